From an optimization exercise on the open Yosys and OpenROAD flow, aimed at small area, a short achievable clock period and few clock cycles per item; shortcuts taken in it are not production practice. At most, simulation tests tie the RTL to the original design; equivalence was not proved. Runs are listed by start time; runs that overlapped did not see each other's results, and the first one shown may already differ from the original design. The series may have gaps, and a smaller design here may also do less where the tests do not look. Function not checked in runs 3 to 6, 8 to 11, 13, 14, 16 and 17: the RTL went through the layout flow alone. No activity file was given, so power comes from the tool's default toggle rates.

`flow/design.v`:
```
`timescale 1ns / 1ps
`default_nettype none
package rprc_pkg;
  localparam int MAX_RING_BITS = 16;
  localparam int CFG_INDEX_W   = 3;
  localparam int CFG_DATA_W    = 64;
  typedef enum logic [CFG_INDEX_W-1:0] {
    REG_RING_SIZE_LOG2    = 3'd0,
    REG_MAX_MESSAGE_BYTES = 3'd1,
    REG_MESSAGES_TOTAL    = 3'd2,
    REG_BYTES_TOTAL       = 3'd3,
    REG_FAILED_TOTAL      = 3'd4
  } reg_index_t;
  localparam logic [4:0]  RESET_RING_SIZE_LOG2    = 5'd10;
  localparam logic [16:0] RESET_MAX_MESSAGE_BYTES = 17'd4096;
  typedef enum logic [1:0] {
    ACT_RESERVE  = 2'd0,
    ACT_COMMIT   = 2'd1,
    ACT_ROLLBACK = 2'd2,
    ACT_PUSH     = 2'd3
  } action_t;
  typedef enum logic [2:0] {
    ST_OK     = 3'd0,
    ST_SIZE   = 3'd1,
    ST_CLOSED = 3'd2,
    ST_FULL   = 3'd3,
    ST_BUSY   = 3'd4,
    ST_NORES  = 3'd5
  } status_t;
  typedef struct packed {
    action_t     action;
    logic [19:0] message_length;
    logic [15:0] consumer_read_index;
    logic        reader_attached;
  } rprc_in_t;
  typedef struct packed {
    status_t     status;
    logic [15:0] slot_number;
    logic        prefix_write;
    logic [16:0] prefix_value;
    logic [15:0] published_write_index;
    logic [15:0] free_slots;
    logic [63:0] messages_total;
    logic [63:0] bytes_total;
    logic [63:0] failed_total;
  } rprc_out_t;
  typedef struct packed {
    logic [4:0]  ring_size_log2;
    logic [16:0] max_message_bytes;
  } rprc_cfg_t;
endpackage
`default_nettype wire
`timescale 1ns / 1ps
`default_nettype none
import rprc_pkg::*;
module rprc_core
#(
  parameter int INDEX_BITS = 16
) (
  input  wire logic      clk,
  input  wire logic      rst,
  input  rprc_pkg::rprc_cfg_t      cfg,
  input  wire logic      cfg_we,
  input  wire logic [rprc_pkg::CFG_INDEX_W-1:0] cfg_index,
  input  wire logic [rprc_pkg::CFG_DATA_W-1:0]  cfg_data,
  input  wire logic      fire,
  input  rprc_pkg::rprc_in_t       req,
  output rprc_pkg::rprc_out_t      result
);
  localparam int CAP_INT = (INDEX_BITS < MAX_RING_BITS) ? INDEX_BITS : MAX_RING_BITS;
  localparam logic [4:0] CAP_BITS = 5'(CAP_INT);
  logic [INDEX_BITS-1:0] write_position, write_position_next;
  logic                  holding_reservation, holding_reservation_next;
  logic [15:0]           held_slot, held_slot_next;
  logic [63:0]           sent_messages, sent_messages_next;
  logic [63:0]           sent_bytes, sent_bytes_next;
  logic [63:0]           push_failures, push_failures_next;
  logic [4:0]  eff_bits;
  logic [15:0] mask;
  logic [15:0] wp16;
  logic [15:0] wp16_next;
  logic [15:0] read_m;
  logic [15:0] used;
  logic        len_ok;
  logic        full;
  logic        publish;
  logic        fail;
  rprc_pkg::status_t     status;
  logic [15:0] slot;
  always_comb begin
    if (cfg.ring_size_log2 == 5'd0) begin
      eff_bits = 5'd1;
    end else if (cfg.ring_size_log2 > CAP_BITS) begin
      eff_bits = CAP_BITS;
    end else begin
      eff_bits = cfg.ring_size_log2;
    end
  end
  assign mask   = ~(16'hFFFF << eff_bits);
  assign wp16   = 16'(32'(write_position));
  assign read_m = req.consumer_read_index & mask;
  assign len_ok = (req.message_length != 20'd0) &&
                  (req.message_length <= {3'b000, cfg.max_message_bytes});
  assign full   = (((wp16 + 16'd1) & mask) == read_m);
  always_comb begin
    status                   = ST_OK;
    slot                     = 16'd0;
    publish                  = 1'b0;
    fail                     = 1'b0;
    holding_reservation_next = holding_reservation;
    held_slot_next           = held_slot;
    case (req.action)
      ACT_RESERVE: begin
        if (!len_ok) begin
          status = ST_SIZE;
        end else if (holding_reservation) begin
          status = ST_BUSY;
        end else if (!req.reader_attached) begin
          status = ST_CLOSED;
        end else if (full) begin
          status = ST_FULL;
        end else begin
          slot                     = wp16 & mask;
          holding_reservation_next = 1'b1;
          held_slot_next           = wp16 & mask;
        end
      end
      ACT_COMMIT: begin
        if (!len_ok) begin
          status = ST_SIZE;
        end else if (!holding_reservation) begin
          status = ST_NORES;
        end else begin
          slot                     = held_slot;
          publish                  = 1'b1;
          holding_reservation_next = 1'b0;
          held_slot_next           = 16'd0;
        end
      end
      ACT_ROLLBACK: begin
        holding_reservation_next = 1'b0;
        held_slot_next           = 16'd0;
      end
      default: begin  
        if (!len_ok) begin
          status = ST_SIZE;
        end else if (!req.reader_attached) begin
          status = ST_CLOSED;
          fail   = 1'b1;
        end else if (holding_reservation || full) begin
          status = ST_FULL;
          fail   = 1'b1;
        end else begin
          slot    = wp16 & mask;
          publish = 1'b1;
        end
      end
    endcase
  end
  assign write_position_next = publish ? write_position + INDEX_BITS'(1) : write_position;
  assign sent_messages_next  = publish ? sent_messages + 64'd1 : sent_messages;
  assign sent_bytes_next     = publish ? sent_bytes + 64'(req.message_length) : sent_bytes;
  assign push_failures_next  = fail ? push_failures + 64'd1 : push_failures;
  assign wp16_next = 16'(32'(write_position_next));
  assign used      = (wp16_next - req.consumer_read_index) & mask;
  always_comb begin
    result.status                = status;
    result.slot_number           = slot;
    result.prefix_write          = publish;
    result.prefix_value          = publish ? req.message_length[16:0] : 17'd0;
    result.published_write_index = wp16_next;
    result.free_slots            = mask - used;
    result.messages_total        = sent_messages_next;
    result.bytes_total           = sent_bytes_next;
    result.failed_total          = push_failures_next;
  end
  always_ff @(posedge clk) begin
    if (rst) begin
      write_position      <= '0;
      holding_reservation <= 1'b0;
      held_slot           <= 16'd0;
      sent_messages       <= 64'd0;
      sent_bytes          <= 64'd0;
      push_failures       <= 64'd0;
    end else if (cfg_we) begin
      case (cfg_index)
        REG_MESSAGES_TOTAL: sent_messages <= cfg_data;
        REG_BYTES_TOTAL:    sent_bytes    <= cfg_data;
        REG_FAILED_TOTAL:   push_failures <= cfg_data;
        default: ;
      endcase
    end else if (fire) begin
      write_position      <= write_position_next;
      holding_reservation <= holding_reservation_next;
      held_slot           <= held_slot_next;
      sent_messages       <= sent_messages_next;
      sent_bytes          <= sent_bytes_next;
      push_failures       <= push_failures_next;
    end
  end
endmodule
`default_nettype wire
`timescale 1ns / 1ps
`default_nettype none
import rprc_pkg::*;
module ring_producer_reserve_commit
#(
  parameter int INDEX_BITS = 16
) (
  input  wire logic                   clk,
  input  wire logic                   rst,
  input  wire logic                   in_valid,
  output logic                        in_ready,
  input  wire logic [38:0]            in_data,
  output logic                        out_valid,
  input  wire logic                   out_ready,
  output logic [260:0]                out_data,
  input  wire logic                   cfg_we,
  input  wire logic [rprc_pkg::CFG_INDEX_W-1:0] cfg_index,
  input  wire logic [rprc_pkg::CFG_DATA_W-1:0]  cfg_data
);
  rprc_pkg::rprc_cfg_t cfg;
  rprc_pkg::rprc_in_t  in_req;
  rprc_pkg::rprc_out_t out_reg;
  rprc_pkg::rprc_in_t  s1_data;
  logic      s1_valid;
  logic      s1_fire;
  rprc_pkg::rprc_out_t result;
  assign in_req   = in_data;
  assign out_data = out_reg;
  always_ff @(posedge clk) begin
    if (rst) begin
      cfg.ring_size_log2    <= RESET_RING_SIZE_LOG2;
      cfg.max_message_bytes <= RESET_MAX_MESSAGE_BYTES;
    end else if (cfg_we) begin
      case (cfg_index)
        REG_RING_SIZE_LOG2:    cfg.ring_size_log2    <= cfg_data[4:0];
        REG_MAX_MESSAGE_BYTES: cfg.max_message_bytes <= cfg_data[16:0];
        default: ;
      endcase
    end
  end
  assign s1_fire  = s1_valid && (!out_valid || out_ready);
  assign in_ready = !rst && (!s1_valid || s1_fire);
  always_ff @(posedge clk) begin
    if (rst) begin
      s1_valid <= 1'b0;
    end else if (in_ready) begin
      s1_valid <= in_valid;
    end
  end
  always_ff @(posedge clk) begin
    if (in_valid && in_ready) begin
      s1_data <= in_req;
    end
  end
  rprc_core #(
    .INDEX_BITS(INDEX_BITS)
  ) u_core (
    .clk    (clk),
    .rst    (rst),
    .cfg    (cfg),
    .cfg_we   (cfg_we),
    .cfg_index(cfg_index),
    .cfg_data (cfg_data),
    .fire   (s1_fire),
    .req    (s1_data),
    .result (result)
  );
  always_ff @(posedge clk) begin
    if (rst) begin
      out_valid <= 1'b0;
    end else if (s1_fire) begin
      out_valid <= 1'b1;
    end else if (out_ready) begin
      out_valid <= 1'b0;
    end
  end
  always_ff @(posedge clk) begin
    if (s1_fire) begin
      out_reg <= result;
    end
  end
endmodule
`default_nettype wire
```
`flow/constraint.sdc`:
```
create_clock -name core_clock -period 6.0 [get_ports {clk}]
set_input_delay 1.2000 -clock core_clock [delete_from_list [all_inputs] [get_ports {clk}]]
set_output_delay 1.2000 -clock core_clock [all_outputs]
set_load 0.01 [all_outputs]
```
`flow/run.sh`:
```
#!/bin/bash
# synth_recipe.tcl (not shown) runs the flow's synth.tcl, then flattens the netlist and writes it again
# the make line also repeats each setting of config.mk as NAME=value (left out here)
make -C /OpenROAD-flow-scripts/flow DESIGN_CONFIG=/design/flow/config.mk WORK_HOME=/design/flow/orfs CLKGATE_MAP_FILE= SYNTH_SCRIPT=/design/flow/synth_recipe.tcl finish
```
`flow/config.mk`:
```
export PLATFORM = sky130hd
export DESIGN_NAME = ring_producer_reserve_commit
export DESIGN_NICKNAME = ring_producer_reserve_commit
export VERILOG_FILES = /design/flow/design.v
export SDC_FILE = /design/flow/constraint.sdc
export NUM_CORES = 4
export LEC_CHECK = 0
export CAP_MARGIN = 20
export CORE_MARGIN = 2
export CORE_UTILIZATION = 40
export SLEW_MARGIN = 20
```
==> results of run 1 <==
==> per-stage QoR <==
step / hold WS, ns / std cells
floorplan: 0.436 / 3202
global placement: 0.445 / 4354
detailed placement: 0.449 / 4354
CTS: 0.457 / 4474
global route: 0.474 / 4476
finish: 0.456 / 4476
==> report_power, final <==
group          switching (uW)  internal (uW)  leakage, uW  total (uW)
registers                 130           4140      0.00487        4270
clock network            1660           2290      0.00101        3950
logic                     610            413      0.00697        1020
total                    2410           6840       0.0128        9240
==> cells in the mapped netlist (11+ instances only) <==
master	n	area [sq um]
nor3_1	95	475
nand4_1	65	407
a31oi_1	54	338
inv_1	100	375
edfxtp_1	300	9010
o21a_1	11	82.6
nand2_1	305	1140
nand3_1	122	611
and4_1	24	210
clkbuf_1	187	702
o31ai_1	35	263
o211ai_1	16	120
o2bb2ai_1	11	96.3
a32o_1	15	150
a21o_1	41	308
o41ai_1	14	123
a31o_2	14	123
dfxtp_1	249	4980
xor2_1	89	780
o22ai_1	25	156
nand2b_1	18	113
mux2_2	11	124
nor2_1	263	987
mux2i_1	60	601
and3_1	86	538
o21ai_0	142	711
nor4_1	54	338
nor2b_1	18	113
a211oi_1	35	263
buf_2	42	210
a221oi_1	28	245
or4_1	21	158
a21oi_1	160	801
ha_1	60	751
or3_1	22	138
xnor2_1	163	1430
and2_1	46	288
==> metal layers <==
metal	up-vias	track usage (%)	routed length, microns	share of wire (%)
met5	-	0	13	0.012
met4	2	9.79	3680	3.4
met3	183	4.38	8470	7.9
met2	1154	40.3	47100	44
met1	12710	38.4	47900	45
li1	12318	-	-	-
==> repair_timing <==
action                                 CTS  global route
endpoints found under the hold margin    0             0
gates resized for setup                  0             4
setup buffers                            0             0
setup endpoints to repair                0             1
==> worst max-delay path: cells and delay by family, from the launching register on <==
family          cells  cell delay (ns)
mux                 1             0.20
fa+ha+maj           2             0.61
buf+inv             1             0.14
xor+xnor            3             0.41
flops               1             0.43
simple gates        8             2.77
compound gates      4             0.78
==> placed cells by master, fill, tap and decap left out, types with 53 or more instances in the layout <==
cell             count
ha_1                60
nor3_1              93
xnor2_1            163
a31oi_1             54
o21ai_0            142
and3_1              86
xor2_1              89
clkdlybuf4s50_1    371
nand2_1            304
edfxtp_1           300
nor4_1              53
a21oi_1            160
inv_1               99
clkbuf_16           71
dfxtp_1            249
nand3_1            121
mux2i_1             60
buf_4               53
nor2_1             259
nand4_1             65
==> final cells by class <==
cell class,instances,area (sq um)
multi-input combinational,2304,14800
timing repair buffer,429,4200
fill,6983,37800
tap,969,1210
antenna,2,5.00
sequential,549,14000
clock inverter,28,208
inverter,103,397
clock buffer,92,1890
==> how the worst max path moves through the flow <==
stage / to / slack [ns] / cells past startpoint
detailed placement: out_reg[206] / 0.24 / 19
global placement: out_reg[206] / 0.33 / 19
CTS: out_reg[206] / 0.21 / 19
finish: out_reg[206] / 0.39 / 19
global route: out_reg[206] / 0.04 / 20
floorplan: u_core.push_failures[40] / 0.40 / 6
==> cells by family after synthesis <==
logic type,count (synthesis)
compound gates,730
buf+inv,349
simple gates,1188
flops,549
mux,71
other cells,1
fa+ha+maj,62
xor+xnor,252
==> impl_metrics.ini, run 1 <==
[sta]
final-hold-violation-count = 0
worst_clock_skew_ns = 0.0315
finalCriticalPeriod_ns = 5.61
worst_slack_ns = 0.392
relSlewSlack_pct = 30.6
setup_violations = 0
setup_tns_ns = 0
timing.final.max_slew_violations = 0
setup_repair_after_global_routing_missed_its_margin = no
final_min_period_over_clock_period_pct = 93.5
worst-slew-pin-transition_ns = 1.04
achievable-frequency_mhz = 178

[detailed_routing]
drt_pass1_iterations = 6
drt_iter0_markers = 2939
routed_wirelength_mm = 107
post_drt_via_cell_ratio = 5.89
drt.antenna.violating_nets = 0
post_detailed_route_wirelength_per_cell_microns = 23.9
post-route-drc-count = 0
detailroute.via_count = 26367

[critical_path]
timing.critical_path.arrival_ns = 5.97
worst_path_most_repeated_cell = xnor2_1
element_type_at_the_critical_path_start = flop
crit_fanout = 13
crit_path_max_incr_delay_ns = 0.67
regToRegSetupSlack_ns = 0.39
worst-setup-path-type = flop to flop
reg2regPathDepth = 19
worstPathRequired_ns = 6.36
setup.worst_path.start = u_core.write_position[1]
worstPathCellList = nand4_2, or4_1, mux2i_1, nor4_4, nand4_4, o21ai_4, inv_2, xnor2_1, ha_1, fa_1, nand2b_1, a21oi_1, o21ai_0, or3b_2, a31oi_1, xnor2_1, and2_1, or4b_1, xor2_1
cp-end-kind = flop
reg_to_reg_start = u_core.write_position[1]
critPathSlowestCell = or4_1
worstReg2RegEnd = out_reg[206]

[status]
outcome = finished clean

[synthesis]
synth_xor_area_share_pct = 7.32
synth_seq_area_share_pct = 46.4
yosys.area_share.adder_pct = 2.62
syn_area_per_cell_sq_um = 9.42
ys_dominant_reg_cell = edfxtp_1
post_synth_num_cell_types = 98
ys_seq_elements = 549
syn_nets = 3375
synthMuxAreaShare_pct = 2.40
synth.yosys.warnings = 2
synth_comb_area_leader = simple AND/OR/NAND/NOR gates
post_synthesis_instance_area_sq_mm = 0.0302
post_synth_inst_count = 3202
synth_async_sr_flop_share_pct = 0
synthesized_area_fraction_occupied_by_ao_oa_aoi_and_oai_cells_pct = 16.8
synthSimpleGateAreaFrac_pct = 19.9
synth_edf_count = 300

[die]
fp.dieH_microns = 279
dieWidth_microns = 279
fp.coreArea_sq_mm = 0.0746
row_count = 100
number_of_ports_placed_on_the_die_boundary = 374
design.die.area_sq_mm = 0.0776
start_util_pct = 40.5

[clock_network]
clock_insertion_delay_worst_skew_ns = 0.61
tritoncts = done
post_cts_hold_buffer_count = 0
max-clock-path-buffers = 3
cts.sinks = 549
numCtsBuffers = 66
root_buffer = clkbuf_16
worst_setup_hold_path_clk_slew_ns = 0.06
cts_max_level = 3

[layout]
syn_to_final_growth_pct = 21.8
proportion_of_layout_cells_with_a_drive_suffix_above_1_pct = 6.93
fin_util_pct = 49.3
nets = 3626
number_of_flip_flops_under_the_largest_register_name = 261
layout.cell_area.non_filler_sq_mm = 0.0367

[placed_design]
postPlaceCellArea_sq_mm = 0.0346
gp_congestion = 0.906
dpl_worst_slack_ns = 0.235
place_hpwl_mm = 75.6
port-buffer-count = 373

[job]
cap_violations = 0

[min_path]
holdCritStartpoint = cfg[4]
timing.hold.worst_path_depth = 2
worstHoldPathType = flop to flop
hold_end = cfg[4]

[global_routing]
grt_pass1_vias = 24417
initial_antenna_violation_count = 5
grt_use_total_pct = 26.7
largest_net_degree_at_the_start_of_global_routing = 175
grt_total_ovfl = 0
grt_first_pass_wirelength_mm = 158

[power]
ir_drop_uv = 179
static_leak_uw = 0.0128
power.total_uw = 9240
pwr_density_cell_mw_per_mm2 = 252
Testbench counts, summed over its fixed seeds: cycles 24,016, items 24,000.
==> run 2, diff against run 1 <==
==> flow/design.v (replaced) <==
`timescale 1ns / 1ps
`default_nettype none
package rprc_pkg;
  localparam int MAX_RING_BITS = 16;
  localparam int CFG_INDEX_W   = 3;
  localparam int CFG_DATA_W    = 64;
  typedef enum logic [CFG_INDEX_W-1:0] {
    REG_RING_SIZE_LOG2    = 3'd0,
    REG_MAX_MESSAGE_BYTES = 3'd1,
    REG_MESSAGES_TOTAL    = 3'd2,
    REG_BYTES_TOTAL       = 3'd3,
    REG_FAILED_TOTAL      = 3'd4
  } reg_index_t;
  localparam logic [4:0]  RESET_RING_SIZE_LOG2    = 5'd10;
  localparam logic [16:0] RESET_MAX_MESSAGE_BYTES = 17'd4096;
  typedef enum logic [1:0] {
    ACT_RESERVE  = 2'd0,
    ACT_COMMIT   = 2'd1,
    ACT_ROLLBACK = 2'd2,
    ACT_PUSH     = 2'd3
  } action_t;
  typedef enum logic [2:0] {
    ST_OK     = 3'd0,
    ST_SIZE   = 3'd1,
    ST_CLOSED = 3'd2,
    ST_FULL   = 3'd3,
    ST_BUSY   = 3'd4,
    ST_NORES  = 3'd5
  } status_t;
  typedef struct packed {
    action_t     action;
    logic [19:0] message_length;
    logic [15:0] consumer_read_index;
    logic        reader_attached;
  } rprc_in_t;
  typedef struct packed {
    status_t     status;
    logic [15:0] slot_number;
    logic        prefix_write;
    logic [16:0] prefix_value;
    logic [15:0] published_write_index;
    logic [15:0] free_slots;
    logic [63:0] messages_total;
    logic [63:0] bytes_total;
    logic [63:0] failed_total;
  } rprc_out_t;
  typedef struct packed {
    logic [4:0]  ring_size_log2;
    logic [16:0] max_message_bytes;
  } rprc_cfg_t;
endpackage
`default_nettype wire
`timescale 1ns / 1ps
`default_nettype none
import rprc_pkg::*;
module rprc_core (
  input  wire logic         clk,
  input  wire logic         rst,
  input  wire logic         in_valid,
  output logic              in_ready,
  input  wire logic [38:0]  in_data,
  output logic              out_valid,
  input  wire logic         out_ready,
  output logic [260:0]      out_data,
  input  wire logic         cfg_we,
  input  wire logic [rprc_pkg::CFG_INDEX_W-1:0] cfg_index,
  input  wire logic [rprc_pkg::CFG_DATA_W-1:0]  cfg_data
);
  logic [3:0]  e_m1;
  logic [16:0] max_len;
  logic [4:0]  cfg_l;
  logic [3:0]  cfg_e_m1;
  logic [15:0] mask;
  assign cfg_l    = cfg_data[4:0];
  assign cfg_e_m1 = (cfg_l == 5'd0) ? 4'd0 : (cfg_l[4] ? 4'd15 : 4'(cfg_l - 5'd1));
  always_ff @(posedge clk) begin
    if (rst) begin
      e_m1    <= 4'(RESET_RING_SIZE_LOG2 - 5'd1);
      max_len <= RESET_MAX_MESSAGE_BYTES;
    end else if (cfg_we) begin
      case (cfg_index)
        REG_RING_SIZE_LOG2:    e_m1    <= cfg_e_m1;
        REG_MAX_MESSAGE_BYTES: max_len <= cfg_data[16:0];
        default: ;
      endcase
    end
  end
  always_comb begin
    for (int i = 0; i < 16; i++) mask[i] = (i == 0) || (e_m1 >= 4'(i));
  end
  logic accept;
  assign in_ready = !rst && (!out_valid || out_ready);
  assign accept   = in_valid && in_ready;
  logic [15:0] wp;
  logic        hold;
  logic [15:0] held;
  logic [63:0] msgs, bytes, fails;
  logic [1:0]  act;
  logic [19:0] len;
  logic [15:0] rdi;
  logic        att;
  logic [15:0] wp1;
  logic        len_ok, full;
  logic [2:0]  status;
  logic        publish, fail, take_slot, slot_flag, hold_next;
  logic [15:0] free0, free1, free_new;
  assign act = in_data[38:37];
  assign len = in_data[36:17];
  assign rdi = in_data[16:1];
  assign att = in_data[0];
  assign wp1    = wp + 16'd1;
  assign len_ok = (len != 20'd0) && (len <= {3'b000, max_len});
  assign full   = ((wp1 ^ rdi) & mask) == 16'd0;
  always_comb begin
    status    = ST_OK;
    publish   = 1'b0;
    fail      = 1'b0;
    take_slot = 1'b0;
    slot_flag = 1'b0;
    hold_next = hold;
    case (act)
      ACT_RESERVE: begin
        if (!len_ok)          status = ST_SIZE;
        else if (hold)        status = ST_BUSY;
        else if (!att)        status = ST_CLOSED;
        else if (full)        status = ST_FULL;
        else begin
          take_slot = 1'b1;
          slot_flag = 1'b1;
          hold_next = 1'b1;
        end
      end
      ACT_COMMIT: begin
        if (!len_ok)          status = ST_SIZE;
        else if (!hold)       status = ST_NORES;
        else begin
          slot_flag = 1'b1;
          publish   = 1'b1;
          hold_next = 1'b0;
        end
      end
      ACT_ROLLBACK: begin
        hold_next = 1'b0;
      end
      default: begin
        if (!len_ok)          status = ST_SIZE;
        else if (!att)        begin status = ST_CLOSED; fail = 1'b1; end
        else if (hold || full) begin status = ST_FULL; fail = 1'b1; end
        else begin
          take_slot = 1'b1;
          slot_flag = 1'b1;
          publish   = 1'b1;
        end
      end
    endcase
  end
  assign free0    = (rdi + ~wp) & mask;
  assign free1    = (rdi + ~wp1) & mask;
  assign free_new = publish ? free1 : free0;
  logic ld_msgs, ld_bytes, ld_fails;
  assign ld_msgs  = cfg_we && (cfg_index == REG_MESSAGES_TOTAL);
  assign ld_bytes = cfg_we && (cfg_index == REG_BYTES_TOTAL);
  assign ld_fails = cfg_we && (cfg_index == REG_FAILED_TOTAL);
  logic inc_pub, inc_fail;
  assign inc_pub  = accept && publish;
  assign inc_fail = accept && fail;
  always_ff @(posedge clk) begin
    if (rst) begin
      wp   <= 16'd0;
      hold <= 1'b0;
    end else if (accept) begin
      if (publish) wp <= wp1;
      hold <= hold_next;
    end
  end
  always_ff @(posedge clk) begin
    if (accept && take_slot) held <= wp & mask;
  end
  always_ff @(posedge clk) begin
    if (rst)           msgs <= 64'd0;
    else if (ld_msgs)  msgs <= cfg_data;
    else               msgs <= msgs + 64'(inc_pub);
  end
  always_ff @(posedge clk) begin
    if (rst)           fails <= 64'd0;
    else if (ld_fails) fails <= cfg_data;
    else               fails <= fails + 64'(inc_fail);
  end
  always_ff @(posedge clk) begin
    if (rst)           bytes <= 64'd0;
    else if (ld_bytes) bytes <= cfg_data;
    else if (inc_pub)  bytes <= bytes + 64'(len[16:0]);
  end
  logic [2:0]  r_status;
  logic        r_slot;
  logic        r_pw;
  logic [16:0] r_len;
  logic [15:0] r_free;
  always_ff @(posedge clk) begin
    if (rst)         out_valid <= 1'b0;
    else if (accept) out_valid <= 1'b1;
    else if (out_ready) out_valid <= 1'b0;
  end
  always_ff @(posedge clk) begin
    if (accept) begin
      r_status <= status;
      r_slot   <= slot_flag;
      r_pw     <= publish;
      r_len    <= len[16:0];
      r_free   <= free_new;
    end
  end
  assign out_data = {r_status,
                     held & {16{r_slot}},
                     r_pw,
                     r_len & {17{r_pw}},
                     wp,
                     r_free,
                     msgs,
                     bytes,
                     fails};
endmodule
`default_nettype wire
`timescale 1ns / 1ps
`default_nettype none
import rprc_pkg::*;
module ring_producer_reserve_commit
#(
  parameter int INDEX_BITS = 16
) (
  input  wire logic                   clk,
  input  wire logic                   rst,
  input  wire logic                   in_valid,
  output logic                        in_ready,
  input  wire logic [38:0]            in_data,
  output logic                        out_valid,
  input  wire logic                   out_ready,
  output logic [260:0]                out_data,
  input  wire logic                   cfg_we,
  input  wire logic [rprc_pkg::CFG_INDEX_W-1:0] cfg_index,
  input  wire logic [rprc_pkg::CFG_DATA_W-1:0]  cfg_data
);
  rprc_core u_core (
    .clk       (clk),
    .rst       (rst),
    .in_valid  (in_valid),
    .in_ready  (in_ready),
    .in_data   (in_data),
    .out_valid (out_valid),
    .out_ready (out_ready),
    .out_data  (out_data),
    .cfg_we    (cfg_we),
    .cfg_index (cfg_index),
    .cfg_data  (cfg_data)
  );
endmodule
`default_nettype wire
==> run 2 against run 1 <==
Against the previous run: non-clock buffer count fell by 15; count of clock-buffer cells in the layout fell by 38; critical path type unchanged; die area down 44%; cell count fell by 35%; register-to-register slack better by 0.05 ns; highest routed layer is now met4.
==> impl_metrics.ini, run 2 <==
[status]
outcome = finished clean

[critical_path]
worstPathRequired_ns = 6.45
timing.critical_path.arrival_ns = 6.01
reg_to_reg_start = u_core.wp[1]
element_type_at_the_critical_path_start = flop
crit_fanout = 14
setup.worst_path.start = u_core.wp[1]
worst-setup-path-type = flop to flop
cp-end-kind = flop

[synthesis]
ys_seq_elements = 285
post_synthesis_instance_area_sq_mm = 0.0167
ys_top_cells_by_count = 308 x nor2_1, 231 x dfxtp_1, 173 x nand2_1, 149 x a211oi_1, 107 x xnor2_1
synth_edf_count = 54
post_synth_inst_count = 2008
yosys.area.top_type_share_pct = 27.7
synth.yosys.warnings = 1
synth_seq_area_share_pct = 37.4
synth.largest_area_cell = dfxtp_1
syn_nets = 2196
synth_async_sr_flop_share_pct = 0
syn_area_per_cell_sq_um = 8.32
post_synth_num_cell_types = 73
synthTopCellsByArea = dfxtp_1 28%, edfxtp_1 9.7%, nor2_1 6.9%
ys_dominant_reg_cell = dfxtp_1
synth.most_common_cell = nor2_1

[sta]
relSlewSlack_pct = 31.6
final-hold-violation-count = 0
setup_violations = 0
setup_repair_after_global_routing_missed_its_margin = no
setup_tns_ns = 0
achievable-frequency_mhz = 180
worst_slack_ns = 0.445
worst_clock_skew_ns = 0.0231
finalCriticalPeriod_ns = 5.55
worst-slew-pin-transition_ns = 1.03
final_min_period_over_clock_period_pct = 92.6
timing.final.max_slew_violations = 0

[clock_network]
cts.sinks = 285
post_cts_hold_buffer_count = 0
postCtsSetupRepairBufs = 0
tritoncts = done
cts_max_level = 2
worst_setup_hold_path_clk_slew_ns = 0.06
cts_resized = 0
clock_insertion_delay_worst_skew_ns = 0.56
root_buffer = clkbuf_16
max-clock-path-buffers = 3
numCtsBuffers = 35

[die]
dieWidth_microns = 208
fp.coreArea_sq_mm = 0.0410
row_count = 74
start_util_pct = 40.7
number_of_ports_placed_on_the_die_boundary = 374
fp.dieH_microns = 208
design.die.area_sq_mm = 0.0434

[layout]
nets = 2544
fin_util_pct = 54.3
post_layout_nonfiller_instances = 2915
nFillCells = 3874
layout_top_registers = u_core.bytes (64), u_core.fails (64), u_core.msgs (64)
layout.cell_area.non_filler_sq_mm = 0.0223
diodes = 0
syn_to_final_growth_pct = 33.3
proportion_of_layout_cells_with_a_drive_suffix_above_1_pct = 5.54
most-common-layout-cells = 372 x clkdlybuf4s50_1, 304 x nor2_1, 231 x dfxtp_1
final_common_cell = clkdlybuf4s50_1

[detailed_routing]
drt.antenna.violating_nets = 0
drt_iter0_markers = 1137
post_drt_via_cell_ratio = 5.55
post_detailed_route_wirelength_per_cell_microns = 21.1
drt_pass1_iterations = 5
routed_wirelength_mm = 61.4
detailroute.via_count = 16183
post-route-drc-count = 0

[global_routing]
grt_pass1_vias = 15793
grt_total_ovfl = 0
largest_net_degree_at_the_start_of_global_routing = 194
grt_first_pass_wirelength_mm = 94.3
initial_antenna_violation_count = 0
grt_use_total_pct = 27.7

[placed_design]
place_hpwl_mm = 46.2
postPlaceCellArea_sq_mm = 0.0210
gp_congestion = 0.892
port-buffer-count = 373
place.detailed.instances = 2850
dpl_worst_slack_ns = 0.0719

[power]
pwr_density_cell_mw_per_mm2 = 220
ir_drop_uv = 159
static_leak_uw = 0.00769

[job]
cap_violations = 0

[min_path]
worstHoldPathType = flop to flop
holdCritStartpoint = u_core.max_len[11]
run 2: cell count changes after synthesis, sizes merged, moves of 45 or more:
cell / before / now
clkbuf: 188 / 92
xnor2: 163 / 107
edfxtp: 300 / 54
nand3: 124 / 77
and3: 86 / 36
o21ai: 145 / 60
a21oi: 160 / 80
mux2i: 60 / 9
nand2: 305 / 173
a211oi: 37 / 149
nor2: 264 / 309
a31oi: 54 / 7
buf: 58 / 11
run 2: area by class of cell:
class / count / area, sq um / share of cell area (%)
flip-flops and latches: 285 / 6250 / 28.1
clock inverters: 10 / 123 / 0.551
repair buffers: 414 / 4080 / 18.3
inverters: 70 / 263 / 1.18
multi-input cells: 1550 / 9830 / 44.2
well taps: 532 / 666 / 2.99
clock buffers: 54 / 1050 / 4.74
run 2: final timing paths:
kind              slack (ns)  cells past startpoint                 end
setup / recovery        0.45                     25    u_core.fails[56]
hold / removal          0.46                      2  u_core.max_len[11]
setup reg to reg        0.45                     25    u_core.fails[56]
hold reg to reg         0.46                      2  u_core.max_len[11]
run 2: per-stage QoR:
step / total power, uW / hold WS (ns)
detailed placement: 2730 / 0.449
finish: 4900 / 0.455
global placement: 2730 / 0.444
CTS: 4930 / 0.457
floorplan: 2400 / 0.436
global route: 5080 / 0.480
run 2: kinds of logic (layout without fill, tap and decap cells):
| kind of cell | Yosys count | in the layout | synth area share, % |
|---|---|---|---|
| buffers and inverters | 173 | 548 | 4.13 |
| flip-flops | 285 | 285 | 37.4 |
| AND/OR/NAND/NOR | 859 | 859 | 24.9 |
| AO/OA/AOI/OAI | 399 | 399 | 16.3 |
| adder cells (fa/ha/maj) | 77 | 77 | 5.90 |
| XOR/XNOR | 206 | 206 | 10.8 |
| multiplexers | 9 | 9 | 0.539 |
run 2: routing by layer:
layer | share of wire (%) | up-vias | global-route usage [%]
met5 | 0 | - | 0
li1 | - | 7864 | -
met4 | 3.5 | 0 | 10.6
met2 | 45 | 536 | 44.0
met1 | 44 | 7674 | 36.1
met3 | 7.8 | 109 | 6.91
run 2: critical path: stages, from the launching register on:
cell	delay [ns]
dfxtp_1	0.45
ha_1	0.29
nand3_2	0.18
nor2_2	0.23
nand3_1	0.21
nor2_1	0.17
xnor2_1	0.08
ha_1	0.30
nand3_1	0.09
o21a_1	0.18
o32ai_1	0.25
nand4_1	0.25
nor2_2	0.22
nor2_1	0.07
and2_1	0.20
and3b_1	0.22
ha_1	0.20
ha_1	0.20
nand3_1	0.15
nor2_2	0.22
nand2_2	0.17
nor2_1	0.21
nand4_1	0.12
buf_4	0.20
or3_1	0.32
a311oi_1	0.27
run 2: report_power, final:
group | leakage [uW] | total [uW] | switching (uW) | internal, uW
logic | 0.00471 | 623 | 326 | 297
registers | 0.00240 | 2080 | 64.6 | 2010
clock network | 0.000578 | 2200 | 893 | 1310
Testbench counts for the RTL of run 2, summed over its fixed seeds: cycles 24,008, items 24,000.
==> run 3, diff against run 2 <==
--- a/flow/design.v
+++ b/flow/design.v
@@ -108,7 +108,10 @@
   assign len = in_data[36:17];
   assign rdi = in_data[16:1];
   assign att = in_data[0];
-  assign wp1    = wp + 16'd1;
+  always_comb begin
+    wp1[0] = ~wp[0];
+    for (int i = 1; i < 16; i++) wp1[i] = wp[i] ^ (&(wp | (16'hFFFF << i)));
+  end
   assign len_ok = (len != 20'd0) && (len <= {3'b000, max_len});
   assign full   = ((wp1 ^ rdi) & mask) == 16'd0;
   always_comb begin
@@ -157,13 +160,35 @@
   assign free0    = (rdi + ~wp) & mask;
   assign free1    = (rdi + ~wp1) & mask;
   assign free_new = publish ? free1 : free0;
+  logic [63:0] cfg_z;
   logic ld_msgs, ld_bytes, ld_fails;
-  assign ld_msgs  = cfg_we && (cfg_index == REG_MESSAGES_TOTAL);
-  assign ld_bytes = cfg_we && (cfg_index == REG_BYTES_TOTAL);
-  assign ld_fails = cfg_we && (cfg_index == REG_FAILED_TOTAL);
+  assign cfg_z    = rst ? 64'd0 : cfg_data;
+  assign ld_msgs  = rst || (cfg_we && (cfg_index == REG_MESSAGES_TOTAL));
+  assign ld_bytes = rst || (cfg_we && (cfg_index == REG_BYTES_TOTAL));
+  assign ld_fails = rst || (cfg_we && (cfg_index == REG_FAILED_TOTAL));
   logic inc_pub, inc_fail;
   assign inc_pub  = accept && publish;
   assign inc_fail = accept && fail;
+  logic [63:0] msgs_ones, fails_ones;
+  logic [46:0] bytes_ones;
+  logic [17:0] bytes_lo;
+  logic [63:0] msgs_next, fails_next, bytes_next;
+  always_comb begin
+    msgs_ones[0]  = 1'b1;
+    fails_ones[0] = 1'b1;
+    for (int i = 1; i < 64; i++) begin
+      msgs_ones[i]  = &(msgs  | (64'hFFFF_FFFF_FFFF_FFFF << i));
+      fails_ones[i] = &(fails | (64'hFFFF_FFFF_FFFF_FFFF << i));
+    end
+    bytes_ones[0] = 1'b1;
+    for (int i = 1; i < 47; i++)
+      bytes_ones[i] = &(bytes[63:17] | (47'h7FFF_FFFF_FFFF << i));
+  end
+  assign bytes_lo   = {1'b0, bytes[16:0]} + {1'b0, len[16:0]};
+  assign msgs_next  = msgs  ^ (msgs_ones  & {64{inc_pub}});
+  assign fails_next = fails ^ (fails_ones & {64{inc_fail}});
+  assign bytes_next = {bytes[63:17] ^ (bytes_ones & {47{inc_pub && bytes_lo[17]}}),
+                       inc_pub ? bytes_lo[16:0] : bytes[16:0]};
   always_ff @(posedge clk) begin
     if (rst) begin
       wp   <= 16'd0;
@@ -177,19 +202,9 @@
     if (accept && take_slot) held <= wp & mask;
   end
   always_ff @(posedge clk) begin
-    if (rst)           msgs <= 64'd0;
-    else if (ld_msgs)  msgs <= cfg_data;
-    else               msgs <= msgs + 64'(inc_pub);
-  end
-  always_ff @(posedge clk) begin
-    if (rst)           fails <= 64'd0;
-    else if (ld_fails) fails <= cfg_data;
-    else               fails <= fails + 64'(inc_fail);
-  end
-  always_ff @(posedge clk) begin
-    if (rst)           bytes <= 64'd0;
-    else if (ld_bytes) bytes <= cfg_data;
-    else if (inc_pub)  bytes <= bytes + 64'(len[16:0]);
+    msgs  <= ld_msgs  ? cfg_z : msgs_next;
+    bytes <= ld_bytes ? cfg_z : bytes_next;
+    fails <= ld_fails ? cfg_z : fails_next;
   end
   logic [2:0]  r_status;
   logic        r_slot;
==> flow/flow/run.sh (new file) <==
#!/bin/bash
# Standard layout, but the port buffers that global placement inserts on
# every input and output are the smallest buffer (buf_1) instead of the
# clkdlybuf4s50_1 the resizer picks by default.
set -euo pipefail
bash standard.sh finish BUFFER_PORTS_ARGS="-buffer_cell sky130_fd_sc_hd__buf_1" > flow_make.log 2>&1
==> flow/standard.sh (new file) <==
#!/bin/bash
# synth_recipe.tcl (not shown) runs the flow's synth.tcl, then flattens the netlist and writes it again
# the make line also repeats each setting of config.mk as NAME=value (left out here)
make -C /OpenROAD-flow-scripts/flow DESIGN_CONFIG=/design/flow/config.mk WORK_HOME=/design/flow/orfs CLKGATE_MAP_FILE= SYNTH_SCRIPT=/design/flow/synth_recipe.tcl "${@:-finish}"
removed: flow/run.sh
==> run 3 against run 2 <==
Against the previous run: clock power down 9.1%; register-to-register slack about the same; synthesized cell count about the same; worst hold slack better by 0.0014 ns; clock skew up 0.011 ns; sequential power up 2%; via count down 1.1%; critical path type unchanged; still clean on timing, DRC and antenna.
==> impl_metrics.ini, run 3 <==
[detailed_routing]
routed_wirelength_mm = 57.6
post_detailed_route_wirelength_per_cell_microns = 19.8
drt.antenna.violating_nets = 0
drt_pass1_iterations = 7
post_drt_via_cell_ratio = 5.52
post-route-drc-count = 0
detailroute.via_count = 16013
drt_iter0_markers = 917

[synthesis]
synthTopCellsByArea = dfxtp_1 25%, edfxtp_1 13%, a211oi_1 7.0%
ys_seq_elements = 285
post_synth_inst_count = 2010
synth.largest_area_cell = dfxtp_1
synth_async_sr_flop_share_pct = 0
post_synth_num_cell_types = 70
post_synthesis_instance_area_sq_mm = 0.0168
synth_edf_count = 71
synth.most_common_cell = nor2_1
syn_area_per_cell_sq_um = 8.37
syn_nets = 2200
synth.yosys.warnings = 1
yosys.area.top_type_share_pct = 25.4
ys_top_cells_by_count = 250 x nor2_1, 214 x dfxtp_1, 208 x nand2_1, 157 x a211oi_1, 108 x a21oi_1
synth_seq_area_share_pct = 38.1
ys_dominant_reg_cell = dfxtp_1

[sta]
achievable-frequency_mhz = 180
final_min_period_over_clock_period_pct = 92.7
timing.final.max_slew_violations = 0
setup_repair_after_global_routing_missed_its_margin = no
setup_violations = 0
worst-slew-pin-transition_ns = 0.977
final-hold-violation-count = 0
worst_clock_skew_ns = 0.0337
relSlewSlack_pct = 34.6
finalCriticalPeriod_ns = 5.56
setup_tns_ns = 0

[global_routing]
grt_use_total_pct = 25.7
grt_total_ovfl = 0
grt_pass1_vias = 15145
initial_antenna_violation_count = 0
largest_net_degree_at_the_start_of_global_routing = 172
grt_first_pass_wirelength_mm = 88.3

[clock_network]
numCtsBuffers = 34
cts_max_level = 2
cts.sinks = 285
worst_setup_hold_path_clk_slew_ns = 0.06
clock_insertion_delay_worst_skew_ns = 0.54
postCtsSetupRepairBufs = 0
max-clock-path-buffers = 3
tritoncts = done
cts_resized = 0
post_cts_hold_buffer_count = 0
root_buffer = clkbuf_16

[die]
fp.dieH_microns = 209
design.die.area_sq_mm = 0.0437
fp.coreArea_sq_mm = 0.0418
start_util_pct = 40.3
row_count = 75
number_of_ports_placed_on_the_die_boundary = 374
dieWidth_microns = 209

[placed_design]
port-buffer-count = 373
place_hpwl_mm = 42.7
gp_congestion = 0.871

[layout]
layout_top_registers = u_core.bytes (64), u_core.fails (64), u_core.msgs (64)
final_common_cell = buf_1
register_area_sq_mm = 0.00642
fin_util_pct = 47.4
syn_to_final_growth_pct = 17.6
nets = 2527
diodes = 0
proportion_of_layout_cells_with_a_drive_suffix_above_1_pct = 4.40
nFillCells = 4157
most-common-layout-cells = 372 x buf_1, 249 x nor2_1, 214 x dfxtp_1
multi_input_comb_area_sq_mm = 0.00974

[power]
power.share.combinational_pct = 14.1
pwr_density_cell_mw_per_mm2 = 243
power.clock.fraction_pct = 41.7
power.share.switching_pct = 27.9
pwr-share-seq_pct = 44.2
switching_power_uw = 1340
static_leak_uw = 0.00675
internal-power_uw = 3470
power.total_uw = 4810
ir_drop_uv = 143

[critical_path]
cp-end-kind = flop
element_type_at_the_critical_path_start = flop
worstPathRequired_ns = 6.30
timing.critical_path.arrival_ns = 5.86
worst-setup-path-type = flop to flop
reg2regPathDepth = 17
crit_fanout = 20

[job]
cap_violations = 0

[status]
outcome = finished clean

[min_path]
timing.hold.worst_path_depth = 2
worstHoldPathType = flop to flop
## run 3: worst max-delay path: stages (launching register included)
cell and delay, ns:
dfxtp_1 0.41, ha_1 0.21, nand3_1 0.21, nor3_1 0.38
nand3_1 0.19, nor2_1 0.28, nand4_1 0.19, xnor2_1 0.17
ha_1 0.38, o221a_2 0.22, o221ai_1 0.14, o21a_1 0.28
nor2_1 0.76, or2_2 0.56, inv_1 0.41, o211ai_1 0.25
nand3_1 0.10, and3b_1 0.18
## run 3: cell type report
type	instances	share of cell area, %
multi-input cells	1536	49.2
flip-flops and latches	285	32.4
repair buffers	395	8.07
clock buffers	53	5.10
well taps	539	3.41
inverters	85	1.61
clock inverters	7	0.190
## run 3: path summary, 6_finish.rpt
path                      start                 end  slack (ns)
max                u_core.wp[1]   u_core.r_free[15]        0.44
min          u_core.max_len[11]  u_core.max_len[11]        0.46
max reg2reg        u_core.wp[1]   u_core.r_free[15]        0.44
min reg2reg  u_core.max_len[11]  u_core.max_len[11]        0.46
## run 3: layer usage
| metal | GRT usage (%) | share of wire, % |
|---|---|---|
| met5 | 0 | 0 |
| met4 | 7.71 | 2.4 |
| met3 | 6.36 | 7.2 |
| met2 | 42.8 | 47 |
| met1 | 33.0 | 43 |
## run 3: kinds of logic (layout without fill, tap and decap cells)
| logic type | count (synthesis) | in the layout | synth area share [%] |
|---|---|---|---|
| and+or+nand+nor | 861 | 861 | 25.2 |
| AOI/OAI and AO/OA | 394 | 394 | 15.8 |
| DFF | 285 | 285 | 38.1 |
| xor gates and xnor gates | 195 | 195 | 10.1 |
| buffers and inverters | 189 | 540 | 4.27 |
| adders and majority gates | 79 | 79 | 6.01 |
| muxes | 7 | 7 | 0.416 |
## run 3: power by group through the flow
stage	combinational, uW	sequential [uW]	clock [uW]
finish	677	2130	2000
global route	754	2140	2110
CTS	677	2130	2040
detailed placement	671	2170	0
global placement	665	2160	0
floorplan	409	2180	0
## run 3: through the flow
stage / instance area (sq um) / hold slack [ns] / setup WS [ns] / std cells
after floorplan: 16800 / 0.436 / 1.47 / 2010
after global placement: 18700 / 0.443 / 0.571 / 2839
after detailed placement: 18700 / 0.451 / 0.465 / 2839
after CTS: 19800 / 0.459 / 0.456 / 2899
after global routing: 19800 / 0.481 / 0.00548 / 2900
final: 19800 / 0.456 / 0.437 / 2900
==> run 4, diff against run 3 <==
--- a/flow/config.mk
+++ b/flow/config.mk
@@ -7,5 +7,7 @@
 export LEC_CHECK = 0
 export CAP_MARGIN = 20
 export CORE_MARGIN = 2
-export CORE_UTILIZATION = 40
+export CORE_UTILIZATION = 65
+export CTS_BUF_LIST = sky130_fd_sc_hd__clkbuf_4 sky130_fd_sc_hd__clkbuf_8
+export CTS_CLUSTER_SIZE = 24
 export SLEW_MARGIN = 20
==> run 4 against run 3 <==
Against the previous run: sequential share of layout area is 0.50 points higher; clock power is 3% lower; clock skew is 0.0064 ns lower; die area decreased by 38%; count of clock-buffer cells in the layout is 16 higher; first-iteration DRC count grew 59%; sequential power hardly changed; routed wire length down 9.7%; area after synthesis did not move; non-clock buffer count fell by 5; power is 1.6% lower; critical path depth is 1 higher; critical path type unchanged; largest cell class unchanged.
==> impl_metrics.ini, run 4 <==
[status]
outcome = finished clean

[synthesis]
syn_nets = 2200
synthTopCellsByArea = dfxtp_1 25%, edfxtp_1 13%, a211oi_1 7.0%
synth_seq_area_share_pct = 38.1
post_synth_inst_count = 2010
post_synthesis_instance_area_sq_mm = 0.0168
ys_top_cells_by_count = 250 x nor2_1, 214 x dfxtp_1, 208 x nand2_1, 157 x a211oi_1, 108 x a21oi_1
synth_edf_count = 71
ys_dominant_reg_cell = dfxtp_1
yosys.area.top_type_share_pct = 25.4
ys_seq_elements = 285
synth_async_sr_flop_share_pct = 0
syn_area_per_cell_sq_um = 8.37
synth.yosys.warnings = 1
synth.most_common_cell = nor2_1
synth.largest_area_cell = dfxtp_1
post_synth_num_cell_types = 70

[layout]
proportion_of_layout_cells_with_a_drive_suffix_above_1_pct = 5.62
syn_to_final_growth_pct = 15.8
layout.cell_area.non_filler_sq_mm = 0.0195
fin_util_pct = 77.0
nets = 2536
nFillCells = 1908
most-common-layout-cells = 372 x buf_1, 249 x nor2_1, 214 x dfxtp_1
register_area_sq_mm = 0.00642
final_common_cell = buf_1
multi_input_comb_area_sq_mm = 0.00974
post_layout_nonfiller_instances = 2718
layout_top_registers = u_core.bytes (64), u_core.fails (64), u_core.msgs (64)

[sta]
setup_violations = 0
worst_clock_skew_ns = 0.0273
finalCriticalPeriod_ns = 5.27
setup_repair_after_global_routing_missed_its_margin = no
timing.final.max_slew_violations = 0
final_min_period_over_clock_period_pct = 87.8
final-hold-violation-count = 0
setup_tns_ns = 0
worst-slew-pin-transition_ns = 1.05
achievable-frequency_mhz = 190
relSlewSlack_pct = 29.9

[power]
static_leak_uw = 0.00676
ir_drop_uv = 235
pwr_density_cell_mw_per_mm2 = 243

[global_routing]
grt_use_total_pct = 37.1
grt_pass1_vias = 15416
initial_antenna_violation_count = 4
largest_net_degree_at_the_start_of_global_routing = 98
grt_first_pass_wirelength_mm = 80.4
grt_total_ovfl = 0

[detailed_routing]
drt.antenna.violating_nets = 0
post_detailed_route_wirelength_per_cell_microns = 19.1
drt_pass1_iterations = 5
routed_wirelength_mm = 52.0
drt_iter0_markers = 1461
detailroute.via_count = 16642
post-route-drc-count = 0
post_drt_via_cell_ratio = 6.12

[clock_network]
postCtsSetupRepairBufs = 0
root_buffer = clkbuf_8
post_cts_hold_buffer_count = 0
cts_resized = 0
worst_setup_hold_path_clk_slew_ns = 0.06
clock_insertion_delay_worst_skew_ns = 0.58
max-clock-path-buffers = 3
tritoncts = done
cts_max_level = 2
cts.sinks = 285
numCtsBuffers = 48

[min_path]
worstHoldPathType = flop to flop

[critical_path]
worst-setup-path-type = flop to flop
worstPathRequired_ns = 6.30
cp-end-kind = flop
crit_fanout = 20
element_type_at_the_critical_path_start = flop
critPathSlowestCell = or2_2
timing.critical_path.arrival_ns = 5.57
crit_path_max_incr_delay_ns = 0.55
worstPathCellList = ha_1, nand3_1, nor3_1, nand3_1, nor2_1, nand2_1, xnor2_1, ha_1, and3_1, a311o_1, o211ai_1, o21a_1, nor2_1, or2_2, inv_1, buf_4, nor3_1, a2111oi_0

[die]
row_count = 58
dieWidth_microns = 165
fp.dieH_microns = 165
start_util_pct = 66.5
design.die.area_sq_mm = 0.0272
fp.coreArea_sq_mm = 0.0253
number_of_ports_placed_on_the_die_boundary = 374

[placed_design]
postPlaceCellArea_sq_mm = 0.0184
port-buffer-count = 373
place.detailed.instances = 2625
gp_congestion = 0.976
place_hpwl_mm = 37.9

[job]
cap_violations = 0
==> run 4: final timing paths <==
path,start,endpoint,slack (ns),cells past startpoint
setup / recovery,u_core.wp[1],u_core.r_free[11],0.73,18
hold reg to reg,u_core.max_len[1],u_core.max_len[1],0.45,2
setup reg to reg,u_core.wp[1],u_core.r_free[11],0.73,18
hold / removal,u_core.max_len[1],u_core.max_len[1],0.45,2
==> run 4: stage by stage <==
step	power, uW	hold WS [ns]	worst slack, ns
4_1_cts	4730	0.456	0.855
6_report	4730	0.453	0.734
5_1_grt	4900	0.480	0.375
2_1_floorplan	2590	0.436	1.47
3_5_place_dp	2820	0.448	0.887
3_3_place_gp	2800	0.443	1.13
==> run 4: area by class of cell <==
cell class                      instances  area share, %
Inverter                               85           1.64
Multi-Input combinational cell       1536           50.0
Clock inverter                         20           1.01
Sequential cell                       285           32.9
Antenna cell                            3         0.0385
Tap cell                              330           2.12
Timing Repair Buffer                  390           7.84
Clock buffer                           69           4.49
==> run 4: cell families (layout without fill, tap and decap cells) <==
| logic type | after synthesis | in the layout | synth area share (%) |
|---|---|---|---|
| compound gates | 394 | 394 | 15.8 |
| xor+xnor | 195 | 195 | 10.1 |
| fa+ha+maj | 79 | 79 | 6.01 |
| buf+inv | 189 | 564 | 4.27 |
| flops | 285 | 285 | 38.1 |
| mux | 7 | 7 | 0.416 |
| other cells | 0 | 3 | 0 |
| simple gates | 861 | 861 | 25.2 |
==> run 4: metal layers <==
layer / GRT usage, % / vias to the layer above / wire length, microns
met2: 60.7 / 811 / 24100
met1: 46.6 / 7812 / 20400
met4: 15.7 / 2 / 2280
met5: 0 / - / 13
li1: - / 7866 / -
met3: 9.39 / 151 / 5150
==> run 4: worst max-delay path: cells and delay by family (launching register included) <==
family                   cells  cell delay [ns]
AND/OR/NAND/NOR              9             2.27
buffers and inverters        2             0.37
flip-flops                   1             0.40
XOR/XNOR                     1             0.17
adder cells (fa/ha/maj)      2             0.57
AO/OA/AOI/OAI                4             1.21
==> run 4: where the power goes <==
part | total, uW | switching [uW] | internal [uW]
logic | 670 | 418 | 252
registers | 2130 | 75.4 | 2050
clock network | 1940 | 823 | 1110
total | 4730 | 1320 | 3420
==> run 5, diff against run 4 <==
--- a/flow/config.mk
+++ b/flow/config.mk
@@ -10,4 +10,5 @@
 export CORE_UTILIZATION = 65
 export CTS_BUF_LIST = sky130_fd_sc_hd__clkbuf_4 sky130_fd_sc_hd__clkbuf_8
 export CTS_CLUSTER_SIZE = 24
+export SETUP_SLACK_MARGIN = 2.5
 export SLEW_MARGIN = 20
==> run 5 against run 4 <==
Against the previous run: critical path depth grew 2; core utilization rose by 12 points; area after synthesis unchanged; final area up 15%; via count grew 15%; die area did not move; largest cell class unchanged; largest power group unchanged.
==> impl_metrics.ini, run 5 <==
[die]
fp.coreArea_sq_mm = 0.0253
design.die.area_sq_mm = 0.0272
fp.dieH_microns = 165
row_count = 58
number_of_ports_placed_on_the_die_boundary = 374
dieWidth_microns = 165
start_util_pct = 66.5

[sta]
relSlewSlack_pct = 14.7
worst_slack_ns = 1.77
achievable-frequency_mhz = 236
setup_violations = 0
worst-slew-pin-transition_ns = 1.28
worst_clock_skew_ns = 0.0209
setup_repair_after_global_routing_missed_its_margin = yes
timing.final.max_slew_violations = 0
finalCriticalPeriod_ns = 4.23
setup_tns_ns = 0
final-hold-violation-count = 0
final_min_period_over_clock_period_pct = 70.5

[global_routing]
grt_most_used_layer = met2
grt_pass1_vias = 17142
grt_util_met3_pct = 10.9
grt_first_pass_wirelength_mm = 91.7
grtUsageMet2_pct = 69.9
grt_total_ovfl = 0
largest_net_degree_at_the_start_of_global_routing = 104
grt_use_total_pct = 42.7
initial_antenna_violation_count = 1
use_met1_pct = 52.0

[power]
power.share.switching_pct = 30.5
pwr-share-seq_pct = 45.4
power.clock.fraction_pct = 37.6
switching_power_uw = 1440
pwr_density_cell_mw_per_mm2 = 210
power.share.combinational_pct = 17.0
static_leak_uw = 0.00831
internal-power_uw = 3270
power.total_uw = 4710
ir_drop_uv = 238

[layout]
proportion_of_layout_cells_with_a_drive_suffix_above_1_pct = 19.4
layout_top_registers = u_core.bytes (64), u_core.fails (64), u_core.msgs (64)
syn_to_final_growth_pct = 33.4
final_common_cell = buf_1
layout.cell_area.non_filler_sq_mm = 0.0225
nets = 2674
most-common-layout-cells = 364 x buf_1, 236 x nor2_1, 208 x dfxtp_1

[detailed_routing]
post-route-drc-count = 0
drt_iter0_markers = 2617
post_drt_via_cell_ratio = 6.70
routed_wirelength_mm = 67.3
drt.antenna.violating_nets = 0
detailroute.via_count = 19131
drt_pass1_iterations = 7
post_detailed_route_wirelength_per_cell_microns = 23.6

[critical_path]
timing.critical_path.arrival_ns = 4.67
worst-setup-path-type = flop to flop
crit_fanout = 4
regToRegSetupSlack_ns = 1.77
reg2regPathDepth = 20
element_type_at_the_critical_path_start = flop
reg_to_reg_start = u_core.wp[0]
setup.worst_path.start = u_core.wp[0]
critical_path.endpoint = u_core.fails[14]
cp-end-kind = flop
worstReg2RegEnd = u_core.fails[14]
worstPathRequired_ns = 6.44

[synthesis]
ys_seq_elements = 285
ys_dominant_reg_cell = dfxtp_1
synth.most_common_cell = nor2_1
synthMuxAreaShare_pct = 0.416
synth.yosys.warnings = 1
post_synth_inst_count = 2010
synth_seq_area_share_pct = 38.1
yosys.area_share.adder_pct = 6.01
post_synth_num_cell_types = 70
synth_edf_count = 71
synth_async_sr_flop_share_pct = 0
synthSimpleGateAreaFrac_pct = 25.2
yosys.area.top_type_share_pct = 25.4
synth_comb_area_leader = simple AND/OR/NAND/NOR gates
post_synthesis_instance_area_sq_mm = 0.0168
syn_area_per_cell_sq_um = 8.37
synthesized_area_fraction_occupied_by_ao_oa_aoi_and_oai_cells_pct = 15.8
syn_nets = 2200
ys_top_cells_by_count = 250 x nor2_1, 214 x dfxtp_1, 208 x nand2_1, 157 x a211oi_1, 108 x a21oi_1
synth.largest_area_cell = dfxtp_1
synth_xor_area_share_pct = 10.1
synthTopCellsByArea = dfxtp_1 25%, edfxtp_1 13%, a211oi_1 7.0%

[clock_network]
numCtsBuffers = 47
root_buffer = clkbuf_8
tritoncts = done
cts_max_level = 2
cts.sinks = 285
worst_setup_hold_path_clk_slew_ns = 0.07
max-clock-path-buffers = 3
clock_insertion_delay_worst_skew_ns = 0.58

[placed_design]
place_hpwl_mm = 39.3
gp_congestion = 0.957
port-buffer-count = 373
dpl_worst_slack_ns = 1.13
postPlaceCellArea_sq_mm = 0.0190

[job]
cap_violations = 0

[min_path]
worstHoldPathType = flop to flop

[status]
outcome = finished clean
-- run 5: final cells by class --
cell class	instances	area [sq um]
Inverter	85	327
Fill cell	1204	2880
Multi-Input combinational cell	1541	11400
Tap cell	330	413
Sequential cell	285	6430
Timing Repair Buffer	524	2940
Clock inverter	20	97.6
Antenna cell	2	5.00
Clock buffer	67	853
-- run 5: kinds of logic after synthesis --
logic type                 count (synthesis)
muxes                                      7
buffers and inverters                    189
adders and majority gates                 79
DFF                                      285
xor gates and xnor gates                 195
AOI/OAI and AO/OA                        394
and+or+nand+nor                          861
-- run 5: routing by layer --
layer	up-vias	routed length (microns)
li1	8137	-
met1	8953	22900
met2	1587	31000
met3	452	8520
met4	2	4940
met5	-	11
-- run 5: power by group through the flow --
stage          Sequential (uW)  Clock (uW)  Combinational [uW]
2_1_floorplan             2180           0                 425
3_3_place_gp              2160           0                 662
3_5_place_dp              2170           0                 677
4_1_cts                   2130        1740                 725
5_1_grt                   2140        1840                 850
6_report                  2140        1770                 801
-- run 5: worst min-delay path by stage --
stage                            start            endpoint  slack (ns)  depth (start not counted)
floorplan           u_core.max_len[10]  u_core.max_len[10]        0.44                          2
global placement     u_core.max_len[2]   u_core.max_len[2]        0.44                          2
detailed placement   u_core.max_len[1]   u_core.max_len[1]        0.45                          2
CTS                  u_core.max_len[1]   u_core.max_len[1]        0.46                          2
global route         u_core.max_len[1]   u_core.max_len[1]        0.47                          2
finish               u_core.max_len[1]   u_core.max_len[1]        0.46                          2
-- run 5: what timing repair did --
action | 4_1_cts | 5_1_grt
gates resized for setup | 134 | 152
setup endpoints to repair | 244 | 246
setup buffers | 105 | 29
hold buffers | 0 | 0
gates cloned | 7 | 3
pin swaps | 96 | 119
-- run 5: per-stage QoR --
step / hold slack, ns / util, % / std cells
after floorplan: 0.436 / - / 2010
after global placement: 0.443 / 75.0 / 2620
after detailed placement: 0.450 / 75.0 / 2620
after CTS: 0.459 / 84.7 / 2819
after global routing: 0.474 / 88.6 / 2852
final: 0.459 / 88.6 / 2854
-- run 5: worst max-delay path, stage by stage (launching register included) --
cell	delay (ns)
dfxtp_4	0.36
ha_4	0.15
nand3_4	0.11
nor3_4	0.16
buf_4	0.14
ha_2	0.22
xnor2_2	0.10
ha_4	0.30
or3b_4	0.38
o311ai_1	0.10
o211ai_1	0.18
buf_4	0.19
a211oi_4	0.22
buf_6	0.16
o31ai_4	0.09
buf_6	0.18
buf_16	0.14
nor4_4	0.22
nand3_1	0.16
xor2_1	0.18
a211oi_1	0.37
==> run 6, diff against run 5 <==
--- a/flow/config.mk
+++ b/flow/config.mk
@@ -5,6 +5,7 @@
 export SDC_FILE = /design/flow/constraint.sdc
 export NUM_CORES = 4
 export LEC_CHECK = 0
+export ABC_CLOCK_PERIOD_IN_PS = 3000
 export CAP_MARGIN = 20
 export CORE_MARGIN = 2
 export CORE_UTILIZATION = 65
==> run 6 against run 5 <==
Against the previous run: die area stayed put; critical endpoint unchanged; combinational power about the same; synthesized cell count unchanged; non-clock buffer count did not move; routed wire length did not move; final area is the same.
==> impl_metrics.ini, run 6 <==
[status]
outcome = finished clean

[global_routing]
grt_first_pass_wirelength_mm = 91.7
grt_pass1_vias = 17142
grt_total_ovfl = 0
initial_antenna_violation_count = 1
largest_net_degree_at_the_start_of_global_routing = 104
grt_use_total_pct = 42.7

[placed_design]
dpl_worst_slack_ns = 1.13
gp_congestion = 0.957
place_hpwl_mm = 39.3
postPlaceCellArea_sq_mm = 0.0190
port-buffer-count = 373

[synthesis]
synth_edf_count = 71
syn_nets = 2200
post_synth_inst_count = 2010
synth.most_common_cell = nor2_1
post_synth_num_cell_types = 70
syn_area_per_cell_sq_um = 8.37
synth_async_sr_flop_share_pct = 0
post_synthesis_instance_area_sq_mm = 0.0168
synthTopCellsByArea = dfxtp_1 25%, edfxtp_1 13%, a211oi_1 7.0%
ys_top_cells_by_count = 250 x nor2_1, 214 x dfxtp_1, 208 x nand2_1, 157 x a211oi_1, 108 x a21oi_1
ys_dominant_reg_cell = dfxtp_1
yosys.area.top_type_share_pct = 25.4
synth.yosys.warnings = 1
synth.largest_area_cell = dfxtp_1
ys_seq_elements = 285
synth_seq_area_share_pct = 38.1

[sta]
final_min_period_over_clock_period_pct = 70.5
worst-slew-pin-transition_ns = 1.28
setup_violations = 0
relSlewSlack_pct = 14.7
finalCriticalPeriod_ns = 4.23
worst_slack_ns = 1.77
final-hold-violation-count = 0
achievable-frequency_mhz = 236
timing.final.max_slew_violations = 0
setup_repair_after_global_routing_missed_its_margin = yes
setup_tns_ns = 0
worst_clock_skew_ns = 0.0209

[power]
static_leak_uw = 0.00831
power.total_uw = 4710
pwr_density_cell_mw_per_mm2 = 210
ir_drop_uv = 238

[critical_path]
worstReg2RegEnd = u_core.fails[14]
worst-setup-path-type = flop to flop
element_type_at_the_critical_path_start = flop
crit_fanout = 4
setup.worst_path.start = u_core.wp[0]
regToRegSetupSlack_ns = 1.77
worstPathRequired_ns = 6.44
reg2regPathDepth = 20
reg_to_reg_start = u_core.wp[0]
timing.critical_path.arrival_ns = 4.67
cp-end-kind = flop

[die]
design.die.area_sq_mm = 0.0272
fp.dieH_microns = 165
row_count = 58
dieWidth_microns = 165
start_util_pct = 66.5
fp.coreArea_sq_mm = 0.0253
number_of_ports_placed_on_the_die_boundary = 374

[min_path]
worstHoldPathType = flop to flop
holdCritStartpoint = u_core.max_len[1]
timing.hold.worst_path_depth = 2
hold_end = u_core.max_len[1]

[layout]
syn_to_final_growth_pct = 33.4
nets = 2674
layout_top_registers = u_core.bytes (64), u_core.fails (64), u_core.msgs (64)
most-common-layout-cells = 364 x buf_1, 236 x nor2_1, 208 x dfxtp_1
final_common_cell = buf_1
proportion_of_layout_cells_with_a_drive_suffix_above_1_pct = 19.4
layout.cell_area.non_filler_sq_mm = 0.0225

[clock_network]
worst_setup_hold_path_clk_slew_ns = 0.07
clock_insertion_delay_worst_skew_ns = 0.58
root_buffer = clkbuf_8
cts_max_level = 2
max-clock-path-buffers = 3
tritoncts = done
post_cts_hold_buffer_count = 0
numCtsBuffers = 47
cts.sinks = 285

[job]
cap_violations = 0

[detailed_routing]
drt_iter0_markers = 2617
drt_pass1_iterations = 7
post-route-drc-count = 0
detailroute.via_count = 19131
routed_wirelength_mm = 67.3
post_detailed_route_wirelength_per_cell_microns = 23.6
drt.antenna.violating_nets = 0
post_drt_via_cell_ratio = 6.70
run 6: cell counts in the layout (fill, tap and decap cells not counted):
No cell type changed its count.
run 6: power breakdown:
| part | leakage, uW | switching (uW) | internal [uW] | total (uW) |
|---|---|---|---|---|
| registers | 0.00242 | 86.1 | 2050 | 2140 |
| logic | 0.00537 | 501 | 300 | 801 |
| clock network | 0.000517 | 849 | 923 | 1770 |
run 6: timing repair:
| action | CTS | global route |
|---|---|---|
| endpoints found under the setup margin | 244 | 246 |
| gates cloned | 7 | 3 |
| gates resized for setup | 134 | 152 |
| pin swaps | 96 | 119 |
| setup buffers | 105 | 29 |
run 6: cell families (layout without fill, tap and decap cells):
| kind of cell | after synthesis | in the layout | synth area share, % |
|---|---|---|---|
| and+or+nand+nor | 861 | 866 | 25.2 |
| other | 0 | 2 | 0 |
| xor gates and xnor gates | 195 | 195 | 10.1 |
| adders and majority gates | 79 | 79 | 6.01 |
| muxes | 7 | 7 | 0.416 |
| buffers and inverters | 189 | 696 | 4.27 |
| AOI/OAI and AO/OA | 394 | 394 | 15.8 |
| DFF | 285 | 285 | 38.1 |
run 6: stage by stage:
stage / utilization [%] / cells / hold WS [ns]
floorplan: - / 2010 / 0.436
global placement: 75.0 / 2620 / 0.443
detailed placement: 75.0 / 2620 / 0.450
CTS: 84.7 / 2819 / 0.459
global route: 88.6 / 2852 / 0.474
finish: 88.6 / 2854 / 0.459
run 6: area by class of cell:
class | count | area (sq um)
Clock buffer | 67 | 853
Clock inverter | 20 | 97.6
Antenna cell | 2 | 5.00
Sequential cell | 285 | 6430
Timing Repair Buffer | 524 | 2940
Multi-Input combinational cell | 1541 | 11400
Fill cell | 1204 | 2880
Tap cell | 330 | 413
Inverter | 85 | 327
run 6: worst max-delay path: stages, from the launching register on:
cell and delay [ns]:
dfxtp_4 0.36, ha_4 0.15, nand3_4 0.11, nor3_4 0.16
buf_4 0.14, ha_2 0.22, xnor2_2 0.10, ha_4 0.30
or3b_4 0.38, o311ai_1 0.10, o211ai_1 0.18, buf_4 0.19
a211oi_4 0.22, buf_6 0.16, o31ai_4 0.09, buf_6 0.18
buf_16 0.14, nor4_4 0.22, nand3_1 0.16, xor2_1 0.18
a211oi_1 0.37
run 6: worst max-delay path by stage:
stage          cells after the start               end
6_report                          20  u_core.fails[14]
5_1_grt                           20   u_core.msgs[42]
3_3_place_gp                      12  u_core.bytes[17]
3_5_place_dp                      12  u_core.bytes[18]
2_1_floorplan                      9  u_core.bytes[30]
4_1_cts                           18  u_core.bytes[30]
run 6: routing by layer:
layer	vias to the layer above	track usage [%]	share of wire (%)
met5	-	0	0.016
met4	2	22.1	7.3
met3	452	10.9	13
met2	1587	69.9	46
met1	8953	52.0	34
li1	8137	-	-
==> run 7, diff against run 6 <==
--- a/flow/design.v
+++ b/flow/design.v
@@ -92,6 +92,7 @@
   assign in_ready = !rst && (!out_valid || out_ready);
   assign accept   = in_valid && in_ready;
   logic [15:0] wp;
+  logic [15:0] wp1;        
   logic        hold;
   logic [15:0] held;
   logic [63:0] msgs, bytes, fails;
@@ -99,7 +100,6 @@
   logic [19:0] len;
   logic [15:0] rdi;
   logic        att;
-  logic [15:0] wp1;
   logic        len_ok, full;
   logic [2:0]  status;
   logic        publish, fail, take_slot, slot_flag, hold_next;
@@ -108,10 +108,6 @@
   assign len = in_data[36:17];
   assign rdi = in_data[16:1];
   assign att = in_data[0];
-  always_comb begin
-    wp1[0] = ~wp[0];
-    for (int i = 1; i < 16; i++) wp1[i] = wp[i] ^ (&(wp | (16'hFFFF << i)));
-  end
   assign len_ok = (len != 20'd0) && (len <= {3'b000, max_len});
   assign full   = ((wp1 ^ rdi) & mask) == 16'd0;
   always_comb begin
@@ -192,9 +188,13 @@
   always_ff @(posedge clk) begin
     if (rst) begin
       wp   <= 16'd0;
+      wp1  <= 16'd1;
       hold <= 1'b0;
     end else if (accept) begin
-      if (publish) wp <= wp1;
+      if (publish) begin
+        wp  <= wp1;
+        wp1 <= wp1 + 16'd1;
+      end
       hold <= hold_next;
     end
   end
--- a/flow/config.mk
+++ b/flow/config.mk
@@ -5,7 +5,6 @@
 export SDC_FILE = /design/flow/constraint.sdc
 export NUM_CORES = 4
 export LEC_CHECK = 0
-export ABC_CLOCK_PERIOD_IN_PS = 3000
 export CAP_MARGIN = 20
 export CORE_MARGIN = 2
 export CORE_UTILIZATION = 65
==> run 7 against run 6 <==
Against the previous run: die area rose by 4.0%; count of clock-buffer cells in the layout up 16; worst setup slack improved by 0.50 ns; routed wire length down 11%; global-route usage fell by 4.3 points; critical path depth is 9 lower; final area is essentially flat; clock skew is 0.016 ns higher.
==> impl_metrics.ini, run 7 <==
[synthesis]
synth_edf_count = 71
yosys.area.top_type_share_pct = 26.3
synth_seq_area_share_pct = 38.4
synth.yosys.warnings = 1
synth_async_sr_flop_share_pct = 0
post_synth_num_cell_types = 73
syn_nets = 2292
syn_area_per_cell_sq_um = 8.33
ys_seq_elements = 301
synthTopCellsByArea = dfxtp_1 26%, edfxtp_1 12%, a211oi_1 7.0%
synth.most_common_cell = nor2_1
post_synth_inst_count = 2105
ys_dominant_reg_cell = dfxtp_1
ys_top_cells_by_count = 255 x nor2_1, 234 x nand2_1, 230 x dfxtp_1, 163 x a211oi_1, 107 x a21oi_1
synth.largest_area_cell = dfxtp_1
post_synthesis_instance_area_sq_mm = 0.0175

[layout]
proportion_of_layout_cells_with_a_drive_suffix_above_1_pct = 15.2
most-common-layout-cells = 357 x buf_1, 245 x nor2_1, 229 x dfxtp_1
nFillCells = 1676
multi_input_comb_area_sq_mm = 0.0113
final_common_cell = buf_1
syn_to_final_growth_pct = 28.2
register_area_sq_mm = 0.00674
fin_util_pct = 84.1
nets = 2712
layout_top_registers = u_core.bytes (64), u_core.fails (64), u_core.msgs (64)

[detailed_routing]
drt_pass1_iterations = 6
post-route-drc-count = 0
detailroute.via_count = 18456
drt.antenna.violating_nets = 0
drt_iter0_markers = 2080
post_detailed_route_wirelength_per_cell_microns = 20.7
post_drt_via_cell_ratio = 6.35
routed_wirelength_mm = 60.3

[power]
power.total_uw = 4970
static_leak_uw = 0.00802
ir_drop_uv = 204
pwr_density_cell_mw_per_mm2 = 221

[global_routing]
grt_total_ovfl = 0
grt_pass1_vias = 16805
grt_use_total_pct = 38.4
largest_net_degree_at_the_start_of_global_routing = 92
grt_first_pass_wirelength_mm = 87.9
initial_antenna_violation_count = 5

[critical_path]
critical_path.top_delay_family = simple AND/OR/NAND/NOR gates
crit_fanout = 14
critical_path.n_buffers_inverters = 4
element_type_at_the_critical_path_start = primary input
regToRegSetupSlack_ns = 2.46
reg_to_reg_start = u_core.e_m1[2]
crit_path_max_incr_delay_ns = 0.67
cp-end-kind = flop
timing.critical_path.arrival_ns = 4.20
worstPathCellList = buf_1, inv_1, ha_1, nor2b_1, nand2_1, a2111oi_4, buf_4, buf_12, nand4_1, or3_1, a311oi_1
worst-setup-path-type = primary input to flop
worstReg2RegEnd = u_core.bytes[61]
critPathSlowestCell = nand2_1
worstPathRequired_ns = 6.47
reg2regPathDepth = 11
setup.worst_path.start = in_data[38]

[clock_network]
root_buffer = clkbuf_8
cts.sinks = 301
cts_max_level = 2
post_cts_hold_buffer_count = 0
worst_setup_hold_path_clk_slew_ns = 0.06
clock_insertion_delay_worst_skew_ns = 0.60
max-clock-path-buffers = 3
tritoncts = done
numCtsBuffers = 49

[placed_design]
place_hpwl_mm = 39.0
gp_congestion = 0.956
port-buffer-count = 373
dpl_worst_slack_ns = 1.21

[die]
number_of_ports_placed_on_the_die_boundary = 374
fp.coreArea_sq_mm = 0.0267
dieWidth_microns = 168
row_count = 60
design.die.area_sq_mm = 0.0283
start_util_pct = 65.6
fp.dieH_microns = 168

[sta]
worst_hold_slack_ns = 0.456
setup_tns_ns = 0
final-hold-violation-count = 0
setup_repair_after_global_routing_missed_its_margin = yes
worst_clock_skew_ns = 0.0374
worst_slack_ns = 2.27
setup_violations = 0
achievable-frequency_mhz = 268
worst-slew-pin-transition_ns = 1.30
finalCriticalPeriod_ns = 3.73
timing.final.max_slew_violations = 0
relSlewSlack_pct = 12.8
final_min_period_over_clock_period_pct = 62.1

[min_path]
hold_end = u_core.max_len[4]
timing.hold.worst_path_depth = 2
worstHoldPathType = flop to flop
holdCritStartpoint = u_core.max_len[4]

[status]
outcome = finished clean

[job]
cap_violations = 0
[run 7: changes by cell type in the layout (fill, tap and decap cells not counted), sizes merged, moves of 7 or more]
cell and change:
buf -48, nand2 +26, nand4 +20, clkbuf +18, dfxtp +16, inv +15, clkinv -14, nor4 -14
o21ai +12, nor3 +7
[run 7: worst max path at each step]
| stage | depth (start not counted) | slack, ns | to |
|---|---|---|---|
| floorplan | 8 | 1.86 | u_core.fails[24] |
| finish | 11 | 2.27 | u_core.bytes[61] |
| global placement | 12 | 1.34 | u_core.msgs[51] |
| detailed placement | 12 | 1.21 | u_core.msgs[51] |
| global route | 11 | 2.25 | u_core.bytes[61] |
| CTS | 15 | 2.41 | u_core.fails[50] |
[run 7: cell families (layout without fill, tap and decap cells)]
family | after synthesis | count (layout) | synth area share (%)
adder cells (fa/ha/maj) | 76 | 76 | 5.55
XOR/XNOR | 198 | 198 | 9.89
other | 0 | 3 | 0
flip-flops | 301 | 301 | 38.4
AO/OA/AOI/OAI | 406 | 408 | 15.8
multiplexers | 4 | 4 | 0.228
buffers and inverters | 216 | 671 | 4.77
AND/OR/NAND/NOR | 904 | 905 | 25.3
[run 7: worst reg2reg max path, stage by stage, from the launching register on]
cell	delay, ns
dfxtp_1	0.73
nand2_1	0.31
nor2_1	0.26
a221oi_2	0.10
and4_4	0.23
a31o_4	0.29
a2111oi_4	0.35
buf_4	0.18
buf_12	0.10
nand4_1	0.13
or3_1	0.43
a311oi_1	0.29
[run 7: power by group]
part           leakage, uW  switching, uW  internal, uW
Sequential         0.00254           84.7          2160
Clock             0.000565            836          1080
Combinational      0.00492            485           320
[run 7: what timing repair did]
action,in CTS,in global routing
pin swaps,24,73
setup buffers,47,41
gates cloned,7,2
setup endpoints to repair,218,179
hold endpoints to repair,0,0
gates resized for setup,63,97
[run 7: cell type report]
type                    count  share of cell area (%)
multi-input cells        1591                    50.1
repair buffers            478                    11.5
diodes                      3                  0.0334
flip-flops and latches    301                    30.0
repair inverters            2                  0.0557
clock inverters             6                   0.256
inverters                 102                    1.74
clock buffers              83                    4.42
well taps                 341                    1.90
[run 7: routing by layer]
metal / vias up / GRT usage (%) / part of all wire, %
met5: - / 0 / 0.045
met2: 1180 / 63.4 / 47
met3: 309 / 8.27 / 10
li1: 8338 / - / -
met1: 8625 / 47.0 / 37
met4: 4 / 21.2 / 5.8
[run 7: through the flow]
step,std cells,area (sq um)
5_1_grt,2905,22500
3_5_place_dp,2718,19600
4_1_cts,2861,21600
2_1_floorplan,2105,18300
3_3_place_gp,2718,19600
6_report,2907,22500
Testbench counts for the RTL of run 7, summed over its fixed seeds: cycles 24,008, items 24,000.
==> run 8, diff against run 7 <==
--- a/flow/design.v
+++ b/flow/design.v
@@ -165,10 +165,11 @@
   logic inc_pub, inc_fail;
   assign inc_pub  = accept && publish;
   assign inc_fail = accept && fail;
+  logic        msgs_pend, fails_pend, bytes_pend;
   logic [63:0] msgs_ones, fails_ones;
   logic [46:0] bytes_ones;
   logic [17:0] bytes_lo;
-  logic [63:0] msgs_next, fails_next, bytes_next;
+  logic [63:0] msgs_tot, fails_tot, bytes_tot;
   always_comb begin
     msgs_ones[0]  = 1'b1;
     fails_ones[0] = 1'b1;
@@ -180,11 +181,10 @@
     for (int i = 1; i < 47; i++)
       bytes_ones[i] = &(bytes[63:17] | (47'h7FFF_FFFF_FFFF << i));
   end
-  assign bytes_lo   = {1'b0, bytes[16:0]} + {1'b0, len[16:0]};
-  assign msgs_next  = msgs  ^ (msgs_ones  & {64{inc_pub}});
-  assign fails_next = fails ^ (fails_ones & {64{inc_fail}});
-  assign bytes_next = {bytes[63:17] ^ (bytes_ones & {47{inc_pub && bytes_lo[17]}}),
-                       inc_pub ? bytes_lo[16:0] : bytes[16:0]};
+  assign msgs_tot  = msgs  ^ (msgs_ones  & {64{msgs_pend}});
+  assign fails_tot = fails ^ (fails_ones & {64{fails_pend}});
+  assign bytes_tot = {bytes[63:17] ^ (bytes_ones & {47{bytes_pend}}), bytes[16:0]};
+  assign bytes_lo  = {1'b0, bytes[16:0]} + {1'b0, len[16:0]};
   always_ff @(posedge clk) begin
     if (rst) begin
       wp   <= 16'd0;
@@ -202,9 +202,20 @@
     if (accept && take_slot) held <= wp & mask;
   end
   always_ff @(posedge clk) begin
-    msgs  <= ld_msgs  ? cfg_z : msgs_next;
-    bytes <= ld_bytes ? cfg_z : bytes_next;
-    fails <= ld_fails ? cfg_z : fails_next;
+    msgs       <= ld_msgs  ? cfg_z : msgs_tot;
+    fails      <= ld_fails ? cfg_z : fails_tot;
+    msgs_pend  <= !ld_msgs  && inc_pub;
+    fails_pend <= !ld_fails && inc_fail;
+  end
+  always_ff @(posedge clk) begin
+    if (ld_bytes) begin
+      bytes      <= cfg_z;
+      bytes_pend <= 1'b0;
+    end else begin
+      bytes[63:17] <= bytes_tot[63:17];
+      if (inc_pub) bytes[16:0] <= bytes_lo[16:0];
+      bytes_pend   <= inc_pub && bytes_lo[17];
+    end
   end
   logic [2:0]  r_status;
   logic        r_slot;
@@ -231,9 +242,9 @@
                      r_len & {17{r_pw}},
                      wp,
                      r_free,
-                     msgs,
-                     bytes,
-                     fails};
+                     msgs_tot,
+                     bytes_tot,
+                     fails_tot};
 endmodule
 `default_nettype wire
 `timescale 1ns / 1ps
==> run 8 against run 7 <==
Against the previous run: the run now fails in global routing (5_1_grt); synthesized cell count increased by 5.3%; area after synthesis fell by 0.23%.
==> impl_metrics.ini, run 8 <==
[synthesis]
syn_nets = 2403
post_synthesis_instance_area_sq_mm = 0.0175
synth.yosys.warnings = 1
yosys.area.top_type_share_pct = 26.7
post_synth_inst_count = 2216
syn_area_per_cell_sq_um = 7.89
ys_top_cells_by_count = 376 x nor2_1, 278 x nand2_1, 233 x dfxtp_1, 146 x nor3_1, 139 x xnor2_1
synth.most_common_cell = nor2_1
synth_seq_area_share_pct = 38.9
synthTopCellsByArea = dfxtp_1 27%, edfxtp_1 12%, nor2_1 8.1%
ys_dominant_reg_cell = dfxtp_1
synth_async_sr_flop_share_pct = 0
synth_edf_count = 71
ys_seq_elements = 304
post_synth_num_cell_types = 68
synth.largest_area_cell = dfxtp_1

[die]
number_of_ports_placed_on_the_die_boundary = 374
row_count = 60
start_util_pct = 65.6
dieWidth_microns = 168
fp.dieH_microns = 168

[clock_network]
root_buffer = clkbuf_8
cts.sinks = 304
post_cts_hold_buffer_count = 0
max-clock-path-buffers = 3
cts_max_level = 2
numCtsBuffers = 50

[placed_design]
dpl_worst_slack_ns = 1.75
gp_congestion = 0.942
place_hpwl_mm = 41.1
postPlaceCellArea_sq_mm = 0.0192
port-buffer-count = 373

[status]
outcome = did not finish
stop_stage = global routing (5_1_grt)
first-error = [ERROR GRT-0232] Routing congestion too high. Check the congestion heatmap in the GUI.

[global_routing]
grt_total_ovfl = 250
grt_use_total_pct = 90.1
largest_net_degree_at_the_start_of_global_routing = 95

[sta]
grt_repair_worst_endpoint = out_data[60]
worst-ep-kind = top-level output
-- run 8: cell types whose count changed after synthesis, sizes merged, moves of 14 or more --
cell,before,now
inv,100,115
a211oi,163,24
o21ai,51,37
nor3,69,152
nand2,234,278
xnor2,100,139
nor2,255,376
xor2,98,72
a21oi,109,137
-- run 8: worst max path at each step --
stage,startpoint,slack [ns],depth (start not counted),end
3_5_place_dp,in_data[26],1.75,8,u_core.held[2]
4_1_cts,u_core.fails[1],1.54,9,out_data[60]
2_1_floorplan,u_core.fails[1],2.31,10,out_data[60]
3_3_place_gp,in_data[26],1.87,8,u_core.held[0]
-- run 8: metrics by stage --
stage          cells  util (%)  power (uW)
3_3_place_gp    2821      72.2        2940
4_1_cts         3049      86.7        4890
3_5_place_dp    2821      72.2        2950
2_1_floorplan   2216         -        2740
-- run 8: what timing repair did --
action                                 4_1_cts
pin swaps                                  129
endpoints found under the hold margin        0
setup buffers                              138
setup endpoints to repair                  155
resized for setup                          434
-- run 8: cells by family after synthesis --
logic type / synth area share, %
adder cells (fa/ha/maj): 5.57
flip-flops: 38.9
XOR/XNOR: 10.6
buffers and inverters: 5.55
AO/OA/AOI/OAI: 9.63
AND/OR/NAND/NOR: 29.4
multiplexers: 0.408
-- run 8: power by group through the flow --
stage	Sequential, uW	Clock (uW)	Combinational [uW]
after detailed placement	2280	0	676
after global placement	2270	0	664
after floorplan	2260	0	476
after CTS	2240	1920	728
-- run 8: metal layers --
metal | global-route usage, % | GRT overflow
met1 | 89.5 | 21
met2 | 99.3 | 124
met3 | 81.3 | 14
met4 | 93.3 | 91
met5 | 59.3 | 0
==> run 9, diff against run 8 <==
--- a/flow/design.v
+++ b/flow/design.v
@@ -162,14 +162,13 @@
   assign ld_msgs  = rst || (cfg_we && (cfg_index == REG_MESSAGES_TOTAL));
   assign ld_bytes = rst || (cfg_we && (cfg_index == REG_BYTES_TOTAL));
   assign ld_fails = rst || (cfg_we && (cfg_index == REG_FAILED_TOTAL));
-  logic inc_pub, inc_fail;
+  logic inc_pub, inc_fail, inc_hi;
   assign inc_pub  = accept && publish;
   assign inc_fail = accept && fail;
-  logic        msgs_pend, fails_pend, bytes_pend;
   logic [63:0] msgs_ones, fails_ones;
   logic [46:0] bytes_ones;
   logic [17:0] bytes_lo;
-  logic [63:0] msgs_tot, fails_tot, bytes_tot;
+  logic [63:0] msgs_keep, fails_keep, bytes_keep;
   always_comb begin
     msgs_ones[0]  = 1'b1;
     fails_ones[0] = 1'b1;
@@ -181,41 +180,43 @@
     for (int i = 1; i < 47; i++)
       bytes_ones[i] = &(bytes[63:17] | (47'h7FFF_FFFF_FFFF << i));
   end
-  assign msgs_tot  = msgs  ^ (msgs_ones  & {64{msgs_pend}});
-  assign fails_tot = fails ^ (fails_ones & {64{fails_pend}});
-  assign bytes_tot = {bytes[63:17] ^ (bytes_ones & {47{bytes_pend}}), bytes[16:0]};
-  assign bytes_lo  = {1'b0, bytes[16:0]} + {1'b0, len[16:0]};
+  assign bytes_lo   = {1'b0, bytes[16:0]} + {1'b0, len[16:0]};
+  assign inc_hi     = inc_pub && bytes_lo[17];
+  assign msgs_keep  = ld_msgs  ? cfg_z : msgs;
+  assign fails_keep = ld_fails ? cfg_z : fails;
+  assign bytes_keep = ld_bytes ? cfg_z : bytes;
+  always_ff @(posedge clk) begin
+    msgs         <= msgs_keep  ^ (msgs_ones  & {64{inc_pub}});
+    fails        <= fails_keep ^ (fails_ones & {64{inc_fail}});
+    bytes[63:17] <= bytes_keep[63:17] ^ (bytes_ones & {47{inc_hi}});
+    bytes[16:0]  <= bytes_keep[16:0]  ^ ((bytes_lo[16:0] ^ bytes[16:0]) & {17{inc_pub}});
+  end
+  logic [15:0] wp_flip, wp1_flip;
+  logic        take;
+  always_comb begin
+    wp_flip[0]  = 1'b1;
+    wp1_flip[0] = 1'b1;
+    for (int i = 1; i < 16; i++) begin
+      wp_flip[i]  = &(wp  | (16'hFFFF << i));
+      wp1_flip[i] = &(wp1 | (16'hFFFF << i));
+    end
+  end
+  assign take      = accept && take_slot;
   always_ff @(posedge clk) begin
     if (rst) begin
       wp   <= 16'd0;
       wp1  <= 16'd1;
-      hold <= 1'b0;
-    end else if (accept) begin
-      if (publish) begin
-        wp  <= wp1;
-        wp1 <= wp1 + 16'd1;
-      end
-      hold <= hold_next;
-    end
-  end
-  always_ff @(posedge clk) begin
-    if (accept && take_slot) held <= wp & mask;
-  end
-  always_ff @(posedge clk) begin
-    msgs       <= ld_msgs  ? cfg_z : msgs_tot;
-    fails      <= ld_fails ? cfg_z : fails_tot;
-    msgs_pend  <= !ld_msgs  && inc_pub;
-    fails_pend <= !ld_fails && inc_fail;
-  end
-  always_ff @(posedge clk) begin
-    if (ld_bytes) begin
-      bytes      <= cfg_z;
-      bytes_pend <= 1'b0;
     end else begin
-      bytes[63:17] <= bytes_tot[63:17];
-      if (inc_pub) bytes[16:0] <= bytes_lo[16:0];
-      bytes_pend   <= inc_pub && bytes_lo[17];
-    end
+      wp   <= wp  ^ (wp_flip  & {16{inc_pub}});
+      wp1  <= wp1 ^ (wp1_flip & {16{inc_pub}});
+    end
+  end
+  always_ff @(posedge clk) begin
+    if (rst)         hold <= 1'b0;
+    else if (accept) hold <= hold_next;
+  end
+  always_ff @(posedge clk) begin
+    if (take) held <= wp & mask;
   end
   logic [2:0]  r_status;
   logic        r_slot;
@@ -242,9 +243,9 @@
                      r_len & {17{r_pw}},
                      wp,
                      r_free,
-                     msgs_tot,
-                     bytes_tot,
-                     fails_tot};
+                     msgs,
+                     bytes,
+                     fails};
 endmodule
 `default_nettype wire
 `timescale 1ns / 1ps
==> run 9 against run 8 <==
Against the previous run: now clean on timing, DRC and antenna; synthesized cell count increased by 3.2%; area after synthesis rose by 1.5%.
==> impl_metrics.ini, run 9 <==
[critical_path]
timing.critical_path.arrival_ns = 3.97
setup.worst_path.start = in_data[20]
worstPathCellList = clkbuf_2, ha_1, a21oi_2, a21oi_2, o311a_4, or4_4, buf_4, nor2_4, buf_12, nand3_1, xnor2_1, nor2_1
cp-end-kind = flop
worst-setup-path-type = primary input to flop
reg_to_reg_start = u_core.wp1[0]
element_type_at_the_critical_path_start = primary input
crit_path_max_incr_delay_ns = 0.56
worst_path_most_repeated_cell = a21oi_2
critPathSlowestCell = or4_4
worstPathRequired_ns = 6.43
crit_fanout = 8

[sta]
relSlewSlack_pct = 25.4
worst-slew-pin-transition_ns = 1.11
achievable-frequency_mhz = 282
worst_hold_slack_ns = 0.456
worst_clock_skew_ns = 0.0233
setup_violations = 0
final_min_period_over_clock_period_pct = 59.1
final-hold-violation-count = 0
setup_repair_after_global_routing_missed_its_margin = yes
timing.final.max_slew_violations = 0
finalCriticalPeriod_ns = 3.54
setup_tns_ns = 0

[placed_design]
port-buffer-count = 373
place_hpwl_mm = 40.7
gp_congestion = 0.937

[synthesis]
synthSimpleGateAreaFrac_pct = 27.3
post_synthesis_instance_area_sq_mm = 0.0178
synthMuxAreaShare_pct = 0.233
synthTopCellsByArea = dfxtp_1 28%, nand2_1 12%, xnor2_1 9.2%
synth_edf_count = 54
ys_seq_elements = 301
yosys.area.top_type_share_pct = 27.9
yosys.area_share.adder_pct = 5.20
syn_area_per_cell_sq_um = 7.76
synthesized_area_fraction_occupied_by_ao_oa_aoi_and_oai_cells_pct = 12.6
synth_xor_area_share_pct = 13.3
synth_seq_area_share_pct = 37.0
ys_dominant_reg_cell = dfxtp_1
syn_nets = 2469
synth_comb_area_leader = simple AND/OR/NAND/NOR gates
synth.largest_area_cell = dfxtp_1
synth.yosys.warnings = 1
synth_async_sr_flop_share_pct = 0
ys_top_cells_by_count = 553 x nand2_1, 266 x a21oi_1, 247 x dfxtp_1, 187 x xnor2_1, 130 x nor2_1
synth.most_common_cell = nand2_1
post_synth_num_cell_types = 78
post_synth_inst_count = 2286

[power]
power.clock.fraction_pct = 42.2
static_leak_uw = 0.00762
pwr-share-seq_pct = 46.7
internal-power_uw = 3360
ir_drop_uv = 161
switching_power_uw = 1230
power.share.combinational_pct = 11.1
pwr_density_cell_mw_per_mm2 = 216
power.share.switching_pct = 26.8

[die]
design.die.area_sq_mm = 0.0286
row_count = 60
number_of_ports_placed_on_the_die_boundary = 374
start_util_pct = 66.0
fp.dieH_microns = 169
dieWidth_microns = 169
fp.coreArea_sq_mm = 0.0269

[clock_network]
cts.sinks = 301
root_buffer = clkbuf_8
tritoncts = done
numCtsBuffers = 51
max-clock-path-buffers = 3
cts_max_level = 2
post_cts_hold_buffer_count = 0
clock_insertion_delay_worst_skew_ns = 0.59
worst_setup_hold_path_clk_slew_ns = 0.07

[detailed_routing]
drt_pass1_iterations = 6
drt_iter0_markers = 1900
routed_wirelength_mm = 58.5
detailroute.via_count = 18327
post-route-drc-count = 0
post_drt_via_cell_ratio = 6.04
post_detailed_route_wirelength_per_cell_microns = 19.3
drt.antenna.violating_nets = 0

[global_routing]
grt_total_ovfl = 0
grt_most_used_layer = met2
grt_util_met3_pct = 7.70
largest_net_degree_at_the_start_of_global_routing = 209
initial_antenna_violation_count = 1
grt_first_pass_wirelength_mm = 88.4
grtUsageMet2_pct = 61.8
grt_pass1_vias = 16865
use_met1_pct = 49.8
grt_use_total_pct = 38.5

[layout]
nets = 2839
layout_top_registers = u_core.bytes (64), u_core.fails (64), u_core.msgs (64)
most-common-layout-cells = 546 x nand2_1, 356 x buf_1, 262 x a21oi_1
proportion_of_layout_cells_with_a_drive_suffix_above_1_pct = 9.70
syn_to_final_growth_pct = 19.9
final_common_cell = nand2_1

[min_path]
holdCritStartpoint = u_core.max_len[16]
worstHoldPathType = flop to flop

[status]
outcome = finished clean

[job]
cap_violations = 0
==> run 9: cell type report <==
type	instances	area (sq um)
Inverter	91	349
Antenna cell	1	2.50
Tap cell	341	427
Sequential cell	301	6570
Timing Repair Buffer	421	1850
Clock inverter	5	25.0
Clock buffer	84	1040
Fill cell	1943	5600
Multi-Input combinational cell	1790	11000
==> run 9: what timing repair did <==
item                       CTS  global route
pin swaps                   10            31
setup endpoints to repair  194           169
cloned                       2             1
hold endpoints to repair     0             0
gates resized for setup     29            62
setup buffers               16            21
==> run 9: worst paths after layout <==
path / to / slack, ns / cells after the start
worst min register to register: u_core.max_len[16] / 0.46 / 2
worst max register to register: u_core.r_free[15] / 2.57 / 11
worst max-delay path: u_core.wp1[12] / 2.46 / 12
worst min-delay path: u_core.max_len[16] / 0.46 / 2
==> run 9: kinds of logic after synthesis <==
family	after synthesis
compound gates	395
fa+ha+maj	72
buf+inv	198
flops	301
mux	4
xor+xnor	269
simple gates	1047
==> run 9: power by group through the flow <==
stage                     registers (uW)  logic (uW)  clock network [uW]
after floorplan                     2190         286                   0
after global placement              2180         452                   0
after detailed placement            2180         465                   0
after CTS                           2140         472                1940
after global routing                2150         551                2030
final                               2140         510                1940
==> run 9: routing by layer <==
layer  part of all wire (%)  wire (microns)  vias to the layer above
li1                       -               -                     8484
met1                     39           22800                     8569
met2                     46           26600                     1059
met3                     10            5940                      215
met4                    5.3            3110                        0
met5                      0               0                        -
==> run 9: critical path, delay by kind of cell <==
| kind | cells | cell delay, ns |
|---|---|---|
| fa+ha+maj | 1 | 0.37 |
| simple gates | 4 | 1.00 |
| buf+inv | 3 | 0.46 |
| xor+xnor | 1 | 0.24 |
| compound gates | 3 | 0.68 |
==> run 9: through the flow <==
stage	setup WS, ns	total power, uW	util [%]	cell area, sq um	cells
after floorplan	2.23	2470	-	18000	2286
after global placement	1.42	2640	72.6	19500	2904
after detailed placement	1.31	2650	72.6	19500	2904
after CTS	2.45	4550	77.6	20900	3011
after global routing	2.34	4730	79.2	21300	3034
final	2.46	4590	79.2	21300	3034
==> run 10, diff against run 9 <==
--- a/flow/design.v
+++ b/flow/design.v
@@ -103,7 +103,6 @@
   logic        len_ok, full;
   logic [2:0]  status;
   logic        publish, fail, take_slot, slot_flag, hold_next;
-  logic [15:0] free0, free1, free_new;
   assign act = in_data[38:37];
   assign len = in_data[36:17];
   assign rdi = in_data[16:1];
@@ -153,9 +152,6 @@
       end
     endcase
   end
-  assign free0    = (rdi + ~wp) & mask;
-  assign free1    = (rdi + ~wp1) & mask;
-  assign free_new = publish ? free1 : free0;
   logic [63:0] cfg_z;
   logic ld_msgs, ld_bytes, ld_fails;
   assign cfg_z    = rst ? 64'd0 : cfg_data;
@@ -222,7 +218,7 @@
   logic        r_slot;
   logic        r_pw;
   logic [16:0] r_len;
-  logic [15:0] r_free;
+  logic [15:0] r_rdi;
   always_ff @(posedge clk) begin
     if (rst)         out_valid <= 1'b0;
     else if (accept) out_valid <= 1'b1;
@@ -234,15 +230,17 @@
       r_slot   <= slot_flag;
       r_pw     <= publish;
       r_len    <= len[16:0];
-      r_free   <= free_new;
-    end
-  end
+      r_rdi    <= rdi;
+    end
+  end
+  logic [15:0] free_slots;
+  assign free_slots = (r_rdi + ~wp) & mask;
   assign out_data = {r_status,
                      held & {16{r_slot}},
                      r_pw,
                      r_len & {17{r_pw}},
                      wp,
-                     r_free,
+                     free_slots,
                      msgs,
                      bytes,
                      fails};
--- a/flow/config.mk
+++ b/flow/config.mk
@@ -5,10 +5,11 @@
 export SDC_FILE = /design/flow/constraint.sdc
 export NUM_CORES = 4
 export LEC_CHECK = 0
+export ABC_AREA = 1
 export CAP_MARGIN = 20
 export CORE_MARGIN = 2
 export CORE_UTILIZATION = 65
 export CTS_BUF_LIST = sky130_fd_sc_hd__clkbuf_4 sky130_fd_sc_hd__clkbuf_8
 export CTS_CLUSTER_SIZE = 24
-export SETUP_SLACK_MARGIN = 2.5
+export SETUP_SLACK_MARGIN = 3.0
 export SLEW_MARGIN = 20
==> run 10 against run 9 <==
Against the previous run: first-iteration DRC count is 4.9% higher; via count increased by 11%; core utilization up 0.61 points; largest power group unchanged.
==> impl_metrics.ini, run 10 <==
[status]
outcome = finished clean

[critical_path]
cp-end-kind = output pin
regToRegSetupSlack_ns = 3.19
worstPathCellList = inv_4, ha_4, inv_2, fa_2, inv_2, nand3_4, a21oi_4, nor2_4, nor2_4, o22ai_2, o21ai_2, nand3_1, nand2_1, nand2_1, a21oi_2, buf_2
worstPathRequired_ns = 4.80
element_type_at_the_critical_path_start = flop
critPathSlowestCell = dfxtp_4
critical_path.top_delay_family = compound AO/OA/AOI/OAI gates
timing.critical_path.arrival_ns = 2.92
crit_fanout = 2
crit_path_max_incr_delay_ns = 0.35
critical_path.n_buffers_inverters = 4
worst-setup-path-type = flop to output pin

[clock_network]
clock_insertion_delay_worst_skew_ns = 0.62
numCtsBuffers = 52
max-clock-path-buffers = 3
cts_max_level = 2
cts.sinks = 301
root_buffer = clkbuf_8
tritoncts = done
worst_setup_hold_path_clk_slew_ns = 0.07

[die]
design.die.area_sq_mm = 0.0303
dieWidth_microns = 174
number_of_ports_placed_on_the_die_boundary = 374
fp.dieH_microns = 174
fp.coreArea_sq_mm = 0.0286
start_util_pct = 65.7
row_count = 62

[sta]
setup_tns_ns = 0
worst_clock_skew_ns = 0.0446
achievable-frequency_mhz = 243
setup_violations = 0
final-hold-violation-count = 0
setup_repair_after_global_routing_missed_its_margin = yes
timing.final.max_slew_violations = 0
final_min_period_over_clock_period_pct = 68.7
relSlewSlack_pct = 31.6
worst-slew-pin-transition_ns = 1.02
finalCriticalPeriod_ns = 4.12

[detailed_routing]
post_drt_via_cell_ratio = 5.68
drt.antenna.violating_nets = 0
drt_pass1_iterations = 8
detailroute.via_count = 20281
drt_iter0_markers = 1993
routed_wirelength_mm = 62.6
post-route-drc-count = 0
post_detailed_route_wirelength_per_cell_microns = 17.5

[synthesis]
ys_seq_elements = 301
post_synth_inst_count = 2766
post_synth_num_cell_types = 43
syn_nets = 2936
post_synthesis_instance_area_sq_mm = 0.0188
synth_async_sr_flop_share_pct = 0
ys_top_cells_by_count = 735 x nand2_1, 436 x inv_1, 260 x nor2_1, 247 x dfxtp_1, 165 x o21ai_0
syn_area_per_cell_sq_um = 6.80
synth.largest_area_cell = dfxtp_1
ys_dominant_reg_cell = dfxtp_1
yosys.area.top_type_share_pct = 26.3
synth.most_common_cell = nand2_1
synth_seq_area_share_pct = 34.9
synth_edf_count = 54
synthTopCellsByArea = dfxtp_1 26%, nand2_1 15%, inv_1 8.7%
synth.yosys.warnings = 1

[layout]
layout_top_registers = u_core.bytes (64), u_core.fails (64), u_core.msgs (64)
syn_to_final_growth_pct = 21.4
diodes = 0
proportion_of_layout_cells_with_a_drive_suffix_above_1_pct = 11.6
nets = 3324
final_common_cell = nand2_1
most-common-layout-cells = 725 x nand2_1, 424 x inv_1, 341 x buf_1
layout.cell_area.non_filler_sq_mm = 0.0228

[global_routing]
initial_antenna_violation_count = 0
grt_use_total_pct = 37.6
grt_total_ovfl = 0
grt_first_pass_wirelength_mm = 92.5
largest_net_degree_at_the_start_of_global_routing = 111
grt_pass1_vias = 18477

[power]
power.clock.fraction_pct = 35.9
internal-power_uw = 3670
power.total_uw = 5430
static_leak_uw = 0.00973
ir_drop_uv = 180
switching_power_uw = 1760
power.share.combinational_pct = 21.1
pwr_density_cell_mw_per_mm2 = 238
power.share.switching_pct = 32.4
pwr-share-seq_pct = 43.0

[placed_design]
postPlaceCellArea_sq_mm = 0.0204
place_hpwl_mm = 41.3
gp_congestion = 0.958
port-buffer-count = 373

[min_path]
worstHoldPathType = flop to flop

[job]
cap_violations = 0
==> run 10: changes by cell type after synthesis, sizes merged, moves of 62 or more <==
cell   before  now
nor3       31   93
nor2      133  266
a21oi     267   88
inv        91  439
xnor2     187   98
nand2     553  740
o21ai      44  165
==> run 10: layout make-up <==
type	instances	area (sq um)
timing repair buffer	433	2180
clock inverter	9	78.8
multi-input combinational	1923	10800
sequential	301	6590
tap	384	480
fill	2172	5780
clock buffer	80	970
timing repair inverter	1	5.00
inverter	442	1690
==> run 10: logic make-up (layout without fill, tap and decap cells) <==
family,count (synthesis),in the layout,share of synthesized area [%]
compound gates,275,275,7.61
xor+xnor,182,182,8.47
fa+ha+maj,59,59,4.00
buf+inv,547,965,11.6
flops,301,301,34.9
mux,38,38,2.27
simple gates,1364,1369,31.1
==> run 10: power groups by stage <==
| stage | Combinational (uW) | Sequential [uW] | Clock [uW] |
|---|---|---|---|
| after floorplan | 641 | 2400 | 0 |
| after global placement | 984 | 2370 | 0 |
| after detailed placement | 1010 | 2370 | 0 |
| after CTS | 1050 | 2330 | 1940 |
| after global routing | 1240 | 2350 | 2040 |
| final | 1140 | 2330 | 1950 |
==> run 10: final timing paths <==
| path | from | to | cells past startpoint |
|---|---|---|---|
| min | u_core.wp1[4] | u_core.wp1[4] | 2 |
| min reg2reg | u_core.wp1[4] | u_core.wp1[4] | 2 |
| max | u_core.wp[0] | out_data[204] | 16 |
| max reg2reg | u_core.e_m1[3] | u_core.fails[57] | 13 |
==> run 10: per-layer routing <==
metal	wire length, microns	global-route usage, %	up-vias	share of wire, %
met5	0	0	-	0
met4	3590	19.3	0	5.7
met3	6870	8.73	239	11
met2	28500	60.9	1178	46
met1	23700	46.8	9313	38
li1	-	-	9551	-
==> run 10: repair_timing <==
action,4_1_cts,5_1_grt
endpoints found under the setup margin,232,224
setup buffers,20,23
pin swaps,18,28
resized for setup,88,118
cloned,6,5
hold buffers,0,0
==> run 10: worst min-delay path: cells and delay by family, from the launching register on <==
family	cells	cell delay [ns]
buffers and inverters	1	0.07
AO/OA/AOI/OAI	1	0.06
flip-flops	1	0.31
==> run 10: metrics by stage <==
stage	setup slack, ns	util, %	instances	hold WS [ns]
global placement	1.74	71.3	3430	0.467
finish	1.88	79.8	3573	0.486
detailed placement	1.68	71.3	3430	0.469
global route	1.82	79.8	3573	0.511
CTS	2.00	77.0	3545	0.487
floorplan	2.79	-	2766	0.453
==> run 11, diff against run 10 <==
--- a/flow/config.mk
+++ b/flow/config.mk
@@ -11,5 +11,5 @@
 export CORE_UTILIZATION = 65
 export CTS_BUF_LIST = sky130_fd_sc_hd__clkbuf_4 sky130_fd_sc_hd__clkbuf_8
 export CTS_CLUSTER_SIZE = 24
-export SETUP_SLACK_MARGIN = 3.0
+export SETUP_SLACK_MARGIN = 2.5
 export SLEW_MARGIN = 20
==> run 11 against run 10 <==
Against the previous run: worst hold slack better by 0.0037 ns; non-clock buffer count is 23 lower; flip-flop and latch count is the same; critical path type unchanged.
==> impl_metrics.ini, run 11 <==
[critical_path]
worstPathRequired_ns = 4.80
crit_fanout = 2
worst-setup-path-type = flop to output pin
cp-end-kind = output pin
critical_path.top_delay_family = adder cells
critPathSlowestCell = edfxtp_1
critical_path.n_buffers_inverters = 4
crit_path_max_incr_delay_ns = 0.42
worst-path-stages = 14
reg2regPathDepth = 14
worstPathCellList = ha_4, inv_2, fa_2, inv_2, nand3_4, a21oi_4, nor2_4, nor2_4, o22ai_2, o21ai_2, xor2_1, inv_1, nor2_1, buf_2
element_type_at_the_critical_path_start = flop
timing.critical_path.arrival_ns = 2.89

[placed_design]
gp_congestion = 0.931
place_hpwl_mm = 40.8
port-buffer-count = 373

[die]
start_util_pct = 65.7
design.die.area_sq_mm = 0.0303
number_of_ports_placed_on_the_die_boundary = 374
fp.dieH_microns = 174
fp.coreArea_sq_mm = 0.0286
dieWidth_microns = 174
row_count = 62

[sta]
finalCriticalPeriod_ns = 4.09
relSlewSlack_pct = 44.9
worst_clock_skew_ns = 0.0109
setup_repair_after_global_routing_missed_its_margin = yes
timing.final.max_slew_violations = 0
worst-slew-pin-transition_ns = 0.824
achievable-frequency_mhz = 245
setup_tns_ns = 0
final-hold-violation-count = 0
setup_violations = 0
final_min_period_over_clock_period_pct = 68.2

[synthesis]
ys_dominant_reg_cell = dfxtp_1
post_synthesis_instance_area_sq_mm = 0.0188
yosys.area.top_type_share_pct = 26.3
syn_nets = 2936
synthTopCellsByArea = dfxtp_1 26%, nand2_1 15%, inv_1 8.7%
ys_seq_elements = 301
ys_top_cells_by_count = 735 x nand2_1, 436 x inv_1, 260 x nor2_1, 247 x dfxtp_1, 165 x o21ai_0
synth_seq_area_share_pct = 34.9
post_synth_num_cell_types = 43
synth.yosys.warnings = 1
post_synth_inst_count = 2766
synth.most_common_cell = nand2_1
synth_async_sr_flop_share_pct = 0
synth.largest_area_cell = dfxtp_1
syn_area_per_cell_sq_um = 6.80
synth_edf_count = 54

[clock_network]
root_buffer = clkbuf_8
worst_setup_hold_path_clk_slew_ns = 0.07
max-clock-path-buffers = 3
numCtsBuffers = 52
cts_max_level = 2
tritoncts = done
cts.sinks = 301
clock_insertion_delay_worst_skew_ns = 0.58

[layout]
final_common_cell = nand2_1
layout_top_registers = u_core.bytes (64), u_core.fails (64), u_core.msgs (64)
nFillCells = 2319
nets = 3297
proportion_of_layout_cells_with_a_drive_suffix_above_1_pct = 9.34
register_area_sq_mm = 0.00659
multi_input_comb_area_sq_mm = 0.0105
syn_to_final_growth_pct = 17.7
most-common-layout-cells = 731 x nand2_1, 424 x inv_1, 362 x buf_1
fin_util_pct = 77.4

[global_routing]
largest_net_degree_at_the_start_of_global_routing = 105
initial_antenna_violation_count = 0
grt_use_total_pct = 36.1
grt_pass1_vias = 18036
grt_first_pass_wirelength_mm = 89.4
grt_total_ovfl = 0

[min_path]
worstHoldPathType = flop to flop
timing.hold.worst_path_depth = 2

[power]
static_leak_uw = 0.00951
ir_drop_uv = 171
pwr_density_cell_mw_per_mm2 = 244

[detailed_routing]
drt_pass1_iterations = 7
post_drt_via_cell_ratio = 5.59
drt_iter0_markers = 1907
post-route-drc-count = 0
post_detailed_route_wirelength_per_cell_microns = 16.7
routed_wirelength_mm = 59.3
detailroute.via_count = 19863
drt.antenna.violating_nets = 0

[job]
cap_violations = 0

[status]
outcome = finished clean
run 11: cell counts after synthesis:
Identical to the previous run, type by type.
run 11: worst paths after layout:
check                                     start       endpoint  slack, ns
worst max-delay path            u_core.r_rdi[0]  out_data[202]       1.91
worst min-delay path              u_core.wp1[5]  u_core.wp1[5]       0.49
worst max register to register   u_core.e_m1[3]  u_core.wp[12]       2.79
worst min register to register    u_core.wp1[5]  u_core.wp1[5]       0.49
run 11: area by class of cell:
type	instances	share of cell area [%]
Clock inverter	7	0.192
Tap cell	384	2.17
Clock buffer	88	4.90
Multi-Input combinational cell	1920	47.4
Inverter	442	7.58
Sequential cell	301	29.7
Timing Repair Buffer	410	8.03
Antenna cell	1	0.0113
run 11: where the power goes:
part / switching, uW / internal, uW / total (uW) / leakage [uW]
logic: 693 / 369 / 1060 / 0.00634
registers: 135 / 2200 / 2330 / 0.00257
clock network: 862 / 1140 / 2000 / 0.000597
run 11: timing repair:
action,CTS,global route
setup buffers,10,12
hold endpoints to repair,0,0
gates resized for setup,64,60
cloned,1,3
hold buffers,0,0
pin swaps,13,24
setup endpoints to repair,108,168
run 11: tightest hold or removal path: cells and delay by family, from the launching register on:
kind	cells	cell delay [ns]
flip-flops	1	0.32
buffers and inverters	1	0.07
AO/OA/AOI/OAI	1	0.06
run 11: routing by layer:
metal,up-vias,track usage (%),routed length [microns]
met5,-,0,0
met4,0,17.6,3010
met3,214,8.29,5980
met2,1054,58.8,26900
met1,9102,45.3,23400
li1,9493,-,-
run 11: per-stage QoR:
step	setup slack, ns	cells	power [uW]	hold WS [ns]	area (sq um)
5_1_grt	1.80	3552	5610	0.510	22100
6_report	1.91	3553	5390	0.490	22100
3_5_place_dp	1.60	3431	3360	0.480	20300
4_1_cts	1.99	3537	5350	0.489	21800
2_1_floorplan	2.58	2766	3030	0.453	18800
3_3_place_gp	1.72	3431	3330	0.466	20300
run 11: cells by family (layout without fill, tap and decap cells):
group	count (synthesis)	after routing	synth area share [%]
simple gates	1364	1366	31.1
buf+inv	547	947	11.6
flops	301	301	34.9
compound gates	275	275	7.61
xor+xnor	182	182	8.47
fa+ha+maj	59	59	4.00
mux	38	38	2.27
other cells	0	1	0
==> run 12, diff against run 11 <==
==> flow/design.v: back to that of run 7 <==
==> run 12 against run 11 <==
Against the previous run: flip-flop and latch count unchanged; sequential power about the same; final area fell by 1.6%; critical endpoint is now u_core.fails[51]; global-route usage rose by 1.7 points; first-iteration DRC count rose by 14%; worst hold slack got worse by 0.0015 ns; power grew 2.6%; highest routed layer unchanged.
==> impl_metrics.ini, run 12 <==
[layout]
fin_util_pct = 76.2
most-common-layout-cells = 849 x nand2_1, 371 x buf_1, 366 x inv_1
nets = 3357
diodes = 0
syn_to_final_growth_pct = 16.0
proportion_of_layout_cells_with_a_drive_suffix_above_1_pct = 5.89
final_common_cell = nand2_1
layout_top_registers = u_core.bytes (64), u_core.fails (64), u_core.msgs (64)

[die]
design.die.area_sq_mm = 0.0303
fp.dieH_microns = 174
dieWidth_microns = 174
row_count = 62
start_util_pct = 65.7
fp.coreArea_sq_mm = 0.0286
number_of_ports_placed_on_the_die_boundary = 374

[synthesis]
post_synthesis_instance_area_sq_mm = 0.0188
synth_seq_area_share_pct = 35.8
synth_comb_area_leader = simple AND/OR/NAND/NOR gates
synth.yosys.warnings = 1
synth_xor_area_share_pct = 2.70
post_synth_inst_count = 2820
synth.most_common_cell = nand2_1
synthSimpleGateAreaFrac_pct = 34.8
syn_nets = 3007
synth_async_sr_flop_share_pct = 0
ys_dominant_reg_cell = dfxtp_1
post_synth_num_cell_types = 48
syn_area_per_cell_sq_um = 6.67
yosys.area.top_type_share_pct = 24.5
yosys.area_share.adder_pct = 5.18
ys_seq_elements = 301
synthMuxAreaShare_pct = 0
synth_edf_count = 71
synthesized_area_fraction_occupied_by_ao_oa_aoi_and_oai_cells_pct = 11.1
ys_top_cells_by_count = 852 x nand2_1, 367 x inv_1, 230 x dfxtp_1, 220 x nand3_1, 184 x nor2_1
synthTopCellsByArea = dfxtp_1 24%, nand2_1 17%, edfxtp_1 11%
synth.largest_area_cell = dfxtp_1

[critical_path]
reg2regPathDepth = 17
worst_path_most_repeated_cell = buf_4
crit_path_max_incr_delay_ns = 0.48
worstPathRequired_ns = 6.41
element_type_at_the_critical_path_start = primary input
critical_path.top_delay_family = buffers and inverters
worstPathCellList = clkbuf_2, buf_4, clkinv_4, nand2_1, buf_4, inv_2, buf_4, nand2_1, o21ai_0
reg_to_reg_start = u_core.wp1[12]
worstReg2RegEnd = u_core.fails[63]
regToRegSetupSlack_ns = 2.93
crit_fanout = 78
timing.critical_path.arrival_ns = 3.80
critical_path.n_buffers_inverters = 6
cp-end-kind = flop
critPathSlowestCell = buf_4
worst-setup-path-type = primary input to flop

[min_path]
timing.hold.worst_path_depth = 2
hold_end = u_core.max_len[9]
holdCritStartpoint = u_core.max_len[9]
worstHoldPathType = flop to flop

[sta]
timing.final.max_slew_violations = 0
finalCriticalPeriod_ns = 3.39
relSlewSlack_pct = 41.0
final_min_period_over_clock_period_pct = 56.5
setup_repair_after_global_routing_missed_its_margin = yes
final-hold-violation-count = 0
achievable-frequency_mhz = 295
setup_tns_ns = 0
worst_slack_ns = 2.61
setup_violations = 0
worst-slew-pin-transition_ns = 0.885
worst_clock_skew_ns = 0.0280

[power]
power.share.switching_pct = 30.2
internal-power_uw = 3860
power.share.combinational_pct = 17.4
power.clock.fraction_pct = 40.0
switching_power_uw = 1670
ir_drop_uv = 196
pwr-share-seq_pct = 42.7
static_leak_uw = 0.00944
pwr_density_cell_mw_per_mm2 = 254

[global_routing]
grt_first_pass_wirelength_mm = 93.7
initial_antenna_violation_count = 0
grt_use_total_pct = 37.8
grt_pass1_vias = 18731
grt_total_ovfl = 0
largest_net_degree_at_the_start_of_global_routing = 83

[clock_network]
max-clock-path-buffers = 3
cts.sinks = 301
worst_setup_hold_path_clk_slew_ns = 0.07
numCtsBuffers = 49
tritoncts = done
cts_max_level = 2
clock_insertion_delay_worst_skew_ns = 0.59
root_buffer = clkbuf_8
post_cts_hold_buffer_count = 0

[detailed_routing]
drt.antenna.violating_nets = 0
post_detailed_route_wirelength_per_cell_microns = 16.7
detailroute.via_count = 20454
post-route-drc-count = 0
routed_wirelength_mm = 59.9
post_drt_via_cell_ratio = 5.69
drt_pass1_iterations = 6
drt_iter0_markers = 2183

[placed_design]
place_hpwl_mm = 42.9
dpl_worst_slack_ns = 1.31
port-buffer-count = 373
gp_congestion = 0.975

[status]
outcome = finished clean

[job]
cap_violations = 0
-- run 12: cell count changes after synthesis, moves of 38 or more --
cell     previous run  this run
xnor2_1            98        11
inv_1             436       367
nor2_1            260       184
o21ai_1             0        39
nand2_1           735       852
mux2_2             38         0
nand3_1           133       220
a21oi_1            88       147
-- run 12: cells by family (layout without fill, tap and decap cells) --
logic type,Yosys count,after routing
adder cells (fa/ha/maj),76,76
XOR/XNOR,58,58
AO/OA/AOI/OAI,396,396
flip-flops,301,301
AND/OR/NAND/NOR,1501,1504
buffers and inverters,488,876
-- run 12: layer usage --
layer / GRT usage, % / vias to the layer above / wire length, microns
met5: 0 / - / 0
met4: 15.0 / 0 / 2680
met3: 7.76 / 199 / 6300
met2: 60.6 / 1094 / 26500
met1: 50.2 / 9267 / 24400
li1: - / 9894 / -
-- run 12: power by group through the flow --
stage / Clock [uW] / Sequential [uW] / Combinational [uW]
2_1_floorplan: 0 / 2420 / 552
3_3_place_gp: 0 / 2390 / 897
3_5_place_dp: 0 / 2400 / 919
4_1_cts: 2220 / 2350 / 936
5_1_grt: 2290 / 2370 / 1070
6_report: 2210 / 2360 / 962
-- run 12: metrics by stage --
step | total power (uW) | cells | hold WS [ns] | instance area (sq um)
4_1_cts | 5510 | 3584 | 0.482 | 21600
5_1_grt | 5740 | 3595 | 0.521 | 21800
3_5_place_dp | 3310 | 3484 | 0.472 | 20300
3_3_place_gp | 3290 | 3484 | 0.470 | 20300
6_report | 5530 | 3595 | 0.488 | 21800
2_1_floorplan | 2970 | 2820 | 0.433 | 18800
-- run 12: tightest hold or removal path: stages (launching register included) --
cell and delay [ns]:
dfxtp_1 0.30, inv_1 0.08, a21oi_1 0.06
-- run 12: worst max path at each step --
stage | slack (ns) | startpoint | depth (start not counted) | to
floorplan | 2.57 | in_data[24] | 13 | u_core.bytes[0]
global placement | 1.47 | in_data[32] | 15 | u_core.bytes[59]
detailed placement | 1.31 | in_data[28] | 15 | u_core.bytes[61]
CTS | 2.45 | in_data[28] | 15 | u_core.bytes[18]
global route | 2.47 | in_data[28] | 18 | u_core.msgs[41]
finish | 2.61 | rst | 9 | u_core.fails[51]
-- run 12: area by class of cell --
type | instances | area [sq um]
Clock buffer | 69 | 906
Clock inverter | 23 | 320
Tap cell | 384 | 480
Sequential cell | 301 | 6740
Inverter | 379 | 1460
Fill cell | 2351 | 6820
Timing Repair Buffer | 405 | 1710
Multi-Input combinational cell | 2034 | 10200
-- run 12: repair_timing --
action | in CTS | in global routing
gates resized for setup | 8 | 13
setup buffers | 5 | 8
pin swaps | 1 | 2
gates cloned | 3 | 3
endpoints found under the setup margin | 173 | 180
Testbench counts for the RTL of run 12, summed over its fixed seeds: cycles 24,008, items 24,000.
==> run 13, diff against run 12 <==
--- a/flow/design.v
+++ b/flow/design.v
@@ -103,7 +103,7 @@
   logic        len_ok, full;
   logic [2:0]  status;
   logic        publish, fail, take_slot, slot_flag, hold_next;
-  logic [15:0] free0, free1, free_new;
+  logic [15:0] free0, free_new;
   assign act = in_data[38:37];
   assign len = in_data[36:17];
   assign rdi = in_data[16:1];
@@ -153,22 +153,26 @@
       end
     endcase
   end
-  assign free0    = (rdi + ~wp) & mask;
-  assign free1    = (rdi + ~wp1) & mask;
-  assign free_new = publish ? free1 : free0;
+  logic [15:0] free_flip;
+  assign free0 = rdi + ~wp;
+  always_comb begin
+    free_flip[0] = 1'b1;
+    for (int i = 1; i < 16; i++) free_flip[i] = ~|(free0 & ~(16'hFFFF << i));
+  end
+  assign free_new = (free0 ^ (free_flip & {16{publish}})) & mask;
   logic [63:0] cfg_z;
   logic ld_msgs, ld_bytes, ld_fails;
   assign cfg_z    = rst ? 64'd0 : cfg_data;
   assign ld_msgs  = rst || (cfg_we && (cfg_index == REG_MESSAGES_TOTAL));
   assign ld_bytes = rst || (cfg_we && (cfg_index == REG_BYTES_TOTAL));
   assign ld_fails = rst || (cfg_we && (cfg_index == REG_FAILED_TOTAL));
-  logic inc_pub, inc_fail;
+  logic inc_pub, inc_fail, inc_hi;
   assign inc_pub  = accept && publish;
   assign inc_fail = accept && fail;
   logic [63:0] msgs_ones, fails_ones;
   logic [46:0] bytes_ones;
   logic [17:0] bytes_lo;
-  logic [63:0] msgs_next, fails_next, bytes_next;
+  logic [63:0] msgs_keep, fails_keep, bytes_keep;
   always_comb begin
     msgs_ones[0]  = 1'b1;
     fails_ones[0] = 1'b1;
@@ -181,30 +185,42 @@
       bytes_ones[i] = &(bytes[63:17] | (47'h7FFF_FFFF_FFFF << i));
   end
   assign bytes_lo   = {1'b0, bytes[16:0]} + {1'b0, len[16:0]};
-  assign msgs_next  = msgs  ^ (msgs_ones  & {64{inc_pub}});
-  assign fails_next = fails ^ (fails_ones & {64{inc_fail}});
-  assign bytes_next = {bytes[63:17] ^ (bytes_ones & {47{inc_pub && bytes_lo[17]}}),
-                       inc_pub ? bytes_lo[16:0] : bytes[16:0]};
+  assign inc_hi     = inc_pub && bytes_lo[17];
+  assign msgs_keep  = ld_msgs  ? cfg_z : msgs;
+  assign fails_keep = ld_fails ? cfg_z : fails;
+  assign bytes_keep = ld_bytes ? cfg_z : bytes;
+  always_ff @(posedge clk) begin
+    msgs         <= msgs_keep  ^ (msgs_ones  & {64{inc_pub}});
+    fails        <= fails_keep ^ (fails_ones & {64{inc_fail}});
+    bytes[63:17] <= bytes_keep[63:17] ^ (bytes_ones & {47{inc_hi}});
+    bytes[16:0]  <= bytes_keep[16:0]  ^ ((bytes_lo[16:0] ^ bytes[16:0]) & {17{inc_pub}});
+  end
+  logic [15:0] wp_flip, wp1_flip;
+  logic        take;
+  always_comb begin
+    wp_flip[0]  = 1'b1;
+    wp1_flip[0] = 1'b1;
+    for (int i = 1; i < 16; i++) begin
+      wp_flip[i]  = &(wp  | (16'hFFFF << i));
+      wp1_flip[i] = &(wp1 | (16'hFFFF << i));
+    end
+  end
+  assign take      = accept && take_slot;
   always_ff @(posedge clk) begin
     if (rst) begin
       wp   <= 16'd0;
       wp1  <= 16'd1;
-      hold <= 1'b0;
-    end else if (accept) begin
-      if (publish) begin
-        wp  <= wp1;
-        wp1 <= wp1 + 16'd1;
-      end
-      hold <= hold_next;
-    end
-  end
-  always_ff @(posedge clk) begin
-    if (accept && take_slot) held <= wp & mask;
-  end
-  always_ff @(posedge clk) begin
-    msgs  <= ld_msgs  ? cfg_z : msgs_next;
-    bytes <= ld_bytes ? cfg_z : bytes_next;
-    fails <= ld_fails ? cfg_z : fails_next;
+    end else begin
+      wp   <= wp  ^ (wp_flip  & {16{inc_pub}});
+      wp1  <= wp1 ^ (wp1_flip & {16{inc_pub}});
+    end
+  end
+  always_ff @(posedge clk) begin
+    if (rst)         hold <= 1'b0;
+    else if (accept) hold <= hold_next;
+  end
+  always_ff @(posedge clk) begin
+    if (take) held <= wp & mask;
   end
   logic [2:0]  r_status;
   logic        r_slot;
==> run 13 against run 12 <==
Against the previous run: worst setup slack better by 0.0069 ns; count of clock-buffer cells in the layout up 15; via count up 4.3%; worst hold slack better by 0.013 ns; clock skew down 0.0013 ns; non-clock buffer count down 18; critical path depth down 1; die area up 5.7%; final area up 4.1%; flip-flop and latch count unchanged.
==> impl_metrics.ini, run 13 <==
[sta]
finalCriticalPeriod_ns = 3.38
setup_violations = 0
final_min_period_over_clock_period_pct = 56.4
relSlewSlack_pct = 26.0
achievable-frequency_mhz = 296
timing.final.max_slew_violations = 0
setup_tns_ns = 0
worst_clock_skew_ns = 0.0267
worst_slack_ns = 2.62
worst-slew-pin-transition_ns = 1.11
final-hold-violation-count = 0
setup_repair_after_global_routing_missed_its_margin = yes

[global_routing]
grt_pass1_vias = 19370
grt_first_pass_wirelength_mm = 96.7
largest_net_degree_at_the_start_of_global_routing = 113
grt_total_ovfl = 0
initial_antenna_violation_count = 3
grt_use_total_pct = 37.9

[synthesis]
synth.largest_area_cell = dfxtp_1
synth.yosys.warnings = 1
post_synth_inst_count = 3003
syn_nets = 3171
synthTopCellsByArea = dfxtp_1 25%, nand2_1 16%, inv_1 9.5%
synth.most_common_cell = nand2_1
synth_async_sr_flop_share_pct = 0
syn_area_per_cell_sq_um = 6.62
ys_seq_elements = 301
post_synth_num_cell_types = 45
synth_edf_count = 54
ys_dominant_reg_cell = dfxtp_1
ys_top_cells_by_count = 839 x nand2_1, 502 x inv_1, 247 x dfxtp_1, 243 x nor2_1, 190 x o21ai_0
post_synthesis_instance_area_sq_mm = 0.0199
synth_seq_area_share_pct = 33.0
yosys.area.top_type_share_pct = 24.9

[power]
ir_drop_uv = 167
static_leak_uw = 0.0101
pwr_density_cell_mw_per_mm2 = 239

[critical_path]
cp-end-kind = flop
crit_path_max_incr_delay_ns = 0.80
worstPathCellList = buf_2, clkinv_1, buf_4, o41ai_2, buf_4, mux2_2, nand3b_1, nand2_1
worstPathRequired_ns = 6.54
worst_path_most_repeated_cell = buf_4
critical_path.n_buffers_inverters = 4
critical_path.top_delay_family = buffers and inverters
element_type_at_the_critical_path_start = primary input
crit_fanout = 104
timing.critical_path.arrival_ns = 3.93
worst-setup-path-type = primary input to flop
critPathSlowestCell = buf_4

[die]
row_count = 64
fp.dieH_microns = 179
fp.coreArea_sq_mm = 0.0303
start_util_pct = 65.5
design.die.area_sq_mm = 0.0320
dieWidth_microns = 179
number_of_ports_placed_on_the_die_boundary = 374

[detailed_routing]
detailroute.via_count = 21324
drt_pass1_iterations = 9
post_drt_via_cell_ratio = 5.67
post_detailed_route_wirelength_per_cell_microns = 16.9
routed_wirelength_mm = 63.4
drt_iter0_markers = 1962
drt.antenna.violating_nets = 0
post-route-drc-count = 0

[clock_network]
cts_max_level = 2
cts.sinks = 301
numCtsBuffers = 53
postCtsSetupRepairBufs = 0
post_cts_hold_buffer_count = 0
worst_setup_hold_path_clk_slew_ns = 0.06
tritoncts = done
clock_insertion_delay_worst_skew_ns = 0.60
max-clock-path-buffers = 3
root_buffer = clkbuf_8

[layout]
layout.cell_area.non_filler_sq_mm = 0.0227
final_common_cell = nand2_1
nets = 3487
most-common-layout-cells = 837 x nand2_1, 501 x inv_1, 372 x buf_1
proportion_of_layout_cells_with_a_drive_suffix_above_1_pct = 6.28
layout_top_registers = u_core.bytes (64), u_core.fails (64), u_core.msgs (64)
syn_to_final_growth_pct = 14.1

[placed_design]
port-buffer-count = 373
gp_congestion = 0.982
dpl_worst_slack_ns = 1.59
postPlaceCellArea_sq_mm = 0.0214
place_hpwl_mm = 45.0

[job]
cap_violations = 0

[min_path]
worstHoldPathType = flop to flop

[status]
outcome = finished clean
==> run 13: cell count changes after synthesis, sizes merged, moves of 33 or more <==
cell    before  now
nand3      221   82
inv        375  508
nand4       45  155
mux2         0   67
a21oi      147   91
nor2       198  249
xnor2       11   52
nand3b      26   64
nor3       111   78
==> run 13: through the flow <==
stage               util, %  hold slack, ns  cells  power, uW
CTS                    74.4           0.492   3755       5390
detailed placement     70.4           0.483   3656       3330
global placement       70.4           0.470   3656       3300
global route           74.8           0.506   3761       5630
floorplan                 -           0.446   3003       2990
finish                 74.8           0.501   3761       5430
==> run 13: final cells by class <==
| type | count | area, sq um |
|---|---|---|
| Tap cell | 396 | 495 |
| Multi-Input combinational cell | 2065 | 10900 |
| Timing Repair Buffer | 387 | 1620 |
| Clock buffer | 84 | 1070 |
| Fill cell | 2547 | 7650 |
| Clock inverter | 14 | 96.3 |
| Sequential cell | 301 | 6570 |
| Antenna cell | 3 | 7.51 |
| Inverter | 511 | 1950 |
==> run 13: what timing repair did <==
item / CTS / global route
pin swaps: 0 / 1
resized for setup: 6 / 11
endpoints found under the setup margin: 127 / 142
gates cloned: 1 / 1
==> run 13: cell families after synthesis <==
group,Yosys count,synth area share (%)
AO/OA/AOI/OAI,304,7.93
XOR/XNOR,117,5.15
adder cells (fa/ha/maj),57,3.66
buffers and inverters,637,12.5
flip-flops,301,33.0
multiplexers,67,3.79
AND/OR/NAND/NOR,1520,33.9
==> run 13: layer usage <==
layer	vias to the layer above	track usage, %	wire length [microns]
li1	10260	-	-
met4	0	19.2	3130
met2	1073	60.8	28200
met1	9772	47.3	25400
met3	219	9.48	6700
met5	-	0	0
==> run 13: report_power, final <==
| part | total (uW) | leakage (uW) | internal, uW | switching (uW) |
|---|---|---|---|---|
| Sequential | 2330 | 0.00257 | 2200 | 129 |
| Clock | 2090 | 0.000621 | 1180 | 908 |
| Combinational | 1010 | 0.00689 | 343 | 671 |
==> run 13: worst paths after layout <==
| kind | cells after the start | endpoint | from | slack [ns] |
|---|---|---|---|---|
| worst max-delay path | 8 | u_core.msgs[58] | rst | 2.62 |
| worst min-delay path | 2 | u_core.wp1[4] | u_core.wp1[4] | 0.50 |
| worst max register to register | 10 | u_core.fails[63] | u_core.fails[0] | 2.75 |
| worst min register to register | 2 | u_core.wp1[4] | u_core.wp1[4] | 0.50 |
==> run 13: worst register-to-register path, cell delays in order (launching register included) <==
cell and delay, ns:
dfxtp_1 0.38, nand2_1 0.11, inv_1 0.08, nand3_1 0.12, nor4_2 0.52, nand2_1 0.44
inv_2 0.28, nand2_2 0.35, nor4_1 0.58, nand2_1 0.14, xnor2_1 0.14
==> run 14, diff against run 13 <==
--- a/flow/config.mk
+++ b/flow/config.mk
@@ -11,5 +11,6 @@
 export CORE_UTILIZATION = 65
 export CTS_BUF_LIST = sky130_fd_sc_hd__clkbuf_4 sky130_fd_sc_hd__clkbuf_8
 export CTS_CLUSTER_SIZE = 24
-export SETUP_SLACK_MARGIN = 2.5
+export SETUP_SLACK_MARGIN = 2.8
 export SLEW_MARGIN = 20
+export TNS_END_PERCENT = 10
==> run 14 against run 13 <==
Against the previous run: sequential power is essentially flat; via count hardly changed; cell count stayed put; critical endpoint is now u_core.bytes[18]; largest cell class unchanged; largest power group unchanged.
==> impl_metrics.ini, run 14 <==
[die]
start_util_pct = 65.5
dieWidth_microns = 179
row_count = 64
fp.coreArea_sq_mm = 0.0303
design.die.area_sq_mm = 0.0320
number_of_ports_placed_on_the_die_boundary = 374
fp.dieH_microns = 179

[critical_path]
element_type_at_the_critical_path_start = primary input
worst-setup-path-type = primary input to flop
worstPathCellList = buf_1, ha_1, a21oi_1, o21ai_0, a21oi_1, nand3_4, nand4_1, nand2_1
cp-end-kind = flop
critPathSlowestCell = nand3_4
worstPathRequired_ns = 6.48
critical_path.top_delay_family = simple AND/OR/NAND/NOR gates
timing.critical_path.arrival_ns = 3.78
critical_path.n_buffers_inverters = 1
crit_path_max_incr_delay_ns = 0.59
crit_fanout = 47
worst_path_most_repeated_cell = a21oi_1

[detailed_routing]
post_drt_via_cell_ratio = 5.67
drt.antenna.violating_nets = 0
routed_wirelength_mm = 63.6
drt_iter0_markers = 2230
drt_pass1_iterations = 6
detailroute.via_count = 21308
post-route-drc-count = 0
post_detailed_route_wirelength_per_cell_microns = 16.9

[power]
power.share.combinational_pct = 19.0
ir_drop_uv = 228
switching_power_uw = 1690
pwr_density_cell_mw_per_mm2 = 233
power.share.switching_pct = 31.8
power.clock.fraction_pct = 37.1
pwr-share-seq_pct = 43.9
internal-power_uw = 3610
static_leak_uw = 0.0101

[synthesis]
synth.yosys.warnings = 1
ys_dominant_reg_cell = dfxtp_1
post_synthesis_instance_area_sq_mm = 0.0199
synthTopCellsByArea = dfxtp_1 25%, nand2_1 16%, inv_1 9.5%
post_synth_inst_count = 3003
synth_seq_area_share_pct = 33.0
synth_async_sr_flop_share_pct = 0
syn_area_per_cell_sq_um = 6.62
synth.largest_area_cell = dfxtp_1
post_synth_num_cell_types = 45
syn_nets = 3171
ys_seq_elements = 301
synth_edf_count = 54
ys_top_cells_by_count = 839 x nand2_1, 502 x inv_1, 247 x dfxtp_1, 243 x nor2_1, 190 x o21ai_0
yosys.area.top_type_share_pct = 24.9
synth.most_common_cell = nand2_1

[clock_network]
cts.sinks = 301
max-clock-path-buffers = 3
root_buffer = clkbuf_8
worst_setup_hold_path_clk_slew_ns = 0.06
post_cts_hold_buffer_count = 0
tritoncts = done
cts_max_level = 2
clock_insertion_delay_worst_skew_ns = 0.59
numCtsBuffers = 52

[sta]
worst_clock_skew_ns = 0.0170
worst-slew-pin-transition_ns = 1.07
achievable-frequency_mhz = 303
finalCriticalPeriod_ns = 3.30
setup_repair_after_global_routing_missed_its_margin = yes
setup_tns_ns = 0
worst_hold_slack_ns = 0.490
worst_slack_ns = 2.70
final-hold-violation-count = 0
timing.final.max_slew_violations = 0
setup_violations = 0
final_min_period_over_clock_period_pct = 55.0
relSlewSlack_pct = 28.4

[global_routing]
initial_antenna_violation_count = 2
grt_first_pass_wirelength_mm = 95.9
largest_net_degree_at_the_start_of_global_routing = 113
grt_pass1_vias = 19336
grt_use_total_pct = 37.6
grt_total_ovfl = 0

[placed_design]
port-buffer-count = 373
dpl_worst_slack_ns = 1.64
gp_congestion = 0.955
place_hpwl_mm = 44.7
place.detailed.instances = 3657

[status]
outcome = finished clean

[layout]
proportion_of_layout_cells_with_a_drive_suffix_above_1_pct = 6.54
syn_to_final_growth_pct = 14.2
nets = 3490
nFillCells = 2516
most-common-layout-cells = 837 x nand2_1, 501 x inv_1, 367 x buf_1
layout_top_registers = u_core.bytes (64), u_core.fails (64), u_core.msgs (64)
post_layout_nonfiller_instances = 3761
final_common_cell = nand2_1
fin_util_pct = 74.8

[min_path]
worstHoldPathType = flop to flop

[job]
cap_violations = 0
run 14: metrics by stage:
step | instance area [sq um] | power (uW)
final | 22700 | 5290
after global routing | 22700 | 5510
after CTS | 22500 | 5270
after detailed placement | 21400 | 3330
after global placement | 21400 | 3300
after floorplan | 19900 | 2990
run 14: cells by family (layout without fill, tap and decap cells):
group | Yosys count | count (layout) | share of synthesized area, %
adders and majority gates | 57 | 57 | 3.66
and+or+nand+nor | 1520 | 1521 | 33.9
DFF | 301 | 301 | 33.0
other | 0 | 3 | 0
AOI/OAI and AO/OA | 304 | 304 | 7.93
xor gates and xnor gates | 117 | 117 | 5.15
muxes | 67 | 67 | 3.79
buffers and inverters | 637 | 995 | 12.5
run 14: metal layers:
layer  share of wire, %  vias to the layer above  global-route usage (%)  wire, microns
li1                   -                    10269                       -              -
met1                 40                     9699                    47.0          25200
met2                 45                     1098                    60.8          28400
met3                 10                      242                    8.59           6540
met4                5.5                        0                    19.4           3470
met5                  0                        -                       0              0
run 14: layout make-up:
| cell class | count | area, sq um | area share (%) |
|---|---|---|---|
| multi-input combinational | 2066 | 10900 | 48.1 |
| timing repair inverter | 1 | 8.76 | 0.0386 |
| timing repair buffer | 389 | 1660 | 7.31 |
| inverter | 511 | 1960 | 8.63 |
| antenna | 3 | 7.51 | 0.0330 |
| clock buffer | 80 | 1010 | 4.46 |
| clock inverter | 14 | 76.3 | 0.336 |
| sequential | 301 | 6570 | 28.9 |
| tap | 396 | 495 | 2.18 |
run 14: worst register-to-register path, cell delays in order (launching register included):
cell and delay [ns]:
dfxtp_1 0.36, nand2_1 0.11, inv_1 0.09, nand3_1 0.13, nor4_2 0.47, nand2_1 0.38, inv_2 0.24, nand2_2 0.34
nor4_1 0.57, nand2_1 0.14, xnor2_1 0.14
run 14: repair_timing:
action                                  4_1_cts  5_1_grt
resized for setup                            17       17
gates cloned                                  2        3
endpoints found under the setup margin      255      222
pin swaps                                     1        1
setup buffers                                 0        2
run 14: power groups by stage:
stage               Sequential, uW  Combinational, uW  Clock [uW]
floorplan                     2390                605           0
global placement              2350                942           0
detailed placement            2360                969           0
CTS                           2320                986        1960
global route                  2340               1120        2050
finish                        2320               1010        1960
run 14: final timing paths:
path | slack [ns] | end | startpoint | depth (start not counted)
min reg2reg | 0.49 | u_core.wp1[4] | u_core.wp1[4] | 2
max reg2reg | 2.92 | u_core.fails[63] | u_core.fails[0] | 10
min | 0.49 | u_core.wp1[4] | u_core.wp1[4] | 2
max | 2.70 | u_core.bytes[18] | in_data[29] | 8
==> run 15, diff against run 14 <==
--- a/flow/design.v
+++ b/flow/design.v
@@ -88,27 +88,48 @@
   always_comb begin
     for (int i = 0; i < 16; i++) mask[i] = (i == 0) || (e_m1 >= 4'(i));
   end
-  logic accept;
-  assign in_ready = !rst && (!out_valid || out_ready);
-  assign accept   = in_valid && in_ready;
+  logic        s1_valid;
+  logic [1:0]  s1_act;
+  logic        s1_len_ok;
+  logic [16:0] s1_len;
+  logic [15:0] s1_rdi;
+  logic        s1_att;
+  logic        accept;
+  logic        in_len_ok;
+  assign accept   = s1_valid && !rst && (!out_valid || out_ready);
+  assign in_ready = !(rst || (s1_valid && out_valid && !out_ready));
+  assign in_len_ok = (in_data[36:17] != 20'd0) && (in_data[36:17] <= {3'b000, max_len});
+  always_ff @(posedge clk) begin
+    if (rst)           s1_valid <= 1'b0;
+    else if (in_ready) s1_valid <= in_valid;
+  end
+  always_ff @(posedge clk) begin
+    if (in_ready) begin
+      s1_act    <= in_data[38:37];
+      s1_len_ok <= in_len_ok;
+      s1_len    <= in_data[33:17];
+      s1_rdi    <= in_data[16:1];
+      s1_att    <= in_data[0];
+    end
+  end
   logic [15:0] wp;
   logic [15:0] wp1;        
   logic        hold;
   logic [15:0] held;
   logic [63:0] msgs, bytes, fails;
   logic [1:0]  act;
-  logic [19:0] len;
+  logic [16:0] len;
   logic [15:0] rdi;
   logic        att;
   logic        len_ok, full;
   logic [2:0]  status;
   logic        publish, fail, take_slot, slot_flag, hold_next;
   logic [15:0] free0, free_new;
-  assign act = in_data[38:37];
-  assign len = in_data[36:17];
-  assign rdi = in_data[16:1];
-  assign att = in_data[0];
-  assign len_ok = (len != 20'd0) && (len <= {3'b000, max_len});
+  assign act    = s1_act;
+  assign len    = s1_len;
+  assign rdi    = s1_rdi;
+  assign att    = s1_att;
+  assign len_ok = s1_len_ok;
   assign full   = ((wp1 ^ rdi) & mask) == 16'd0;
   always_comb begin
     status    = ST_OK;
--- a/flow/config.mk
+++ b/flow/config.mk
@@ -5,12 +5,10 @@
 export SDC_FILE = /design/flow/constraint.sdc
 export NUM_CORES = 4
 export LEC_CHECK = 0
-export ABC_AREA = 1
 export CAP_MARGIN = 20
 export CORE_MARGIN = 2
 export CORE_UTILIZATION = 65
 export CTS_BUF_LIST = sky130_fd_sc_hd__clkbuf_4 sky130_fd_sc_hd__clkbuf_8
 export CTS_CLUSTER_SIZE = 24
-export SETUP_SLACK_MARGIN = 2.8
+export SETUP_SLACK_MARGIN = 3.0
 export SLEW_MARGIN = 20
-export TNS_END_PERCENT = 10
==> run 15 against run 14 <==
Against the previous run: first-iteration DRC count is 18% lower; fmax is 6.6% higher; area after synthesis shrank 6.6%; power fell by 1.7%; core utilization rose by 5.3 points; non-clock buffer count is 31 higher; flip-flop and latch count grew 38; worst setup slack improved by 0.21 ns; sequential power increased by 6%.
==> impl_metrics.ini, run 15 <==
[status]
outcome = finished clean

[synthesis]
ys_dominant_reg_cell = dfxtp_1
synth.most_common_cell = nand2_1
post_synth_num_cell_types = 80
syn_nets = 2428
synth.yosys.warnings = 1
syn_area_per_cell_sq_um = 8.22
synth_seq_area_share_pct = 41.4
post_synthesis_instance_area_sq_mm = 0.0186
post_synth_inst_count = 2260
synth_edf_count = 91
ys_seq_elements = 339
synth.largest_area_cell = dfxtp_1
ys_top_cells_by_count = 520 x nand2_1, 248 x dfxtp_1, 247 x a21oi_1, 154 x xnor2_1, 130 x nor2_1
synth_async_sr_flop_share_pct = 0
synthTopCellsByArea = dfxtp_1 27%, edfxtp_1 15%, nand2_1 11%
yosys.area.top_type_share_pct = 26.7

[layout]
layout.cell_area.non_filler_sq_mm = 0.0224
final_common_cell = nand2_1
nets = 2803
proportion_of_layout_cells_with_a_drive_suffix_above_1_pct = 9.77
most-common-layout-cells = 520 x nand2_1, 370 x buf_1, 245 x a21oi_1
nFillCells = 1990
layout_top_registers = u_core.bytes (64), u_core.fails (64), u_core.msgs (64)
multi_input_comb_area_sq_mm = 0.0108
register_area_sq_mm = 0.00771
diodes = 0
syn_to_final_growth_pct = 20.5

[die]
row_count = 61
fp.coreArea_sq_mm = 0.0279
dieWidth_microns = 173
start_util_pct = 66.5
fp.dieH_microns = 173
number_of_ports_placed_on_the_die_boundary = 374
design.die.area_sq_mm = 0.0299

[sta]
final_min_period_over_clock_period_pct = 51.6
final-hold-violation-count = 0
worst_hold_slack_ns = 0.455
finalCriticalPeriod_ns = 3.10
setup_tns_ns = 0
worst-slew-pin-transition_ns = 1.20
worst_slack_ns = 2.90
worst_clock_skew_ns = 0.0426
achievable-frequency_mhz = 323
timing.final.max_slew_violations = 0
setup_violations = 0
setup_repair_after_global_routing_missed_its_margin = yes
relSlewSlack_pct = 20.0

[power]
static_leak_uw = 0.00799
ir_drop_uv = 177
pwr_density_cell_mw_per_mm2 = 232

[clock_network]
root_buffer = clkbuf_8
max-clock-path-buffers = 3
tritoncts = done
cts_max_level = 2
clock_insertion_delay_worst_skew_ns = 0.61
numCtsBuffers = 55
worst_setup_hold_path_clk_slew_ns = 0.06
cts.sinks = 339

[global_routing]
grt_pass1_vias = 17019
grt_use_total_pct = 37.5
grt_total_ovfl = 0
largest_net_degree_at_the_start_of_global_routing = 220
grt_first_pass_wirelength_mm = 90.8
initial_antenna_violation_count = 0

[critical_path]
critical_path.endpoint = u_core.r_free[12]
timing.critical_path.arrival_ns = 3.44
element_type_at_the_critical_path_start = flop
worst-setup-path-type = flop to flop
reg_to_reg_start = u_core.s1_rdi[0]
setup.worst_path.start = u_core.s1_rdi[0]
regToRegSetupSlack_ns = 2.90
crit_fanout = 5
reg2regPathDepth = 11
worstPathRequired_ns = 6.34
cp-end-kind = flop
worstReg2RegEnd = u_core.r_free[12]

[detailed_routing]
routed_wirelength_mm = 60.3
detailroute.via_count = 18410
post_detailed_route_wirelength_per_cell_microns = 19.7
post-route-drc-count = 0
drt_iter0_markers = 1819
post_drt_via_cell_ratio = 6.02
drt.antenna.violating_nets = 0
drt_pass1_iterations = 7

[min_path]
timing.hold.worst_path_depth = 2
worstHoldPathType = flop to flop

[placed_design]
port-buffer-count = 373
postPlaceCellArea_sq_mm = 0.0203
place_hpwl_mm = 41.0
dpl_worst_slack_ns = 1.96
gp_congestion = 0.949

[job]
cap_violations = 0
## run 15: changes by cell type in the layout (fill, tap and decap cells not counted), sizes merged, moves of 102 or more
| cell | previous run | this run |
|---|---|---|
| o21ai | 194 | 39 |
| a21oi | 91 | 248 |
| nand2 | 843 | 520 |
| nand4 | 155 | 50 |
| inv | 507 | 82 |
| xnor2 | 52 | 154 |
| nor2 | 249 | 133 |
## run 15: layout make-up
cell class / count / area share [%]
sequential: 339 / 34.5
multi-input combinational: 1736 / 48.1
inverter: 83 / 1.46
clock inverter: 7 / 0.251
tap: 378 / 2.11
timing repair buffer: 420 / 8.32
clock buffer: 96 / 5.31
## run 15: critical path, cell delays in order (launching register included)
cell and delay [ns]:
edfxtp_1 0.46, ha_4 0.20, inv_2 0.05, fa_2 0.25, nor2b_4 0.05, o31a_1 0.31
o21a_1 0.21, or3_1 0.32, a21o_1 0.22, or3_4 0.42, o21a_1 0.18, o211a_1 0.19
## run 15: worst min path at each step
stage / to / from / slack (ns)
floorplan: u_core.r_len[0] / u_core.s1_len[0] / 0.43
global placement: u_core.max_len[4] / u_core.max_len[4] / 0.44
detailed placement: u_core.max_len[2] / u_core.max_len[2] / 0.45
CTS: u_core.max_len[2] / u_core.max_len[2] / 0.45
global route: u_core.max_len[15] / u_core.max_len[15] / 0.47
finish: u_core.max_len[2] / u_core.max_len[2] / 0.46
## run 15: cell families (layout without fill, tap and decap cells)
| logic type | count (synthesis) | count (layout) | synth area share (%) |
|---|---|---|---|
| xor gates and xnor gates | 275 | 275 | 13.0 |
| muxes | 5 | 5 | 0.283 |
| DFF | 339 | 339 | 41.4 |
| adders and majority gates | 57 | 57 | 3.92 |
| and+or+nand+nor | 1015 | 1018 | 25.1 |
| AOI/OAI and AO/OA | 381 | 381 | 12.2 |
| buffers and inverters | 188 | 606 | 4.06 |
## run 15: timing repair
action | in CTS | in global routing
pin swaps | 16 | 19
hold endpoints to repair | 0 | 0
gates resized for setup | 46 | 66
cloned | 2 | 2
endpoints found under the setup margin | 241 | 106
setup buffers | 22 | 12
hold buffers | 0 | 0
## run 15: power breakdown
part / switching (uW) / internal [uW] / leakage [uW]
Sequential: 62.1 / 2410 / 0.00286
Combinational: 327 / 185 / 0.00447
Clock: 942 / 1280 / 0.000666
Total: 1330 / 3870 / 0.00799
## run 15: metrics by stage
step / instances / total power, uW / utilization (%)
after floorplan: 2260 / 2790 / -
after global placement: 2917 / 2950 / 72.5
after detailed placement: 2917 / 2970 / 72.5
after CTS: 3044 / 5160 / 78.6
after global routing: 3059 / 5350 / 80.1
final: 3059 / 5200 / 80.1
## run 15: layer usage
metal	global-route usage (%)	share of wire, %
met5	0	0
met1	48.1	37
met2	60.7	46
met3	8.60	12
met4	16.7	4.5
Testbench counts for the RTL of run 15, summed over its fixed seeds: cycles 24,016, items 24,000.
==> run 16, diff against run 15 <==
--- a/flow/design.v
+++ b/flow/design.v
@@ -175,7 +175,22 @@
     endcase
   end
   logic [15:0] free_flip;
-  assign free0 = rdi + ~wp;
+  logic [15:0] f_g [0:4];
+  logic [15:0] f_p [0:4];
+  always_comb begin
+    f_g[0] = rdi & ~wp;
+    f_p[0] = rdi ^ ~wp;
+    for (int k = 0; k < 4; k++)
+      for (int i = 0; i < 16; i++)
+        if (i >= (1 << k)) begin
+          f_g[k+1][i] = f_g[k][i] | (f_p[k][i] & f_g[k][i - (1 << k)]);
+          f_p[k+1][i] = f_p[k][i] & f_p[k][i - (1 << k)];
+        end else begin
+          f_g[k+1][i] = f_g[k][i];
+          f_p[k+1][i] = f_p[k][i];
+        end
+  end
+  assign free0 = f_p[0] ^ {f_g[4][14:0], 1'b0};
   always_comb begin
     free_flip[0] = 1'b1;
     for (int i = 1; i < 16; i++) free_flip[i] = ~|(free0 & ~(16'hFFFF << i));
--- a/flow/config.mk
+++ b/flow/config.mk
@@ -10,5 +10,5 @@
 export CORE_UTILIZATION = 65
 export CTS_BUF_LIST = sky130_fd_sc_hd__clkbuf_4 sky130_fd_sc_hd__clkbuf_8
 export CTS_CLUSTER_SIZE = 24
-export SETUP_SLACK_MARGIN = 3.0
+export SETUP_SLACK_MARGIN = 3.2
 export SLEW_MARGIN = 20
==> run 16 against run 15 <==
Against the previous run: via count is 0.28% lower; clock power is about 10% lower; highest routed layer unchanged; cell count is 0.78% higher; register-to-register slack worse by 0.02 ns; critical path depth stayed put; power is 3.8% lower; fmax is 0.66% lower; synthesized cell count is 1.2% lower; worst setup slack worse by 0.021 ns; still clean on timing, DRC and antenna; core utilization is 3.3 points higher; flip-flop and latch count stayed put.
==> impl_metrics.ini, run 16 <==
[status]
outcome = finished clean

[sta]
final_min_period_over_clock_period_pct = 52.0
finalCriticalPeriod_ns = 3.12
setup_repair_after_global_routing_missed_its_margin = yes
setup_violations = 0
achievable-frequency_mhz = 321
worst-slew-pin-transition_ns = 1.23
setup_tns_ns = 0
worst_clock_skew_ns = 0.0208
relSlewSlack_pct = 17.7
final-hold-violation-count = 0
timing.final.max_slew_violations = 0

[layout]
post_layout_nonfiller_instances = 3083
syn_to_final_growth_pct = 25.8
final_common_cell = nand2_1
most-common-layout-cells = 521 x nand2_1, 370 x buf_1, 242 x a21oi_1
proportion_of_layout_cells_with_a_drive_suffix_above_1_pct = 17.1
nets = 2839
layout_top_registers = u_core.bytes (64), u_core.fails (64), u_core.msgs (64)

[min_path]
timing.hold.worst_path_depth = 2
worstHoldPathType = flop to flop
hold_end = u_core.max_len[9]
holdCritStartpoint = u_core.max_len[9]

[detailed_routing]
drt.antenna.violating_nets = 0
detailroute.via_count = 18359
routed_wirelength_mm = 60.7
post_drt_via_cell_ratio = 5.95
drt_pass1_iterations = 7
drt_iter0_markers = 2000
post-route-drc-count = 0
post_detailed_route_wirelength_per_cell_microns = 19.7

[synthesis]
syn_area_per_cell_sq_um = 8.30
synth.yosys.warnings = 3
synth_comb_area_leader = simple AND/OR/NAND/NOR gates
synth_edf_count = 91
synth_async_sr_flop_share_pct = 0
post_synth_inst_count = 2232
post_synth_num_cell_types = 82
synthMuxAreaShare_pct = 0.169
post_synthesis_instance_area_sq_mm = 0.0185
synthesized_area_fraction_occupied_by_ao_oa_aoi_and_oai_cells_pct = 10.9
synth_seq_area_share_pct = 41.5
yosys.area.top_type_share_pct = 26.8
ys_seq_elements = 339
yosys.area_share.adder_pct = 3.93
synthSimpleGateAreaFrac_pct = 25.9
synth.largest_area_cell = dfxtp_1
synth_xor_area_share_pct = 13.6
synthTopCellsByArea = dfxtp_1 27%, edfxtp_1 15%, nand2_1 11%
ys_dominant_reg_cell = dfxtp_1
syn_nets = 2400
ys_top_cells_by_count = 548 x nand2_1, 248 x dfxtp_1, 247 x a21oi_1, 180 x xnor2_1, 124 x nor2_1
synth.most_common_cell = nand2_1

[global_routing]
grt_total_ovfl = 0
initial_antenna_violation_count = 1
largest_net_degree_at_the_start_of_global_routing = 240
grt_use_total_pct = 37.5
grt_first_pass_wirelength_mm = 91.0
grt_pass1_vias = 17312

[critical_path]
crit_fanout = 7
reg_to_reg_start = u_core.wp[5]
cp-end-kind = flop
worstPathRequired_ns = 6.35
element_type_at_the_critical_path_start = flop
worst-setup-path-type = flop to flop
regToRegSetupSlack_ns = 2.88
timing.critical_path.arrival_ns = 3.47
worstReg2RegEnd = u_core.r_free[14]
reg2regPathDepth = 11

[clock_network]
cts.sinks = 339
clock_insertion_delay_worst_skew_ns = 0.60
numCtsBuffers = 55
cts_max_level = 2
root_buffer = clkbuf_8
max-clock-path-buffers = 3
tritoncts = done
worst_setup_hold_path_clk_slew_ns = 0.07

[die]
dieWidth_microns = 173
start_util_pct = 66.4
number_of_ports_placed_on_the_die_boundary = 374
row_count = 61
fp.coreArea_sq_mm = 0.0279
fp.dieH_microns = 173
design.die.area_sq_mm = 0.0299

[placed_design]
place.detailed.instances = 2892
place_hpwl_mm = 40.1
port-buffer-count = 373
gp_congestion = 0.924

[power]
static_leak_uw = 0.00877
power.total_uw = 5010
ir_drop_uv = 157
pwr_density_cell_mw_per_mm2 = 215

[job]
cap_violations = 0
## run 16: cell types whose count changed after synthesis, sizes merged, moves of 10 or more
cell and change:
nand2 +29, xnor2 +26, nor3 -14, xor2 -14, o21ai -13, and3 +10
## run 16: layout make-up
| class | instances | area (sq um) |
|---|---|---|
| fill | 1756 | 4610 |
| clock buffer | 87 | 1030 |
| clock inverter | 3 | 13.8 |
| inverter | 78 | 293 |
| sequential | 339 | 7740 |
| timing repair buffer | 483 | 2430 |
| multi-input combinational | 1714 | 11300 |
| tap | 378 | 473 |
| antenna | 1 | 2.50 |
## run 16: cell families (layout without fill, tap and decap cells)
kind of cell,after synthesis,count (layout)
mux,3,3
xor+xnor,287,287
simple gates,1017,1018
other cells,0,1
compound gates,349,349
flops,339,339
buf+inv,180,651
fa+ha+maj,57,57
## run 16: worst max path at each step
stage	depth (start not counted)	to	start
CTS	11	u_core.bytes[38]	u_core.s1_len[6]
global route	11	u_core.r_free[14]	u_core.wp[5]
floorplan	8	u_core.msgs[62]	rst
detailed placement	8	u_core.bytes[60]	rst
finish	11	u_core.r_free[14]	u_core.wp[5]
global placement	8	u_core.bytes[62]	rst
## run 16: per-stage QoR
stage | cell area (sq um) | hold slack [ns] | worst slack, ns | utilization (%)
final | 23300 | 0.457 | 2.88 | 83.5
after global routing | 23300 | 0.472 | 2.80 | 83.5
after CTS | 22600 | 0.456 | 2.99 | 80.9
after detailed placement | 20600 | 0.448 | 1.70 | 73.8
after global placement | 20600 | 0.443 | 1.77 | 73.8
after floorplan | 19200 | 0.431 | 1.86 | -
## run 16: where the power goes
part | switching, uW | total (uW) | internal (uW)
clock | 917 | 1990 | 1080
sequential | 60.3 | 2470 | 2410
combinational | 338 | 546 | 207
## run 16: timing repair
| action | 4_1_cts | 5_1_grt |
|---|---|---|
| pin swaps | 50 | 58 |
| resized for setup | 109 | 90 |
| gates cloned | 1 | 1 |
| setup endpoints to repair | 253 | 156 |
| hold buffers | 0 | 0 |
| setup buffers | 60 | 38 |
## run 16: critical path, stage by stage (launching register included)
cell      delay (ns)
dfxtp_2         0.41
inv_1           0.10
ha_1            0.42
a21oi_1         0.14
a21oi_1         0.31
o31ai_4         0.15
o211ai_1        0.34
and3_1          0.23
nor2_1          0.09
nor4b_4         0.40
xnor2_1         0.13
nor2b_4         0.14
## run 16: routing by layer
metal | part of all wire [%] | global-route usage [%]
met2 | 46 | 59.2
met3 | 11 | 9.15
met5 | 0 | 0
met1 | 38 | 48.7
met4 | 5.4 | 17.6
==> run 17, diff against run 16 <==
--- a/flow/config.mk
+++ b/flow/config.mk
@@ -10,5 +10,5 @@
 export CORE_UTILIZATION = 65
 export CTS_BUF_LIST = sky130_fd_sc_hd__clkbuf_4 sky130_fd_sc_hd__clkbuf_8
 export CTS_CLUSTER_SIZE = 24
-export SETUP_SLACK_MARGIN = 3.2
+export SETUP_SLACK_MARGIN = 3.0
 export SLEW_MARGIN = 20
==> run 17 against run 16 <==
Against the previous run: largest power group unchanged; die area unchanged; critical path type unchanged; count of clock-buffer cells in the layout is 5 higher; still clean; global-route usage down 0.83 points; core utilization is 2.4 points lower.
==> impl_metrics.ini, run 17 <==
[detailed_routing]
post_detailed_route_wirelength_per_cell_microns = 18.9
routed_wirelength_mm = 57.4
detailroute.via_count = 17741
post_drt_via_cell_ratio = 5.84
drt_iter0_markers = 1563
drt.antenna.violating_nets = 0
drt_pass1_iterations = 6
post-route-drc-count = 0

[layout]
layout_top_registers = u_core.bytes (64), u_core.fails (64), u_core.msgs (64)
final_common_cell = nand2_1
nets = 2781
multi_input_comb_area_sq_mm = 0.0111
nFillCells = 1882
register_area_sq_mm = 0.00772
diodes = 0
layout.cell_area.non_filler_sq_mm = 0.0227
most-common-layout-cells = 524 x nand2_1, 371 x buf_1, 244 x a21oi_1
proportion_of_layout_cells_with_a_drive_suffix_above_1_pct = 13.2
syn_to_final_growth_pct = 22.2

[global_routing]
grt_use_total_pct = 36.7
grt_pass1_vias = 16708
grt_first_pass_wirelength_mm = 88.8
grt_total_ovfl = 0
largest_net_degree_at_the_start_of_global_routing = 243
initial_antenna_violation_count = 0

[die]
number_of_ports_placed_on_the_die_boundary = 374
fp.dieH_microns = 173
start_util_pct = 66.4
fp.coreArea_sq_mm = 0.0279
row_count = 61
design.die.area_sq_mm = 0.0299
dieWidth_microns = 173

[min_path]
holdCritStartpoint = u_core.max_len[2]
worstHoldPathType = flop to flop

[sta]
worst_clock_skew_ns = 0.0189
finalCriticalPeriod_ns = 3.08
timing.final.max_slew_violations = 0
worst-slew-pin-transition_ns = 1.24
final-hold-violation-count = 0
setup_tns_ns = 0
relSlewSlack_pct = 17.1
setup_repair_after_global_routing_missed_its_margin = yes
setup_violations = 0
final_min_period_over_clock_period_pct = 51.3
achievable-frequency_mhz = 325

[synthesis]
synth.largest_area_cell = dfxtp_1
ys_dominant_reg_cell = dfxtp_1
syn_nets = 2400
syn_area_per_cell_sq_um = 8.30
post_synth_inst_count = 2232
post_synthesis_instance_area_sq_mm = 0.0185
synth_seq_area_share_pct = 41.5
yosys.area.top_type_share_pct = 26.8
synth_async_sr_flop_share_pct = 0
synthTopCellsByArea = dfxtp_1 27%, edfxtp_1 15%, nand2_1 11%
synth.most_common_cell = nand2_1
synth.yosys.warnings = 3
ys_top_cells_by_count = 548 x nand2_1, 248 x dfxtp_1, 247 x a21oi_1, 180 x xnor2_1, 124 x nor2_1
post_synth_num_cell_types = 82
synth_edf_count = 91
ys_seq_elements = 339

[status]
outcome = finished clean

[critical_path]
cp-end-kind = flop
setup.worst_path.start = u_core.s1_len[5]
reg_to_reg_start = u_core.s1_len[5]
worstPathRequired_ns = 6.47
element_type_at_the_critical_path_start = flop
timing.critical_path.arrival_ns = 3.55
worst-setup-path-type = flop to flop
crit_fanout = 5

[clock_network]
worst_setup_hold_path_clk_slew_ns = 0.06
cts_max_level = 2
max-clock-path-buffers = 3
post_cts_hold_buffer_count = 0
numCtsBuffers = 56
cts.sinks = 339
tritoncts = done
root_buffer = clkbuf_8
clock_insertion_delay_worst_skew_ns = 0.59

[placed_design]
gp_congestion = 0.900
postPlaceCellArea_sq_mm = 0.0206
place_hpwl_mm = 40.4
port-buffer-count = 373

[power]
internal-power_uw = 3870
ir_drop_uv = 165
pwr-share-seq_pct = 47.5
power.share.combinational_pct = 9.7
static_leak_uw = 0.00846
pwr_density_cell_mw_per_mm2 = 229
power.clock.fraction_pct = 42.8
power.share.switching_pct = 25.6
switching_power_uw = 1330

[job]
cap_violations = 0
[run 17: cell count changes in the layout (fill, tap and decap cells not counted), moves of 5 or more]
cell      before  now
nand3_1       54   59
dfxtp_2       20    7
buf_4         88   45
clkinv_2       2    7
xnor2_1      164  170
clkbuf_4      26   21
clkbuf_8      61   72
nor2_1        96  101
buf_6         14    5
nor2_2        18   12
nand3_2       21   16
xnor2_2       16   10
dfxtp_1      223  237
[run 17: path summary, 6_finish.rpt]
kind                            depth (start not counted)           endpoint  slack [ns]
worst max-delay path                                   10   u_core.bytes[21]        2.92
worst min-delay path                                    2  u_core.max_len[2]        0.46
worst max register to register                         10   u_core.bytes[21]        2.92
worst min register to register                          2  u_core.max_len[2]        0.46
[run 17: cell families after synthesis]
family	synth area share (%)
flip-flops	41.5
multiplexers	0.169
XOR/XNOR	13.6
adder cells (fa/ha/maj)	3.93
buffers and inverters	3.96
AND/OR/NAND/NOR	25.9
AO/OA/AOI/OAI	10.9
[run 17: worst max-delay path, stage by stage, from the launching register on]
cell and delay, ns:
edfxtp_1 0.43, ha_4 0.20, or3_4 0.40, or2_4 0.24, o211a_4 0.14, a221o_1 0.41
a221o_2 0.44, buf_4 0.18, and2_4 0.17, and3_1 0.19, xor2_1 0.14
[run 17: power by group through the flow]
stage	registers [uW]	clock network (uW)	logic, uW
CTS	2460	2230	481
floorplan	2510	0	292
detailed placement	2510	0	457
finish	2470	2220	502
global placement	2510	0	444
global route	2470	2340	541
[run 17: stage by stage]
stage / cells / power, uW / utilization, % / hold slack [ns] / setup WS (ns)
5_1_grt: 3037 / 5350 / 81.1 / 0.466 / 2.87
2_1_floorplan: 2232 / 2800 / - / 0.431 / 1.86
3_3_place_gp: 2892 / 2960 / 73.8 / 0.443 / 2.14
4_1_cts: 3023 / 5170 / 79.8 / 0.455 / 2.98
3_5_place_dp: 2892 / 2970 / 73.8 / 0.444 / 2.09
6_report: 3037 / 5190 / 81.1 / 0.455 / 2.92
[run 17: per-layer routing]
metal,part of all wire (%),GRT usage (%)
met5,0,0
met4,4.7,16.5
met3,11,8.95
met2,46,58.6
met1,39,47.2
[run 17: area by class of cell]
class                           count  share of cell area, %
Multi-Input combinational cell   1713                   48.8
Sequential cell                   339                   34.1
Timing Repair Buffer              425                   8.23
Clock buffer                       92                   5.01
Tap cell                          378                   2.09
Inverter                           78                   1.29
Clock inverter                     12                  0.469
[run 17: timing repair]
item                                    4_1_cts  5_1_grt
endpoints found under the setup margin      173       68
pin swaps                                    23       28
setup buffers                                27       13
endpoints found under the hold margin         0        0
gates resized for setup                      60       50
gates cloned                                  0        1
==> run 18, diff against run 17 <==
--- a/flow/design.v
+++ b/flow/design.v
@@ -175,22 +175,7 @@
     endcase
   end
   logic [15:0] free_flip;
-  logic [15:0] f_g [0:4];
-  logic [15:0] f_p [0:4];
-  always_comb begin
-    f_g[0] = rdi & ~wp;
-    f_p[0] = rdi ^ ~wp;
-    for (int k = 0; k < 4; k++)
-      for (int i = 0; i < 16; i++)
-        if (i >= (1 << k)) begin
-          f_g[k+1][i] = f_g[k][i] | (f_p[k][i] & f_g[k][i - (1 << k)]);
-          f_p[k+1][i] = f_p[k][i] & f_p[k][i - (1 << k)];
-        end else begin
-          f_g[k+1][i] = f_g[k][i];
-          f_p[k+1][i] = f_p[k][i];
-        end
-  end
-  assign free0 = f_p[0] ^ {f_g[4][14:0], 1'b0};
+  assign free0 = rdi + ~wp;
   always_comb begin
     free_flip[0] = 1'b1;
     for (int i = 1; i < 16; i++) free_flip[i] = ~|(free0 & ~(16'hFFFF << i));
--- a/flow/config.mk
+++ b/flow/config.mk
@@ -10,5 +10,5 @@
 export CORE_UTILIZATION = 65
 export CTS_BUF_LIST = sky130_fd_sc_hd__clkbuf_4 sky130_fd_sc_hd__clkbuf_8
 export CTS_CLUSTER_SIZE = 24
-export SETUP_SLACK_MARGIN = 3.0
+export SETUP_SLACK_MARGIN = 2.8
 export SLEW_MARGIN = 20
==> run 18 against run 17 <==
Against the previous run: register-to-register slack worse by 0.10 ns; clock power up 2%; power up 0.62%; count of clock-buffer cells in the layout down 11; fmax down 3.3%; via count up 2.0%; combinational power down 3%; sequential share of layout area up 1.3 points.
==> impl_metrics.ini, run 18 <==
[placed_design]
place_hpwl_mm = 41.0
postPlaceCellArea_sq_mm = 0.0202
place.detailed.instances = 2920
port-buffer-count = 373
gp_congestion = 0.944

[global_routing]
largest_net_degree_at_the_start_of_global_routing = 100
grt_use_total_pct = 37.5
grt_first_pass_wirelength_mm = 90.8
grt_total_ovfl = 0
initial_antenna_violation_count = 1
grt_pass1_vias = 17049

[synthesis]
synthTopCellsByArea = dfxtp_1 27%, edfxtp_1 15%, nand2_1 11%
synth_seq_area_share_pct = 41.4
synth_async_sr_flop_share_pct = 0
ys_top_cells_by_count = 520 x nand2_1, 248 x dfxtp_1, 247 x a21oi_1, 154 x xnor2_1, 130 x nor2_1
post_synth_num_cell_types = 80
yosys.area.top_type_share_pct = 26.7
post_synthesis_instance_area_sq_mm = 0.0186
synth.largest_area_cell = dfxtp_1
syn_nets = 2428
post_synth_inst_count = 2260
synth_edf_count = 91
synth.most_common_cell = nand2_1
synth.yosys.warnings = 1
syn_area_per_cell_sq_um = 8.22
ys_seq_elements = 339
ys_dominant_reg_cell = dfxtp_1

[detailed_routing]
post_detailed_route_wirelength_per_cell_microns = 19.3
detailroute.via_count = 18102
drt.antenna.violating_nets = 0
drt_iter0_markers = 1803
routed_wirelength_mm = 58.6
post-route-drc-count = 0
drt_pass1_iterations = 8
post_drt_via_cell_ratio = 5.96

[power]
pwr_density_cell_mw_per_mm2 = 240
ir_drop_uv = 201
static_leak_uw = 0.00779

[clock_network]
clock_insertion_delay_worst_skew_ns = 0.60
numCtsBuffers = 57
max-clock-path-buffers = 3
cts_max_level = 2
root_buffer = clkbuf_8
worst_setup_hold_path_clk_slew_ns = 0.06
tritoncts = done
post_cts_hold_buffer_count = 0
cts.sinks = 339

[sta]
relSlewSlack_pct = 25.3
setup_tns_ns = 0
final-hold-violation-count = 0
worst-slew-pin-transition_ns = 1.12
setup_repair_after_global_routing_missed_its_margin = yes
final_min_period_over_clock_period_pct = 53.0
setup_violations = 0
worst_clock_skew_ns = 0.0317
achievable-frequency_mhz = 314
finalCriticalPeriod_ns = 3.18
timing.final.max_slew_violations = 0

[critical_path]
element_type_at_the_critical_path_start = flop
worstPathRequired_ns = 6.52
crit_fanout = 13
worst-setup-path-type = flop to flop
critical_path.top_delay_family = simple AND/OR/NAND/NOR gates
timing.critical_path.arrival_ns = 3.70
critPathSlowestCell = or4_4
worstPathCellList = ha_1, a211oi_1, o21a_1, nor4_1, nor2_1, a311o_2, or4_4, nor4_2, xor2_1
cp-end-kind = flop
crit_path_max_incr_delay_ns = 0.57
critical_path.n_buffers_inverters = 0

[die]
dieWidth_microns = 173
design.die.area_sq_mm = 0.0299
number_of_ports_placed_on_the_die_boundary = 374
fp.coreArea_sq_mm = 0.0279
row_count = 61
start_util_pct = 66.5
fp.dieH_microns = 173

[layout]
final_common_cell = nand2_1
most-common-layout-cells = 520 x nand2_1, 371 x buf_1, 245 x a21oi_1
nets = 2784
fin_util_pct = 78.0
post_layout_nonfiller_instances = 3036
layout_top_registers = u_core.bytes (64), u_core.fails (64), u_core.msgs (64)
layout.cell_area.non_filler_sq_mm = 0.0218
proportion_of_layout_cells_with_a_drive_suffix_above_1_pct = 7.41
syn_to_final_growth_pct = 17.3

[min_path]
worstHoldPathType = flop to flop

[job]
cap_violations = 0

[status]
outcome = finished clean
run 18: repair_timing:
action	in CTS	in global routing
gates cloned	2	0
pin swaps	4	11
resized for setup	22	30
setup buffers	6	7
setup endpoints to repair	89	70
run 18: cell type report:
cell class | count | area [sq um]
Antenna cell | 1 | 2.50
Clock inverter | 19 | 216
Tap cell | 378 | 473
Timing Repair Buffer | 402 | 1690
Fill cell | 2138 | 6140
Sequential cell | 339 | 7710
Clock buffer | 81 | 1030
Inverter | 83 | 324
Multi-Input combinational cell | 1733 | 10300
run 18: worst reg2reg max path, cell delays in order (launching register included):
cell	delay (ns)
edfxtp_1	0.44
ha_1	0.33
a211oi_1	0.09
o21a_1	0.24
nor4_1	0.29
nor2_1	0.13
a311o_2	0.49
or4_4	0.58
nor4_2	0.35
xor2_1	0.17
run 18: worst paths after layout:
| check | slack [ns] | cells past startpoint | start | end |
|---|---|---|---|---|
| worst min-delay path | 0.46 | 2 | u_core.max_len[16] | u_core.max_len[16] |
| worst max register to register | 2.82 | 9 | u_core.s1_len[1] | u_core.bytes[48] |
| worst min register to register | 0.46 | 2 | u_core.max_len[16] | u_core.max_len[16] |
| worst max-delay path | 2.82 | 9 | u_core.s1_len[1] | u_core.bytes[48] |
run 18: per-stage QoR:
| stage | setup slack [ns] | hold slack (ns) | power (uW) |
|---|---|---|---|
| after floorplan | 2.49 | 0.431 | 2790 |
| after global placement | 2.26 | 0.442 | 2950 |
| after detailed placement | 2.13 | 0.451 | 2970 |
| after CTS | 2.75 | 0.459 | 5220 |
| after global routing | 2.72 | 0.471 | 5380 |
| final | 2.82 | 0.459 | 5230 |
run 18: kinds of logic after synthesis:
family / after synthesis / synth area share, %
buffers and inverters: 188 / 4.06
adders and majority gates: 57 / 3.92
and+or+nand+nor: 1015 / 25.1
DFF: 339 / 41.4
xor gates and xnor gates: 275 / 13.0
AOI/OAI and AO/OA: 381 / 12.2
muxes: 5 / 0.283
run 18: power by group:
part	total, uW	leakage [uW]	switching [uW]	internal, uW
clock	2270	0.000665	960	1310
combinational	489	0.00427	318	171
sequential	2470	0.00285	57.2	2410
total	5230	0.00779	1340	3890
run 18: routing by layer:
| metal | wire length, microns | share of wire [%] | up-vias | GRT usage, % |
|---|---|---|---|---|
| li1 | - | - | 8417 | - |
| met1 | 22500 | 38 | 8479 | 47.2 |
| met2 | 27200 | 46 | 991 | 61.4 |
| met3 | 5820 | 9.9 | 215 | 7.65 |
| met4 | 3100 | 5.3 | 0 | 19.1 |
| met5 | 0 | 0 | - | 0 |
Testbench counts for the RTL of run 18, summed over its fixed seeds: cycles 24,016, items 24,000.
==> run 19, diff against run 18 <==
--- a/flow/config.mk
+++ b/flow/config.mk
@@ -12,3 +12,4 @@
 export CTS_CLUSTER_SIZE = 24
 export SETUP_SLACK_MARGIN = 2.8
 export SLEW_MARGIN = 20
+export TNS_END_PERCENT = 20
==> run 19 against run 18 <==
Against the previous run: critical endpoint is now u_core.bytes[50]; via count rose by 0.33%; die area did not move; flip-flop and latch count did not move; clock power barely moved; area after synthesis did not move; cell count barely moved.
==> impl_metrics.ini, run 19 <==
[synthesis]
synth.yosys.warnings = 1
synth.largest_area_cell = dfxtp_1
synth_seq_area_share_pct = 41.4
synth_async_sr_flop_share_pct = 0
ys_seq_elements = 339
syn_nets = 2428
ys_dominant_reg_cell = dfxtp_1
synthTopCellsByArea = dfxtp_1 27%, edfxtp_1 15%, nand2_1 11%
synth.most_common_cell = nand2_1
syn_area_per_cell_sq_um = 8.22
post_synthesis_instance_area_sq_mm = 0.0186
synth_edf_count = 91
post_synth_num_cell_types = 80
post_synth_inst_count = 2260
yosys.area.top_type_share_pct = 26.7
ys_top_cells_by_count = 520 x nand2_1, 248 x dfxtp_1, 247 x a21oi_1, 154 x xnor2_1, 130 x nor2_1

[clock_network]
root_buffer = clkbuf_8
tritoncts = done
clock_insertion_delay_worst_skew_ns = 0.60
max-clock-path-buffers = 3
cts.sinks = 339
numCtsBuffers = 57
worst_setup_hold_path_clk_slew_ns = 0.06
cts_max_level = 2
post_cts_hold_buffer_count = 0

[critical_path]
worstReg2RegEnd = u_core.bytes[50]
crit_fanout = 13
worst-setup-path-type = flop to flop
reg_to_reg_start = u_core.s1_len[1]
worstPathCellList = ha_1, a211oi_1, o21a_1, nor4_1, nor2_1, a311o_1, or4_4, nor4_2, xor2_1
critPathSlowestCell = or4_4
cp-end-kind = flop
crit_path_max_incr_delay_ns = 0.60
critical_path.top_delay_family = simple AND/OR/NAND/NOR gates
element_type_at_the_critical_path_start = flop
critical_path.n_buffers_inverters = 0
reg2regPathDepth = 9
worst-path-stages = 9
regToRegSetupSlack_ns = 2.70
timing.critical_path.arrival_ns = 3.81
worstPathRequired_ns = 6.52

[die]
row_count = 61
dieWidth_microns = 173
fp.dieH_microns = 173
design.die.area_sq_mm = 0.0299
fp.coreArea_sq_mm = 0.0279
number_of_ports_placed_on_the_die_boundary = 374
start_util_pct = 66.5

[sta]
setup_violations = 0
achievable-frequency_mhz = 303
worst-slew-pin-transition_ns = 1.11
setup_repair_after_global_routing_missed_its_margin = yes
worst_clock_skew_ns = 0.0256
setup_tns_ns = 0
finalCriticalPeriod_ns = 3.30
final-hold-violation-count = 0
final_min_period_over_clock_period_pct = 54.9
worst_hold_slack_ns = 0.458
timing.final.max_slew_violations = 0
relSlewSlack_pct = 25.8

[detailed_routing]
drt.antenna.violating_nets = 0
post_detailed_route_wirelength_per_cell_microns = 19.3
drt_pass1_iterations = 6
post-route-drc-count = 0
routed_wirelength_mm = 58.7
drt_iter0_markers = 1770
post_drt_via_cell_ratio = 5.98
detailroute.via_count = 18162

[global_routing]
use_met1_pct = 47.1
grt_most_used_layer = met2
initial_antenna_violation_count = 1
grt_util_met3_pct = 7.54
grt_use_total_pct = 37.5
grt_pass1_vias = 17025
grt_total_ovfl = 0
grt_first_pass_wirelength_mm = 90.7
largest_net_degree_at_the_start_of_global_routing = 100
grtUsageMet2_pct = 61.4

[power]
power.total_uw = 5230
pwr_density_cell_mw_per_mm2 = 240
static_leak_uw = 0.00779
ir_drop_uv = 201

[layout]
proportion_of_layout_cells_with_a_drive_suffix_above_1_pct = 7.34
layout_top_registers = u_core.bytes (64), u_core.fails (64), u_core.msgs (64)
nets = 2783
syn_to_final_growth_pct = 17.4
final_common_cell = nand2_1
nFillCells = 2124
most-common-layout-cells = 520 x nand2_1, 371 x buf_1, 245 x a21oi_1

[min_path]
hold_end = u_core.max_len[8]
timing.hold.worst_path_depth = 2
holdCritStartpoint = u_core.max_len[8]
worstHoldPathType = flop to flop

[job]
cap_violations = 0

[placed_design]
gp_congestion = 0.944
port-buffer-count = 373
place_hpwl_mm = 41.0

[status]
outcome = finished clean
==> run 19: cell counts after synthesis <==
No cell type changed its count.
==> run 19: layout make-up <==
cell class	count	area [sq um]	area share, %
Antenna cell	1	2.50	0.0115
Clock buffer	81	1030	4.71
Clock inverter	19	216	0.992
Inverter	83	324	1.49
Multi-Input combinational cell	1733	10400	47.6
Sequential cell	339	7700	35.3
Tap cell	378	473	2.17
Timing Repair Buffer	401	1690	7.73
==> run 19: power breakdown <==
group / switching (uW) / total, uW / internal (uW)
clock network: 962 / 2270 / 1310
registers: 57.6 / 2470 / 2410
logic: 320 / 493 / 173
total: 1340 / 5230 / 3890
==> run 19: worst max path at each step <==
stage / slack [ns] / endpoint / start
2_1_floorplan: 2.49 / in_ready / rst
6_report: 2.70 / u_core.bytes[50] / u_core.s1_len[1]
3_5_place_dp: 2.13 / u_core.bytes[31] / out_ready
3_3_place_gp: 2.26 / u_core.bytes[23] / out_ready
4_1_cts: 2.56 / u_core.msgs[28] / u_core.e_m1[2]
5_1_grt: 2.46 / u_core.bytes[49] / u_core.bytes[0]
==> run 19: per-stage QoR <==
step / instance area [sq um] / util (%) / std cells / setup slack (ns)
after CTS: 21500 / 77.1 / 3025 / 2.56
final: 21800 / 78.1 / 3035 / 2.70
after global placement: 20200 / 72.2 / 2920 / 2.26
after global routing: 21800 / 78.1 / 3035 / 2.46
after detailed placement: 20200 / 72.2 / 2920 / 2.13
after floorplan: 18600 / - / 2260 / 2.49
==> run 19: worst reg2reg max path: cells and delay by family (launching register included) <==
family	cells	cell delay, ns
adders and majority gates	1	0.33
DFF	1	0.44
and+or+nand+nor	4	1.44
AOI/OAI and AO/OA	3	0.84
xor gates and xnor gates	1	0.17
==> run 19: cells by family (layout without fill, tap and decap cells) <==
family / count (synthesis) / count (layout) / share of synthesized area (%)
compound gates: 381 / 381 / 12.2
simple gates: 1015 / 1015 / 25.1
buf+inv: 188 / 584 / 4.06
mux: 5 / 5 / 0.283
fa+ha+maj: 57 / 57 / 3.92
xor+xnor: 275 / 275 / 13.0
other cells: 0 / 1 / 0
flops: 339 / 339 / 41.4
==> run 19: what timing repair did <==
item | in CTS | in global routing
setup buffers | 3 | 9
pin swaps | 1 | 11
resized for setup | 10 | 44
cloned | 2 | 0
endpoints found under the setup margin | 89 | 168
==> run 19: routing by layer <==
layer / share of wire, % / vias up
met3: 9.7 / 231
met4: 5.6 / 0
met2: 46 / 970
met1: 38 / 8546
met5: 0 / -
li1: - / 8415
==> run 20, diff against run 19 <==
--- a/flow/config.mk
+++ b/flow/config.mk
@@ -8,8 +8,8 @@
 export CAP_MARGIN = 20
 export CORE_MARGIN = 2
 export CORE_UTILIZATION = 65
-export CTS_BUF_LIST = sky130_fd_sc_hd__clkbuf_4 sky130_fd_sc_hd__clkbuf_8
-export CTS_CLUSTER_SIZE = 24
+export CTS_BUF_LIST = sky130_fd_sc_hd__clkbuf_8 sky130_fd_sc_hd__clkbuf_16
+export CTS_CLUSTER_DIAMETER = 100
+export CTS_CLUSTER_SIZE = 20
 export SETUP_SLACK_MARGIN = 2.8
 export SLEW_MARGIN = 20
-export TNS_END_PERCENT = 20
==> run 20 against run 19 <==
Against the previous run: cell count fell by 2.4%; sequential share of layout area rose by 1.3 points; routed wire length fell by 2.9%; flip-flop and latch count did not move; power fell by 17%; combinational power fell by 1%; via count fell by 2.6%; largest power group unchanged.
==> impl_metrics.ini, run 20 <==
[status]
outcome = finished clean

[synthesis]
ys_top_cells_by_count = 520 x nand2_1, 248 x dfxtp_1, 247 x a21oi_1, 154 x xnor2_1, 130 x nor2_1
synthTopCellsByArea = dfxtp_1 27%, edfxtp_1 15%, nand2_1 11%
ys_seq_elements = 339
synth.yosys.warnings = 1
syn_area_per_cell_sq_um = 8.22
yosys.area.top_type_share_pct = 26.7
synth.largest_area_cell = dfxtp_1
synth.most_common_cell = nand2_1
post_synth_inst_count = 2260
synth_async_sr_flop_share_pct = 0
synth_edf_count = 91
synth_seq_area_share_pct = 41.4
syn_nets = 2428
post_synthesis_instance_area_sq_mm = 0.0186
ys_dominant_reg_cell = dfxtp_1
post_synth_num_cell_types = 80

[global_routing]
grt_pass1_vias = 16521
grt_total_ovfl = 0
initial_antenna_violation_count = 1
grt_use_total_pct = 36.5
largest_net_degree_at_the_start_of_global_routing = 100
grt_first_pass_wirelength_mm = 88.6

[layout]
most-common-layout-cells = 520 x nand2_1, 371 x buf_1, 245 x a21oi_1
nets = 2742
layout_top_registers = u_core.bytes (64), u_core.fails (64), u_core.msgs (64)
multi_input_comb_area_sq_mm = 0.0103
nFillCells = 2257
syn_to_final_growth_pct = 13.2
final_common_cell = nand2_1
register_area_sq_mm = 0.00770
proportion_of_layout_cells_with_a_drive_suffix_above_1_pct = 4.10

[die]
design.die.area_sq_mm = 0.0299
start_util_pct = 66.5
number_of_ports_placed_on_the_die_boundary = 374
fp.dieH_microns = 173
fp.coreArea_sq_mm = 0.0279
row_count = 61
dieWidth_microns = 173

[power]
internal-power_uw = 3210
static_leak_uw = 0.00742
power.share.switching_pct = 26.1
ir_drop_uv = 196
power.clock.fraction_pct = 32.1
pwr_density_cell_mw_per_mm2 = 206
power.total_uw = 4340
pwr-share-seq_pct = 56.7
switching_power_uw = 1140
power.share.combinational_pct = 11.2

[detailed_routing]
post_drt_via_cell_ratio = 5.97
post_detailed_route_wirelength_per_cell_microns = 19.2
drt_pass1_iterations = 5
routed_wirelength_mm = 57.0
drt.antenna.violating_nets = 0
detailroute.via_count = 17690
drt_iter0_markers = 1710
post-route-drc-count = 0

[critical_path]
crit_path_max_incr_delay_ns = 0.61
worstPathRequired_ns = 6.47
worstPathCellList = ha_1, a211oi_1, o21a_1, nor4_1, nor2_1, a311o_1, or4_4, nor4_1, xor2_1
crit_fanout = 18
critical_path.top_delay_family = simple AND/OR/NAND/NOR gates
worst_path_most_repeated_cell = nor4_1
element_type_at_the_critical_path_start = flop
timing.critical_path.arrival_ns = 3.77
cp-end-kind = flop
worst-setup-path-type = flop to flop
critical_path.n_buffers_inverters = 0
critPathSlowestCell = or4_4

[clock_network]
root_buffer = clkbuf_16
tritoncts = done
clock_insertion_delay_worst_skew_ns = 0.54
worst_setup_hold_path_clk_slew_ns = 0.09
numCtsBuffers = 20
cts_max_level = 1
max-clock-path-buffers = 3
cts.sinks = 339

[sta]
setup_tns_ns = 0
worst_clock_skew_ns = 0.0221
setup_repair_after_global_routing_missed_its_margin = yes
relSlewSlack_pct = 24.8
finalCriticalPeriod_ns = 3.29
worst-slew-pin-transition_ns = 1.13
setup_violations = 0
final-hold-violation-count = 0
timing.final.max_slew_violations = 0
achievable-frequency_mhz = 304
final_min_period_over_clock_period_pct = 54.9

[placed_design]
place_hpwl_mm = 41.0
port-buffer-count = 373
gp_congestion = 0.944

[min_path]
worstHoldPathType = flop to flop

[job]
cap_violations = 0
run 20: final timing paths:
| path | startpoint | end | slack, ns | cells after the start |
|---|---|---|---|---|
| setup / recovery | u_core.s1_len[1] | u_core.bytes[50] | 2.71 | 9 |
| hold / removal | u_core.max_len[8] | u_core.max_len[8] | 0.46 | 2 |
| setup reg to reg | u_core.s1_len[1] | u_core.bytes[50] | 2.71 | 9 |
| hold reg to reg | u_core.max_len[8] | u_core.max_len[8] | 0.46 | 2 |
run 20: through the flow:
stage          instances  hold WS [ns]  setup WS, ns  util (%)  cell area [sq um]
2_1_floorplan       2260         0.431          2.49         -              18600
3_3_place_gp        2920         0.442          2.26      72.2              20200
3_5_place_dp        2920         0.451          2.13      72.2              20200
4_1_cts             2958         0.462          2.74      74.9              20900
5_1_grt             2962         0.481          2.59      75.3              21000
6_report            2962         0.462          2.71      75.3              21000
run 20: routing by layer:
metal | GRT usage [%] | vias up | part of all wire (%)
met5 | 0 | - | 0
met2 | 59.1 | 880 | 46
met3 | 6.82 | 176 | 9.5
met1 | 47.2 | 8334 | 39
met4 | 17.9 | 0 | 5.1
li1 | - | 8300 | -
run 20: worst reg2reg max path, cell delays in order (launching register included):
cell and delay [ns]:
edfxtp_1 0.45, ha_1 0.33, a211oi_1 0.09, o21a_1 0.25, nor4_1 0.34, nor2_1 0.13, a311o_1 0.48, or4_4 0.61
nor4_1 0.39, xor2_1 0.17
run 20: kinds of logic after synthesis:
family	count (synthesis)	synth area share (%)
multiplexers	5	0.283
AO/OA/AOI/OAI	381	12.2
flip-flops	339	41.4
XOR/XNOR	275	13.0
AND/OR/NAND/NOR	1015	25.1
buffers and inverters	188	4.06
adder cells (fa/ha/maj)	57	3.92
run 20: timing repair:
| action | in CTS | in global routing |
|---|---|---|
| pin swaps | 4 | 8 |
| endpoints found under the hold margin | 0 | 0 |
| resized for setup | 23 | 18 |
| setup buffers | 5 | 2 |
| endpoints found under the setup margin | 96 | 77 |
| hold buffers | 0 | 0 |
| gates cloned | 2 | 0 |
run 20: layout make-up:
cell class,count,share of cell area [%]
repair buffers,397,7.87
inverters,83,1.54
flip-flops and latches,339,36.6
multi-input cells,1733,49.0
clock buffers,21,2.50
clock inverters,10,0.178
well taps,378,2.25
diodes,1,0.0119
run 20: power groups by stage:
stage	registers, uW	logic, uW	clock network [uW]
2_1_floorplan	2510	285	0
3_3_place_gp	2510	445	0
3_5_place_dp	2510	455	0
4_1_cts	2460	472	1410
5_1_grt	2470	525	1490
6_report	2460	487	1390
==> run 21, diff against run 20 <==
--- a/flow/config.mk
+++ b/flow/config.mk
@@ -9,7 +9,7 @@
 export CORE_MARGIN = 2
 export CORE_UTILIZATION = 65
 export CTS_BUF_LIST = sky130_fd_sc_hd__clkbuf_8 sky130_fd_sc_hd__clkbuf_16
-export CTS_CLUSTER_DIAMETER = 100
-export CTS_CLUSTER_SIZE = 20
+export CTS_CLUSTER_DIAMETER = 80
+export CTS_CLUSTER_SIZE = 30
 export SETUP_SLACK_MARGIN = 2.8
 export SLEW_MARGIN = 20
==> run 21 against run 20 <==
Against the previous run: critical path depth up 1; worst hold slack better by 0.0024 ns; via count up 0.45%; flip-flop and latch count unchanged; area after synthesis unchanged; routed wire length up 1.2%; critical endpoint is now u_core.bytes[48]; largest cell class unchanged.
==> impl_metrics.ini, run 21 <==
[critical_path]
worstPathRequired_ns = 6.47
worst-path-stages = 10
worstReg2RegEnd = u_core.bytes[48]
timing.critical_path.arrival_ns = 3.68
element_type_at_the_critical_path_start = flop
critical_path.n_buffers_inverters = 1
crit_path_max_incr_delay_ns = 0.57
cp-end-kind = flop
regToRegSetupSlack_ns = 2.79
crit_fanout = 5
critical_path.top_delay_family = simple AND/OR/NAND/NOR gates
reg2regPathDepth = 10
reg_to_reg_start = u_core.s1_len[1]
worstPathCellList = ha_1, a211oi_1, o21a_1, nor4_2, nor2_1, a311o_2, or4_4, buf_12, nor4_1, xor2_1
worst-setup-path-type = flop to flop
critPathSlowestCell = or4_4

[min_path]
timing.hold.worst_path_depth = 2
holdCritStartpoint = u_core.max_len[8]
worstHoldPathType = flop to flop
hold_end = u_core.max_len[8]

[synthesis]
synth_seq_area_share_pct = 41.4
post_synth_num_cell_types = 80
synth_xor_area_share_pct = 13.0
synth.largest_area_cell = dfxtp_1
synthMuxAreaShare_pct = 0.283
post_synthesis_instance_area_sq_mm = 0.0186
ys_seq_elements = 339
syn_nets = 2428
yosys.area.top_type_share_pct = 26.7
synth.yosys.warnings = 1
post_synth_inst_count = 2260
ys_top_cells_by_count = 520 x nand2_1, 248 x dfxtp_1, 247 x a21oi_1, 154 x xnor2_1, 130 x nor2_1
syn_area_per_cell_sq_um = 8.22
synthTopCellsByArea = dfxtp_1 27%, edfxtp_1 15%, nand2_1 11%
synth_async_sr_flop_share_pct = 0
yosys.area_share.adder_pct = 3.92
synth_comb_area_leader = simple AND/OR/NAND/NOR gates
synthesized_area_fraction_occupied_by_ao_oa_aoi_and_oai_cells_pct = 12.2
synth.most_common_cell = nand2_1
ys_dominant_reg_cell = dfxtp_1
synthSimpleGateAreaFrac_pct = 25.1
synth_edf_count = 91

[layout]
layout_top_registers = u_core.bytes (64), u_core.fails (64), u_core.msgs (64)
multi_input_comb_area_sq_mm = 0.0104
syn_to_final_growth_pct = 13.9
register_area_sq_mm = 0.00771
most-common-layout-cells = 520 x nand2_1, 371 x buf_1, 245 x a21oi_1
nFillCells = 2236
final_common_cell = nand2_1
proportion_of_layout_cells_with_a_drive_suffix_above_1_pct = 5.09
layout.cell_area.non_filler_sq_mm = 0.0211
nets = 2749

[placed_design]
postPlaceCellArea_sq_mm = 0.0202
gp_congestion = 0.944
port-buffer-count = 373
place_hpwl_mm = 41.0

[clock_network]
tritoncts = done
cts_max_level = 1
numCtsBuffers = 16
max-clock-path-buffers = 3
post_cts_hold_buffer_count = 0
clock_insertion_delay_worst_skew_ns = 0.54
root_buffer = clkbuf_16
worst_setup_hold_path_clk_slew_ns = 0.12
cts.sinks = 339

[sta]
setup_violations = 0
relSlewSlack_pct = 25.4
setup_tns_ns = 0
final-hold-violation-count = 0
final_min_period_over_clock_period_pct = 53.6
finalCriticalPeriod_ns = 3.21
achievable-frequency_mhz = 311
worst-slew-pin-transition_ns = 1.12
timing.final.max_slew_violations = 0
setup_repair_after_global_routing_missed_its_margin = yes
worst_clock_skew_ns = 0.0265

[die]
row_count = 61
fp.coreArea_sq_mm = 0.0279
start_util_pct = 66.5
fp.dieH_microns = 173
design.die.area_sq_mm = 0.0299
number_of_ports_placed_on_the_die_boundary = 374
dieWidth_microns = 173

[detailed_routing]
routed.top_layer = met4
post_detailed_route_wirelength_per_cell_microns = 19.4
drt_pass1_iterations = 8
dr_wl_met2_mm = 27.0
wire_length_the_detailed_router_placed_on_met1_mm = 22.5
detailroute.via_count = 17769
detailroute.wirelength.met3_mm = 5.48
drt.antenna.violating_nets = 0
post_drt_via_cell_ratio = 5.98
routed_wirelength_mm = 57.7
post-route-drc-count = 0
drt_iter0_markers = 2068

[power]
power.total_uw = 4310
pwr_density_cell_mw_per_mm2 = 204
ir_drop_uv = 194
static_leak_uw = 0.00745

[global_routing]
initial_antenna_violation_count = 1
grt_total_ovfl = 0
largest_net_degree_at_the_start_of_global_routing = 100
grt_pass1_vias = 16453
grt_first_pass_wirelength_mm = 88.5
grt_use_total_pct = 36.5

[job]
cap_violations = 0

[status]
outcome = finished clean
-- run 21: cell counts after synthesis --
No cell type changed its count.
-- run 21: how the worst max path moves through the flow --
stage	start	endpoint
finish	u_core.s1_len[1]	u_core.bytes[48]
global route	u_core.s1_len[3]	u_core.bytes[48]
CTS	u_core.wp[1]	u_core.r_free[15]
detailed placement	out_ready	u_core.bytes[31]
global placement	out_ready	u_core.bytes[23]
floorplan	rst	in_ready
-- run 21: final cells by class --
type / instances / area share (%)
timing repair buffer: 408 / 8.32
clock inverter: 10 / 0.331
clock buffer: 18 / 2.13
antenna: 1 / 0.0118
multi-input combinational: 1733 / 49.0
sequential: 339 / 36.4
inverter: 83 / 1.53
tap: 378 / 2.24
-- run 21: layer usage --
| metal | vias up | GRT usage (%) |
|---|---|---|
| li1 | 8319 | - |
| met1 | 8358 | 47.1 |
| met2 | 920 | 59.6 |
| met3 | 172 | 6.64 |
| met4 | 0 | 17.4 |
| met5 | - | 0 |
-- run 21: worst reg2reg max path: stages, from the launching register on --
cell and delay [ns]:
edfxtp_1 0.45, ha_1 0.33, a211oi_1 0.09, o21a_1 0.26, nor4_2 0.28, nor2_1 0.12, a311o_2 0.42, or4_4 0.57
buf_12 0.16, nor4_1 0.32, xor2_1 0.17
-- run 21: stage by stage --
| stage | hold WS, ns | util [%] | instances | setup slack, ns |
|---|---|---|---|---|
| after floorplan | 0.431 | - | 2260 | 2.49 |
| after global placement | 0.442 | 72.2 | 2920 | 2.26 |
| after detailed placement | 0.451 | 72.2 | 2920 | 2.13 |
| after CTS | 0.466 | 74.8 | 2956 | 2.74 |
| after global routing | 0.486 | 75.7 | 2970 | 2.63 |
| final | 0.465 | 75.7 | 2970 | 2.79 |
-- run 21: repair_timing --
item | CTS | global route
gates cloned | 2 | 0
setup buffers | 6 | 13
pin swaps | 4 | 10
endpoints found under the setup margin | 102 | 84
resized for setup | 25 | 26
-- run 21: cell families after synthesis --
kind of cell | Yosys count
adders and majority gates | 57
AOI/OAI and AO/OA | 381
and+or+nand+nor | 1015
muxes | 5
xor gates and xnor gates | 275
buffers and inverters | 188
DFF | 339
-- run 21: power breakdown --
| group | internal, uW | switching (uW) |
|---|---|---|
| Clock | 565 | 792 |
| Combinational | 172 | 318 |
| Sequential | 2410 | 56.6 |
| Total | 3140 | 1170 |

-- afterwards: timing with drivers on the ports --
In the flow no input, the clock included, has a driving cell. The finished layouts below were timed again as built, in two steps. Step 1, drivers: a clkbuf_16 drives clk and a buf_2 each remaining input, both assumed. Step 2, shift: input delay + t, output delay - t, t = (earliest + latest rising clock arrival at the registers) / 2. This alone moves slack from input paths to output paths. a / b / c = ideal ports / drivers / drivers and shift; a / b = the first two.
run	shift t [ns]	slack for setup (ns)	worst data-port slew with drivers (ns)
run 1	0.661	0.392 / 0.392 / 0.392	0.13
run 2	0.607	0.445 / 0.445 / 0.187	0.09
run 3	0.584	0.437 / 0.437 / 0.437	0.07
run 4	0.619	0.734 / 0.734 / 0.734	0.08
run 5	0.617	1.769 / 1.769 / 1.418	0.09
run 6	0.617	1.769 / 1.769 / 1.418	0.09
run 7	0.637	2.273 / 2.256 / 1.618	0.09
run 9	0.627	2.456 / 2.476 / 1.849	0.07
run 10	0.649	1.877 / 1.826 / 2.321	0.07
run 11	0.627	1.911 / 1.860 / 2.080	0.09
run 12	0.627	2.610 / 2.638 / 2.011	0.08
run 13	0.641	2.617 / 2.646 / 2.004	0.09
run 14	0.635	2.697 / 2.725 / 2.089	0.08
run 15	0.640	2.903 / 2.903 / 2.495	0.13
run 16	0.641	2.882 / 2.882 / 2.475	0.08
run 17	0.634	2.923 / 2.923 / 2.564	0.07
run 18	0.635	2.819 / 2.795 / 2.359	0.08
run 19	0.637	2.704 / 2.704 / 2.367	0.07
run 20	0.581	2.707 / 2.707 / 2.376	0.08
run 21	0.581	2.787 / 2.779 / 2.381	0.07
After both steps every run listed still meets setup and hold. The setup slack of run 7, which loses most, moves by -0.017 ns with the drivers and by -0.655 ns with both steps.
